What follows belongs to an exercise in optimizing a design on an open flow for small area, a short achievable clock period and few clock cycles; a production flow would make more cautious choices. Only simulation tests tie the RTL to the original design; equivalence was not proved. The runs stand in the order in which they began. Some may have run side by side, so a run need not build on the results above it, and the first need not be the original design. Not every run is shown, and edits may drop behaviour that the tests do not exercise. No activity file was given, so power comes from the tool's default toggle rates.

**flow/run.sh**
```bash
#!/bin/bash
set -euo pipefail
bash standard.sh SETUP_SLACK_MARGIN=7.2 "BUFFER_PORTS_ARGS=-buffer_cell sky130_fd_sc_hd__buf_2" finish > standard_flow.log 2>&1
```
**standard.sh**
```bash
#!/bin/bash
# synth_recipe.tcl (not shown) runs the flow's synth.tcl, then flattens the netlist and writes it again
# the make line also repeats each setting of config.mk as NAME=value (left out here)
make -C /OpenROAD-flow-scripts/flow DESIGN_CONFIG=/design/flow/config.mk WORK_HOME=/design/flow/orfs CLKGATE_MAP_FILE= SYNTH_SCRIPT=/design/flow/synth_recipe.tcl "${@:-finish}"
```
**config.mk**
```make
export PLATFORM = sky130hd
export DESIGN_NAME = systolic_mm_engine
export DESIGN_NICKNAME = systolic_mm_engine
export VERILOG_FILES = /design/flow/design.v
export SDC_FILE = /design/flow/constraint.sdc
export NUM_CORES = 4
export LEC_CHECK = 0
export CAP_MARGIN = 35
export CORE_MARGIN = 2
export CORE_UTILIZATION = 65
export SETUP_SLACK_MARGIN = 5
export SLEW_MARGIN = 35
export SYNTH_HIERARCHICAL = 1
export SYNTH_MINIMUM_KEEP_SIZE = 0
```
**constraint.sdc**
```tcl
create_clock -name core_clock -period 11.0 [get_ports {clk}]
set_input_delay 2.2000 -clock core_clock [delete_from_list [all_inputs] [get_ports {clk}]]
set_output_delay 2.2000 -clock core_clock [all_outputs]
set_load 0.01 [all_outputs]
```
**design.v**
```verilog
`default_nettype none
module systolic_mm_engine #(
    parameter int ROWS   = 4,
    parameter int COLS   = 4,
    parameter int DATA_W = 16,
    parameter int ACC_W  = 40,
    parameter int KLEN_W = 12
) (
    input  logic                                   clk,
    input  logic                                   rst_n,
    input  logic                                   start,
    input  logic                                   acc_mode,
    input  logic [KLEN_W-1:0]                      k_len,
    input  logic                                   in_valid,
    output logic                                   in_ready,
    input  logic [ROWS*DATA_W-1:0]                 a_vec,
    input  logic [COLS*DATA_W-1:0]                 b_vec,
    output logic                                   out_valid,
    input  logic                                   out_ready,
    output logic [COLS*ACC_W-1:0]                  out_row,
    output logic [(ROWS > 1 ? $clog2(ROWS) : 1)-1:0] out_idx,
    output logic                                   busy,
    output logic                                   done
);
    logic              busy_q, in_ready_q, out_valid_q, done_q;
    logic              f1_q, f2_q;       
    logic [1:0]        idx_q;            
    logic [3:0]        sel_s_q [COLS];   
    logic [3:0]        sel_c_q [COLS];
    logic [KLEN_W-1:0] rem_q;            
    logic              last_q;           
    logic              clr_q;            
    logic w_idle, w_start, w_take, w_load, w_fin;
    assign w_idle  = !busy_q;
    assign w_start = w_idle && start;
    assign w_take  = in_valid && in_ready_q;
    logic              more_q;           
    logic              last_row_q;       
    assign w_fin   = last_row_q && out_ready;
    assign w_load  = f2_q || (more_q && out_ready);
    always_ff @(posedge clk or negedge rst_n) begin
        if (!rst_n) begin
            busy_q      <= 1'b0;
            in_ready_q  <= 1'b0;
            out_valid_q <= 1'b0;
            done_q      <= 1'b0;
            f1_q        <= 1'b0;
            f2_q        <= 1'b0;
            idx_q       <= 2'd0;
            more_q      <= 1'b0;
            last_row_q  <= 1'b0;
            for (int c = 0; c < COLS; c++) begin
                sel_s_q[c] <= 4'b0001;
                sel_c_q[c] <= 4'b0001;
            end
        end else begin
            done_q <= w_fin;
            f2_q   <= f1_q;
            if (w_start) begin
                busy_q     <= 1'b1;
                in_ready_q <= (k_len != '0);
                f1_q       <= (k_len == '0);
            end else begin
                if (w_fin) busy_q <= 1'b0;
                if (w_take && last_q) in_ready_q <= 1'b0;
                f1_q <= w_take && last_q;
            end
            if (f2_q) out_valid_q <= 1'b1;
            else if (w_fin) out_valid_q <= 1'b0;
            if (w_load) begin
                more_q     <= f2_q || (idx_q != 2'd2);
                last_row_q <= !f2_q && (idx_q == 2'd2);
            end else if (w_fin) begin
                last_row_q <= 1'b0;
            end
            if (w_load) begin
                idx_q <= f2_q ? 2'd0 : idx_q + 2'd1;
                for (int c = 0; c < COLS; c++) begin
                    sel_s_q[c] <= {sel_s_q[c][2:0], sel_s_q[c][3]};
                    sel_c_q[c] <= {sel_c_q[c][2:0], sel_c_q[c][3]};
                end
            end
        end
    end
    always_ff @(posedge clk or negedge rst_n) begin
        if (!rst_n) clr_q <= 1'b1;
        else        clr_q <= w_start && !acc_mode;
    end
    always_ff @(posedge clk) begin
        if (w_start) begin
            rem_q  <= k_len;
            last_q <= (k_len == KLEN_W'(1));
        end else if (w_take) begin
            rem_q  <= rem_q - KLEN_W'(1);
            last_q <= (rem_q == KLEN_W'(2));
        end
    end
    logic [DATA_W-1:0] a_q [ROWS];
    logic [7:0] one_q [COLS];
    logic [7:0] two_q [COLS];
    logic [7:0] neg_q [COLS];
    always_ff @(posedge clk) begin
        for (int r = 0; r < ROWS; r++) a_q[r] <= a_vec[r*DATA_W +: DATA_W];
    end
    for (genvar c = 0; c < COLS; c++) begin : g_enc
        logic [DATA_W:0] bx;
        logic [7:0] one_d, two_d, neg_d;
        assign bx = {b_vec[c*DATA_W +: DATA_W], 1'b0};
        always_comb begin
            for (int i = 0; i < 8; i++) begin
                one_d[i] = w_take && (bx[2*i+1] ^ bx[2*i]);
                two_d[i] = w_take && ((bx[2*i+2] && !bx[2*i+1] && !bx[2*i]) ||
                                      (!bx[2*i+2] && bx[2*i+1] && bx[2*i]));
                neg_d[i] = w_take && bx[2*i+2];
            end
        end
        always_ff @(posedge clk or negedge rst_n) begin
            if (!rst_n) begin
                one_q[c] <= '0;
                two_q[c] <= '0;
                neg_q[c] <= '0;
            end else begin
                one_q[c] <= one_d;
                two_q[c] <= two_d;
                neg_q[c] <= neg_d;
            end
        end
    end
    logic [ACC_W-1:0] s_acc [ROWS][COLS];
    logic [ACC_W-1:0] c_acc [ROWS][COLS];
    for (genvar r = 0; r < ROWS; r++) begin : g_r
        for (genvar c = 0; c < COLS; c++) begin : g_c
            logic [ACC_W-1:0] s_d, c_d;
            smm_mac u_mac (
                .a(a_q[r]), .one(one_q[c]), .two(two_q[c]), .neg(neg_q[c]),
                .s_q(s_acc[r][c]), .c_q(c_acc[r][c]), .s_d(s_d), .c_d(c_d)
            );
            always_ff @(posedge clk) begin
                s_acc[r][c] <= s_d & {ACC_W{~clr_q}};
                c_acc[r][c] <= c_d & {ACC_W{~clr_q}};
            end
        end
    end
    logic [COLS*ACC_W-1:0] row_q;
    logic [COLS*ACC_W-1:0] w_row;
    for (genvar c = 0; c < COLS; c++) begin : g_drain
        logic [ACC_W-1:0] s_sel, c_sel;
        always_comb begin
            s_sel = '0;
            c_sel = '0;
            for (int r = 0; r < ROWS; r++) begin
                s_sel = s_sel | (s_acc[r][c] & {ACC_W{sel_s_q[c][r]}});
                c_sel = c_sel | (c_acc[r][c] & {ACC_W{sel_c_q[c][r]}});
            end
        end
        smm_add40 u_add (.a(s_sel), .b(c_sel), .s(w_row[c*ACC_W +: ACC_W]));
    end
    always_ff @(posedge clk) begin
        if (w_load) row_q <= w_row;
    end
    assign in_ready  = in_ready_q;
    assign out_valid = out_valid_q;
    assign out_row   = row_q;
    assign out_idx   = idx_q;
    assign busy      = busy_q;
    assign done      = done_q;
endmodule
module smm_fa (
    input  logic a,
    input  logic b,
    input  logic c,
    output logic s,
    output logic co
);
    assign s  = a ^ b ^ c;
    assign co = (a & b) | (a & c) | (b & c);
endmodule
module smm_ha (
    input  logic a,
    input  logic b,
    output logic s,
    output logic co
);
    assign s  = a ^ b;
    assign co = a & b;
endmodule
module smm_gc (
    input  logic gh,
    input  logic ph,
    input  logic gl,
    output logic g
);
    assign g = gh | (ph & gl);
endmodule
module smm_gpc (
    input  logic gh,
    input  logic ph,
    input  logic gl,
    input  logic pl,
    output logic g,
    output logic p
);
    assign g = gh | (ph & gl);
    assign p = ph & pl;
endmodule
module smm_mac (
    input  logic [15:0] a,
    input  logic [7:0]  one,
    input  logic [7:0]  two,
    input  logic [7:0]  neg,
    input  logic [39:0] s_q,
    input  logic [39:0] c_q,
    output logic [39:0] s_d,
    output logic [39:0] c_d
);
  wire [16:0] ax = {a[15], a};
  wire [16:0] a2 = {a, 1'b0};
  wire [16:0] x0 = (({17{one[0]}} & ax) | ({17{two[0]}} & a2)) ^ {17{neg[0]}};
  wire [16:0] x1 = (({17{one[1]}} & ax) | ({17{two[1]}} & a2)) ^ {17{neg[1]}};
  wire [16:0] x2 = (({17{one[2]}} & ax) | ({17{two[2]}} & a2)) ^ {17{neg[2]}};
  wire [16:0] x3 = (({17{one[3]}} & ax) | ({17{two[3]}} & a2)) ^ {17{neg[3]}};
  wire [16:0] x4 = (({17{one[4]}} & ax) | ({17{two[4]}} & a2)) ^ {17{neg[4]}};
  wire [16:0] x5 = (({17{one[5]}} & ax) | ({17{two[5]}} & a2)) ^ {17{neg[5]}};
  wire [16:0] x6 = (({17{one[6]}} & ax) | ({17{two[6]}} & a2)) ^ {17{neg[6]}};
  wire [16:0] x7 = (({17{one[7]}} & ax) | ({17{two[7]}} & a2)) ^ {17{neg[7]}};
  wire [39:0] sm = s_q;
  wire [39:0] cm = c_q;
  wire f0_0_s, f0_0_c;
  smm_fa u_f0_0 (.a(sm[0]), .b(cm[0]), .c(neg[0]), .s(f0_0_s), .co(f0_0_c));
  wire f1_1_s, f1_1_c;
  smm_fa u_f1_1 (.a(sm[1]), .b(cm[1]), .c(x0[1]), .s(f1_1_s), .co(f1_1_c));
  wire f2_2_s, f2_2_c;
  smm_fa u_f2_2 (.a(sm[2]), .b(cm[2]), .c(neg[1]), .s(f2_2_s), .co(f2_2_c));
  wire f2_3_s, f2_3_c;
  smm_fa u_f2_3 (.a(x0[2]), .b(x1[0]), .c(f2_2_s), .s(f2_3_s), .co(f2_3_c));
  wire f3_4_s, f3_4_c;
  smm_fa u_f3_4 (.a(sm[3]), .b(cm[3]), .c(x0[3]), .s(f3_4_s), .co(f3_4_c));
  wire f3_5_s, f3_5_c;
  smm_fa u_f3_5 (.a(x1[1]), .b(f2_2_c), .c(f3_4_s), .s(f3_5_s), .co(f3_5_c));
  wire f4_6_s, f4_6_c;
  smm_fa u_f4_6 (.a(sm[4]), .b(cm[4]), .c(neg[2]), .s(f4_6_s), .co(f4_6_c));
  wire f4_7_s, f4_7_c;
  smm_fa u_f4_7 (.a(x0[4]), .b(x1[2]), .c(x2[0]), .s(f4_7_s), .co(f4_7_c));
  wire f4_8_s, f4_8_c;
  smm_fa u_f4_8 (.a(f4_6_s), .b(f3_4_c), .c(f4_7_s), .s(f4_8_s), .co(f4_8_c));
  wire f5_9_s, f5_9_c;
  smm_fa u_f5_9 (.a(sm[5]), .b(cm[5]), .c(x0[5]), .s(f5_9_s), .co(f5_9_c));
  wire f5_10_s, f5_10_c;
  smm_fa u_f5_10 (.a(x1[3]), .b(x2[1]), .c(f4_6_c), .s(f5_10_s), .co(f5_10_c));
  wire f5_11_s, f5_11_c;
  smm_fa u_f5_11 (.a(f4_7_c), .b(f5_9_s), .c(f5_10_s), .s(f5_11_s), .co(f5_11_c));
  wire f6_12_s, f6_12_c;
  smm_fa u_f6_12 (.a(sm[6]), .b(cm[6]), .c(neg[3]), .s(f6_12_s), .co(f6_12_c));
  wire f6_13_s, f6_13_c;
  smm_fa u_f6_13 (.a(x0[6]), .b(x1[4]), .c(x2[2]), .s(f6_13_s), .co(f6_13_c));
  wire f6_14_s, f6_14_c;
  smm_fa u_f6_14 (.a(x3[0]), .b(f6_12_s), .c(f5_9_c), .s(f6_14_s), .co(f6_14_c));
  wire f6_15_s, f6_15_c;
  smm_fa u_f6_15 (.a(f6_13_s), .b(f5_10_c), .c(f6_14_s), .s(f6_15_s), .co(f6_15_c));
  wire f7_16_s, f7_16_c;
  smm_fa u_f7_16 (.a(sm[7]), .b(cm[7]), .c(x0[7]), .s(f7_16_s), .co(f7_16_c));
  wire f7_17_s, f7_17_c;
  smm_fa u_f7_17 (.a(x1[5]), .b(x2[3]), .c(x3[1]), .s(f7_17_s), .co(f7_17_c));
  wire f7_18_s, f7_18_c;
  smm_fa u_f7_18 (.a(f6_12_c), .b(f6_13_c), .c(f7_16_s), .s(f7_18_s), .co(f7_18_c));
  wire f7_19_s, f7_19_c;
  smm_fa u_f7_19 (.a(f7_17_s), .b(f6_14_c), .c(f7_18_s), .s(f7_19_s), .co(f7_19_c));
  wire f8_20_s, f8_20_c;
  smm_fa u_f8_20 (.a(sm[8]), .b(cm[8]), .c(neg[4]), .s(f8_20_s), .co(f8_20_c));
  wire f8_21_s, f8_21_c;
  smm_fa u_f8_21 (.a(x0[8]), .b(x1[6]), .c(x2[4]), .s(f8_21_s), .co(f8_21_c));
  wire f8_22_s, f8_22_c;
  smm_fa u_f8_22 (.a(x3[2]), .b(x4[0]), .c(f8_20_s), .s(f8_22_s), .co(f8_22_c));
  wire f8_23_s, f8_23_c;
  smm_fa u_f8_23 (.a(f7_16_c), .b(f7_17_c), .c(f8_21_s), .s(f8_23_s), .co(f8_23_c));
  wire f8_24_s, f8_24_c;
  smm_fa u_f8_24 (.a(f8_22_s), .b(f7_18_c), .c(f8_23_s), .s(f8_24_s), .co(f8_24_c));
  wire f9_25_s, f9_25_c;
  smm_fa u_f9_25 (.a(sm[9]), .b(cm[9]), .c(x0[9]), .s(f9_25_s), .co(f9_25_c));
  wire f9_26_s, f9_26_c;
  smm_fa u_f9_26 (.a(x1[7]), .b(x2[5]), .c(x3[3]), .s(f9_26_s), .co(f9_26_c));
  wire f9_27_s, f9_27_c;
  smm_fa u_f9_27 (.a(x4[1]), .b(f8_20_c), .c(f8_21_c), .s(f9_27_s), .co(f9_27_c));
  wire f9_28_s, f9_28_c;
  smm_fa u_f9_28 (.a(f9_25_s), .b(f9_26_s), .c(f8_22_c), .s(f9_28_s), .co(f9_28_c));
  wire f9_29_s, f9_29_c;
  smm_fa u_f9_29 (.a(f8_23_c), .b(f9_27_s), .c(f9_28_s), .s(f9_29_s), .co(f9_29_c));
  wire f10_30_s, f10_30_c;
  smm_fa u_f10_30 (.a(sm[10]), .b(cm[10]), .c(neg[5]), .s(f10_30_s), .co(f10_30_c));
  wire f10_31_s, f10_31_c;
  smm_fa u_f10_31 (.a(x0[10]), .b(x1[8]), .c(x2[6]), .s(f10_31_s), .co(f10_31_c));
  wire f10_32_s, f10_32_c;
  smm_fa u_f10_32 (.a(x3[4]), .b(x4[2]), .c(x5[0]), .s(f10_32_s), .co(f10_32_c));
  wire f10_33_s, f10_33_c;
  smm_fa u_f10_33 (.a(f10_30_s), .b(f9_25_c), .c(f9_26_c), .s(f10_33_s), .co(f10_33_c));
  wire f10_34_s, f10_34_c;
  smm_fa u_f10_34 (.a(f10_31_s), .b(f10_32_s), .c(f9_27_c), .s(f10_34_s), .co(f10_34_c));
  wire f10_35_s, f10_35_c;
  smm_fa u_f10_35 (.a(f10_33_s), .b(f9_28_c), .c(f10_34_s), .s(f10_35_s), .co(f10_35_c));
  wire f11_36_s, f11_36_c;
  smm_fa u_f11_36 (.a(sm[11]), .b(cm[11]), .c(x0[11]), .s(f11_36_s), .co(f11_36_c));
  wire f11_37_s, f11_37_c;
  smm_fa u_f11_37 (.a(x1[9]), .b(x2[7]), .c(x3[5]), .s(f11_37_s), .co(f11_37_c));
  wire f11_38_s, f11_38_c;
  smm_fa u_f11_38 (.a(x4[3]), .b(x5[1]), .c(f10_30_c), .s(f11_38_s), .co(f11_38_c));
  wire f11_39_s, f11_39_c;
  smm_fa u_f11_39 (.a(f10_31_c), .b(f10_32_c), .c(f11_36_s), .s(f11_39_s), .co(f11_39_c));
  wire f11_40_s, f11_40_c;
  smm_fa u_f11_40 (.a(f11_37_s), .b(f11_38_s), .c(f10_33_c), .s(f11_40_s), .co(f11_40_c));
  wire f11_41_s, f11_41_c;
  smm_fa u_f11_41 (.a(f11_39_s), .b(f10_34_c), .c(f11_40_s), .s(f11_41_s), .co(f11_41_c));
  wire f12_42_s, f12_42_c;
  smm_fa u_f12_42 (.a(sm[12]), .b(cm[12]), .c(neg[6]), .s(f12_42_s), .co(f12_42_c));
  wire f12_43_s, f12_43_c;
  smm_fa u_f12_43 (.a(x0[12]), .b(x1[10]), .c(x2[8]), .s(f12_43_s), .co(f12_43_c));
  wire f12_44_s, f12_44_c;
  smm_fa u_f12_44 (.a(x3[6]), .b(x4[4]), .c(x5[2]), .s(f12_44_s), .co(f12_44_c));
  wire f12_45_s, f12_45_c;
  smm_fa u_f12_45 (.a(x6[0]), .b(f12_42_s), .c(f11_36_c), .s(f12_45_s), .co(f12_45_c));
  wire f12_46_s, f12_46_c;
  smm_fa u_f12_46 (.a(f11_37_c), .b(f12_43_s), .c(f12_44_s), .s(f12_46_s), .co(f12_46_c));
  wire f12_47_s, f12_47_c;
  smm_fa u_f12_47 (.a(f11_38_c), .b(f11_39_c), .c(f12_45_s), .s(f12_47_s), .co(f12_47_c));
  wire f12_48_s, f12_48_c;
  smm_fa u_f12_48 (.a(f12_46_s), .b(f11_40_c), .c(f12_47_s), .s(f12_48_s), .co(f12_48_c));
  wire f13_49_s, f13_49_c;
  smm_fa u_f13_49 (.a(sm[13]), .b(cm[13]), .c(x0[13]), .s(f13_49_s), .co(f13_49_c));
  wire f13_50_s, f13_50_c;
  smm_fa u_f13_50 (.a(x1[11]), .b(x2[9]), .c(x3[7]), .s(f13_50_s), .co(f13_50_c));
  wire f13_51_s, f13_51_c;
  smm_fa u_f13_51 (.a(x4[5]), .b(x5[3]), .c(x6[1]), .s(f13_51_s), .co(f13_51_c));
  wire f13_52_s, f13_52_c;
  smm_fa u_f13_52 (.a(f12_42_c), .b(f12_43_c), .c(f12_44_c), .s(f13_52_s), .co(f13_52_c));
  wire f13_53_s, f13_53_c;
  smm_fa u_f13_53 (.a(f13_49_s), .b(f13_50_s), .c(f13_51_s), .s(f13_53_s), .co(f13_53_c));
  wire f13_54_s, f13_54_c;
  smm_fa u_f13_54 (.a(f12_45_c), .b(f12_46_c), .c(f13_52_s), .s(f13_54_s), .co(f13_54_c));
  wire f13_55_s, f13_55_c;
  smm_fa u_f13_55 (.a(f13_53_s), .b(f12_47_c), .c(f13_54_s), .s(f13_55_s), .co(f13_55_c));
  wire f14_56_s, f14_56_c;
  smm_fa u_f14_56 (.a(sm[14]), .b(cm[14]), .c(neg[7]), .s(f14_56_s), .co(f14_56_c));
  wire f14_57_s, f14_57_c;
  smm_fa u_f14_57 (.a(x0[14]), .b(x1[12]), .c(x2[10]), .s(f14_57_s), .co(f14_57_c));
  wire f14_58_s, f14_58_c;
  smm_fa u_f14_58 (.a(x3[8]), .b(x4[6]), .c(x5[4]), .s(f14_58_s), .co(f14_58_c));
  wire f14_59_s, f14_59_c;
  smm_fa u_f14_59 (.a(x6[2]), .b(x7[0]), .c(f14_56_s), .s(f14_59_s), .co(f14_59_c));
  wire f14_60_s, f14_60_c;
  smm_fa u_f14_60 (.a(f13_49_c), .b(f13_50_c), .c(f13_51_c), .s(f14_60_s), .co(f14_60_c));
  wire f14_61_s, f14_61_c;
  smm_fa u_f14_61 (.a(f14_57_s), .b(f14_58_s), .c(f14_59_s), .s(f14_61_s), .co(f14_61_c));
  wire f14_62_s, f14_62_c;
  smm_fa u_f14_62 (.a(f13_52_c), .b(f13_53_c), .c(f14_60_s), .s(f14_62_s), .co(f14_62_c));
  wire f14_63_s, f14_63_c;
  smm_fa u_f14_63 (.a(f14_61_s), .b(f13_54_c), .c(f14_62_s), .s(f14_63_s), .co(f14_63_c));
  wire f15_64_s, f15_64_c;
  smm_fa u_f15_64 (.a(sm[15]), .b(cm[15]), .c(x0[15]), .s(f15_64_s), .co(f15_64_c));
  wire f15_65_s, f15_65_c;
  smm_fa u_f15_65 (.a(x1[13]), .b(x2[11]), .c(x3[9]), .s(f15_65_s), .co(f15_65_c));
  wire f15_66_s, f15_66_c;
  smm_fa u_f15_66 (.a(x4[7]), .b(x5[5]), .c(x6[3]), .s(f15_66_s), .co(f15_66_c));
  wire f15_67_s, f15_67_c;
  smm_fa u_f15_67 (.a(x7[1]), .b(f14_56_c), .c(f14_57_c), .s(f15_67_s), .co(f15_67_c));
  wire f15_68_s, f15_68_c;
  smm_fa u_f15_68 (.a(f14_58_c), .b(f15_64_s), .c(f15_65_s), .s(f15_68_s), .co(f15_68_c));
  wire f15_69_s, f15_69_c;
  smm_fa u_f15_69 (.a(f15_66_s), .b(f14_59_c), .c(f14_60_c), .s(f15_69_s), .co(f15_69_c));
  wire f15_70_s, f15_70_c;
  smm_fa u_f15_70 (.a(f15_67_s), .b(f15_68_s), .c(f14_61_c), .s(f15_70_s), .co(f15_70_c));
  wire f15_71_s, f15_71_c;
  smm_fa u_f15_71 (.a(f14_62_c), .b(f15_69_s), .c(f15_70_s), .s(f15_71_s), .co(f15_71_c));
  wire k16_s = ~(sm[16]);
  wire f16_72_s, f16_72_c;
  smm_fa u_f16_72 (.a(cm[16]), .b(k16_s), .c(~x0[16]), .s(f16_72_s), .co(f16_72_c));
  wire f16_73_s, f16_73_c;
  smm_fa u_f16_73 (.a(x1[14]), .b(x2[12]), .c(x3[10]), .s(f16_73_s), .co(f16_73_c));
  wire f16_74_s, f16_74_c;
  smm_fa u_f16_74 (.a(x4[8]), .b(x5[6]), .c(x6[4]), .s(f16_74_s), .co(f16_74_c));
  wire f16_75_s, f16_75_c;
  smm_fa u_f16_75 (.a(x7[2]), .b(f15_64_c), .c(f15_65_c), .s(f16_75_s), .co(f16_75_c));
  wire f16_76_s, f16_76_c;
  smm_fa u_f16_76 (.a(f15_66_c), .b(f16_72_s), .c(f16_73_s), .s(f16_76_s), .co(f16_76_c));
  wire f16_77_s, f16_77_c;
  smm_fa u_f16_77 (.a(f16_74_s), .b(f15_67_c), .c(f15_68_c), .s(f16_77_s), .co(f16_77_c));
  wire f16_78_s, f16_78_c;
  smm_fa u_f16_78 (.a(f16_75_s), .b(f16_76_s), .c(f15_69_c), .s(f16_78_s), .co(f16_78_c));
  wire f16_79_s, f16_79_c;
  smm_fa u_f16_79 (.a(f16_77_s), .b(f15_70_c), .c(f16_78_s), .s(f16_79_s), .co(f16_79_c));
  wire k17_s = ~(sm[17]);
  wire f17_80_s, f17_80_c;
  smm_fa u_f17_80 (.a(cm[17]), .b(sm[16]), .c(k17_s), .s(f17_80_s), .co(f17_80_c));
  wire f17_81_s, f17_81_c;
  smm_fa u_f17_81 (.a(f17_80_s), .b(x1[15]), .c(x2[13]), .s(f17_81_s), .co(f17_81_c));
  wire f17_82_s, f17_82_c;
  smm_fa u_f17_82 (.a(x3[11]), .b(x4[9]), .c(x5[7]), .s(f17_82_s), .co(f17_82_c));
  wire f17_83_s, f17_83_c;
  smm_fa u_f17_83 (.a(x6[5]), .b(x7[3]), .c(f16_72_c), .s(f17_83_s), .co(f17_83_c));
  wire f17_84_s, f17_84_c;
  smm_fa u_f17_84 (.a(f16_73_c), .b(f16_74_c), .c(f17_81_s), .s(f17_84_s), .co(f17_84_c));
  wire f17_85_s, f17_85_c;
  smm_fa u_f17_85 (.a(f17_82_s), .b(f16_75_c), .c(f16_76_c), .s(f17_85_s), .co(f17_85_c));
  wire f17_86_s, f17_86_c;
  smm_fa u_f17_86 (.a(f17_83_s), .b(f17_84_s), .c(f16_77_c), .s(f17_86_s), .co(f17_86_c));
  wire f17_87_s, f17_87_c;
  smm_fa u_f17_87 (.a(f17_85_s), .b(f16_78_c), .c(f17_86_s), .s(f17_87_s), .co(f17_87_c));
  wire f18_88_s, f18_88_c;
  smm_fa u_f18_88 (.a(sm[18]), .b(cm[18]), .c(sm[17]), .s(f18_88_s), .co(f18_88_c));
  wire f18_89_s, f18_89_c;
  smm_fa u_f18_89 (.a(f18_88_s), .b(f17_80_c), .c(~x1[16]), .s(f18_89_s), .co(f18_89_c));
  wire f18_90_s, f18_90_c;
  smm_fa u_f18_90 (.a(x2[14]), .b(x3[12]), .c(x4[10]), .s(f18_90_s), .co(f18_90_c));
  wire f18_91_s, f18_91_c;
  smm_fa u_f18_91 (.a(x5[8]), .b(x6[6]), .c(x7[4]), .s(f18_91_s), .co(f18_91_c));
  wire f18_92_s, f18_92_c;
  smm_fa u_f18_92 (.a(f17_81_c), .b(f17_82_c), .c(f18_89_s), .s(f18_92_s), .co(f18_92_c));
  wire f18_93_s, f18_93_c;
  smm_fa u_f18_93 (.a(f18_90_s), .b(f18_91_s), .c(f17_83_c), .s(f18_93_s), .co(f18_93_c));
  wire f18_94_s, f18_94_c;
  smm_fa u_f18_94 (.a(f17_84_c), .b(f18_92_s), .c(f17_85_c), .s(f18_94_s), .co(f18_94_c));
  wire f18_95_s, f18_95_c;
  smm_fa u_f18_95 (.a(f18_93_s), .b(f17_86_c), .c(f18_94_s), .s(f18_95_s), .co(f18_95_c));
  wire k19_s = ~(sm[19]);
  wire f19_96_s, f19_96_c;
  smm_fa u_f19_96 (.a(cm[19]), .b(k19_s), .c(f18_88_c), .s(f19_96_s), .co(f19_96_c));
  wire f19_97_s, f19_97_c;
  smm_fa u_f19_97 (.a(x2[15]), .b(x3[13]), .c(x4[11]), .s(f19_97_s), .co(f19_97_c));
  wire f19_98_s, f19_98_c;
  smm_fa u_f19_98 (.a(x5[9]), .b(x6[7]), .c(x7[5]), .s(f19_98_s), .co(f19_98_c));
  wire f19_99_s, f19_99_c;
  smm_fa u_f19_99 (.a(f19_96_s), .b(f18_89_c), .c(f18_90_c), .s(f19_99_s), .co(f19_99_c));
  wire f19_100_s, f19_100_c;
  smm_fa u_f19_100 (.a(f18_91_c), .b(f19_97_s), .c(f19_98_s), .s(f19_100_s), .co(f19_100_c));
  wire f19_101_s, f19_101_c;
  smm_fa u_f19_101 (.a(f18_92_c), .b(f19_99_s), .c(f19_100_s), .s(f19_101_s), .co(f19_101_c));
  wire f19_102_s, f19_102_c;
  smm_fa u_f19_102 (.a(f18_93_c), .b(f19_101_s), .c(f18_94_c), .s(f19_102_s), .co(f19_102_c));
  wire f20_103_s, f20_103_c;
  smm_fa u_f20_103 (.a(sm[20]), .b(cm[20]), .c(sm[19]), .s(f20_103_s), .co(f20_103_c));
  wire f20_104_s, f20_104_c;
  smm_fa u_f20_104 (.a(f20_103_s), .b(~x2[16]), .c(x3[14]), .s(f20_104_s), .co(f20_104_c));
  wire f20_105_s, f20_105_c;
  smm_fa u_f20_105 (.a(x4[12]), .b(x5[10]), .c(x6[8]), .s(f20_105_s), .co(f20_105_c));
  wire f20_106_s, f20_106_c;
  smm_fa u_f20_106 (.a(x7[6]), .b(f19_96_c), .c(f19_97_c), .s(f20_106_s), .co(f20_106_c));
  wire f20_107_s, f20_107_c;
  smm_fa u_f20_107 (.a(f19_98_c), .b(f20_104_s), .c(f20_105_s), .s(f20_107_s), .co(f20_107_c));
  wire f20_108_s, f20_108_c;
  smm_fa u_f20_108 (.a(f19_99_c), .b(f19_100_c), .c(f20_106_s), .s(f20_108_s), .co(f20_108_c));
  wire f20_109_s, f20_109_c;
  smm_fa u_f20_109 (.a(f20_107_s), .b(f19_101_c), .c(f20_108_s), .s(f20_109_s), .co(f20_109_c));
  wire k21_s = ~(sm[21]);
  wire f21_110_s, f21_110_c;
  smm_fa u_f21_110 (.a(cm[21]), .b(k21_s), .c(f20_103_c), .s(f21_110_s), .co(f21_110_c));
  wire f21_111_s, f21_111_c;
  smm_fa u_f21_111 (.a(x3[15]), .b(x4[13]), .c(x5[11]), .s(f21_111_s), .co(f21_111_c));
  wire f21_112_s, f21_112_c;
  smm_fa u_f21_112 (.a(x6[9]), .b(x7[7]), .c(f21_110_s), .s(f21_112_s), .co(f21_112_c));
  wire f21_113_s, f21_113_c;
  smm_fa u_f21_113 (.a(f20_104_c), .b(f20_105_c), .c(f21_111_s), .s(f21_113_s), .co(f21_113_c));
  wire f21_114_s, f21_114_c;
  smm_fa u_f21_114 (.a(f21_112_s), .b(f20_106_c), .c(f20_107_c), .s(f21_114_s), .co(f21_114_c));
  wire f21_115_s, f21_115_c;
  smm_fa u_f21_115 (.a(f21_113_s), .b(f20_108_c), .c(f21_114_s), .s(f21_115_s), .co(f21_115_c));
  wire f22_116_s, f22_116_c;
  smm_fa u_f22_116 (.a(sm[22]), .b(cm[22]), .c(sm[21]), .s(f22_116_s), .co(f22_116_c));
  wire f22_117_s, f22_117_c;
  smm_fa u_f22_117 (.a(f22_116_s), .b(~x3[16]), .c(x4[14]), .s(f22_117_s), .co(f22_117_c));
  wire f22_118_s, f22_118_c;
  smm_fa u_f22_118 (.a(x5[12]), .b(x6[10]), .c(x7[8]), .s(f22_118_s), .co(f22_118_c));
  wire f22_119_s, f22_119_c;
  smm_fa u_f22_119 (.a(f21_110_c), .b(f21_111_c), .c(f22_117_s), .s(f22_119_s), .co(f22_119_c));
  wire f22_120_s, f22_120_c;
  smm_fa u_f22_120 (.a(f22_118_s), .b(f21_112_c), .c(f21_113_c), .s(f22_120_s), .co(f22_120_c));
  wire f22_121_s, f22_121_c;
  smm_fa u_f22_121 (.a(f22_119_s), .b(f21_114_c), .c(f22_120_s), .s(f22_121_s), .co(f22_121_c));
  wire k23_s = ~(sm[23]);
  wire f23_122_s, f23_122_c;
  smm_fa u_f23_122 (.a(cm[23]), .b(k23_s), .c(f22_116_c), .s(f23_122_s), .co(f23_122_c));
  wire f23_123_s, f23_123_c;
  smm_fa u_f23_123 (.a(x4[15]), .b(x5[13]), .c(x6[11]), .s(f23_123_s), .co(f23_123_c));
  wire f23_124_s, f23_124_c;
  smm_fa u_f23_124 (.a(x7[9]), .b(f23_122_s), .c(f22_117_c), .s(f23_124_s), .co(f23_124_c));
  wire f23_125_s, f23_125_c;
  smm_fa u_f23_125 (.a(f22_118_c), .b(f23_123_s), .c(f22_119_c), .s(f23_125_s), .co(f23_125_c));
  wire f23_126_s, f23_126_c;
  smm_fa u_f23_126 (.a(f23_124_s), .b(f22_120_c), .c(f23_125_s), .s(f23_126_s), .co(f23_126_c));
  wire f24_127_s, f24_127_c;
  smm_fa u_f24_127 (.a(sm[24]), .b(cm[24]), .c(sm[23]), .s(f24_127_s), .co(f24_127_c));
  wire f24_128_s, f24_128_c;
  smm_fa u_f24_128 (.a(f24_127_s), .b(~x4[16]), .c(x5[14]), .s(f24_128_s), .co(f24_128_c));
  wire f24_129_s, f24_129_c;
  smm_fa u_f24_129 (.a(x6[12]), .b(x7[10]), .c(f23_122_c), .s(f24_129_s), .co(f24_129_c));
  wire f24_130_s, f24_130_c;
  smm_fa u_f24_130 (.a(f23_123_c), .b(f24_128_s), .c(f24_129_s), .s(f24_130_s), .co(f24_130_c));
  wire f24_131_s, f24_131_c;
  smm_fa u_f24_131 (.a(f23_124_c), .b(f24_130_s), .c(f23_125_c), .s(f24_131_s), .co(f24_131_c));
  wire k25_s = ~(sm[25]);
  wire f25_132_s, f25_132_c;
  smm_fa u_f25_132 (.a(cm[25]), .b(k25_s), .c(f24_127_c), .s(f25_132_s), .co(f25_132_c));
  wire f25_133_s, f25_133_c;
  smm_fa u_f25_133 (.a(x5[15]), .b(x6[13]), .c(x7[11]), .s(f25_133_s), .co(f25_133_c));
  wire f25_134_s, f25_134_c;
  smm_fa u_f25_134 (.a(f25_132_s), .b(f24_128_c), .c(f24_129_c), .s(f25_134_s), .co(f25_134_c));
  wire f25_135_s, f25_135_c;
  smm_fa u_f25_135 (.a(f25_133_s), .b(f24_130_c), .c(f25_134_s), .s(f25_135_s), .co(f25_135_c));
  wire f26_136_s, f26_136_c;
  smm_fa u_f26_136 (.a(sm[26]), .b(cm[26]), .c(sm[25]), .s(f26_136_s), .co(f26_136_c));
  wire f26_137_s, f26_137_c;
  smm_fa u_f26_137 (.a(f26_136_s), .b(~x5[16]), .c(x6[14]), .s(f26_137_s), .co(f26_137_c));
  wire f26_138_s, f26_138_c;
  smm_fa u_f26_138 (.a(x7[12]), .b(f25_132_c), .c(f25_133_c), .s(f26_138_s), .co(f26_138_c));
  wire f26_139_s, f26_139_c;
  smm_fa u_f26_139 (.a(f26_137_s), .b(f25_134_c), .c(f26_138_s), .s(f26_139_s), .co(f26_139_c));
  wire k27_s = ~(sm[27]);
  wire f27_140_s, f27_140_c;
  smm_fa u_f27_140 (.a(cm[27]), .b(k27_s), .c(f26_136_c), .s(f27_140_s), .co(f27_140_c));
  wire f27_141_s, f27_141_c;
  smm_fa u_f27_141 (.a(x6[15]), .b(x7[13]), .c(f27_140_s), .s(f27_141_s), .co(f27_141_c));
  wire f27_142_s, f27_142_c;
  smm_fa u_f27_142 (.a(f26_137_c), .b(f27_141_s), .c(f26_138_c), .s(f27_142_s), .co(f27_142_c));
  wire f28_143_s, f28_143_c;
  smm_fa u_f28_143 (.a(sm[28]), .b(cm[28]), .c(sm[27]), .s(f28_143_s), .co(f28_143_c));
  wire f28_144_s, f28_144_c;
  smm_fa u_f28_144 (.a(f28_143_s), .b(~x6[16]), .c(x7[14]), .s(f28_144_s), .co(f28_144_c));
  wire f28_145_s, f28_145_c;
  smm_fa u_f28_145 (.a(f27_140_c), .b(f28_144_s), .c(f27_141_c), .s(f28_145_s), .co(f28_145_c));
  wire k29_s = ~(sm[29]);
  wire f29_146_s, f29_146_c;
  smm_fa u_f29_146 (.a(cm[29]), .b(k29_s), .c(f28_143_c), .s(f29_146_s), .co(f29_146_c));
  wire f29_147_s, f29_147_c;
  smm_fa u_f29_147 (.a(x7[15]), .b(f29_146_s), .c(f28_144_c), .s(f29_147_s), .co(f29_147_c));
  wire f30_148_s, f30_148_c;
  smm_fa u_f30_148 (.a(sm[30]), .b(cm[30]), .c(sm[29]), .s(f30_148_s), .co(f30_148_c));
  wire f30_149_s, f30_149_c;
  smm_fa u_f30_149 (.a(f30_148_s), .b(~x7[16]), .c(f29_146_c), .s(f30_149_s), .co(f30_149_c));
  wire k31_s = ~(sm[31]);
  wire f31_150_s, f31_150_c;
  smm_fa u_f31_150 (.a(cm[31]), .b(k31_s), .c(f30_148_c), .s(f31_150_s), .co(f31_150_c));
  wire k32_s = ~(sm[32]);
  wire f32_151_s, f32_151_c;
  smm_fa u_f32_151 (.a(cm[32]), .b(sm[31]), .c(k32_s), .s(f32_151_s), .co(f32_151_c));
  wire k33_s = ~(sm[33]);
  wire f33_152_s, f33_152_c;
  smm_fa u_f33_152 (.a(cm[33]), .b(sm[32]), .c(k33_s), .s(f33_152_s), .co(f33_152_c));
  wire k34_s = ~(sm[34]);
  wire f34_153_s, f34_153_c;
  smm_fa u_f34_153 (.a(cm[34]), .b(sm[33]), .c(k34_s), .s(f34_153_s), .co(f34_153_c));
  wire k35_s = ~(sm[35]);
  wire f35_154_s, f35_154_c;
  smm_fa u_f35_154 (.a(cm[35]), .b(sm[34]), .c(k35_s), .s(f35_154_s), .co(f35_154_c));
  wire k36_s = ~(sm[36]);
  wire f36_155_s, f36_155_c;
  smm_fa u_f36_155 (.a(cm[36]), .b(sm[35]), .c(k36_s), .s(f36_155_s), .co(f36_155_c));
  wire k37_s = ~(sm[37]);
  wire f37_156_s, f37_156_c;
  smm_fa u_f37_156 (.a(cm[37]), .b(sm[36]), .c(k37_s), .s(f37_156_s), .co(f37_156_c));
  wire k38_s = ~(sm[38]);
  wire f38_157_s, f38_157_c;
  smm_fa u_f38_157 (.a(cm[38]), .b(sm[37]), .c(k38_s), .s(f38_157_s), .co(f38_157_c));
  wire k39_s = ~(sm[39]);
  wire f39_158_s, f39_158_c;
  smm_fa u_f39_158 (.a(cm[39]), .b(sm[38]), .c(k39_s), .s(f39_158_s), .co(f39_158_c));
  assign s_d[0] = x0[0];
  assign c_d[0] = f0_0_s;
  assign s_d[1] = f0_0_c;
  assign c_d[1] = f1_1_s;
  assign s_d[2] = f1_1_c;
  assign c_d[2] = f2_3_s;
  assign s_d[3] = f2_3_c;
  assign c_d[3] = f3_5_s;
  assign s_d[4] = f3_5_c;
  assign c_d[4] = f4_8_s;
  assign s_d[5] = f4_8_c;
  assign c_d[5] = f5_11_s;
  assign s_d[6] = f5_11_c;
  assign c_d[6] = f6_15_s;
  assign s_d[7] = f6_15_c;
  assign c_d[7] = f7_19_s;
  assign s_d[8] = f7_19_c;
  assign c_d[8] = f8_24_s;
  assign s_d[9] = f8_24_c;
  assign c_d[9] = f9_29_s;
  assign s_d[10] = f9_29_c;
  assign c_d[10] = f10_35_s;
  assign s_d[11] = f10_35_c;
  assign c_d[11] = f11_41_s;
  assign s_d[12] = f11_41_c;
  assign c_d[12] = f12_48_s;
  assign s_d[13] = f12_48_c;
  assign c_d[13] = f13_55_s;
  assign s_d[14] = f13_55_c;
  assign c_d[14] = f14_63_s;
  assign s_d[15] = f14_63_c;
  assign c_d[15] = f15_71_s;
  assign s_d[16] = f15_71_c;
  assign c_d[16] = f16_79_s;
  assign s_d[17] = f16_79_c;
  assign c_d[17] = f17_87_s;
  assign s_d[18] = f17_87_c;
  assign c_d[18] = f18_95_s;
  assign s_d[19] = f18_95_c;
  assign c_d[19] = f19_102_s;
  assign s_d[20] = f19_102_c;
  assign c_d[20] = f20_109_s;
  assign s_d[21] = f20_109_c;
  assign c_d[21] = f21_115_s;
  assign s_d[22] = f21_115_c;
  assign c_d[22] = f22_121_s;
  assign s_d[23] = f22_121_c;
  assign c_d[23] = f23_126_s;
  assign s_d[24] = f23_126_c;
  assign c_d[24] = f24_131_s;
  assign s_d[25] = f24_131_c;
  assign c_d[25] = f25_135_s;
  assign s_d[26] = f25_135_c;
  assign c_d[26] = f26_139_s;
  assign s_d[27] = f26_139_c;
  assign c_d[27] = f27_142_s;
  assign s_d[28] = f27_142_c;
  assign c_d[28] = f28_145_s;
  assign s_d[29] = f28_145_c;
  assign c_d[29] = f29_147_s;
  assign s_d[30] = f29_147_c;
  assign c_d[30] = f30_149_s;
  assign s_d[31] = f30_149_c;
  assign c_d[31] = f31_150_s;
  assign s_d[32] = f31_150_c;
  assign c_d[32] = f32_151_s;
  assign s_d[33] = f32_151_c;
  assign c_d[33] = f33_152_s;
  assign s_d[34] = f33_152_c;
  assign c_d[34] = f34_153_s;
  assign s_d[35] = f34_153_c;
  assign c_d[35] = f35_154_s;
  assign s_d[36] = f35_154_c;
  assign c_d[36] = f36_155_s;
  assign s_d[37] = f36_155_c;
  assign c_d[37] = f37_156_s;
  assign s_d[38] = f37_156_c;
  assign c_d[38] = f38_157_s;
  assign s_d[39] = f38_157_c;
  assign c_d[39] = f39_158_s;
endmodule
module smm_add40 (
    input  logic [39:0] a,
    input  logic [39:0] b,
    output logic [39:0] s
);
  wire [39:0] p0, g0;
  for (genvar i = 0; i < 40; i++) begin : g_pg
    smm_ha u_ha (.a(a[i]), .b(b[i]), .s(p0[i]), .co(g0[i]));
  end
  wire n0_1_g;
  smm_gc u_n0_1 (.gh(g0[1]), .ph(p0[1]), .gl(g0[0]), .g(n0_1_g));
  wire n0_3_g, n0_3_p;
  smm_gpc u_n0_3 (.gh(g0[3]), .ph(p0[3]), .gl(g0[2]), .pl(p0[2]), .g(n0_3_g), .p(n0_3_p));
  wire n0_5_g, n0_5_p;
  smm_gpc u_n0_5 (.gh(g0[5]), .ph(p0[5]), .gl(g0[4]), .pl(p0[4]), .g(n0_5_g), .p(n0_5_p));
  wire n0_7_g, n0_7_p;
  smm_gpc u_n0_7 (.gh(g0[7]), .ph(p0[7]), .gl(g0[6]), .pl(p0[6]), .g(n0_7_g), .p(n0_7_p));
  wire n0_9_g, n0_9_p;
  smm_gpc u_n0_9 (.gh(g0[9]), .ph(p0[9]), .gl(g0[8]), .pl(p0[8]), .g(n0_9_g), .p(n0_9_p));
  wire n0_11_g, n0_11_p;
  smm_gpc u_n0_11 (.gh(g0[11]), .ph(p0[11]), .gl(g0[10]), .pl(p0[10]), .g(n0_11_g), .p(n0_11_p));
  wire n0_13_g, n0_13_p;
  smm_gpc u_n0_13 (.gh(g0[13]), .ph(p0[13]), .gl(g0[12]), .pl(p0[12]), .g(n0_13_g), .p(n0_13_p));
  wire n0_15_g, n0_15_p;
  smm_gpc u_n0_15 (.gh(g0[15]), .ph(p0[15]), .gl(g0[14]), .pl(p0[14]), .g(n0_15_g), .p(n0_15_p));
  wire n0_17_g, n0_17_p;
  smm_gpc u_n0_17 (.gh(g0[17]), .ph(p0[17]), .gl(g0[16]), .pl(p0[16]), .g(n0_17_g), .p(n0_17_p));
  wire n0_19_g, n0_19_p;
  smm_gpc u_n0_19 (.gh(g0[19]), .ph(p0[19]), .gl(g0[18]), .pl(p0[18]), .g(n0_19_g), .p(n0_19_p));
  wire n0_21_g, n0_21_p;
  smm_gpc u_n0_21 (.gh(g0[21]), .ph(p0[21]), .gl(g0[20]), .pl(p0[20]), .g(n0_21_g), .p(n0_21_p));
  wire n0_23_g, n0_23_p;
  smm_gpc u_n0_23 (.gh(g0[23]), .ph(p0[23]), .gl(g0[22]), .pl(p0[22]), .g(n0_23_g), .p(n0_23_p));
  wire n0_25_g, n0_25_p;
  smm_gpc u_n0_25 (.gh(g0[25]), .ph(p0[25]), .gl(g0[24]), .pl(p0[24]), .g(n0_25_g), .p(n0_25_p));
  wire n0_27_g, n0_27_p;
  smm_gpc u_n0_27 (.gh(g0[27]), .ph(p0[27]), .gl(g0[26]), .pl(p0[26]), .g(n0_27_g), .p(n0_27_p));
  wire n0_29_g, n0_29_p;
  smm_gpc u_n0_29 (.gh(g0[29]), .ph(p0[29]), .gl(g0[28]), .pl(p0[28]), .g(n0_29_g), .p(n0_29_p));
  wire n0_31_g, n0_31_p;
  smm_gpc u_n0_31 (.gh(g0[31]), .ph(p0[31]), .gl(g0[30]), .pl(p0[30]), .g(n0_31_g), .p(n0_31_p));
  wire n0_33_g, n0_33_p;
  smm_gpc u_n0_33 (.gh(g0[33]), .ph(p0[33]), .gl(g0[32]), .pl(p0[32]), .g(n0_33_g), .p(n0_33_p));
  wire n0_35_g, n0_35_p;
  smm_gpc u_n0_35 (.gh(g0[35]), .ph(p0[35]), .gl(g0[34]), .pl(p0[34]), .g(n0_35_g), .p(n0_35_p));
  wire n0_37_g, n0_37_p;
  smm_gpc u_n0_37 (.gh(g0[37]), .ph(p0[37]), .gl(g0[36]), .pl(p0[36]), .g(n0_37_g), .p(n0_37_p));
  wire n0_39_g, n0_39_p;
  smm_gpc u_n0_39 (.gh(g0[39]), .ph(p0[39]), .gl(g0[38]), .pl(p0[38]), .g(n0_39_g), .p(n0_39_p));
  wire n1_2_g;
  smm_gc u_n1_2 (.gh(g0[2]), .ph(p0[2]), .gl(n0_1_g), .g(n1_2_g));
  wire n1_3_g;
  smm_gc u_n1_3 (.gh(n0_3_g), .ph(n0_3_p), .gl(n0_1_g), .g(n1_3_g));
  wire n1_6_g, n1_6_p;
  smm_gpc u_n1_6 (.gh(g0[6]), .ph(p0[6]), .gl(n0_5_g), .pl(n0_5_p), .g(n1_6_g), .p(n1_6_p));
  wire n1_7_g, n1_7_p;
  smm_gpc u_n1_7 (.gh(n0_7_g), .ph(n0_7_p), .gl(n0_5_g), .pl(n0_5_p), .g(n1_7_g), .p(n1_7_p));
  wire n1_10_g, n1_10_p;
  smm_gpc u_n1_10 (.gh(g0[10]), .ph(p0[10]), .gl(n0_9_g), .pl(n0_9_p), .g(n1_10_g), .p(n1_10_p));
  wire n1_11_g, n1_11_p;
  smm_gpc u_n1_11 (.gh(n0_11_g), .ph(n0_11_p), .gl(n0_9_g), .pl(n0_9_p), .g(n1_11_g), .p(n1_11_p));
  wire n1_14_g, n1_14_p;
  smm_gpc u_n1_14 (.gh(g0[14]), .ph(p0[14]), .gl(n0_13_g), .pl(n0_13_p), .g(n1_14_g), .p(n1_14_p));
  wire n1_15_g, n1_15_p;
  smm_gpc u_n1_15 (.gh(n0_15_g), .ph(n0_15_p), .gl(n0_13_g), .pl(n0_13_p), .g(n1_15_g), .p(n1_15_p));
  wire n1_18_g, n1_18_p;
  smm_gpc u_n1_18 (.gh(g0[18]), .ph(p0[18]), .gl(n0_17_g), .pl(n0_17_p), .g(n1_18_g), .p(n1_18_p));
  wire n1_19_g, n1_19_p;
  smm_gpc u_n1_19 (.gh(n0_19_g), .ph(n0_19_p), .gl(n0_17_g), .pl(n0_17_p), .g(n1_19_g), .p(n1_19_p));
  wire n1_22_g, n1_22_p;
  smm_gpc u_n1_22 (.gh(g0[22]), .ph(p0[22]), .gl(n0_21_g), .pl(n0_21_p), .g(n1_22_g), .p(n1_22_p));
  wire n1_23_g, n1_23_p;
  smm_gpc u_n1_23 (.gh(n0_23_g), .ph(n0_23_p), .gl(n0_21_g), .pl(n0_21_p), .g(n1_23_g), .p(n1_23_p));
  wire n1_26_g, n1_26_p;
  smm_gpc u_n1_26 (.gh(g0[26]), .ph(p0[26]), .gl(n0_25_g), .pl(n0_25_p), .g(n1_26_g), .p(n1_26_p));
  wire n1_27_g, n1_27_p;
  smm_gpc u_n1_27 (.gh(n0_27_g), .ph(n0_27_p), .gl(n0_25_g), .pl(n0_25_p), .g(n1_27_g), .p(n1_27_p));
  wire n1_30_g, n1_30_p;
  smm_gpc u_n1_30 (.gh(g0[30]), .ph(p0[30]), .gl(n0_29_g), .pl(n0_29_p), .g(n1_30_g), .p(n1_30_p));
  wire n1_31_g, n1_31_p;
  smm_gpc u_n1_31 (.gh(n0_31_g), .ph(n0_31_p), .gl(n0_29_g), .pl(n0_29_p), .g(n1_31_g), .p(n1_31_p));
  wire n1_34_g, n1_34_p;
  smm_gpc u_n1_34 (.gh(g0[34]), .ph(p0[34]), .gl(n0_33_g), .pl(n0_33_p), .g(n1_34_g), .p(n1_34_p));
  wire n1_35_g, n1_35_p;
  smm_gpc u_n1_35 (.gh(n0_35_g), .ph(n0_35_p), .gl(n0_33_g), .pl(n0_33_p), .g(n1_35_g), .p(n1_35_p));
  wire n1_38_g, n1_38_p;
  smm_gpc u_n1_38 (.gh(g0[38]), .ph(p0[38]), .gl(n0_37_g), .pl(n0_37_p), .g(n1_38_g), .p(n1_38_p));
  wire n1_39_g, n1_39_p;
  smm_gpc u_n1_39 (.gh(n0_39_g), .ph(n0_39_p), .gl(n0_37_g), .pl(n0_37_p), .g(n1_39_g), .p(n1_39_p));
  wire n2_4_g;
  smm_gc u_n2_4 (.gh(g0[4]), .ph(p0[4]), .gl(n1_3_g), .g(n2_4_g));
  wire n2_5_g;
  smm_gc u_n2_5 (.gh(n0_5_g), .ph(n0_5_p), .gl(n1_3_g), .g(n2_5_g));
  wire n2_6_g;
  smm_gc u_n2_6 (.gh(n1_6_g), .ph(n1_6_p), .gl(n1_3_g), .g(n2_6_g));
  wire n2_7_g;
  smm_gc u_n2_7 (.gh(n1_7_g), .ph(n1_7_p), .gl(n1_3_g), .g(n2_7_g));
  wire n2_12_g, n2_12_p;
  smm_gpc u_n2_12 (.gh(g0[12]), .ph(p0[12]), .gl(n1_11_g), .pl(n1_11_p), .g(n2_12_g), .p(n2_12_p));
  wire n2_13_g, n2_13_p;
  smm_gpc u_n2_13 (.gh(n0_13_g), .ph(n0_13_p), .gl(n1_11_g), .pl(n1_11_p), .g(n2_13_g), .p(n2_13_p));
  wire n2_14_g, n2_14_p;
  smm_gpc u_n2_14 (.gh(n1_14_g), .ph(n1_14_p), .gl(n1_11_g), .pl(n1_11_p), .g(n2_14_g), .p(n2_14_p));
  wire n2_15_g, n2_15_p;
  smm_gpc u_n2_15 (.gh(n1_15_g), .ph(n1_15_p), .gl(n1_11_g), .pl(n1_11_p), .g(n2_15_g), .p(n2_15_p));
  wire n2_20_g, n2_20_p;
  smm_gpc u_n2_20 (.gh(g0[20]), .ph(p0[20]), .gl(n1_19_g), .pl(n1_19_p), .g(n2_20_g), .p(n2_20_p));
  wire n2_21_g, n2_21_p;
  smm_gpc u_n2_21 (.gh(n0_21_g), .ph(n0_21_p), .gl(n1_19_g), .pl(n1_19_p), .g(n2_21_g), .p(n2_21_p));
  wire n2_22_g, n2_22_p;
  smm_gpc u_n2_22 (.gh(n1_22_g), .ph(n1_22_p), .gl(n1_19_g), .pl(n1_19_p), .g(n2_22_g), .p(n2_22_p));
  wire n2_23_g, n2_23_p;
  smm_gpc u_n2_23 (.gh(n1_23_g), .ph(n1_23_p), .gl(n1_19_g), .pl(n1_19_p), .g(n2_23_g), .p(n2_23_p));
  wire n2_28_g, n2_28_p;
  smm_gpc u_n2_28 (.gh(g0[28]), .ph(p0[28]), .gl(n1_27_g), .pl(n1_27_p), .g(n2_28_g), .p(n2_28_p));
  wire n2_29_g, n2_29_p;
  smm_gpc u_n2_29 (.gh(n0_29_g), .ph(n0_29_p), .gl(n1_27_g), .pl(n1_27_p), .g(n2_29_g), .p(n2_29_p));
  wire n2_30_g, n2_30_p;
  smm_gpc u_n2_30 (.gh(n1_30_g), .ph(n1_30_p), .gl(n1_27_g), .pl(n1_27_p), .g(n2_30_g), .p(n2_30_p));
  wire n2_31_g, n2_31_p;
  smm_gpc u_n2_31 (.gh(n1_31_g), .ph(n1_31_p), .gl(n1_27_g), .pl(n1_27_p), .g(n2_31_g), .p(n2_31_p));
  wire n2_36_g, n2_36_p;
  smm_gpc u_n2_36 (.gh(g0[36]), .ph(p0[36]), .gl(n1_35_g), .pl(n1_35_p), .g(n2_36_g), .p(n2_36_p));
  wire n2_37_g, n2_37_p;
  smm_gpc u_n2_37 (.gh(n0_37_g), .ph(n0_37_p), .gl(n1_35_g), .pl(n1_35_p), .g(n2_37_g), .p(n2_37_p));
  wire n2_38_g, n2_38_p;
  smm_gpc u_n2_38 (.gh(n1_38_g), .ph(n1_38_p), .gl(n1_35_g), .pl(n1_35_p), .g(n2_38_g), .p(n2_38_p));
  wire n2_39_g, n2_39_p;
  smm_gpc u_n2_39 (.gh(n1_39_g), .ph(n1_39_p), .gl(n1_35_g), .pl(n1_35_p), .g(n2_39_g), .p(n2_39_p));
  wire n3_8_g;
  smm_gc u_n3_8 (.gh(g0[8]), .ph(p0[8]), .gl(n2_7_g), .g(n3_8_g));
  wire n3_9_g;
  smm_gc u_n3_9 (.gh(n0_9_g), .ph(n0_9_p), .gl(n2_7_g), .g(n3_9_g));
  wire n3_10_g;
  smm_gc u_n3_10 (.gh(n1_10_g), .ph(n1_10_p), .gl(n2_7_g), .g(n3_10_g));
  wire n3_11_g;
  smm_gc u_n3_11 (.gh(n1_11_g), .ph(n1_11_p), .gl(n2_7_g), .g(n3_11_g));
  wire n3_12_g;
  smm_gc u_n3_12 (.gh(n2_12_g), .ph(n2_12_p), .gl(n2_7_g), .g(n3_12_g));
  wire n3_13_g;
  smm_gc u_n3_13 (.gh(n2_13_g), .ph(n2_13_p), .gl(n2_7_g), .g(n3_13_g));
  wire n3_14_g;
  smm_gc u_n3_14 (.gh(n2_14_g), .ph(n2_14_p), .gl(n2_7_g), .g(n3_14_g));
  wire n3_15_g;
  smm_gc u_n3_15 (.gh(n2_15_g), .ph(n2_15_p), .gl(n2_7_g), .g(n3_15_g));
  wire n3_24_g, n3_24_p;
  smm_gpc u_n3_24 (.gh(g0[24]), .ph(p0[24]), .gl(n2_23_g), .pl(n2_23_p), .g(n3_24_g), .p(n3_24_p));
  wire n3_25_g, n3_25_p;
  smm_gpc u_n3_25 (.gh(n0_25_g), .ph(n0_25_p), .gl(n2_23_g), .pl(n2_23_p), .g(n3_25_g), .p(n3_25_p));
  wire n3_26_g, n3_26_p;
  smm_gpc u_n3_26 (.gh(n1_26_g), .ph(n1_26_p), .gl(n2_23_g), .pl(n2_23_p), .g(n3_26_g), .p(n3_26_p));
  wire n3_27_g, n3_27_p;
  smm_gpc u_n3_27 (.gh(n1_27_g), .ph(n1_27_p), .gl(n2_23_g), .pl(n2_23_p), .g(n3_27_g), .p(n3_27_p));
  wire n3_28_g, n3_28_p;
  smm_gpc u_n3_28 (.gh(n2_28_g), .ph(n2_28_p), .gl(n2_23_g), .pl(n2_23_p), .g(n3_28_g), .p(n3_28_p));
  wire n3_29_g, n3_29_p;
  smm_gpc u_n3_29 (.gh(n2_29_g), .ph(n2_29_p), .gl(n2_23_g), .pl(n2_23_p), .g(n3_29_g), .p(n3_29_p));
  wire n3_30_g, n3_30_p;
  smm_gpc u_n3_30 (.gh(n2_30_g), .ph(n2_30_p), .gl(n2_23_g), .pl(n2_23_p), .g(n3_30_g), .p(n3_30_p));
  wire n3_31_g, n3_31_p;
  smm_gpc u_n3_31 (.gh(n2_31_g), .ph(n2_31_p), .gl(n2_23_g), .pl(n2_23_p), .g(n3_31_g), .p(n3_31_p));
  wire n4_16_g;
  smm_gc u_n4_16 (.gh(g0[16]), .ph(p0[16]), .gl(n3_15_g), .g(n4_16_g));
  wire n4_17_g;
  smm_gc u_n4_17 (.gh(n0_17_g), .ph(n0_17_p), .gl(n3_15_g), .g(n4_17_g));
  wire n4_18_g;
  smm_gc u_n4_18 (.gh(n1_18_g), .ph(n1_18_p), .gl(n3_15_g), .g(n4_18_g));
  wire n4_19_g;
  smm_gc u_n4_19 (.gh(n1_19_g), .ph(n1_19_p), .gl(n3_15_g), .g(n4_19_g));
  wire n4_20_g;
  smm_gc u_n4_20 (.gh(n2_20_g), .ph(n2_20_p), .gl(n3_15_g), .g(n4_20_g));
  wire n4_21_g;
  smm_gc u_n4_21 (.gh(n2_21_g), .ph(n2_21_p), .gl(n3_15_g), .g(n4_21_g));
  wire n4_22_g;
  smm_gc u_n4_22 (.gh(n2_22_g), .ph(n2_22_p), .gl(n3_15_g), .g(n4_22_g));
  wire n4_23_g;
  smm_gc u_n4_23 (.gh(n2_23_g), .ph(n2_23_p), .gl(n3_15_g), .g(n4_23_g));
  wire n4_24_g;
  smm_gc u_n4_24 (.gh(n3_24_g), .ph(n3_24_p), .gl(n3_15_g), .g(n4_24_g));
  wire n4_25_g;
  smm_gc u_n4_25 (.gh(n3_25_g), .ph(n3_25_p), .gl(n3_15_g), .g(n4_25_g));
  wire n4_26_g;
  smm_gc u_n4_26 (.gh(n3_26_g), .ph(n3_26_p), .gl(n3_15_g), .g(n4_26_g));
  wire n4_27_g;
  smm_gc u_n4_27 (.gh(n3_27_g), .ph(n3_27_p), .gl(n3_15_g), .g(n4_27_g));
  wire n4_28_g;
  smm_gc u_n4_28 (.gh(n3_28_g), .ph(n3_28_p), .gl(n3_15_g), .g(n4_28_g));
  wire n4_29_g;
  smm_gc u_n4_29 (.gh(n3_29_g), .ph(n3_29_p), .gl(n3_15_g), .g(n4_29_g));
  wire n4_30_g;
  smm_gc u_n4_30 (.gh(n3_30_g), .ph(n3_30_p), .gl(n3_15_g), .g(n4_30_g));
  wire n4_31_g;
  smm_gc u_n4_31 (.gh(n3_31_g), .ph(n3_31_p), .gl(n3_15_g), .g(n4_31_g));
  wire n5_32_g;
  smm_gc u_n5_32 (.gh(g0[32]), .ph(p0[32]), .gl(n4_31_g), .g(n5_32_g));
  wire n5_33_g;
  smm_gc u_n5_33 (.gh(n0_33_g), .ph(n0_33_p), .gl(n4_31_g), .g(n5_33_g));
  wire n5_34_g;
  smm_gc u_n5_34 (.gh(n1_34_g), .ph(n1_34_p), .gl(n4_31_g), .g(n5_34_g));
  wire n5_35_g;
  smm_gc u_n5_35 (.gh(n1_35_g), .ph(n1_35_p), .gl(n4_31_g), .g(n5_35_g));
  wire n5_36_g;
  smm_gc u_n5_36 (.gh(n2_36_g), .ph(n2_36_p), .gl(n4_31_g), .g(n5_36_g));
  wire n5_37_g;
  smm_gc u_n5_37 (.gh(n2_37_g), .ph(n2_37_p), .gl(n4_31_g), .g(n5_37_g));
  wire n5_38_g;
  smm_gc u_n5_38 (.gh(n2_38_g), .ph(n2_38_p), .gl(n4_31_g), .g(n5_38_g));
  wire n5_39_g;
  smm_gc u_n5_39 (.gh(n2_39_g), .ph(n2_39_p), .gl(n4_31_g), .g(n5_39_g));
  assign s[0] = p0[0];
  assign s[1] = p0[1] ^ g0[0];
  assign s[2] = p0[2] ^ n0_1_g;
  assign s[3] = p0[3] ^ n1_2_g;
  assign s[4] = p0[4] ^ n1_3_g;
  assign s[5] = p0[5] ^ n2_4_g;
  assign s[6] = p0[6] ^ n2_5_g;
  assign s[7] = p0[7] ^ n2_6_g;
  assign s[8] = p0[8] ^ n2_7_g;
  assign s[9] = p0[9] ^ n3_8_g;
  assign s[10] = p0[10] ^ n3_9_g;
  assign s[11] = p0[11] ^ n3_10_g;
  assign s[12] = p0[12] ^ n3_11_g;
  assign s[13] = p0[13] ^ n3_12_g;
  assign s[14] = p0[14] ^ n3_13_g;
  assign s[15] = p0[15] ^ n3_14_g;
  assign s[16] = p0[16] ^ n3_15_g;
  assign s[17] = p0[17] ^ n4_16_g;
  assign s[18] = p0[18] ^ n4_17_g;
  assign s[19] = p0[19] ^ n4_18_g;
  assign s[20] = p0[20] ^ n4_19_g;
  assign s[21] = p0[21] ^ n4_20_g;
  assign s[22] = p0[22] ^ n4_21_g;
  assign s[23] = p0[23] ^ n4_22_g;
  assign s[24] = p0[24] ^ n4_23_g;
  assign s[25] = p0[25] ^ n4_24_g;
  assign s[26] = p0[26] ^ n4_25_g;
  assign s[27] = p0[27] ^ n4_26_g;
  assign s[28] = p0[28] ^ n4_27_g;
  assign s[29] = p0[29] ^ n4_28_g;
  assign s[30] = p0[30] ^ n4_29_g;
  assign s[31] = p0[31] ^ n4_30_g;
  assign s[32] = p0[32] ^ n4_31_g;
  assign s[33] = p0[33] ^ n5_32_g;
  assign s[34] = p0[34] ^ n5_33_g;
  assign s[35] = p0[35] ^ n5_34_g;
  assign s[36] = p0[36] ^ n5_35_g;
  assign s[37] = p0[37] ^ n5_36_g;
  assign s[38] = p0[38] ^ n5_37_g;
  assign s[39] = p0[39] ^ n5_38_g;
endmodule
`default_nettype wire
```
==> qor.csv, run 1 <==
stage;metric;value;unit
run_status;run_status;finished clean;
cells_and_area;layout.cells.non_filler;17351;
route;drcViolationCount;0;
die;std_cell_rows;188;
min_path;class_of_the_tightest_hold_or_removal_check;flip-flop to flip-flop;
synth;portion_of_netlist_area_occupied_by_mux_cells;0.216;%
setup_path;crit_path_max_fanout;1;
route;highest_layer;met5;
route;drt_iter0_markers;13996;
synth;synth-edff-count;173;
synth;post_synth_and_or_nand_nor_area_fraction;7.10;%
global_route;grt_first_pass_wirelength;875000;um
clock_tree;source_to_sink_clock_delay_at_the_later_pin_of_the_worst_skew_pair;0.94;ns
die;core_area;262000;um^2
route;finalWirelength;611000;um
sta;period_share;37.8;%
sta;number_of_endpoints_failing_setup_at_the_final_stage;0;
place;gp_congestion;0.899;
flow_run;max_capacitance_violation_count;0;
setup_path;setup.worst_path.end_class;output pin;
global_route;globalRouteTotalUtil;45.1;%
route;wire_length_the_detailed_router_placed_on_met1;212000;um
sta;final_period_minus_worst_setup_slack;4.16;ns
sta;report.final.slew_viol_count;0;
setup_path;worstSetupStartpoint;row_q[120];
synth;synth_comb_area_leader;adder cells;
synth;most_used_flip_flop_cell_after_synthesis;dfxtp_1;
power_and_ir_drop;totalPowerFinal;60.6;mW
setup_path;max_stage_delay;0.79;ns
place;post-place-cells;16398;
clock_tree;cts_tree;done;
setup_path;worst_r2r_startpoint;a_q[3][12];
synth;post-synth-top-area-cell;fa_1;
synth;ys_types;47;
synth;syn_inst;15068;
setup_path;r2r.worst_path.cells;10;
cells_and_area;layout-drive-gt1-share;18.5;%
clock_tree;tritoncts_buffers;203;
route;met3_length;81500;um
sta;clock_skew;0.0530;ns
setup_path;worst_ep_arrival_time;1.96;ns
clock_tree;clock_sink_count;1656;
cells_and_area;finish.net_count;16498;
route;routed_wire_length_per_instance;35.2;um
global_route;grt_remaining_overflow;0;
setup_path;reg2reg_setup_slack;7.16;ns
cells_and_area;final_core_utilization;66.7;%
setup_path;crit_type;flip-flop to output pin;
synth;complex_gate_fraction_of_the_synthesized_area;15.8;%
die;floorplan.io_pins;312;
die;fp.dieArea;268000;um^2
setup_path;crit_path_launch_type;flip-flop;
setup_path;crit_path_cell_trace;buf_2;
setup_path;worst_ep_required_time;8.80;ns
sta;fmaxAchievable;0.240;GHz
sta;report.final.hold_viol_count;0;
synth;synth_top_cell_area_share;29.7;%
synth;synthesis.area;171000;um^2
min_path;min_delay_path_depth;1;
synth;yosysWarningCount;23;
global_route;grt_pass1_vias;124094;
sta;slew_headroom;35.4;%
route;num_vias;117187;
synth;postSynth.asyncResetShare;8.39;%
synth;post_synthesis_adder_cell_area_fraction;30.9;%
die;dieWidth;517;um
setup_path;setup.worst_path.end;out_row[120];
synth;synth.yosys.seq_area_share;20.8;%
power_and_ir_drop;peakVddDrop;202;uV
sta;grt_setup_unrepaired;yes;
global_route;initial_antenna_violation_count;34;
sta;tightestPinTransition;0.970;ns
cells_and_area;area_delta_synth_final;2.17;%
clock_tree;cts.root.buffer_cell;clkbuf_16;
synth;postSynthAreaPerCell;11.4;um^2
synth;synth_xor_xnor_area_share;12.1;%
synth;synth_nets;17921;
sta;finalSetupTns;0;ns
power_and_ir_drop;power.leakage;71.9;nW
place;port_buffer_cells;311;
setup_path;critical_path_cell_count;1;
synth;area_contributors_post_synth;fa_1 (30%), dfxtp_1 (16%), xnor2_1 (11%);
place;hpwl;345000;um
clock_tree;ctsHtreeMaxLevel;4;
setup_path;critical_path.reg2reg.endpoint;c_acc[15][21];
route;met2RoutedLength;261000;um
setup_path;critPathSlowestCell;edfxtp_1;
sta;timing.hold.ws;0.480;ns
route;first_pass_iters;13;
synth;total_of_flip_flops_plus_latches_after_synthesis;1656;
setup_path;crit_path_max_delay_family;flip-flops;
clock_tree;deepest_clock_path_buffer_count;4;
route;number_of_nets_still_failing_antenna_checks_after_routing;0;
die;die_height;517;um
power_and_ir_drop;power-per-cell-area;346;nW/um^2
route;drt-vias-per-instance;6.75;
die;start_util;65.3;%
global_route;grt_max_degree;164;
clock_tree;path_clk_slew;0.06;ns
setup_path;worstPathBufferInverterCount;1;
-- modules after synthesis, one instance, submodules excluded --
module | cell area, um^2 | flops+latches
smm_add40 | 349 | 0
smm_fa | 20.0 | 0
smm_gc | 7.51 | 0
smm_gpc | 13.8 | 0
smm_ha | 12.5 | 0
smm_mac | 3730 | 0
systolic_mm_engine | 52900 | 1656
-- metrics by stage --
| stage | instance area (um^2) | worst slack (ns) |
|---|---|---|
| final | 175000 | 6.84 |
| after floorplan | 171000 | 5.67 |
| after global routing | 175000 | 6.85 |
| after detailed placement | 158000 | 5.65 |
| after CTS | 172000 | 6.83 |
| after global placement | 158000 | 5.75 |
-- power by group --
group          switching (mW)  internal, mW
Clock                    2.99          4.16
Combinational            20.1          20.7
Sequential               2.67          9.88
Total                    25.8          34.8
-- cell families after synthesis --
logic type / count (synthesis)
AO/OA/AOI/OAI: 3128
XOR/XNOR: 2363
adder cells (fa/ha/maj): 2707
buffers and inverters: 3023
flip-flops: 1656
multiplexers: 33
AND/OR/NAND/NOR: 2158
-- routing by layer --
metal,up-vias,track usage [%]
met1,60219,54.9
met2,8509,66.5
met5,-,0
met3,2517,16.4
met4,14,31.9
li1,45928,-
-- sequential cells by signal, summed over array words and instances, names as in the netlist, 2 cells and up --
register  flops
sel_c_q      16
rem_q        12
neg_q        32
row_q       160
idx_q         2
two_q        32
sel_s_q      16
one_q        32
s_acc       640
c_acc       640
a_q          64
-- synthesized netlist by cell type, drive strengths merged, types with 6 or more instances --
| cell | n |
|---|---|
| dfrtp | 130 |
| clkbuf | 525 |
| nand3b | 28 |
| a21o | 386 |
| a31oi | 8 |
| a22oi | 2560 |
| xor2 | 285 |
| buf | 2220 |
| nand2 | 484 |
| dfxtp | 1344 |
| edfxtp | 173 |
| and2 | 232 |
| or4 | 6 |
| nor2 | 70 |
| o21ai | 131 |
| inv | 278 |
| xnor2 | 2078 |
| mux2 | 32 |
| and3 | 36 |
| fa | 2544 |
| nor2b | 1284 |
| a21oi | 35 |
| dfstp | 9 |
| ha | 163 |
-- area by class of cell --
class | instances | area, um^2
multi-input cells | 10389 | 114000
fillers | 19796 | 87300
flip-flops and latches | 1656 | 36200
repair buffers | 1116 | 12800
clock buffers | 274 | 5690
well taps | 3515 | 4400
clock inverters | 102 | 1150
inverters | 278 | 1050
diodes | 20 | 50.0
repair inverters | 1 | 5.00
-- how the worst min path moves through the flow --
stage | from | endpoint | slack [ns]
2_1_floorplan | f1_q | f2_q | 0.33
3_3_place_gp | out_valid_q | out_valid_q | 0.46
3_5_place_dp | out_valid_q | out_valid_q | 0.47
4_1_cts | out_valid_q | out_valid_q | 0.49
5_1_grt | out_valid_q | out_valid_q | 0.50
6_report | out_valid_q | out_valid_q | 0.48
-- cells in the final DEF (no fill, tap or decap), drive strengths merged, types with 3 or more instances in the layout --
cell,count
o21ai,131
xnor2,2078
edfxtp,173
diode,20
and2,232
o31ai,5
clkinv,60
buf,1068
inv,282
or4,6
a31oi,8
bufbuf,16
dfxtp,1344
bufinv,23
dfstp,9
nand3b,28
a22oi,2560
clkbuf,306
a21o,386
xor2,285
clkinvlp,16
nor2b,1284
nor2,70
and3,36
or2,3
mux2,32
nand2,484
ha,163
dfrtp,130
or3,3
a21oi,35
fa,2544
-- what timing repair did --
action	in CTS	in global routing
setup buffers	372	143
cloned	17	25
pin swaps	1	8
resized for setup	534	160
hold buffers	0	0
endpoints found under the setup margin	719	199
hold endpoints to repair	0	0
Testbench counts, summed over its fixed seeds: cycles 6,501.
==> run 2, diff against run 1 <==
--- a/design.v
+++ b/design.v
@@ -24,20 +24,27 @@
 );
     logic              busy_q, in_ready_q, out_valid_q, done_q;
     logic              f1_q, f2_q;       
+    logic              drn_q;            
     logic [1:0]        idx_q;            
+    logic [1:0]        rsel_q;           
     logic [3:0]        sel_s_q [COLS];   
     logic [3:0]        sel_c_q [COLS];
     logic [KLEN_W-1:0] rem_q;            
     logic              last_q;           
     logic              clr_q;            
-    logic w_idle, w_start, w_take, w_load, w_fin;
+    logic w_idle, w_start, w_take, w_hs, w_fin, w_drn, w_valid;
+    logic [1:0] w_idx, w_rsel;
     assign w_idle  = !busy_q;
     assign w_start = w_idle && start;
     assign w_take  = in_valid && in_ready_q;
-    logic              more_q;           
-    logic              last_row_q;       
-    assign w_fin   = last_row_q && out_ready;
-    assign w_load  = f2_q || (more_q && out_ready);
+    assign w_hs    = out_valid_q && out_ready;
+    assign w_fin   = w_hs && (idx_q == 2'd3);
+    always_comb begin
+        w_idx   = f2_q ? 2'd0 : idx_q + {1'b0, w_hs};
+        w_drn   = f2_q || (drn_q && !w_fin);
+        w_valid = w_drn && (rsel_q == w_idx);
+        w_rsel  = w_valid ? w_idx + 2'd1 : w_idx;
+    end
     always_ff @(posedge clk or negedge rst_n) begin
         if (!rst_n) begin
             busy_q      <= 1'b0;
@@ -46,9 +53,9 @@
             done_q      <= 1'b0;
             f1_q        <= 1'b0;
             f2_q        <= 1'b0;
+            drn_q       <= 1'b0;
             idx_q       <= 2'd0;
-            more_q      <= 1'b0;
-            last_row_q  <= 1'b0;
+            rsel_q      <= 2'd0;
             for (int c = 0; c < COLS; c++) begin
                 sel_s_q[c] <= 4'b0001;
                 sel_c_q[c] <= 4'b0001;
@@ -65,20 +72,13 @@
                 if (w_take && last_q) in_ready_q <= 1'b0;
                 f1_q <= w_take && last_q;
             end
-            if (f2_q) out_valid_q <= 1'b1;
-            else if (w_fin) out_valid_q <= 1'b0;
-            if (w_load) begin
-                more_q     <= f2_q || (idx_q != 2'd2);
-                last_row_q <= !f2_q && (idx_q == 2'd2);
-            end else if (w_fin) begin
-                last_row_q <= 1'b0;
-            end
-            if (w_load) begin
-                idx_q <= f2_q ? 2'd0 : idx_q + 2'd1;
-                for (int c = 0; c < COLS; c++) begin
-                    sel_s_q[c] <= {sel_s_q[c][2:0], sel_s_q[c][3]};
-                    sel_c_q[c] <= {sel_c_q[c][2:0], sel_c_q[c][3]};
-                end
+            drn_q       <= w_drn;
+            out_valid_q <= w_valid;
+            idx_q       <= w_idx;
+            rsel_q      <= w_rsel;
+            for (int c = 0; c < COLS; c++) begin
+                sel_s_q[c] <= 4'b0001 << w_rsel;
+                sel_c_q[c] <= 4'b0001 << w_rsel;
             end
         end
     end
@@ -95,34 +95,18 @@
             last_q <= (rem_q == KLEN_W'(2));
         end
     end
-    logic [DATA_W-1:0] a_q [ROWS];
-    logic [7:0] one_q [COLS];
-    logic [7:0] two_q [COLS];
-    logic [7:0] neg_q [COLS];
-    always_ff @(posedge clk) begin
-        for (int r = 0; r < ROWS; r++) a_q[r] <= a_vec[r*DATA_W +: DATA_W];
-    end
+    logic [7:0] one_d [COLS];
+    logic [7:0] two_d [COLS];
+    logic [7:0] neg_d [COLS];
     for (genvar c = 0; c < COLS; c++) begin : g_enc
         logic [DATA_W:0] bx;
-        logic [7:0] one_d, two_d, neg_d;
         assign bx = {b_vec[c*DATA_W +: DATA_W], 1'b0};
         always_comb begin
             for (int i = 0; i < 8; i++) begin
-                one_d[i] = w_take && (bx[2*i+1] ^ bx[2*i]);
-                two_d[i] = w_take && ((bx[2*i+2] && !bx[2*i+1] && !bx[2*i]) ||
-                                      (!bx[2*i+2] && bx[2*i+1] && bx[2*i]));
-                neg_d[i] = w_take && bx[2*i+2];
-            end
-        end
-        always_ff @(posedge clk or negedge rst_n) begin
-            if (!rst_n) begin
-                one_q[c] <= '0;
-                two_q[c] <= '0;
-                neg_q[c] <= '0;
-            end else begin
-                one_q[c] <= one_d;
-                two_q[c] <= two_d;
-                neg_q[c] <= neg_d;
+                one_d[c][i] = w_take && (bx[2*i+1] ^ bx[2*i]);
+                two_d[c][i] = w_take && ((bx[2*i+2] && !bx[2*i+1] && !bx[2*i]) ||
+                                         (!bx[2*i+2] && bx[2*i+1] && bx[2*i]));
+                neg_d[c][i] = w_take && bx[2*i+2];
             end
         end
     end
@@ -132,7 +116,8 @@
         for (genvar c = 0; c < COLS; c++) begin : g_c
             logic [ACC_W-1:0] s_d, c_d;
             smm_mac u_mac (
-                .a(a_q[r]), .one(one_q[c]), .two(two_q[c]), .neg(neg_q[c]),
+                .clk(clk), .a_d(a_vec[r*DATA_W +: DATA_W]),
+                .one_d(one_d[c]), .two_d(two_d[c]), .neg_d(neg_d[c]),
                 .s_q(s_acc[r][c]), .c_q(c_acc[r][c]), .s_d(s_d), .c_d(c_d)
             );
             always_ff @(posedge clk) begin
@@ -156,7 +141,7 @@
         smm_add40 u_add (.a(s_sel), .b(c_sel), .s(w_row[c*ACC_W +: ACC_W]));
     end
     always_ff @(posedge clk) begin
-        if (w_load) row_q <= w_row;
+        row_q <= w_row;
     end
     assign in_ready  = in_ready_q;
     assign out_valid = out_valid_q;
@@ -204,15 +189,24 @@
     assign p = ph & pl;
 endmodule
 module smm_mac (
-    input  logic [15:0] a,
-    input  logic [7:0]  one,
-    input  logic [7:0]  two,
-    input  logic [7:0]  neg,
+    input  logic        clk,
+    input  logic [15:0] a_d,
+    input  logic [7:0]  one_d,
+    input  logic [7:0]  two_d,
+    input  logic [7:0]  neg_d,
     input  logic [39:0] s_q,
     input  logic [39:0] c_q,
     output logic [39:0] s_d,
     output logic [39:0] c_d
 );
+  logic [15:0] a;
+  logic [7:0]  one, two, neg;
+  always_ff @(posedge clk) begin
+    a   <= a_d;
+    one <= one_d;
+    two <= two_d;
+    neg <= neg_d;
+  end
   wire [16:0] ax = {a[15], a};
   wire [16:0] a2 = {a, 1'b0};
   wire [16:0] x0 = (({17{one[0]}} & ax) | ({17{two[0]}} & a2)) ^ {17{neg[0]}};
==> run 2 against run 1 <==
Still clean on timing, DRC and antenna. Register-to-register slack better by 0.05 ns. Die area increased by 3.8%. Critical path depth did not move. Maximum frequency is 8.6% higher. First-iteration DRC count down 20%. Non-clock buffer count down 452. Routed wire length fell by 12%. Flip-flop and latch count up 453. Area after synthesis increased by 3.9%. Final cell count up 1.4%. Via count decreased by 3.9%. Final area about the same.
==> qor.csv, run 2 <==
stage;metric;value;unit;change
die;dieWidth;527;um;+1.9%
setup_path;crit_path_max_delay_family;flip-flops;;
sta;report.final.hold_viol_count;0;;unchanged
power_and_ir_drop;power.internal;35.0;mW;+0.67%
clock_tree;cts_tree;done;;
synth;synth-edff-count;13;;-92%
power_and_ir_drop;seqPwrFrac;24.4;%;+3.7 points
cells_and_area;finish.net_count;16559;;+0.37%
synth;area_contributors_post_synth;fa_1 (29%), dfxtp_1 (23%), xnor2_1 (10%);;
clock_tree;cts-hold-fix-buffers;0;;unchanged
setup_path;crit_path_cell_trace;buf_6;;
min_path;class_of_the_tightest_hold_or_removal_check;flip-flop to flip-flop;;
setup_path;crit_path_launch_type;flip-flop;;
sta;fmaxAchievable;0.261;GHz;+8.6%
sta;final_period_minus_worst_setup_slack;3.83;ns;-0.331 ns
clock_tree;path_clk_slew;0.07;ns;about the same
global_route;grt_max_degree;199;;+21%
sta;grt_setup_unrepaired;yes;;
setup_path;reg2reg_setup_slack;7.21;ns;+0.05 ns
run_status;run_status;finished clean;;
global_route;grt_first_pass_wirelength;799000;um;-8.6%
sta;finalSetupTns;0;ns;unchanged
cells_and_area;most_frequent_cells_in_the_layout;fa_1 (2,544), xnor2_1 (2,083), dfxtp_1 (1,752);;
global_route;grt.busiest_layer;met2;;
power_and_ir_drop;swShare;42.9;%;+0.31 points
setup_path;worstPathBufferInverterCount;1;;unchanged
global_route;globalRouteTotalUtil;38.5;%;-6.6 points
place;port_buffer_cells;311;;unchanged
place;post-place-cells;17025;;+3.8%
sta;slew_headroom;29.1;%;-6.2 points
setup_path;setup.worst_path.end_class;output pin;;
clock_tree;cts.root.buffer_cell;clkbuf_16;;
route;number_of_nets_still_failing_antenna_checks_after_routing;0;;unchanged
synth;synth.yosys.seq_area_share;23.9;%;+3.1 points
route;num_vias;112650;;-3.9%
synth;total_of_flip_flops_plus_latches_after_synthesis;2109;;+27%
clock_tree;clock_sink_count;2109;;+27%
sta;tightestPinTransition;1.06;ns;+0.0935 ns
synth;ys_types;48;;+2.1%
power_and_ir_drop;power.leakage;71.1;nW;-1.1%
place;hpwl;388000;um;+12%
setup_path;crit_type;flip-flop to output pin;;
power_and_ir_drop;p_clk_share;14.0;%;+2.2 points
place;gp_congestion;0.988;;+9.9%
route;drcViolationCount;0;;unchanged
route;drt-vias-per-instance;6.40;;-5.2%
synth;postSynthAreaPerCell;11.5;um^2;+0.76%
clock_tree;deepest_clock_path_buffer_count;4;;unchanged
power_and_ir_drop;switching_power;26.3;mW;+1.9%
global_route;grt_pass1_vias;119291;;-3.9%
synth;post-synth-top-area-cell;fa_1;;
sta;clock_skew;0.0444;ns;-0.00867 ns
die;core_area;273000;um^2;+4.1%
synth;synth_commonest_cells;fa_1 (2,544), xnor2_1 (2,083), dfxtp_1 (2,080);;
setup_path;worst_ep_arrival_time;1.63;ns;-0.33 ns
cells_and_area;biggestRegsByFlops;c_acc: 640 flops, s_acc: 640 flops, g_r.g_c.u_mac.a: 256 flops;;
clock_tree;source_to_sink_clock_delay_at_the_later_pin_of_the_worst_skew_pair;0.94;ns;about the same
cells_and_area;fillers;21337;;+7.8%
global_route;initial_antenna_violation_count;65;;+91%
global_route;met2_track_usage_gr;57.1;%;-9.4 points
die;fp.dieArea;278000;um^2;+3.8%
clock_tree;tritoncts_buffers;236;;+16%
synth;synthesis.area;178000;um^2;+3.9%
cells_and_area;layout.cells.most_common;fa_1;;
setup_path;critPathSlowestCell;dfxtp_4;;
die;start_util;65.2;%;-0.12 points
flow_run;max_capacitance_violation_count;0;;unchanged
synth;syn_inst;15532;;+3.1%
global_route;routing_usage_on_met1;51.8;%;-3.2 points
synth;synth_nets;18385;;+2.6%
cells_and_area;layout.cells.non_filler;17589;;+1.4%
route;first_pass_iters;6;;-7
route;drt_iter0_markers;11177;;-20%
synth;most_used_flip_flop_cell_after_synthesis;dfxtp_1;;
sta;number_of_endpoints_failing_setup_at_the_final_stage;0;;unchanged
die;floorplan.io_pins;312;;unchanged
synth;synth_top_cell_area_share;28.6;%;-1.1 points
synth;yosysMostFrequentCell;fa_1;;
global_route;grt_use_met3;11.0;%;-5.4 points
power_and_ir_drop;peakVddDrop;188;uV;-6.9%
global_route;grt_remaining_overflow;0;;unchanged
sta;report.final.slew_viol_count;0;;unchanged
power_and_ir_drop;power-per-cell-area;350;nW/um^2;+1.1%
setup_path;worst_ep_required_time;8.80;ns;about the same
setup_path;crit_path_max_fanout;1;;unchanged
cells_and_area;area_delta_synth_final;-1.57;%;
cells_and_area;layout-drive-gt1-share;16.3;%;-2.2 points
setup_path;max_stage_delay;0.52;ns;-0.27 ns
power_and_ir_drop;share_comb_of_total_power;61.6;%;-5.9 points
synth;yosysWarningCount;22;;-4.3%
die;std_cell_rows;192;;+2.1%
die;die_height;527;um;+1.9%
clock_tree;ctsHtreeMaxLevel;4;;unchanged
route;finalWirelength;535000;um;-12%
synth;postSynth.asyncResetShare;0.759;%;-7.6 points
route;routed_wire_length_per_instance;30.4;um;-14%
sta;period_share;34.8;%;-3.0 points
==> run 2: cell types whose count changed after synthesis, moves of 8 or more <==
cell      before   now
nand3b_1      28     0
o21ai_0      131   139
dfxtp_1     1344  2080
dfrtp_1      130    14
clkbuf_1     317   302
nand2_1      484   495
edfxtp_1     173    13
nor2_1        70   126
mux2_2        32     0
==> run 2: kinds of logic (layout without fill, tap and decap cells) <==
kind of cell,count (synthesis),after routing,synth area share (%)
AOI/OAI and AO/OA,3129,3129,15.2
and+or+nand+nor,2209,2209,6.91
adders and majority gates,2707,2707,29.8
xor gates and xnor gates,2372,2372,11.7
DFF,2109,2109,23.9
muxes,1,1,0.00563
other,0,94,0
buffers and inverters,3005,1379,12.6
==> run 2: metrics by stage <==
step           hold WS (ns)  power (mW)  setup slack (ns)  utilization [%]  instance area, um^2
2_1_floorplan         0.331        55.8              7.49                -               178000
3_3_place_gp          0.335        51.1              6.22             60.5               165000
3_5_place_dp          0.344        51.9              6.27             60.6               165000
4_1_cts               0.367        61.4              7.10             63.9               174000
5_1_grt               0.386        67.4              7.17             64.1               175000
6_report              0.362        61.3              7.17             64.2               175000
==> run 2: per-module statistics from Yosys, one instance, submodules excluded <==
module,cells inside,area (um^2),flip-flops and latches,times used
systolic_mm_engine,4372,46700,1469,1
smm_mac,480,4540,40,16
smm_add40,40,349,0,4
smm_fa,1,20.0,0,2544
smm_gpc,2,13.8,0,232
smm_ha,1,12.5,0,160
smm_gc,1,7.51,0,152
==> run 2: worst paths after layout <==
| kind | from | endpoint | depth (start not counted) |
|---|---|---|---|
| setup / recovery | row_q[159] | out_row[159] | 1 |
| hold / removal | f1_q | f2_q | 0 |
| setup reg to reg | g_r[0].g_c[3].u_mac.a[4] | c_acc[3][17] | 8 |
| hold reg to reg | f1_q | f2_q | 0 |
| max in group asynchronous | rst_n | sel_c_q[3][0] | 1 |
| min in group asynchronous | rst_n | in_ready_q | 1 |
==> run 2: layer usage <==
layer,up-vias,wire length (um)
met5,-,251
met4,42,29000
met3,1347,55500
met2,6402,238000
met1,58421,213000
li1,46438,-
==> run 2: power by group through the flow <==
stage / Clock, mW / Combinational, mW / Sequential, mW
floorplan: 0 / 42.5 / 13.3
global placement: 0 / 36.0 / 15.1
detailed placement: 0 / 36.8 / 15.1
CTS: 8.67 / 37.8 / 14.9
global route: 8.96 / 43.1 / 15.3
finish: 8.58 / 37.8 / 15.0
==> run 2: area by class of cell <==
class / instances / area (um^2) / share of cell area, %
diodes: 94 / 235 / 0.134
clock buffers: 306 / 6660 / 3.80
clock inverters: 132 / 1680 / 0.960
inverters: 277 / 1040 / 0.594
multi-input cells: 10418 / 113000 / 64.7
flip-flops and latches: 2109 / 42900 / 24.5
well taps: 3589 / 4490 / 2.56
repair buffers: 664 / 4810 / 2.74
==> run 2: worst register-to-register path: stages (launching register included) <==
cell	delay, ns
dfxtp_1	0.81
a22oi_1	0.24
xnor2_1	0.21
fa_1	0.43
fa_1	0.45
fa_1	0.42
fa_1	0.53
fa_1	0.43
nor2b_1	0.14
==> run 2: timing repair <==
action,4_1_cts,5_1_grt
pin swaps,2,1
setup buffers,18,4
hold endpoints to repair,0,0
endpoints found under the setup margin,250,111
gates cloned,3,3
gates resized for setup,239,104
Testbench counts for the RTL of run 2, summed over its fixed seeds: cycles 6,501.
==> run 3, diff against run 2 <==
--- a/design.v
+++ b/design.v
@@ -29,8 +29,10 @@
     logic [1:0]        rsel_q;           
     logic [3:0]        sel_s_q [COLS];   
     logic [3:0]        sel_c_q [COLS];
-    logic [KLEN_W-1:0] rem_q;            
-    logic              last_q;           
+    logic [KLEN_W-1:0] cnt_q;            
+    logic              take_q;           
+    logic [KLEN_W-1:0] w_rem;            
+    logic              w_last;           
     logic              clr_q;            
     logic w_idle, w_start, w_take, w_hs, w_fin, w_drn, w_valid;
     logic [1:0] w_idx, w_rsel;
@@ -39,6 +41,8 @@
     assign w_take  = in_valid && in_ready_q;
     assign w_hs    = out_valid_q && out_ready;
     assign w_fin   = w_hs && (idx_q == 2'd3);
+    assign w_rem   = cnt_q - {{(KLEN_W-1){1'b0}}, take_q};
+    assign w_last  = (w_rem == KLEN_W'(1));
     always_comb begin
         w_idx   = f2_q ? 2'd0 : idx_q + {1'b0, w_hs};
         w_drn   = f2_q || (drn_q && !w_fin);
@@ -51,6 +55,7 @@
             in_ready_q  <= 1'b0;
             out_valid_q <= 1'b0;
             done_q      <= 1'b0;
+            take_q      <= 1'b0;
             f1_q        <= 1'b0;
             f2_q        <= 1'b0;
             drn_q       <= 1'b0;
@@ -62,6 +67,7 @@
             end
         end else begin
             done_q <= w_fin;
+            take_q <= w_take;
             f2_q   <= f1_q;
             if (w_start) begin
                 busy_q     <= 1'b1;
@@ -69,8 +75,8 @@
                 f1_q       <= (k_len == '0);
             end else begin
                 if (w_fin) busy_q <= 1'b0;
-                if (w_take && last_q) in_ready_q <= 1'b0;
-                f1_q <= w_take && last_q;
+                if (w_take && w_last) in_ready_q <= 1'b0;
+                f1_q <= w_take && w_last;
             end
             drn_q       <= w_drn;
             out_valid_q <= w_valid;
@@ -87,13 +93,7 @@
         else        clr_q <= w_start && !acc_mode;
     end
     always_ff @(posedge clk) begin
-        if (w_start) begin
-            rem_q  <= k_len;
-            last_q <= (k_len == KLEN_W'(1));
-        end else if (w_take) begin
-            rem_q  <= rem_q - KLEN_W'(1);
-            last_q <= (rem_q == KLEN_W'(2));
-        end
+        cnt_q <= w_start ? k_len : w_rem;
     end
     logic [7:0] one_d [COLS];
     logic [7:0] two_d [COLS];
==> flow/run.sh (replaced) <==
#!/bin/bash
set -euo pipefail
bash standard.sh SETUP_SLACK_MARGIN=7.4 "BUFFER_PORTS_ARGS=-buffer_cell sky130_fd_sc_hd__buf_2" finish > standard_flow.log 2>&1
==> run 3 against run 2 <==
Critical endpoint is now in_ready. Clock power up 3.3%. Worst hold slack better by 0.12 ns. Routed wire length up 4.5%. Final cell count up 0.38%.
==> qor.csv, run 3 <==
stage;metric;value;unit;change
run_status;run_status;finished clean;;
sta;slew_headroom;34.1;%;+5.0 points
flow_run;max_capacitance_violation_count;0;;unchanged
cells_and_area;final_core_utilization;65.7;%;+1.5 points
cells_and_area;area_delta_synth_final;0.336;%;
cells_and_area;layout-drive-gt1-share;18.0;%;+1.8 points
sta;clock_skew;0.0409;ns;-0.00342 ns
sta;report.final.hold_viol_count;0;;unchanged
synth;yosysMostFrequentCell;fa_1;;
global_route;grt_pass1_vias;120044;;+0.63%
clock_tree;source_to_sink_clock_delay_at_the_later_pin_of_the_worst_skew_pair;0.97;ns;+0.03 ns
die;start_util;65.5;%;+0.31 points
power_and_ir_drop;totalPowerFinal;72.9;mW;+19%
power_and_ir_drop;peakVddDrop;238;uV;+27%
sta;timing.hold.ws;0.485;ns;+0.124 ns
sta;finalSetupTns;0;ns;unchanged
cells_and_area;fillers;20782;;-2.6%
synth;synth-edff-count;0;;-13
route;drt_iter0_markers;12360;;+11%
sta;number_of_endpoints_failing_setup_at_the_final_stage;0;;unchanged
clock_tree;ctsHtreeMaxLevel;4;;unchanged
die;die_height;527;um;about the same
setup_path;worst_ep_required_time;8.80;ns;about the same
route;number_of_nets_still_failing_antenna_checks_after_routing;0;;unchanged
clock_tree;cts_tree;done;;
synth;synth.yosys.seq_area_share;23.8;%;-0.037 points
cells_and_area;finish.net_count;16616;;+0.34%
setup_path;crit_path_max_fanout;2;;+1
die;floorplan.io_pins;312;;unchanged
synth;yosysWarningCount;22;;unchanged
die;fp.dieArea;278000;um^2;-0.14%
setup_path;setup.worst_path.end_class;output pin;;
place;port_buffer_cells;311;;unchanged
setup_path;worst_ep_arrival_time;1.69;ns;+0.06 ns
route;drcViolationCount;0;;unchanged
die;std_cell_rows;191;;-0.52%
cells_and_area;regArea;43700;um^2;+1.9%
global_route;grt_max_degree;200;;+0.50%
global_route;globalRouteTotalUtil;40.2;%;+1.7 points
sta;period_share;35.3;%;+0.48 points
clock_tree;clock_sink_count;2109;;unchanged
synth;post-synth-top-area-cell;fa_1;;
sta;tightestPinTransition;0.988;ns;-0.0754 ns
sta;report.final.slew_viol_count;0;;unchanged
place;post-place-cells;16999;;-0.15%
place;hpwl;402000;um;+3.6%
sta;fmaxAchievable;0.257;GHz;-1.4%
synth;synth_commonest_cells;fa_1 (2,544), dfxtp_1 (2,092), xnor2_1 (2,080);;
synth;synthesis.area;178000;um^2;-0.14%
route;finalWirelength;559000;um;+4.5%
route;routed_wire_length_per_instance;31.7;um;+4.1%
cells_and_area;biggestRegsByFlops;c_acc: 640 flops, s_acc: 640 flops, g_r.g_c.u_mac.a: 256 flops;;
place;gp_congestion;0.998;;+0.99%
min_path;class_of_the_tightest_hold_or_removal_check;flip-flop to flip-flop;;
synth;ys_types;46;;-4.2%
place;detailedPlace.worstSlack;6.13;ns;-0.136 ns
sta;final_period_minus_worst_setup_slack;3.89;ns;+0.0532 ns
sta;grt_setup_unrepaired;yes;;
synth;postSynth.asyncResetShare;0.806;%;+0.047 points
synth;postSynthAreaPerCell;11.5;um^2;about the same
global_route;initial_antenna_violation_count;74;;+14%
route;first_pass_iters;8;;+2
synth;syn_inst;15507;;-0.16%
global_route;grt_remaining_overflow;0;;unchanged
setup_path;crit_type;flip-flop to output pin;;
clock_tree;tritoncts_buffers;240;;+1.7%
route;drt-vias-per-instance;6.47;;+1.0%
cells_and_area;layout.cells.non_filler;17656;;+0.38%
synth;synth_nets;18361;;-0.13%
clock_tree;path_clk_slew;0.07;ns;about the same
setup_path;crit_path_launch_type;flip-flop;;
die;core_area;271000;um^2;-0.61%
cells_and_area;multi_input_area;113000;um^2;about the same
synth;synth_top_cell_area_share;28.7;%;+0.041 points
clock_tree;deepest_clock_path_buffer_count;4;;unchanged
synth;total_of_flip_flops_plus_latches_after_synthesis;2109;;unchanged
power_and_ir_drop;power-per-cell-area;409;nW/um^2;+17%
sta;final.setup.worst_slack;7.11;ns;-0.0532 ns
synth;most_used_flip_flop_cell_after_synthesis;dfxtp_1;;
cells_and_area;most_frequent_cells_in_the_layout;fa_1 (2,544), xnor2_1 (2,076), a22oi_1 (1,714);;
cells_and_area;layout.cells.most_common;fa_1;;
die;dieWidth;527;um;about the same
clock_tree;cts-hold-fix-buffers;0;;unchanged
place;placedInstanceArea;165000;um^2;about the same
global_route;grt_first_pass_wirelength;826000;um;+3.3%
synth;area_contributors_post_synth;fa_1 (29%), dfxtp_1 (24%), xnor2_1 (10%);;
clock_tree;cts.root.buffer_cell;clkbuf_16;;
route;num_vias;114266;;+1.4%
cells_and_area;final_area;178000;um^2;+1.8%
power_and_ir_drop;power.leakage;69.6;nW;-2.1%
-- run 3: cell types whose count changed in the layout (fill, tap and decap cells not counted), sizes merged, moves of 7 or more --
cell	delta
diode	+27
dfxtp	+12
buf	+67
edfxtp	-13
clkinvlp	+12
bufinv	+7
inv	-13
nor2	-7
-- run 3: repair_timing --
action	CTS	global route
cloned	6	10
setup buffers	20	52
pin swaps	2	7
gates resized for setup	686	338
setup endpoints to repair	464	273
endpoints found under the hold margin	0	0
-- run 3: cell families (layout without fill, tap and decap cells) --
logic type	Yosys count	in the layout	synth area share (%)
AO/OA/AOI/OAI	3122	3123	15.2
XOR/XNOR	2372	2372	11.7
adder cells (fa/ha/maj)	2708	2708	29.8
buffers and inverters	3001	1458	12.6
flip-flops	2109	2109	23.8
multiplexers	1	1	0.00563
other	0	121	0
AND/OR/NAND/NOR	2194	2194	6.87
-- run 3: worst paths after layout --
path	start	endpoint	slack [ns]	cells past startpoint
worst max-delay path	in_ready_q	in_ready	7.11	2
worst min-delay path	cnt_q[6]	cnt_q[6]	0.49	2
worst max register to register	sel_c_q[3][2]	row_q[118]	7.30	13
worst min register to register	cnt_q[6]	cnt_q[6]	0.49	2
max in group asynchronous	rst_n	in_ready_q	9.10	1
min in group asynchronous	rst_n	busy_q	1.29	1
-- run 3: power by group --
part	internal [mW]	switching (mW)
registers	12.0	4.43
logic	23.8	23.8
clock network	5.21	3.66
total	41.0	31.9
-- run 3: worst max-delay path, cell delays in order (launching register included) --
cell and delay, ns:
dfrtp_4 0.48, buf_8 0.13, buf_6 0.11
-- run 3: layout make-up --
cell class	instances	area share [%]
tap	3570	2.51
clock buffer	305	3.76
inverter	278	0.585
antenna	121	0.170
timing repair buffer	735	3.73
sequential	2109	24.5
clock inverter	140	1.12
multi-input combinational	10398	63.6
-- run 3: routing by layer --
| layer | up-vias | GRT usage, % | routed length [um] |
|---|---|---|---|
| li1 | 46529 | - | - |
| met1 | 59306 | 52.9 | 216000 |
| met2 | 6864 | 59.1 | 246000 |
| met3 | 1545 | 11.4 | 59400 |
| met4 | 22 | 24.3 | 37700 |
| met5 | - | 0 | 274 |
-- run 3: modules after synthesis, one instance, submodules excluded --
module / cells / flops+latches / times used
smm_ha: 1 / 0 / 160
smm_add40: 40 / 0 / 4
systolic_mm_engine: 4347 / 1469 / 1
smm_fa: 1 / 0 / 2544
smm_gc: 1 / 0 / 152
smm_gpc: 2 / 0 / 232
smm_mac: 480 / 40 / 16
Testbench counts for the RTL of run 3, summed over its fixed seeds: cycles 6,501.
==> run 4, diff against run 3 <==
--- a/config.mk
+++ b/config.mk
@@ -5,10 +5,10 @@
 export SDC_FILE = /design/flow/constraint.sdc
 export NUM_CORES = 4
 export LEC_CHECK = 0
-export CAP_MARGIN = 35
+export CAP_MARGIN = 20
 export CORE_MARGIN = 2
 export CORE_UTILIZATION = 65
 export SETUP_SLACK_MARGIN = 5
-export SLEW_MARGIN = 35
+export SLEW_MARGIN = 20
 export SYNTH_HIERARCHICAL = 1
 export SYNTH_MINIMUM_KEEP_SIZE = 0
==> run 4 against run 3 <==
Now fails the layout checks on antenna violations. Highest routed layer unchanged. Final cell count about the same. Sequential power about the same. Flip-flop and latch count is the same.
==> qor.csv, run 4 <==
stage;metric;value;unit;change
synth;post-synth-top-area-cell;fa_1;;
power_and_ir_drop;peakVddDrop;234;uV;-1.7%
synth;synth_xor_xnor_area_share;11.7;%;unchanged
synth;synth-edff-count;0;;unchanged
synth;synth.yosys.seq_area_share;23.8;%;unchanged
sta;tightestPinTransition;1.24;ns;+0.248 ns
die;std_cell_rows;191;;unchanged
setup_path;critPathSlowestCell;dfrtp_4;;
clock_tree;tritoncts_buffers;240;;unchanged
die;floorplan.io_pins;312;;unchanged
global_route;initial_antenna_violation_count;77;;+4.1%
synth;synth_nets;18361;;unchanged
clock_tree;clock_sink_count;2109;;unchanged
run_status;run_status;failed layout checks;;
synth;synth_top_cell_area_share;28.7;%;unchanged
clock_tree;ctsHtreeMaxLevel;4;;unchanged
cells_and_area;finish.net_count;16629;;+0.078%
sta;slew_headroom;17.6;%;-17 points
setup_path;crit_path_max_fanout;2;;unchanged
setup_path;max_stage_delay;0.49;ns;about the same
sta;grt_setup_unrepaired;yes;;
synth;synth_comb_area_leader;adder cells;;
place;gp_congestion;0.998;;unchanged
power_and_ir_drop;swShare;43.8;%;about the same
cells_and_area;layout.cells.non_filler;17641;;-0.085%
synth;most_used_flip_flop_cell_after_synthesis;dfxtp_1;;
sta;fmaxAchievable;0.258;GHz;+0.27%
clock_tree;cts.root.buffer_cell;clkbuf_16;;
synth;synth_commonest_cells;fa_1 (2,544), dfxtp_1 (2,092), xnor2_1 (2,080);;
synth;area_contributors_post_synth;fa_1 (29%), dfxtp_1 (24%), xnor2_1 (10%);;
die;die_height;527;um;unchanged
global_route;grt_max_degree;200;;unchanged
run_status;check.faults;antenna violations;;
flow_run;max_capacitance_violation_count;0;;unchanged
power_and_ir_drop;power.internal;41.0;mW;about the same
synth;complex_gate_fraction_of_the_synthesized_area;15.2;%;unchanged
cells_and_area;most_frequent_cells_in_the_layout;fa_1 (2,542), xnor2_1 (2,077), a22oi_1 (1,719);;
sta;report.final.hold_viol_count;0;;unchanged
synth;synthesis.area;178000;um^2;unchanged
setup_path;worst_ep_arrival_time;1.67;ns;-0.02 ns
clock_tree;cts_tree;done;;
cells_and_area;area_delta_synth_final;0.297;%;about the same
clock_tree;deepest_clock_path_buffer_count;4;;unchanged
power_and_ir_drop;seqPwrFrac;22.6;%;about the same
global_route;grt_remaining_overflow;0;;unchanged
power_and_ir_drop;power.leakage;69.7;nW;about the same
global_route;grt_first_pass_wirelength;825000;um;about the same
power_and_ir_drop;share_comb_of_total_power;65.3;%;about the same
synth;portion_of_netlist_area_occupied_by_mux_cells;0.00563;%;unchanged
sta;number_of_endpoints_failing_setup_at_the_final_stage;0;;unchanged
place;port_buffer_cells;311;;unchanged
global_route;grt_pass1_vias;120239;;+0.16%
setup_path;setup.worst_path.end_class;output pin;;
synth;post_synthesis_adder_cell_area_fraction;29.8;%;unchanged
route;drcViolationCount;0;;unchanged
place;post-place-cells;16999;;unchanged
power_and_ir_drop;power-per-cell-area;409;nW/um^2;about the same
die;dieWidth;527;um;unchanged
sta;finalSetupTns;0;ns;unchanged
clock_tree;path_clk_slew;0.07;ns;about the same
setup_path;crit_path_cell_trace;buf_12 > buf_6;;
place;detailedPlace.worstSlack;6.00;ns;-0.128 ns
min_path;class_of_the_tightest_hold_or_removal_check;flip-flop to flip-flop;;
cells_and_area;layout-drive-gt1-share;18.1;%;+0.089 points
die;core_area;271000;um^2;unchanged
setup_path;worst_ep_required_time;8.80;ns;about the same
sta;final_period_minus_worst_setup_slack;3.87;ns;-0.0104 ns
place;hpwl;402000;um;about the same
route;first_pass_iters;9;;+1
die;fp.dieArea;278000;um^2;unchanged
route;drt-vias-per-instance;6.46;;-0.18%
power_and_ir_drop;switching_power;31.9;mW;about the same
route;finalWirelength;559000;um;about the same
synth;postSynth.asyncResetShare;0.806;%;unchanged
route;num_vias;113966;;-0.26%
synth;total_of_flip_flops_plus_latches_after_synthesis;2109;;unchanged
cells_and_area;layout.cells.most_common;fa_1;;
setup_path;crit_type;flip-flop to output pin;;
setup_path;crit_path_launch_type;flip-flop;;
clock_tree;cts-hold-fix-buffers;0;;unchanged
synth;yosysWarningCount;22;;unchanged
synth;post_synth_and_or_nand_nor_area_fraction;6.87;%;unchanged
sta;final.setup.worst_slack;7.13;ns;+0.0104 ns
sta;clock_skew;0.0702;ns;+0.0292 ns
sta;report.final.slew_viol_count;0;;unchanged
synth;syn_inst;15507;;unchanged
route;routed_wire_length_per_instance;31.7;um;about the same
die;start_util;65.5;%;unchanged
synth;postSynthAreaPerCell;11.5;um^2;unchanged
global_route;globalRouteTotalUtil;40.2;%;-0.050 points
cells_and_area;biggestRegsByFlops;c_acc: 640 flops, s_acc: 640 flops, g_r.g_c.u_mac.a: 256 flops;;
sta;period_share;35.2;%;-0.094 points
synth;yosysMostFrequentCell;fa_1;;
clock_tree;source_to_sink_clock_delay_at_the_later_pin_of_the_worst_skew_pair;0.97;ns;about the same
route;number_of_nets_still_failing_antenna_checks_after_routing;1;;+1
synth;ys_types;46;;unchanged
power_and_ir_drop;p_clk_share;12.2;%;about the same
route;drt_iter0_markers;12675;;+2.5%
-- run 4: cell families (layout without fill, tap and decap cells) --
logic type	Yosys count	in the layout
compound gates	3122	3123
buf+inv	3001	1478
fa+ha+maj	2708	2708
flops	2109	2109
xor+xnor	2372	2372
simple gates	2194	2194
mux	1	1
other cells	0	86
-- run 4: worst paths after layout --
check,start,end,slack (ns),cells past startpoint
min in group asynchronous,rst_n,done_q,1.29,1
setup reg to reg,sel_c_q[3][1],row_q[118],7.35,13
max in group asynchronous,rst_n,in_ready_q,9.10,1
hold / removal,cnt_q[6],cnt_q[6],0.48,2
hold reg to reg,cnt_q[6],cnt_q[6],0.48,2
setup / recovery,in_ready_q,in_ready,7.13,2
-- run 4: metrics by stage --
step / area, um^2 / hold WS, ns / power (mW) / util [%]
finish: 178000 / 0.482 / 72.9 / 65.7
global route: 178000 / 0.492 / 80.3 / 65.6
CTS: 176000 / 0.482 / 72.6 / 64.9
detailed placement: 165000 / 0.470 / 62.1 / 60.8
global placement: 165000 / 0.472 / 60.9 / 60.8
floorplan: 178000 / 0.331 / 66.8 / -
-- run 4: per-layer routing --
layer  vias up  part of all wire [%]  GRT usage, %
met5         -                 0.055             0
met4        30                   6.6          24.1
met3      1467                    11          10.7
met2      6671                    44          59.3
met1     59289                    38          53.1
li1      46509                     -             -
-- run 4: per-module statistics from Yosys, one instance, submodules excluded --
module | flip-flops and latches | cells inside | copies in the design | area [um^2]
smm_add40 | 0 | 40 | 4 | 349
smm_fa | 0 | 1 | 2544 | 20.0
smm_gc | 0 | 1 | 152 | 7.51
smm_gpc | 0 | 2 | 232 | 13.8
smm_ha | 0 | 1 | 160 | 12.5
smm_mac | 40 | 480 | 16 | 4540
systolic_mm_engine | 1469 | 4347 | 1 | 46400
-- run 4: repair_timing --
item                       in CTS  in global routing
gates cloned                    6                  9
pin swaps                       3                 10
setup endpoints to repair     598                261
setup buffers                  21                 68
resized for setup             802                364
-- run 4: power groups by stage --
stage	clock network, mW	logic (mW)	registers, mW
after floorplan	0	52.7	14.1
after global routing	9.25	54.3	16.7
final	8.86	47.6	16.4
after CTS	8.95	47.3	16.3
after detailed placement	0	45.7	16.4
after global placement	0	44.5	16.4
-- run 4: final cells by class --
class,count,area [um^2]
fill,20924,93100
multi-input combinational,10398,113000
sequential,2109,43700
clock buffer,300,6580
inverter,278,1040
timing repair buffer,748,6670
clock inverter,152,2090
antenna,86,215
tap,3570,4470
-- run 4: critical path: cells and delay by family (launching register included) --
family / cells / cell delay, ns
flip-flops: 1 / 0.49
buffers and inverters: 2 / 0.25
==> run 5, diff against run 4 <==
==> flow/run.sh (replaced) <==
#!/bin/bash
set -euo pipefail
bash standard.sh SETUP_SLACK_MARGIN=7.4 "BUFFER_PORTS_ARGS=-buffer_cell sky130_fd_sc_hd__buf_4" finish > standard_flow.log 2>&1
--- a/config.mk
+++ b/config.mk
@@ -5,10 +5,10 @@
 export SDC_FILE = /design/flow/constraint.sdc
 export NUM_CORES = 4
 export LEC_CHECK = 0
-export CAP_MARGIN = 20
+export CAP_MARGIN = 35
 export CORE_MARGIN = 2
 export CORE_UTILIZATION = 65
 export SETUP_SLACK_MARGIN = 5
-export SLEW_MARGIN = 20
+export SLEW_MARGIN = 35
 export SYNTH_HIERARCHICAL = 1
 export SYNTH_MINIMUM_KEEP_SIZE = 0
==> run 5 against run 4 <==
Now clean on timing, DRC and antenna. Sequential share of layout area is 0.088 points lower. Sequential power hardly changed. Flip-flop and latch count stayed put. Clock power is 4.3% lower. Total power is 0.32% lower. Final area is 0.23% higher. Critical path type is now flip-flop to flip-flop. Highest routed layer unchanged.
==> qor.csv, run 5 <==
stage;metric;value;unit;change
run_status;run_status;finished clean;;
setup_path;crit_type;flip-flop to flip-flop;;
cells_and_area;layout.cells.most_common;fa_1;;
clock_tree;cts-hold-fix-buffers;0;;unchanged
synth;total_of_flip_flops_plus_latches_after_synthesis;2109;;unchanged
min_path;class_of_the_tightest_hold_or_removal_check;flip-flop to flip-flop;;
global_route;grt_pass1_vias;119503;;-0.61%
cells_and_area;multi_input_area;114000;um^2;+0.45%
power_and_ir_drop;power-per-cell-area;407;nW/um^2;-0.54%
cells_and_area;biggestRegsByFlops;c_acc: 640 flops, s_acc: 640 flops, g_r.g_c.u_mac.a: 256 flops;;
synth;yosysWarningCount;22;;unchanged
power_and_ir_drop;peakVddDrop;255;uV;+8.9%
sta;finalSetupTns;0;ns;unchanged
cells_and_area;regArea;43700;um^2;-0.13%
die;dieWidth;527;um;unchanged
setup_path;setup.worst_path.end_class;flip-flop;;
clock_tree;clock_sink_count;2109;;unchanged
synth;area_contributors_post_synth;fa_1 (29%), dfxtp_1 (24%), xnor2_1 (10%);;
sta;slew_headroom;31.2;%;+14 points
global_route;initial_antenna_violation_count;66;;-14%
clock_tree;cts_tree;done;;
sta;number_of_endpoints_failing_setup_at_the_final_stage;0;;unchanged
synth;synth_commonest_cells;fa_1 (2,544), dfxtp_1 (2,092), xnor2_1 (2,080);;
cells_and_area;area_delta_synth_final;0.522;%;
route;finalWirelength;555000;um;-0.81%
clock_tree;ctsHtreeMaxLevel;4;;unchanged
setup_path;worst_ep_required_time;11.80;ns;+3.00 ns
power_and_ir_drop;power.leakage;69.5;nW;-0.27%
setup_path;crit_path_launch_type;flip-flop;;
place;port_buffer_cells;311;;unchanged
route;drt-vias-per-instance;6.45;;-0.21%
sta;final_period_minus_worst_setup_slack;3.98;ns;+0.109 ns
synth;post-synth-top-area-cell;fa_1;;
synth;synth.yosys.seq_area_share;23.8;%;unchanged
sta;tightestPinTransition;1.03;ns;-0.204 ns
cells_and_area;layout.cells.non_filler;17571;;-0.40%
sta;period_share;36.2;%;+0.99 points
place;gp_congestion;0.977;;-2.1%
clock_tree;cts.root.buffer_cell;clkbuf_16;;
die;start_util;65.5;%;unchanged
place;post-place-cells;16984;;-0.088%
synth;synth_nets;18361;;unchanged
sta;clock_skew;0.0450;ns;-0.0252 ns
clock_tree;deepest_clock_path_buffer_count;4;;unchanged
sta;report.final.slew_viol_count;0;;unchanged
setup_path;worst_ep_arrival_time;4.79;ns;+3.12 ns
cells_and_area;most_frequent_cells_in_the_layout;fa_1 (2,544), xnor2_1 (2,079), a22oi_1 (1,632);;
route;first_pass_iters;6;;-3
synth;postSynth.asyncResetShare;0.806;%;unchanged
synth;ys_types;46;;unchanged
sta;report.final.hold_viol_count;0;;unchanged
cells_and_area;layout-drive-gt1-share;18.6;%;+0.48 points
global_route;grt_max_degree;192;;-4.0%
die;floorplan.io_pins;312;;unchanged
die;std_cell_rows;191;;unchanged
die;fp.dieArea;278000;um^2;unchanged
synth;synth_top_cell_area_share;28.7;%;unchanged
route;num_vias;113275;;-0.61%
die;die_height;527;um;unchanged
global_route;grt_first_pass_wirelength;817000;um;-1.0%
route;number_of_nets_still_failing_antenna_checks_after_routing;0;;-1
global_route;globalRouteTotalUtil;39.8;%;-0.41 points
clock_tree;path_clk_slew;0.07;ns;about the same
synth;syn_inst;15507;;unchanged
route;drcViolationCount;0;;unchanged
synth;synthesis.area;178000;um^2;unchanged
synth;postSynthAreaPerCell;11.5;um^2;unchanged
cells_and_area;finish.net_count;16572;;-0.34%
synth;yosysMostFrequentCell;fa_1;;
die;core_area;271000;um^2;unchanged
place;hpwl;397000;um;-1.4%
synth;synth-edff-count;0;;unchanged
route;drt_iter0_markers;12140;;-4.2%
clock_tree;source_to_sink_clock_delay_at_the_later_pin_of_the_worst_skew_pair;0.95;ns;-0.02 ns
route;routed_wire_length_per_instance;31.6;um;-0.42%
global_route;grt_remaining_overflow;0;;unchanged
synth;most_used_flip_flop_cell_after_synthesis;dfxtp_1;;
flow_run;max_capacitance_violation_count;0;;unchanged
sta;fmaxAchievable;0.251;GHz;-2.7%
setup_path;crit_path_max_fanout;119;;+117
cells_and_area;fillers;20674;;-1.2%
sta;grt_setup_unrepaired;yes;;
clock_tree;tritoncts_buffers;236;;-1.7%
## run 5: cell families after synthesis
group,Yosys count,share of synthesized area (%)
buf+inv,3001,12.6
compound gates,3122,15.2
xor+xnor,2372,11.7
mux,1,0.00563
fa+ha+maj,2708,29.8
flops,2109,23.8
simple gates,2194,6.87
## run 5: path summary, 6_finish.rpt
check / from / end / slack, ns / cells past startpoint
max: sel_c_q[3][3] / row_q[116] / 7.02 / 12
max reg2reg: sel_c_q[3][3] / row_q[116] / 7.02 / 12
min reg2reg: cnt_q[6] / cnt_q[6] / 0.48 / 2
max in group asynchronous: rst_n / sel_c_q[3][1] / 9.44 / 1
min in group asynchronous: rst_n / rsel_q[1] / 1.20 / 1
min: cnt_q[6] / cnt_q[6] / 0.48 / 2
## run 5: stage by stage
stage / setup WS [ns] / power, mW / hold slack [ns] / util (%) / cell area (um^2)
2_1_floorplan: 7.41 / 66.8 / 0.331 / - / 178000
3_3_place_gp: 6.33 / 60.7 / 0.465 / 61.1 / 166000
3_5_place_dp: 6.28 / 62.1 / 0.465 / 61.1 / 166000
4_1_cts: 7.07 / 72.2 / 0.478 / 65.0 / 176000
5_1_grt: 7.11 / 79.9 / 0.491 / 65.8 / 178000
6_report: 7.02 / 72.6 / 0.479 / 65.8 / 179000
## run 5: area by class of cell
cell class	instances	area share, %
clock inverters	145	1.02
inverters	278	0.584
repair buffers	696	3.97
multi-input cells	10397	63.8
diodes	84	0.118
flip-flops and latches	2109	24.5
well taps	3570	2.50
clock buffers	292	3.58
## run 5: critical path, cell delays in order (launching register included)
cell     delay, ns
dfrtp_4       0.58
buf_16        0.22
a22oi_2       0.47
nand2_1       0.10
ha_1          0.32
and2_1        0.18
a21o_1        0.25
a21o_4        0.27
a21o_1        0.21
buf_4         0.22
a21o_4        0.27
a21o_1        0.18
xor2_1        0.16
## run 5: routing by layer
metal  track usage [%]  vias to the layer above  routed length [um]
met5                 0                        -                 281
li1                  -                    46379                   -
met1              52.2                    58670              212000
met2              59.1                     6660              245000
met3              10.6                     1544               59000
met4              23.6                       22               37900
## run 5: per-module statistics from Yosys, one instance, submodules excluded, excerpt
module | cell area [um^2] | cells inside | times used | flip-flops and latches
smm_mac | 4540 | 480 | 16 | 40
smm_ha | 12.5 | 1 | 160 | 0
smm_gc | 7.51 | 1 | 152 | 0
smm_add40 | 349 | 40 | 4 | 0
smm_gpc | 13.8 | 2 | 232 | 0
smm_fa | 20.0 | 1 | 2544 | 0
## run 5: power by group
part	total, mW	switching (mW)	internal (mW)
combinational	47.9	23.9	24.0
sequential	16.3	4.26	12.0
clock	8.48	3.62	4.87
## run 5: what timing repair did
action	4_1_cts	5_1_grt
setup buffers	31	7
pin swaps	4	26
resized for setup	730	424
endpoints found under the setup margin	475	227
gates cloned	9	16
==> run 6, diff against run 5 <==
--- a/design.v
+++ b/design.v
@@ -27,8 +27,7 @@
     logic              drn_q;            
     logic [1:0]        idx_q;            
     logic [1:0]        rsel_q;           
-    logic [3:0]        sel_s_q [COLS];   
-    logic [3:0]        sel_c_q [COLS];
+    logic [3:0]        w_sel;            
     logic [KLEN_W-1:0] cnt_q;            
     logic              take_q;           
     logic [KLEN_W-1:0] w_rem;            
@@ -48,6 +47,7 @@
         w_drn   = f2_q || (drn_q && !w_fin);
         w_valid = w_drn && (rsel_q == w_idx);
         w_rsel  = w_valid ? w_idx + 2'd1 : w_idx;
+        w_sel   = 4'b0001 << w_rsel;
     end
     always_ff @(posedge clk or negedge rst_n) begin
         if (!rst_n) begin
@@ -61,10 +61,6 @@
             drn_q       <= 1'b0;
             idx_q       <= 2'd0;
             rsel_q      <= 2'd0;
-            for (int c = 0; c < COLS; c++) begin
-                sel_s_q[c] <= 4'b0001;
-                sel_c_q[c] <= 4'b0001;
-            end
         end else begin
             done_q <= w_fin;
             take_q <= w_take;
@@ -82,10 +78,6 @@
             out_valid_q <= w_valid;
             idx_q       <= w_idx;
             rsel_q      <= w_rsel;
-            for (int c = 0; c < COLS; c++) begin
-                sel_s_q[c] <= 4'b0001 << w_rsel;
-                sel_c_q[c] <= 4'b0001 << w_rsel;
-            end
         end
     end
     always_ff @(posedge clk or negedge rst_n) begin
@@ -130,14 +122,12 @@
     logic [COLS*ACC_W-1:0] w_row;
     for (genvar c = 0; c < COLS; c++) begin : g_drain
         logic [ACC_W-1:0] s_sel, c_sel;
-        always_comb begin
-            s_sel = '0;
-            c_sel = '0;
-            for (int r = 0; r < ROWS; r++) begin
-                s_sel = s_sel | (s_acc[r][c] & {ACC_W{sel_s_q[c][r]}});
-                c_sel = c_sel | (c_acc[r][c] & {ACC_W{sel_c_q[c][r]}});
-            end
-        end
+        smm_sel4 u_ssel (.clk(clk), .sel_d(w_sel),
+                         .i0(s_acc[0][c]), .i1(s_acc[1][c]), .i2(s_acc[2][c]), .i3(s_acc[3][c]),
+                         .o(s_sel));
+        smm_sel4 u_csel (.clk(clk), .sel_d(w_sel),
+                         .i0(c_acc[0][c]), .i1(c_acc[1][c]), .i2(c_acc[2][c]), .i3(c_acc[3][c]),
+                         .o(c_sel));
         smm_add40 u_add (.a(s_sel), .b(c_sel), .s(w_row[c*ACC_W +: ACC_W]));
     end
     always_ff @(posedge clk) begin
@@ -169,6 +159,19 @@
     assign s  = a ^ b;
     assign co = a & b;
 endmodule
+module smm_sel4 (
+    input  logic        clk,
+    input  logic [3:0]  sel_d,
+    input  logic [39:0] i0,
+    input  logic [39:0] i1,
+    input  logic [39:0] i2,
+    input  logic [39:0] i3,
+    output logic [39:0] o
+);
+    logic [3:0] sel;
+    always_ff @(posedge clk) sel <= sel_d;
+    assign o = (i0 & {40{sel[0]}}) | (i1 & {40{sel[1]}}) | (i2 & {40{sel[2]}}) | (i3 & {40{sel[3]}});
+endmodule
 module smm_gc (
     input  logic gh,
     input  logic ph,
==> run 6 against run 5 <==
Still clean. Routed wire length decreased by 3.0%. Critical path depth decreased by 11. Final cell count is 0.56% lower. Clock skew up 0.015 ns. Global-route usage shrank 0.70 points. Worst setup slack improved by 0.21 ns. Non-clock buffer count is 98 lower. Clock power rose by 3.3%. Critical path type is now flip-flop to output pin.
==> qor.csv, run 6 <==
stage;metric;value;unit;change
run_status;run_status;finished clean;;
route;drt-vias-per-instance;6.37;;-1.2%
die;dieWidth;528;um;+0.26%
clock_tree;path_clk_slew;0.06;ns;about the same
power_and_ir_drop;peakVddDrop;250;uV;-2.1%
setup_path;worst_r2r_startpoint;g_drain[0].u_ssel.sel[0];;
die;start_util;65.3;%;-0.18 points
setup_path;setup.worst_path.end_class;output pin;;
cells_and_area;layout.cells.most_common;fa_1;;
synth;synth-edff-count;0;;unchanged
place;port_buffer_cells;311;;unchanged
place;post-place-cells;16937;;-0.28%
setup_path;worstSetupStartpoint;idx_q[0];;
cells_and_area;final_core_utilization;64.8;%;-1.1 points
route;drcViolationCount;0;;unchanged
clock_tree;source_to_sink_clock_delay_at_the_later_pin_of_the_worst_skew_pair;0.97;ns;+0.02 ns
setup_path;max_stage_delay;0.47;ns;-0.11 ns
global_route;grt_pass1_vias;119527;;+0.020%
sta;tightestPinTransition;1.07;ns;+0.0424 ns
synth;synth_nets;18317;;-0.24%
min_path;hp-start;f1_q;;
synth;complex_gate_fraction_of_the_synthesized_area;15.2;%;-0.056 points
setup_path;critical_path.reg2reg.endpoint;row_q[35];;
route;number_of_nets_still_failing_antenna_checks_after_routing;0;;unchanged
clock_tree;deepest_clock_path_buffer_count;4;;unchanged
sta;number_of_endpoints_failing_setup_at_the_final_stage;0;;unchanged
clock_tree;tritoncts_buffers;241;;+2.1%
sta;report.final.hold_viol_count;0;;unchanged
synth;yosysMostFrequentCell;fa_1;;
global_route;grt_first_pass_wirelength;807000;um;-1.2%
cells_and_area;biggestRegsByFlops;c_acc: 640 flops, s_acc: 640 flops, g_r.g_c.u_mac.a: 256 flops;;
sta;grt_setup_unrepaired;yes;;
synth;postSynth.asyncResetShare;0.608;%;-0.20 points
cells_and_area;most_frequent_cells_in_the_layout;fa_1 (2,544), xnor2_1 (2,076), a22oi_1 (1,735);;
setup_path;critPathSlowestCell;dfrtp_2;;
sta;fmaxAchievable;0.265;GHz;+5.5%
synth;total_of_flip_flops_plus_latches_after_synthesis;2137;;+1.3%
setup_path;crit_path_launch_type;flip-flop;;
power_and_ir_drop;totalPowerFinal;72.4;mW;-0.32%
route;first_pass_iters;6;;unchanged
setup_path;crit_path_cell_trace;buf_6;;
min_path;min_delay_worst_endpoint;f2_q;;
cells_and_area;layout-drive-gt1-share;17.7;%;-0.90 points
synth;synthesis.area;179000;um^2;+0.51%
global_route;initial_antenna_violation_count;82;;+24%
sta;slew_headroom;28.4;%;-2.8 points
synth;most_used_flip_flop_cell_after_synthesis;dfxtp_1;;
setup_path;worst_ep_arrival_time;1.58;ns;-3.21 ns
synth;post_synthesis_adder_cell_area_fraction;29.7;%;-0.15 points
route;routed_wire_length_per_instance;30.8;um;-2.4%
power_and_ir_drop;power.leakage;68.9;nW;-0.88%
route;finalWirelength;538000;um;-3.0%
setup_path;crit_path_max_fanout;2;;-98%
synth;postSynthAreaPerCell;11.5;um^2;+0.80%
route;drt_iter0_markers;11275;;-7.1%
die;fp.dieArea;279000;um^2;+0.51%
synth;synth_commonest_cells;fa_1 (2,544), dfxtp_1 (2,124), xnor2_1 (2,080);;
die;std_cell_rows;192;;+0.52%
setup_path;critical_path_cell_count;1;;-11
clock_tree;cts_tree;done;;
flow_run;max_capacitance_violation_count;0;;unchanged
sta;period_share;34.3;%;-1.9 points
die;die_height;528;um;+0.26%
setup_path;worst_ep_required_time;8.80;ns;-3.00 ns
place;hpwl;394000;um;-0.61%
global_route;grt_remaining_overflow;0;;unchanged
synth;area_contributors_post_synth;fa_1 (29%), dfxtp_1 (24%), xnor2_1 (10%);;
synth;yosysWarningCount;19;;-14%
setup_path;crit_path_max_delay_family;flip-flops;;
clock_tree;ctsHtreeMaxLevel;4;;unchanged
synth;portion_of_netlist_area_occupied_by_mux_cells;0.00561;%;-0.000029 points
clock_tree;clock_sink_count;2137;;+1.3%
setup_path;crit_type;flip-flop to output pin;;
sta;final_period_minus_worst_setup_slack;3.78;ns;-0.206 ns
sta;finalSetupTns;0;ns;unchanged
setup_path;worstPathBufferInverterCount;1;;-1
synth;syn_inst;15463;;-0.28%
cells_and_area;finish.net_count;16451;;-0.73%
min_path;class_of_the_tightest_hold_or_removal_check;flip-flop to flip-flop;;
synth;synth_comb_area_leader;adder cells;;
route;num_vias;111304;;-1.7%
synth;synth_top_cell_area_share;28.5;%;-0.15 points
min_path;min_delay_path_depth;0;;-2
synth;synth_xor_xnor_area_share;11.6;%;-0.060 points
clock_tree;cts.root.buffer_cell;clkbuf_16;;
synth;synth.yosys.seq_area_share;24.0;%;+0.18 points
synth;post-synth-top-area-cell;fa_1;;
sta;clock_skew;0.0600;ns;+0.0150 ns
setup_path;reg2reg_setup_slack;7.42;ns;+0.40 ns
global_route;grt_max_degree;192;;unchanged
setup_path;r2r.worst_path.cells;12;;unchanged
sta;report.final.slew_viol_count;0;;unchanged
synth;ys_types;47;;+2.2%
die;floorplan.io_pins;312;;unchanged
place;gp_congestion;0.970;;-0.73%
power_and_ir_drop;power-per-cell-area;409;nW/um^2;+0.56%
synth;post_synth_and_or_nand_nor_area_fraction;6.86;%;-0.016 points
cells_and_area;area_delta_synth_final;-0.862;%;
die;core_area;273000;um^2;+0.79%
global_route;globalRouteTotalUtil;39.1;%;-0.70 points
cells_and_area;layout.cells.non_filler;17472;;-0.56%
clock_tree;cts-hold-fix-buffers;0;;unchanged
## run 6: worst max path at each step
stage | end
finish | out_idx[0]
global route | out_idx[0]
CTS | out_idx[0]
detailed placement | g_r[2].g_c[1].u_mac.two[0]
global placement | g_r[2].g_c[0].u_mac.two[3]
floorplan | g_drain[0].u_csel.sel[0]
## run 6: power by group
group	switching [mW]	internal, mW
combinational	24.2	23.4
clock	3.64	5.13
sequential	3.85	12.1
total	31.7	40.7
## run 6: through the flow
| step | worst slack [ns] | instance area (um^2) | hold slack (ns) |
|---|---|---|---|
| after detailed placement | 6.80 | 166000 | 0.419 |
| final | 7.22 | 177000 | 0.370 |
| after global placement | 6.32 | 166000 | 0.416 |
| after global routing | 7.22 | 177000 | 0.384 |
| after CTS | 7.17 | 176000 | 0.378 |
| after floorplan | 7.35 | 179000 | 0.331 |
## run 6: cells by family (layout without fill, tap and decap cells)
family / Yosys count / count (layout)
xor+xnor: 2372 / 2372
other cells: 0 / 83
flops: 2137 / 2137
fa+ha+maj: 2708 / 2708
simple gates: 2138 / 2138
mux: 1 / 1
compound gates: 3122 / 3122
buf+inv: 2985 / 1322
## run 6: final cells by class
class                   count  area (um^2)
multi-input cells       10341       113000
fillers                 21320        96300
flip-flops and latches   2137        44100
clock buffers             307         6650
repair buffers            598         5360
well taps                3589         4490
clock inverters           139         1870
inverters                 278         1040
diodes                     83          208
## run 6: metal layers
metal  track usage (%)  up-vias  wire length [um]
met5                 0        -               273
met4              27.8       38             43300
met3              9.84     1466             51900
met2              57.3     6142            238000
met1              50.6    57505            205000
li1                  -    46153                 -
## run 6: per-module statistics from Yosys (local to each module, per instance), a selection
module	times used	flip-flops and latches	area, um^2
smm_fa	2544	0	20.0
smm_gc	152	0	7.51
smm_gpc	232	0	13.8
smm_ha	160	0	12.5
smm_mac	16	40	4540
systolic_mm_engine	1	1465	39800
## run 6: repair_timing
item / 4_1_cts / 5_1_grt
pin swaps: 0 / 2
resized for setup: 656 / 298
setup buffers: 5 / 0
cloned: 0 / 0
endpoints found under the setup margin: 366 / 158
Testbench counts for the RTL of run 6, summed over its fixed seeds: cycles 6,501.
==> run 7, diff against run 6 <==
==> flow/run.sh (replaced) <==
#!/bin/bash
set -euo pipefail
bash standard.sh SETUP_SLACK_MARGIN=7.2 "BUFFER_PORTS_ARGS=-buffer_cell sky130_fd_sc_hd__buf_4" finish > standard_flow.log 2>&1
==> run 7 against run 6 <==
Clock-buffer cell count rose by 17. Combinational power down 0.8%. Synthesized cell count did not move. Sequential power hardly changed. Routed wire length grew 0.79%. Sequential share of layout area is 0.18 points lower. Clock skew is 0.023 ns higher. Maximum frequency rose by 0.72%. Utilization down 0.63 points. Total power is 0.39% lower. Clock power hardly changed. Critical endpoint is now out_idx[1]. Largest power group unchanged. Highest routed layer unchanged.
==> qor.csv, run 7 <==
stage;metric;value;unit;change
synth;synth-edff-count;0;;unchanged
min_path;min_delay_worst_endpoint;f2_q;;
synth;total_of_flip_flops_plus_latches_after_synthesis;2137;;unchanged
die;fp.dieArea;279000;um^2;unchanged
place;port_buffer_cells;311;;unchanged
global_route;globalRouteTotalUtil;39.1;%;+0.076 points
setup_path;worstPathBufferInverterCount;1;;unchanged
setup_path;reg2reg_setup_slack;7.26;ns;-0.16 ns
run_status;run_status;finished clean;;
flow_run;max_capacitance_violation_count;0;;unchanged
global_route;grt_remaining_overflow;0;;unchanged
place;detailedPlace.worstSlack;6.44;ns;-0.365 ns
clock_tree;cts.root.buffer_cell;clkbuf_16;;
setup_path;crit_path_max_fanout;2;;unchanged
synth;yosysMostFrequentCell;fa_1;;
synth;yosysWarningCount;19;;unchanged
power_and_ir_drop;seqPwrFrac;22.2;%;about the same
synth;synth_nets;18317;;unchanged
sta;tightestPinTransition;0.950;ns;-0.124 ns
sta;report.final.hold_viol_count;0;;unchanged
sta;clock_skew;0.0827;ns;+0.0228 ns
setup_path;crit_type;flip-flop to output pin;;
synth;synth_commonest_cells;fa_1 (2,544), dfxtp_1 (2,124), xnor2_1 (2,080);;
power_and_ir_drop;power.internal;40.5;mW;-0.44%
power_and_ir_drop;p_clk_share;12.2;%;about the same
global_route;grt_first_pass_wirelength;809000;um;+0.26%
route;number_of_nets_still_failing_antenna_checks_after_routing;0;;unchanged
sta;finalSetupTns;0;ns;unchanged
clock_tree;path_clk_slew;0.06;ns;about the same
setup_path;critical_path.reg2reg.endpoint;row_q[73];;
clock_tree;ctsHtreeMaxLevel;4;;unchanged
setup_path;crit_path_max_delay_family;flip-flops;;
setup_path;crit_path_cell_trace;buf_6;;
min_path;class_of_the_tightest_hold_or_removal_check;flip-flop to flip-flop;;
clock_tree;clock_sink_count;2137;;unchanged
die;std_cell_rows;192;;unchanged
route;drt-vias-per-instance;6.43;;+0.87%
sta;report.final.slew_viol_count;0;;unchanged
sta;final_period_minus_worst_setup_slack;3.75;ns;-0.0270 ns
global_route;initial_antenna_violation_count;73;;-11%
cells_and_area;layout.cells.most_common;fa_1;;
setup_path;worst_ep_arrival_time;1.55;ns;-0.03 ns
synth;ys_types;47;;unchanged
clock_tree;source_to_sink_clock_delay_at_the_later_pin_of_the_worst_skew_pair;0.99;ns;+0.02 ns
synth;synth_top_cell_area_share;28.5;%;unchanged
synth;post-synth-top-area-cell;fa_1;;
cells_and_area;biggestRegsByFlops;c_acc: 640 flops, s_acc: 640 flops, g_r.g_c.u_mac.a: 256 flops;;
synth;syn_inst;15463;;unchanged
setup_path;crit_path_launch_type;flip-flop;;
synth;synthesis.area;179000;um^2;unchanged
min_path;min_delay_path_depth;0;;unchanged
route;drt_iter0_markers;11295;;+0.18%
route;finalWirelength;543000;um;+0.79%
sta;final.setup.worst_slack;7.25;ns;+0.0270 ns
power_and_ir_drop;switching_power;31.6;mW;-0.34%
power_and_ir_drop;share_comb_of_total_power;65.6;%;-0.2 points
min_path;hp-start;f1_q;;
route;drcViolationCount;0;;unchanged
setup_path;setup.worst_path.end_class;output pin;;
clock_tree;cts_tree;done;;
cells_and_area;layout-drive-gt1-share;16.2;%;-1.5 points
cells_and_area;most_frequent_cells_in_the_layout;fa_1 (2,544), xnor2_1 (2,080), a22oi_1 (1,750);;
setup_path;critPathSlowestCell;dfrtp_2;;
sta;period_share;34.1;%;-0.25 points
cells_and_area;finish.net_count;16434;;-0.10%
setup_path;max_stage_delay;0.47;ns;about the same
sta;grt_setup_unrepaired;no;;
place;gp_congestion;0.969;;-0.16%
setup_path;r2r.worst_path.cells;11;;-1
power_and_ir_drop;power.leakage;68.5;nW;-0.54%
route;routed_wire_length_per_instance;31.1;um;+0.84%
die;die_height;528;um;unchanged
setup_path;worst_r2r_startpoint;g_drain[1].u_ssel.sel[3];;
route;num_vias;112217;;+0.82%
power_and_ir_drop;power-per-cell-area;411;nW/um^2;+0.59%
die;floorplan.io_pins;312;;unchanged
route;first_pass_iters;7;;+1
sta;fmaxAchievable;0.267;GHz;+0.72%
sta;number_of_endpoints_failing_setup_at_the_final_stage;0;;unchanged
power_and_ir_drop;swShare;43.8;%;about the same
die;start_util;65.3;%;unchanged
global_route;grt_pass1_vias;119811;;+0.24%
cells_and_area;area_delta_synth_final;-1.83;%;
place;hpwl;393000;um;-0.32%
setup_path;worst_ep_required_time;8.80;ns;about the same
synth;postSynthAreaPerCell;11.5;um^2;unchanged
sta;slew_headroom;36.6;%;+8.2 points
die;core_area;273000;um^2;unchanged
clock_tree;tritoncts_buffers;241;;unchanged
synth;area_contributors_post_synth;fa_1 (29%), dfxtp_1 (24%), xnor2_1 (10%);;
synth;postSynth.asyncResetShare;0.608;%;unchanged
global_route;grt_max_degree;170;;-11%
cells_and_area;fillers;21520;;+0.94%
power_and_ir_drop;peakVddDrop;276;uV;+11%
synth;most_used_flip_flop_cell_after_synthesis;dfxtp_1;;
clock_tree;deepest_clock_path_buffer_count;4;;unchanged
die;dieWidth;528;um;unchanged
synth;synth.yosys.seq_area_share;24.0;%;unchanged
==> run 7: metrics by stage <==
step | instance area [um^2] | power, mW | instances | util (%) | hold WS [ns]
after global placement | 166000 | 61.3 | 16924 | 60.7 | 0.375
after CTS | 175000 | 72.3 | 17369 | 64.0 | 0.391
after detailed placement | 166000 | 62.7 | 16924 | 60.7 | 0.372
after global routing | 175000 | 79.5 | 17412 | 64.1 | 0.386
final | 175000 | 72.1 | 17463 | 64.1 | 0.390
after floorplan | 179000 | 67.1 | 15463 | - | 0.331
==> run 7: cells by family after synthesis <==
group | share of synthesized area [%]
xor+xnor | 11.6
compound gates | 15.2
buf+inv | 12.7
mux | 0.00561
flops | 24.0
simple gates | 6.86
fa+ha+maj | 29.7
==> run 7: layout make-up <==
| class | count | area [um^2] | area share (%) |
|---|---|---|---|
| multi-input cells | 10341 | 113000 | 64.5 |
| flip-flops and latches | 2137 | 43400 | 24.7 |
| clock buffers | 324 | 6860 | 3.91 |
| well taps | 3589 | 4490 | 2.56 |
| repair buffers | 581 | 4480 | 2.55 |
| clock inverters | 119 | 1720 | 0.983 |
| inverters | 278 | 1040 | 0.595 |
| diodes | 94 | 235 | 0.134 |
==> run 7: modules after synthesis, one instance, submodules excluded <==
module / area [um^2] / flip-flops and latches / copies in the design
systolic_mm_engine: 39800 / 1465 / 1
smm_mac: 4540 / 40 / 16
smm_sel4: 941 / 4 / 8
smm_add40: 349 / 0 / 4
smm_fa: 20.0 / 0 / 2544
smm_gpc: 13.8 / 0 / 232
smm_ha: 12.5 / 0 / 160
smm_gc: 7.51 / 0 / 152
==> run 7: power by group through the flow <==
stage               combinational, mW  sequential (mW)  clock, mW
floorplan                        52.8             14.3          0
detailed placement               46.7             16.1          0
CTS                              47.5             16.0       8.87
global route                     53.9             16.4       9.17
global placement                 45.3             16.0          0
finish                           47.3             16.0       8.78
==> run 7: worst max-delay path by stage <==
stage / startpoint / end / depth (start not counted)
global route: g_r[2].g_c[2].u_mac.a[4] / c_acc[10][18] / 8
CTS: g_r[1].g_c[3].u_mac.a[4] / c_acc[7][18] / 8
detailed placement: out_ready / g_drain[0].u_ssel.sel[1] / 7
floorplan: out_ready / g_drain[0].u_csel.sel[1] / 6
finish: idx_q[1] / out_idx[1] / 1
global placement: out_ready / g_drain[0].u_csel.sel[1] / 7
==> run 7: routing by layer <==
metal | global-route usage (%) | vias up | part of all wire [%]
met5 | 0 | - | 0.042
met4 | 26.6 | 34 | 7.5
met3 | 10.2 | 1548 | 10
met2 | 57.9 | 6428 | 44
met1 | 50.5 | 58070 | 38
li1 | - | 46137 | -
==> run 7: repair_timing <==
action / CTS / global route
hold buffers: 0 / 0
resized for setup: 212 / 103
setup endpoints to repair: 127 / 138
setup buffers: 2 / 0
==> run 8, diff against run 7 <==
--- a/design.v
+++ b/design.v
@@ -133,12 +133,15 @@
     always_ff @(posedge clk) begin
         row_q <= w_row;
     end
-    assign in_ready  = in_ready_q;
-    assign out_valid = out_valid_q;
+    logic w_busy_d, w_in_ready_d;
+    assign w_busy_d     = w_start || (busy_q && !w_fin);
+    assign w_in_ready_d = w_start ? (k_len != '0) : (in_ready_q && !(w_take && w_last));
+    smm_oreg #(.W(6)) u_oreg (
+        .clk(clk), .rst_n(rst_n),
+        .d({w_fin, w_busy_d, w_idx, w_valid, w_in_ready_d}),
+        .q({done, busy, out_idx, out_valid, in_ready})
+    );
     assign out_row   = row_q;
-    assign out_idx   = idx_q;
-    assign busy      = busy_q;
-    assign done      = done_q;
 endmodule
 module smm_fa (
     input  logic a,
@@ -159,6 +162,19 @@
     assign s  = a ^ b;
     assign co = a & b;
 endmodule
+module smm_oreg #(
+    parameter int W = 1
+) (
+    input  logic         clk,
+    input  logic         rst_n,
+    input  logic [W-1:0] d,
+    output logic [W-1:0] q
+);
+    always_ff @(posedge clk or negedge rst_n) begin
+        if (!rst_n) q <= '0;
+        else        q <= d;
+    end
+endmodule
 module smm_sel4 (
     input  logic        clk,
     input  logic [3:0]  sel_d,
==> flow/run.sh (replaced) <==
#!/bin/bash
set -euo pipefail
bash standard.sh SETUP_SLACK_MARGIN=7.4 "BUFFER_PORTS_ARGS=-buffer_cell sky130_fd_sc_hd__buf_4" finish > standard_flow.log 2>&1
==> run 8 against run 7 <==
Still clean. Area after synthesis is essentially flat. Worst setup slack worse by 0.17 ns. Critical path depth unchanged. Maximum frequency decreased by 4.2%. Utilization up 0.69 points. First-iteration DRC count up 5.7%. Flip-flop and latch count is 5 higher. Largest power group unchanged. Highest routed layer unchanged.
==> qor.csv, run 8 <==
stage;metric;value;unit;change
global_route;globalRouteTotalUtil;39.0;%;-0.15 points
sta;final_period_minus_worst_setup_slack;3.92;ns;+0.165 ns
route;drt_iter0_markers;11941;;+5.7%
setup_path;crit_path_cell_trace;buf_6;;
sta;timing.hold.ws;0.499;ns;+0.109 ns
setup_path;worstSetupStartpoint;u_oreg.q[0];;
clock_tree;deepest_clock_path_buffer_count;4;;unchanged
cells_and_area;final_core_utilization;64.8;%;+0.69 points
die;std_cell_rows;192;;unchanged
setup_path;crit_path_max_fanout;1;;-1
setup_path;critPathSlowestCell;dfrtp_4;;
cells_and_area;layout-drive-gt1-share;17.8;%;+1.6 points
power_and_ir_drop;p_clk_share;12.2;%;about the same
cells_and_area;layout.cells.most_common;fa_1;;
setup_path;max_stage_delay;0.59;ns;+0.12 ns
power_and_ir_drop;peakVddDrop;287;uV;+3.9%
setup_path;crit_path_launch_type;flip-flop;;
setup_path;crit_type;flip-flop to output pin;;
setup_path;worst_ep_required_time;8.80;ns;about the same
power_and_ir_drop;power.internal;40.8;mW;+0.65%
synth;synth_commonest_cells;fa_1 (2,544), dfxtp_1 (2,124), xnor2_1 (2,080);;
global_route;grt_max_degree;204;;+20%
die;start_util;65.3;%;about the same
sta;report.final.slew_viol_count;0;;unchanged
min_path;hp-start;cnt_q[6];;
synth;post-synth-top-area-cell;fa_1;;
sta;finalSetupTns;0;ns;unchanged
cells_and_area;area_delta_synth_final;-0.764;%;
synth;synth_top_cell_area_share;28.5;%;about the same
synth;synth-edff-count;0;;unchanged
power_and_ir_drop;totalPowerFinal;72.4;mW;+0.36%
sta;fmaxAchievable;0.255;GHz;-4.2%
clock_tree;cts_tree;done;;
flow_run;max_capacitance_violation_count;0;;unchanged
clock_tree;clock_sink_count;2142;;+0.23%
sta;clock_skew;0.0593;ns;-0.0235 ns
synth;area_contributors_post_synth;fa_1 (28%), dfxtp_1 (24%), xnor2_1 (10%);;
place;port_buffer_cells;311;;unchanged
die;fp.dieArea;279000;um^2;about the same
clock_tree;cts-hold-fix-buffers;0;;unchanged
cells_and_area;final_area;177000;um^2;+1.2%
sta;slew_headroom;28.9;%;-7.7 points
power_and_ir_drop;power.leakage;69.1;nW;+0.84%
cells_and_area;biggestRegsByFlops;c_acc: 640 flops, s_acc: 640 flops, g_r.g_c.u_mac.a: 256 flops;;
synth;synthesis.area;179000;um^2;about the same
setup_path;worst_r2r_startpoint;g_drain[1].u_csel.sel[2];;
cells_and_area;finish.net_count;16480;;+0.28%
route;num_vias;111662;;-0.49%
run_status;run_status;finished clean;;
route;number_of_nets_still_failing_antenna_checks_after_routing;0;;unchanged
cells_and_area;multi_input_area;113000;um^2;+0.14%
route;routed_wire_length_per_instance;30.8;um;-1.0%
setup_path;worstPathBufferInverterCount;1;;unchanged
place;detailedPlace.worstSlack;6.92;ns;+0.479 ns
route;drt-vias-per-instance;6.37;;-0.80%
setup_path;setup.worst_path.end_class;output pin;;
route;drcViolationCount;0;;unchanged
power_and_ir_drop;swShare;43.7;%;-0.16 points
sta;tightestPinTransition;1.07;ns;+0.117 ns
global_route;grt_pass1_vias;118920;;-0.74%
sta;grt_setup_unrepaired;yes;;
die;floorplan.io_pins;312;;unchanged
synth;most_used_flip_flop_cell_after_synthesis;dfxtp_1;;
cells_and_area;fillers;21327;;-0.90%
setup_path;worst_ep_arrival_time;1.72;ns;+0.17 ns
setup_path;crit_path_max_delay_family;flip-flops;;
sta;report.final.hold_viol_count;0;;unchanged
die;core_area;274000;um^2;about the same
route;first_pass_iters;7;;unchanged
place;placedInstanceArea;166000;um^2;+0.21%
power_and_ir_drop;share_comb_of_total_power;65.2;%;-0.4 points
synth;total_of_flip_flops_plus_latches_after_synthesis;2142;;+0.23%
sta;number_of_endpoints_failing_setup_at_the_final_stage;0;;unchanged
die;die_height;528;um;about the same
clock_tree;tritoncts_buffers;245;;+1.7%
place;gp_congestion;0.978;;+0.93%
power_and_ir_drop;switching_power;31.6;mW;about the same
cells_and_area;most_frequent_cells_in_the_layout;fa_1 (2,544), xnor2_1 (2,080), a22oi_1 (1,732);;
cells_and_area;layout.cells.non_filler;17516;;+0.30%
power_and_ir_drop;seqPwrFrac;22.5;%;+0.3 points
clock_tree;ctsHtreeMaxLevel;4;;unchanged
global_route;grt_first_pass_wirelength;805000;um;-0.48%
sta;period_share;35.6;%;+1.5 points
global_route;initial_antenna_violation_count;76;;+4.1%
synth;syn_inst;15469;;+0.039%
place;post-place-cells;16964;;+0.24%
min_path;class_of_the_tightest_hold_or_removal_check;flip-flop to flip-flop;;
cells_and_area;regArea;44200;um^2;+1.9%
synth;yosysMostFrequentCell;fa_1;;
synth;synth_nets;18323;;+0.033%
clock_tree;cts.root.buffer_cell;clkbuf_16;;
synth;yosysWarningCount;20;;+1
global_route;grt_remaining_overflow;0;;unchanged
sta;final.setup.worst_slack;7.08;ns;-0.165 ns
power_and_ir_drop;power-per-cell-area;408;nW/um^2;-0.80%
synth;postSynth.asyncResetShare;0.840;%;+0.23 points
clock_tree;path_clk_slew;0.06;ns;about the same
route;finalWirelength;539000;um;-0.70%
synth;postSynthAreaPerCell;11.6;um^2;about the same
synth;synth.yosys.seq_area_share;24.0;%;+0.052 points
setup_path;reg2reg_setup_slack;7.46;ns;+0.20 ns
die;dieWidth;528;um;about the same
place;hpwl;394000;um;+0.39%
clock_tree;source_to_sink_clock_delay_at_the_later_pin_of_the_worst_skew_pair;0.96;ns;-0.03 ns
synth;ys_types;47;;unchanged
==> run 8: cell count changes after synthesis, sizes merged <==
cell,previous run,this run
nand2,464,465
o41a,1,2
clkbuf,363,364
dfrtp,12,17
buf,2344,2342
==> run 8: final cells by class <==
class                   count  share of cell area [%]
repair buffers            616                    3.08
flip-flops and latches   2142                    24.9
well taps                3589                    2.53
clock buffers             324                    3.86
inverters                 278                   0.588
multi-input cells       10343                    63.9
clock inverters           127                    1.02
diodes                     97                   0.137
==> run 8: worst min-delay path, stage by stage (launching register included) <==
cell	delay [ns]
dfxtp_1	0.33
o41ai_2	0.06
a21oi_1	0.06
==> run 8: logic make-up (layout without fill, tap and decap cells) <==
kind of cell | after synthesis | in the layout | share of synthesized area, %
and+or+nand+nor | 2139 | 2139 | 6.85
buffers and inverters | 2984 | 1345 | 12.7
xor gates and xnor gates | 2372 | 2372 | 11.6
adders and majority gates | 2708 | 2708 | 29.6
muxes | 1 | 1 | 0.00560
DFF | 2142 | 2142 | 24.0
other | 0 | 97 | 0
AOI/OAI and AO/OA | 3123 | 3123 | 15.2
==> run 8: modules after synthesis (local to each module, per instance), a selection <==
module              flops+latches  area [um^2]  times used
smm_sel4                        4          941           8
smm_add40                       0          349           4
smm_gc                          0         7.51         152
smm_fa                          0         20.0        2544
smm_gpc                         0         13.8         232
systolic_mm_engine           1464        39800           1
smm_ha                          0         12.5         160
==> run 8: final timing paths <==
kind                          endpoint  cells after the start
max                           in_ready                      1
min                           cnt_q[6]                      2
max reg2reg                  row_q[79]                     12
min reg2reg                   cnt_q[6]                      2
max in group asynchronous  u_oreg.q[3]                      1
min in group asynchronous  u_oreg.q[4]                      1
==> run 8: per-layer routing <==
layer	up-vias	routed length (um)	GRT usage (%)
li1	46281	-	-
met1	57817	208000	51.3
met2	6164	238000	57.4
met3	1378	53500	10.0
met4	22	39800	24.9
met5	-	135	0
==> run 8: power groups by stage <==
stage               Clock, mW  Sequential, mW  Combinational, mW
floorplan                   0            14.3               52.8
CTS                      8.96            16.2               47.4
global placement            0            16.2               45.1
global route             9.28            16.7               54.1
finish                   8.86            16.3               47.2
detailed placement          0            16.2               46.3
==> run 8: timing repair <==
action / 4_1_cts / 5_1_grt
setup buffers: 0 / 3
pin swaps: 0 / 1
resized for setup: 636 / 291
setup endpoints to repair: 330 / 245
gates cloned: 0 / 0
Testbench counts for the RTL of run 8, summed over its fixed seeds: cycles 6,501.
==> run 9, diff against run 8 <==
--- a/config.mk
+++ b/config.mk
@@ -8,6 +8,8 @@
 export CAP_MARGIN = 35
 export CORE_MARGIN = 2
 export CORE_UTILIZATION = 65
+export CTS_CLUSTER_DIAMETER = 100
+export CTS_CLUSTER_SIZE = 22
 export SETUP_SLACK_MARGIN = 5
 export SLEW_MARGIN = 35
 export SYNTH_HIERARCHICAL = 1
==> run 9 against run 8 <==
Clock power shrank 37%. Maximum frequency grew 1.1%. Clock skew shrank 0.015 ns. Still clean. Sequential power is essentially flat. Utilization shrank 1.9 points. Die area is the same. Worst setup slack gained 0.044 ns. Flip-flop and latch count is the same. Area after synthesis is the same. Final cell count shrank 1.4%.
==> qor.csv, run 9 <==
stage;metric;value;unit;change
run_status;run_status;finished clean;;
sta;slew_headroom;31.3;%;+2.4 points
clock_tree;ctsHtreeMaxLevel;4;;unchanged
cells_and_area;most_frequent_cells_in_the_layout;fa_1 (2,544), xnor2_1 (2,080), a22oi_1 (1,732);;
power_and_ir_drop;seqPwrFrac;23.6;%;+1.1 points
power_and_ir_drop;power.internal;37.8;mW;-7.4%
die;floorplan.io_pins;312;;unchanged
setup_path;worstSetupStartpoint;u_oreg.q[0];;
synth;postSynth.asyncResetShare;0.840;%;unchanged
setup_path;critical_path.reg2reg.endpoint;row_q[74];;
synth;synth.yosys.seq_area_share;24.0;%;unchanged
global_route;initial_antenna_violation_count;78;;+2.6%
global_route;globalRouteTotalUtil;38.7;%;-0.26 points
cells_and_area;fillers;21889;;+2.6%
setup_path;reg2reg_setup_slack;7.44;ns;-0.02 ns
global_route;grt_remaining_overflow;0;;unchanged
setup_path;crit_path_cell_trace;buf_6;;
global_route;grt.busiest_layer;met2;;
sta;report.final.slew_viol_count;0;;unchanged
cells_and_area;finish.net_count;16369;;-0.67%
setup_path;worstPathBufferInverterCount;1;;unchanged
power_and_ir_drop;power-per-cell-area;399;nW/um^2;-2.2%
route;routed_wire_length_per_instance;31.0;um;+0.69%
clock_tree;cts-hold-fix-buffers;0;;unchanged
sta;tightestPinTransition;1.03;ns;-0.0365 ns
sta;period_share;35.2;%;-0.40 points
global_route;routing_usage_on_met1;51.4;%;about the same
die;core_area;274000;um^2;unchanged
setup_path;worst_ep_required_time;8.80;ns;about the same
sta;clock_skew;0.0440;ns;-0.0153 ns
power_and_ir_drop;peakVddDrop;256;uV;-11%
cells_and_area;layout-drive-gt1-share;15.6;%;-2.2 points
setup_path;setup.worst_path.end;in_ready;;
setup_path;setup.worst_path.end_class;output pin;;
setup_path;max_stage_delay;0.61;ns;+0.02 ns
global_route;grt_pass1_vias;117395;;-1.3%
power_and_ir_drop;power.leakage;66.7;nW;-3.4%
power_and_ir_drop;switching_power;31.0;mW;-2.1%
setup_path;critPathSlowestCell;dfrtp_4;;
synth;synthesis.area;179000;um^2;unchanged
cells_and_area;final_core_utilization;62.9;%;-1.9 points
die;die_height;528;um;unchanged
setup_path;crit_type;flip-flop to output pin;;
setup_path;worst_r2r_startpoint;g_drain[1].u_csel.sel[2];;
sta;finalSetupTns;0;ns;unchanged
die;fp.dieArea;279000;um^2;unchanged
clock_tree;source_to_sink_clock_delay_at_the_later_pin_of_the_worst_skew_pair;0.90;ns;-0.06 ns
die;start_util;65.3;%;unchanged
sta;report.final.hold_viol_count;0;;unchanged
power_and_ir_drop;swShare;45.0;%;+1.4 points
synth;synth_nets;18323;;unchanged
min_path;min_delay_path_depth;2;;unchanged
synth;ys_types;47;;unchanged
cells_and_area;biggestRegsByFlops;c_acc: 640 flops, s_acc: 640 flops, g_r.g_c.u_mac.a: 256 flops;;
synth;synth_top_cell_area_share;28.5;%;unchanged
global_route;met2_track_usage_gr;56.8;%;-0.60 points
clock_tree;tritoncts_buffers;135;;-45%
route;drcViolationCount;0;;unchanged
global_route;grt_max_degree;204;;unchanged
synth;yosysWarningCount;20;;unchanged
global_route;grt_first_pass_wirelength;799000;um;-0.78%
power_and_ir_drop;p_clk_share;8.1;%;-4.1 points
setup_path;crit_path_max_fanout;1;;unchanged
synth;yosysMostFrequentCell;fa_1;;
synth;post-synth-top-area-cell;fa_1;;
sta;fmaxAchievable;0.258;GHz;+1.1%
setup_path;critical_path_cell_count;1;;unchanged
setup_path;r2r.worst_path.cells;12;;unchanged
synth;total_of_flip_flops_plus_latches_after_synthesis;2142;;unchanged
place;port_buffer_cells;311;;unchanged
place;gp_congestion;0.978;;unchanged
global_route;grt_use_met3;9.20;%;-0.80 points
cells_and_area;layout.cells.most_common;fa_1;;
clock_tree;clock_sink_count;2142;;unchanged
route;drt-vias-per-instance;6.42;;+0.70%
die;dieWidth;528;um;unchanged
setup_path;crit_path_max_delay_family;flip-flops;;
place;hpwl;394000;um;unchanged
power_and_ir_drop;share_comb_of_total_power;68.4;%;+3.2 points
route;num_vias;110888;;-0.69%
sta;number_of_endpoints_failing_setup_at_the_final_stage;0;;unchanged
route;finalWirelength;535000;um;-0.70%
clock_tree;deepest_clock_path_buffer_count;4;;unchanged
die;std_cell_rows;192;;unchanged
min_path;class_of_the_tightest_hold_or_removal_check;flip-flop to flip-flop;;
route;drt_iter0_markers;11877;;-0.54%
synth;syn_inst;15469;;unchanged
clock_tree;path_clk_slew;0.09;ns;+0.03 ns
clock_tree;cts_tree;done;;
synth;most_used_flip_flop_cell_after_synthesis;dfxtp_1;;
flow_run;max_capacitance_violation_count;0;;unchanged
route;number_of_nets_still_failing_antenna_checks_after_routing;0;;unchanged
synth;postSynthAreaPerCell;11.6;um^2;unchanged
synth;synth_commonest_cells;fa_1 (2,544), dfxtp_1 (2,124), xnor2_1 (2,080);;
sta;final_period_minus_worst_setup_slack;3.87;ns;-0.0444 ns
setup_path;worst_ep_arrival_time;1.67;ns;-0.05 ns
clock_tree;cts.root.buffer_cell;clkbuf_16;;
sta;grt_setup_unrepaired;yes;;
route;first_pass_iters;6;;-1
synth;area_contributors_post_synth;fa_1 (28%), dfxtp_1 (24%), xnor2_1 (10%);;
setup_path;crit_path_launch_type;flip-flop;;
synth;synth-edff-count;0;;unchanged
cells_and_area;area_delta_synth_final;-3.64;%;
[run 9: kinds of logic (layout without fill, tap and decap cells)]
kind of cell / after synthesis / in the layout / synth area share (%)
AOI/OAI and AO/OA: 3123 / 3123 / 15.2
buffers and inverters: 2984 / 1087 / 12.7
adders and majority gates: 2708 / 2708 / 29.6
xor gates and xnor gates: 2372 / 2372 / 11.6
DFF: 2142 / 2142 / 24.0
and+or+nand+nor: 2139 / 2139 / 6.85
muxes: 1 / 1 / 0.00560
other: 0 / 113 / 0
[run 9: metrics by stage]
step | hold WS [ns] | instance area (um^2) | total power [mW] | cells | setup slack, ns
6_report | 0.503 | 172000 | 68.7 | 17274 | 7.13
5_1_grt | 0.515 | 172000 | 76.4 | 17224 | 7.12
4_1_cts | 0.502 | 171000 | 69.0 | 17158 | 7.06
3_5_place_dp | 0.482 | 166000 | 62.5 | 16964 | 6.92
3_3_place_gp | 0.467 | 166000 | 61.3 | 16964 | 6.41
2_1_floorplan | 0.331 | 179000 | 67.1 | 15469 | 7.35
[run 9: area by class of cell]
class	instances	area [um^2]	share of cell area (%)
diodes	113	283	0.164
clock buffers	151	3560	2.07
clock inverters	43	583	0.339
inverters	278	1040	0.606
multi-input cells	10343	113000	65.8
flip-flops and latches	2142	44000	25.6
well taps	3589	4490	2.61
repair buffers	615	4940	2.87
[run 9: power by group through the flow]
stage | clock, mW | combinational (mW) | sequential, mW
finish | 5.56 | 47.0 | 16.2
global route | 5.90 | 53.9 | 16.6
CTS | 5.66 | 47.2 | 16.1
detailed placement | 0 | 46.3 | 16.2
global placement | 0 | 45.1 | 16.2
floorplan | 0 | 52.8 | 14.3
[run 9: routing by layer]
| layer | up-vias | part of all wire [%] |
|---|---|---|
| met3 | 1220 | 9.5 |
| met5 | - | 0.011 |
| met4 | 10 | 7.1 |
| met1 | 57717 | 39 |
| li1 | 45910 | - |
| met2 | 6031 | 44 |
[run 9: timing repair]
item,CTS,global route
endpoints found under the setup margin,199,151
pin swaps,0,1
setup buffers,0,2
resized for setup,414,258
[run 9: per-module statistics from Yosys, one instance, submodules excluded, excerpt]
module	cell area, um^2	flip-flops and latches	copies in the design	cells
smm_add40	349	0	4	40
smm_gpc	13.8	0	232	2
smm_ha	12.5	0	160	1
smm_fa	20.0	0	2544	1
smm_gc	7.51	0	152	1
systolic_mm_engine	39800	1464	1	3183
[run 9: worst min path at each step]
stage / startpoint / to / slack [ns]
after floorplan: f1_q / f2_q / 0.33
after global placement: cnt_q[6] / cnt_q[6] / 0.47
after detailed placement: cnt_q[6] / cnt_q[6] / 0.48
after CTS: cnt_q[6] / cnt_q[6] / 0.50
after global routing: cnt_q[6] / cnt_q[6] / 0.51
final: cnt_q[6] / cnt_q[6] / 0.50

==> what the ideal ports hide <==
How much do the figures lean on ideal ports? The routed layouts below were timed once more, with nothing changed but the port constraints. Step 1 assumes that a clkbuf_16 drives the clock port and a buf_2 every other input. Step 2 moves the port delays by t, midway between the first and last clock arrival at a register: inputs arrive t later, outputs are due t later. That takes back most of the time a late clock gives input paths. Three values: ideal ports, drivers, drivers and shift; two values: the first two.
run	t, ns	setup WS [ns]	hold WS [ns]	slew at the worst register clock pin (ns)
run 1	1.017	6.837 / 6.730 / 6.352	0.480 / 0.480 / 0.480	0.07 / 0.07
run 2	1.033	7.168 / 7.052 / 6.380	0.362 / 0.362 / 0.362	0.07 / 0.07
run 3	1.066	7.115 / 7.003 / 6.464	0.485 / 0.485 / 0.485	0.07 / 0.07
run 4	1.042	7.125 / 7.014 / 6.452	0.482 / 0.482 / 0.482	0.07 / 0.07
run 5	1.035	7.016 / 7.016 / 6.736	0.479 / 0.479 / 0.479	0.07 / 0.07
run 6	1.039	7.222 / 7.120 / 6.614	0.370 / 0.370 / 0.370	0.08 / 0.08
run 7	1.045	7.249 / 7.149 / 6.435	0.390 / 0.390 / 0.390	0.07 / 0.07
run 8	1.030	7.084 / 6.984 / 6.766	0.499 / 0.499 / 0.499	0.07 / 0.07
run 9	0.978	7.128 / 7.029 / 6.803	0.503 / 0.503 / 0.503	0.10 / 0.10
The setup slack of run 7, which loses most, moves by -0.100 ns with the drivers and by -0.814 ns with both steps.
